Background: an optimization exercise with open tools, aiming at small area, a short achievable clock period and few clock cycles per item. Do not read the settings as production practice.
Function was checked by simulation only, so behaviour that the tests miss may differ from the original.
Order is by start time. A run may have started before the one above it ended, and the first run may already hold edits.
Some runs may be left out. An edit can pass the tests and still lose a function that they never use.
No activity file was given, so power comes from the tool's default toggle rates.

==> flow/design.v <==
module roberts_stream_conv_ctrl #(
  parameter int ROWS = 512,
  parameter int COLS = 512,
  parameter int CW   = 10
) (
  input  logic       clk,
  input  logic       rst,
  input  logic       k_wr_en,
  input  logic [1:0] k_wr_idx,
  input  logic [7:0] k_wr_data,
  input  logic       start,
  output logic       busy,
  output logic       done,
  input  logic       s_valid,
  output logic       s_ready,
  input  logic [7:0] s_data,
  output logic       m_valid,
  input  logic       m_ready,
  output logic [7:0] m_data,
  output logic       m_last
);
  localparam int LBW = (COLS > 1) ? $clog2(COLS) : 1;
  localparam logic [CW-1:0] LAST_ROW = ROWS - 1;
  localparam logic [CW-1:0] LAST_COL = COLS - 1;
  typedef enum logic [1:0] {IDLE, RUN, DRAIN, DONE} state_t;
  state_t          state_q, state_d;
  logic [3:0][7:0] k_q, k_d;
  logic [CW-1:0]   row_q, row_d, col_q, col_d;
  logic [7:0]      a_q, a_d, c_q, c_d;
  logic            mv_q, mv_d, ml_q, ml_d;
  logic [7:0]      md_q, md_d;
  logic [7:0] lb_mem [COLS];
  logic [7:0] b_pix;
  logic in_hs, out_hs, last_px, border;
  logic signed [16:0] p00, p01, p10, p11;
  logic signed [18:0] sum;
  logic        [18:0] mag;
  logic        [7:0]  clamped;
  function automatic logic signed [16:0] pmul(input logic [7:0] p, input logic [7:0] k);
    logic signed [16:0] pe, ke;
    pe = $signed({9'b0, p});
    ke = $signed({{9{k[7]}}, k});
    pmul = pe * ke;
  endfunction
  assign s_ready = (state_q == RUN) && (!mv_q || m_ready);
  assign in_hs   = s_valid && s_ready;
  assign out_hs  = mv_q && m_ready;
  assign last_px = (row_q == LAST_ROW) && (col_q == LAST_COL);
  assign border  = (row_q == '0) || (col_q == '0) || (row_q == LAST_ROW) || (col_q == LAST_COL);
  assign b_pix = lb_mem[col_q[LBW-1:0]];
  assign p00 = pmul(a_q,    k_q[0]);
  assign p01 = pmul(b_pix,  k_q[1]);
  assign p10 = pmul(c_q,    k_q[2]);
  assign p11 = pmul(s_data, k_q[3]);
  assign sum = p00 + p01 + p10 + p11;
  assign mag = sum[18] ? -sum : sum;
  assign clamped = (mag > 19'd255) ? 8'hFF : mag[7:0];
  assign busy    = (state_q != IDLE);
  assign done    = (state_q == DONE);
  assign m_valid = mv_q;
  assign m_data  = md_q;
  assign m_last  = ml_q;
  always_comb begin
    state_d = state_q;
    k_d     = k_q;
    row_d   = row_q;
    col_d   = col_q;
    a_d     = a_q;
    c_d     = c_q;
    mv_d    = mv_q;
    md_d    = md_q;
    ml_d    = ml_q;
    case (state_q)
      IDLE: begin
        if (k_wr_en) k_d[k_wr_idx] = k_wr_data;
        if (start) begin
          state_d = RUN;
          row_d   = '0;
          col_d   = '0;
        end
      end
      RUN:     if (in_hs && last_px) state_d = DRAIN;
      DRAIN:   if (out_hs && ml_q)   state_d = DONE;
      DONE:    state_d = IDLE;
      default: state_d = IDLE;
    endcase
    if (in_hs) begin
      mv_d = 1'b1;
      md_d = border ? 8'd0 : clamped;
      ml_d = last_px;
      a_d  = b_pix;    
      c_d  = s_data;   
      if (col_q == LAST_COL) begin
        col_d = '0;
        row_d = (row_q == LAST_ROW) ? '0 : row_q + 1'b1;
      end else begin
        col_d = col_q + 1'b1;
      end
    end else if (out_hs) begin
      mv_d = 1'b0;
      ml_d = 1'b0;
    end
  end
  always_ff @(posedge clk or posedge rst) begin
    if (rst) begin
      state_q <= IDLE;
      k_q     <= '0;
      row_q   <= '0;
      col_q   <= '0;
      a_q     <= '0;
      c_q     <= '0;
      mv_q    <= 1'b0;
      md_q    <= '0;
      ml_q    <= 1'b0;
    end else begin
      state_q <= state_d;
      k_q     <= k_d;
      row_q   <= row_d;
      col_q   <= col_d;
      a_q     <= a_d;
      c_q     <= c_d;
      mv_q    <= mv_d;
      md_q    <= md_d;
      ml_q    <= ml_d;
    end
  end
  always_ff @(posedge clk) begin
    if (in_hs) lb_mem[col_q[LBW-1:0]] <= s_data;
  end
endmodule
==> flow/run.sh <==
#!/bin/bash
# synth_recipe.tcl (not shown) runs the flow's synth.tcl, then flattens the netlist and writes it again
# the make line also repeats each setting of config.mk as NAME=value (left out here)
make -C /OpenROAD-flow-scripts/flow DESIGN_CONFIG=/design/flow/config.mk WORK_HOME=/design/flow/orfs CLKGATE_MAP_FILE= SYNTH_SCRIPT=/design/flow/synth_recipe.tcl finish
==> flow/config.mk <==
export PLATFORM = sky130hd
export DESIGN_NAME = roberts_stream_conv_ctrl
export DESIGN_NICKNAME = roberts_stream_conv_ctrl
export VERILOG_FILES = /design/flow/design.v
export SDC_FILE = /design/flow/constraint.sdc
export NUM_CORES = 4
export LEC_CHECK = 0
export CAP_MARGIN = 20
export CORE_MARGIN = 2
export CORE_UTILIZATION = 40
export SLEW_MARGIN = 20
==> flow/constraint.sdc <==
create_clock -name core_clock -period 12.0 [get_ports {clk}]
set_input_delay 2.4000 -clock core_clock [delete_from_list [all_inputs] [get_ports {clk}]]
set_output_delay 2.4000 -clock core_clock [all_outputs]
set_load 0.01 [all_outputs]
==> run_results.csv, run 1 <==
group,metric,value,unit
timing,maxSlewViolCount,0,
timing,rsz0062_at_grt,"false",
synthesis,async_reset_ff_share,1.92,%
timing,setup_viol,0,
critical_path,reg2reg_slack,0.47,ns
global_route,grt_first_pass_wirelength,633000,µm
floorplanning,coreArea,428000,µm²
timing,layout_min_cycle_time,11.53,ns
critical_path,worst-r2r-cell-count,34,
synthesis,ys_ff_latch,4176,
final_layout,final_util,45.3,%
synthesis,synthFlopType,"edfxtp_1",
floorplanning,fp.dieArea,435000,µm²
synthesis,yosysSeqAreaShare,72.7,%
detailed_routing,vias,82400,
detailed_routing,drcViolationCount,0,
final_layout,drive_above_1_share,25.5,%
floorplanning,rows,240,
synthesis,synthCells,8131,
final_layout,final_cell_mix,"edfxtp_1 (4096), mux4_2 (1300), nor2_1 (559)",
cts,cts_tree,"built",
synthesis,syn_area,172000,µm²
placement,dp_hpwl,276000,µm
critical_path,max_stage_delay,0.56,ns
global_route,overflow,0,
synthesis,synth_edf_count,4096,
detailed_routing,routed_wl,441000,µm
detailed_routing,first_pass_iters,6,
cts,htreeDepth,5,
critical_path,regToRegEndpoint,"md_q[0]$_DFFE_PP0P_",
global_route,grt_usage,20.1,%
critical_path,critical_path_class,"reg2reg",
cts,clock_latency,1.02,ns
final_layout,nNetsFinal,8821,
critical_path,cp.arrival,12.38,ns
critical_path,crit_path_start_kind,"flip-flop",
detailed_routing,wl_per_cell,30.5,µm
placement,gp_congestion,0.847,
timing,timing.final.ws_setup,0.468,ns
timing,finalHoldViolCount,0,
floorplanning,start_util,40.2,%
critical_path,crit_top_cell,"fa_1",
cts,cts-root-buf,"clkbuf_16",
critical_path,cp_max_fo,32,
floorplanning,die_w,660,µm
min_path,worstHoldStart,"row_q[3]$_DFF_PP0_",
cts,clock_path_buffers,4,
critical_path,end_kind,"flip-flop",
timing,relSlewSlack,22.4,%
synthesis,ys_types,72,
flow_run,cap_violations,0,
global_route,antenna_found_initial,20,
critical_path,worstPathRequired,12.85,ns
synthesis,avgSynthCellArea,21.2,µm²
placement,preCtsSetupSlack,0.301,ns
synthesis,yosys_warnings,1,
synthesis,syn-num-nets,8556,
detailed_routing,postRouteAntennaNets,0,
critical_path,r2r-start,"col_q[0]$_DFFE_PP0P_",
min_path,min_path_cells,1,
detailed_routing,detail_route.vias_per_cell,5.71,
cts,clock-sinks,4176,
min_path,hold_class,"reg2reg",
timing,tns,0,ns
cts,clk_pin_slew,0.07,ns
timing,max_freq,86.7,MHz
final_layout,area_growth_syn_to_layout,12.6,%
global_route,grt_max_degree,222,
floorplanning,die_height,660,µm
timing,tightest_slew,1.16,ns
cts,numCtsBuffers,413,
outcome,status,"complete, no violations",
final_layout,final_common_cell,"edfxtp_1",
global_route,grt_pass1_vias,84700,
timing,period_share,96.1,%
detailed_routing,drt_iter0_drc,10100,
min_path,holdPathEnd,"row_q[3]$_DFF_PP0_",
critical_path,slowest_stage,"mux4_2",
placement,numPortBuffers,36,
timing,finClkSkew,0.0681,ns
floorplanning,ios,37,
per-layer routing:
layer | track usage [%] | wire, µm
met1 | 28.6 | 181000
met2 | 32.4 | 214000
met3 | 3.39 | 34500
met4 | 5.38 | 11800
met5 | 0 | 23
worst max-delay path, delay by kind of cell, from the launching register on:
family | cells | cell delay [ns]
adder cells (fa/ha/maj) | 9 | 4.18
AND/OR/NAND/NOR | 9 | 2.45
AO/OA/AOI/OAI | 6 | 1.72
multiplexers | 2 | 1.10
buffers and inverters | 7 | 1.20
flip-flops | 1 | 0.51
XOR/XNOR | 1 | 0.13
timing repair:
action	4_1_cts	5_1_grt
setup endpoints to repair	0	8
resized for setup	0	1
setup buffers	0	2
hold buffers	0	0
area by class of cell:
cell class / count / area (µm²)
fillers: 35400 / 234000
flip-flops and latches: 4176 / 125000
multi-input cells: 3154 / 43700
clock buffers: 491 / 10800
well taps: 5687 / 7120
repair buffers: 302 / 3140
clock inverters: 267 / 2730
inverters: 349 / 1320
diodes: 7 / 17.5
state kept, by name (all words and copies together) (netlist names):
signal / cells
k_q: 32
lb_mem: 4096
col_q: 10
row_q: 10
ml_q: 1
c_q: 8
state_q: 2
mv_q: 1
md_q: 8
a_q: 8
cells by family after synthesis:
logic type	share of synthesized area (%)
buf+inv	2.12
compound gates	1.04
mux	17.1
simple gates	2.98
xor+xnor	0.122
fa+ha+maj	3.94
flops	72.7
synthesized netlist by cell type (all sizes together), types with 10 or more instances:
cell | count | area share (%)
a211oi | 10 | 0.047
a21oi | 38 | 0.11
a22o | 40 | 0.20
a22oi | 26 | 0.11
a31oi | 12 | 0.044
and2 | 134 | 0.49
and3 | 16 | 0.058
buf | 215 | 0.84
clkbuf | 237 | 0.52
dfrtp | 80 | 1.2
edfxtp | 4096 | 72
fa | 234 | 2.7
ha | 167 | 1.2
inv | 348 | 0.76
mux2i | 16 | 0.093
mux4 | 1300 | 17
nand2 | 252 | 0.55
nand2b | 27 | 0.098
nand3 | 71 | 0.21
nand4 | 13 | 0.047
nor2 | 565 | 1.2
nor2b | 31 | 0.11
nor3 | 13 | 0.041
o21ai | 60 | 0.17
xnor2 | 13 | 0.066
xor2 | 11 | 0.056
how the worst max path moves through the flow:
stage                                    start                  end  depth (start not counted)
after floorplan           col_q[1]$_DFFE_PP0P_  md_q[0]$_DFFE_PP0P_                         34
after global placement    col_q[0]$_DFFE_PP0P_  md_q[0]$_DFFE_PP0P_                         36
after detailed placement  col_q[0]$_DFFE_PP0P_  md_q[6]$_DFFE_PP0P_                         34
after CTS                 col_q[0]$_DFFE_PP0P_  md_q[0]$_DFFE_PP0P_                         34
after global routing      col_q[0]$_DFFE_PP0P_  md_q[1]$_DFFE_PP0P_                         34
final                     col_q[0]$_DFFE_PP0P_  md_q[0]$_DFFE_PP0P_                         34
through the flow:
stage / area [µm²] / hold WS, ns / std cells
finish: 194000 / 0.532 / 14400
global route: 194000 / 0.558 / 14400
CTS: 194000 / 0.528 / 14400
detailed placement: 180000 / 0.522 / 13700
global placement: 180000 / 0.507 / 13700
floorplan: 172000 / 0.478 / 8131
Testbench counts, summed over its fixed seeds: cycles 2,097,176, items 2,097,152.
Power of run 1 is not shown: the default activity estimate is doubtful for this run.
==> run 2: changes to the inputs <==
==> flow/design.v (replaced) <==
module roberts_stream_conv_ctrl #(
  parameter int ROWS = 512,
  parameter int COLS = 512,
  parameter int CW   = 10
) (
  input  logic       clk,
  input  logic       rst,
  input  logic       k_wr_en,
  input  logic [1:0] k_wr_idx,
  input  logic [7:0] k_wr_data,
  input  logic       start,
  output logic       busy,
  output logic       done,
  input  logic       s_valid,
  output logic       s_ready,
  input  logic [7:0] s_data,
  output logic       m_valid,
  input  logic       m_ready,
  output logic [7:0] m_data,
  output logic       m_last
);
  localparam int N     = COLS;           
  localparam int QW    = $clog2(N);      
  localparam int SB    = 4;              
  localparam int S     = 1 << SB;
  localparam int T     = N / S;          
  localparam int DEPTH = 4;              
  localparam logic [QW-1:0] LAST_ROW = QW'(ROWS - 1);
  localparam logic [QW-1:0] LAST_COL = QW'(COLS - 1);
  logic          busy_q, done_q, run_q, srdy_q, mv_q;
  logic [QW-1:0] q_q, col_q, row_q;
  logic [2:0]    cnt_q;
  logic [3:0][7:0] k_q;
  logic [7:0]      a_q, b_q, c_q, d_q;
  logic fire, pop, start_acc, last_px, border;
  logic run_d, aligned_d;
  logic [2:0] cnt_d;
  assign fire      = s_valid && srdy_q;
  assign pop       = mv_q && m_ready;
  assign start_acc = start && !busy_q;
  assign last_px   = (row_q == LAST_ROW) && (col_q == LAST_COL);
  assign border    = (row_q == '0) || (col_q == '0) || (row_q == LAST_ROW) || (col_q == LAST_COL);
  assign run_d     = start_acc || (run_q && !(fire && last_px));
  assign aligned_d = start_acc || fire || (q_q[SB-1:0] == {SB{1'b1}});
  assign cnt_d     = cnt_q + {2'b0, fire} - {2'b0, pop};
  logic [N-1:0][7:0] ring;
  logic [7:0]        b_rd;
  logic              we_q;
  logic [QW-SB-1:0]  wt_q;
  always_comb begin
    b_rd = ring[{q_q[QW-1:SB], {SB{1'b0}}}];
  end
  logic [N-1:0][7:0] ring_d;
  always_comb begin
    ring_d = {ring[N-2:0], ring[N-1]};
    if (we_q) ring_d[{wt_q, SB'(2)}] = d_q;
  end
  always_ff @(posedge clk) ring <= ring_d;
  logic       v1_q, bd1_q, ls1_q;
  logic       v2_q, bd2_q, ls2_q;
  logic signed [18:0] sum1, sum2_q;
  logic        [18:0] mag2;
  logic        [7:0]  res2;
  always_ff @(posedge clk) begin
    if (fire) begin
      a_q <= b_q;
      b_q <= b_rd;
      c_q <= d_q;
      d_q <= s_data;
    end
    bd1_q  <= border;
    ls1_q  <= last_px;
    sum2_q <= sum1;
    bd2_q  <= bd1_q;
    ls2_q  <= ls1_q;
  end
  assign sum1 = $signed(k_q[0]) * $signed({1'b0, a_q})
              + $signed(k_q[1]) * $signed({1'b0, b_q})
              + $signed(k_q[2]) * $signed({1'b0, c_q})
              + $signed(k_q[3]) * $signed({1'b0, d_q});
  assign mag2 = sum2_q[18] ? 19'(-sum2_q) : 19'(sum2_q);
  assign res2 = bd2_q ? 8'd0 : ((mag2 > 19'd255) ? 8'hFF : mag2[7:0]);
  logic [DEPTH-1:0][8:0] fifo_q;
  logic [2:0]            n_q;
  logic                  push;
  logic [8:0]            push_val;
  assign push     = v2_q;
  assign push_val = {ls2_q, res2};
  always_ff @(posedge clk) begin
    for (int i = 0; i < DEPTH; i++) begin
      if (pop) begin
        if (push && 3'(i) == n_q - 3'd1)
          fifo_q[i] <= push_val;
        else if (i + 1 < DEPTH)
          fifo_q[i] <= fifo_q[(i + 1) % DEPTH];
      end else if (push && 3'(i) == n_q) begin
        fifo_q[i] <= push_val;
      end
    end
  end
  always_ff @(posedge clk or posedge rst) begin
    if (rst) begin
      busy_q <= 1'b0;
      done_q <= 1'b0;
      run_q  <= 1'b0;
      srdy_q <= 1'b0;
      mv_q   <= 1'b0;
      q_q    <= '0;
      col_q  <= '0;
      row_q  <= '0;
      cnt_q  <= '0;
      n_q    <= '0;
      k_q    <= '0;
      v1_q   <= 1'b0;
      v2_q   <= 1'b0;
      we_q   <= 1'b0;
      wt_q   <= '0;
    end else begin
      if (!busy_q && k_wr_en) k_q[k_wr_idx] <= k_wr_data;
      busy_q <= start_acc || (busy_q && !done_q);
      done_q <= pop && fifo_q[0][8];
      run_q  <= run_d;
      srdy_q <= run_d && aligned_d && (cnt_d < 3'(DEPTH));
      cnt_q  <= cnt_d;
      n_q    <= n_q + {2'b0, push} - {2'b0, pop};
      mv_q   <= (n_q + {2'b0, push} - {2'b0, pop}) != 3'd0;
      v1_q   <= fire;
      v2_q   <= v1_q;
      we_q   <= fire;
      wt_q   <= q_q[QW-1:SB];
      if (start_acc) begin
        q_q   <= '0;
        col_q <= '0;
        row_q <= '0;
      end else begin
        if (!fire) q_q <= q_q + 1'b1;
        if (fire) begin
          if (col_q == LAST_COL) begin
            col_q <= '0;
            row_q <= (row_q == LAST_ROW) ? '0 : row_q + 1'b1;
          end else begin
            col_q <= col_q + 1'b1;
          end
        end
      end
    end
  end
  assign busy    = busy_q;
  assign done    = done_q;
  assign s_ready = srdy_q;
  assign m_valid = mv_q;
  assign m_data  = fifo_q[0][7:0];
  assign m_last  = fifo_q[0][8];
endmodule
==> run 2 against run 1 <==
Compared with the run above: register-to-register slack improved by 4.3 ns; cell area decreased by 37%; largest cell class unchanged; still clean; flip-flop and latch count increased by 88; non-clock buffer count decreased by 241; count of clock-buffer cells in the layout increased by 62; hold slack got worse by 0.27 ns; cell count decreased by 29%; via count decreased by 49%.
==> run_results.csv, run 2 <==
group,metric,value,unit
synthesis,ys_ff_latch,4264,
placement,dp_hpwl,102000,µm
final_layout,largest_register_ffs,4096,
critical_path,slowest_stage,"edfxtp_1",
placement,gp_congestion,0.819,
synthesis,yosys_warnings,1,
flow_run,cap_violations,0,
outcome,status,"complete, no violations",
cts,cts-resized-gates,0,
synthesis,synthTopCellsByArea,"dfxtp_1 (79%), fa_1 (4.5%), mux2_2 (2.9%), ha_1 (2.0%), edfxtp_1 (2.0%)",
global_route,grt_max_degree,61,
final_layout,area_growth_syn_to_layout,16.6,%
detailed_routing,postRouteAntennaNets,0,
synthesis,syn-num-nets,6604,
cts,htreeDepth,5,
synthesis,synth_compound_area_share,1.06,%
critical_path,crit_top_cell,"fa_1",
floorplanning,rows,187,
timing,layout_min_cycle_time,7.20,ns
synthesis,synth_edf_count,68,
synthesis,synthCells,6179,
floorplanning,die_w,513,µm
timing,max_freq,139,MHz
cts,postCtsHoldBufs,0,
synthesis,ys_types,61,
critical_path,worst-r2r-cell-count,22,
cts,numCtsBuffers,384,
critical_path,cp_cell_sequence,"buf_4 > and2_1 > fa_1 > fa_1 > inv_1 > fa_1 > inv_1 > fa_1 > fa_1 > fa_1 > fa_1 > inv_1 > fa_1 > inv_1 > ha_1 > a21oi_1 > o211ai_1 > nand3_1 > a21oi_1 > a41oi_1 > nor2b_1 > xnor2_1",
synthesis,synth_xor_area_share,0.321,%
detailed_routing,drcViolationCount,0,
synthesis,async_reset_ff_share,1.81,%
timing,relSlewSlack,26.4,%
placement,numPortBuffers,36,
min_path,hold_class,"reg2reg",
timing,timing.final.ws_setup,4.80,ns
detailed_routing,vias,42100,
final_layout,final_util,46.8,%
synthesis,synthSimpleGateAreaFrac,2.53,%
synthesis,synth_top_area_share,79.4,%
timing,whs,0.266,ns
cts,clk_pin_slew,0.06,ns
synthesis,syn_area,104000,µm²
synthesis,muxShareOfSynthArea,4.63,%
floorplanning,coreArea,259000,µm²
timing,finClkSkew,0.0962,ns
synthesis,synth_comb_area_leader,"adder cells",
final_layout,fill_cells,21800,
detailed_routing,first_pass_iters,5,
cts,clock_latency,0.95,ns
critical_path,end_kind,"flip-flop",
global_route,antenna_found_initial,10,
cts,postCtsSetupBuffers,0,
cts,cts-root-buf,"clkbuf_16",
min_path,worstHoldStart,"ring[3690]$_DFF_P_",
global_route,grt_usage,12.8,%
synthesis,yosysSeqAreaShare,83.2,%
timing,setup_viol,0,
critical_path,cp.arrival,8.03,ns
cts,cts_tree,"built",
cts,clock_path_buffers,4,
min_path,holdPathEnd,"ring[3698]$_DFF_P_",
detailed_routing,detail_route.vias_per_cell,4.11,
timing,period_share,60.0,%
critical_path,cp_max_fo,17,
min_path,min_path_cells,0,
timing,rsz0062_at_grt,"false",
timing,maxSlewViolCount,0,
floorplanning,fp.dieArea,264000,µm²
floorplanning,start_util,40.1,%
floorplanning,die_height,513,µm
global_route,overflow,0,
timing,finalHoldViolCount,0,
detailed_routing,routed_wl,167000,µm
synthesis,avgSynthCellArea,16.8,µm²
synthesis,synthFlopType,"dfxtp_1",
floorplanning,ios,37,
synthesis,synth_largest_area_cell,"dfxtp_1",
critical_path,worstPathRequired,12.83,ns
critical_path,regToRegEndpoint,"sum2_q[16]$_DFF_P_",
critical_path,max_stage_delay,0.61,ns
global_route,grt_pass1_vias,44000,
critical_path,critical_path_class,"reg2reg",
critical_path,crit_path_start_kind,"flip-flop",
placement,preCtsSetupSlack,4.90,ns
final_layout,drive_above_1_share,14.7,%
critical_path,reg2reg_slack,4.80,ns
synthesis,ys_top_cells_by_count,"dfxtp_1 (4119), inv_1 (360), mux2_2 (266)",
synthesis,synthAdderAreaFrac,6.52,%
final_layout,final_cell_mix,"dfxtp_1 (4119), clkbuf_16 (394), inv_1 (358)",
global_route,grt_first_pass_wirelength,258000,µm
final_layout,nNetsFinal,6958,
timing,tns,0,ns
critical_path,r2r-start,"d_q[5]$_DFFE_PP_",
cts,clock-sinks,4264,
synthesis,yosysMostFrequentCell,"dfxtp_1",
final_layout,final_common_cell,"dfxtp_1",
detailed_routing,wl_per_cell,16.3,µm
timing,tightest_slew,1.10,ns
detailed_routing,drt_iter0_drc,1824,
[run 2: critical path, delay by kind of cell (launching register included)]
kind            cells  cell delay [ns]
fa+ha+maj           9             4.18
compound gates      4             0.94
buf+inv             5             0.62
flops               1             0.61
simple gates        3             0.58
xor+xnor            1             0.12
[run 2: cell type report]
class	instances	area, µm²	area share [%]
diodes	5	12.5	0.0103
well taps	3402	4260	3.52
flip-flops and latches	4264	86400	71.4
repair buffers	61	559	0.462
clock buffers	553	11300	9.35
multi-input cells	1462	15700	13.0
clock inverters	125	1460	1.20
inverters	360	1350	1.12
[run 2: per-stage QoR]
stage	std cells	instance area, µm²
2_1_floorplan	6179	104000
3_3_place_gp	9546	108000
3_5_place_dp	9547	108000
4_1_cts	10200	121000
5_1_grt	10200	121000
6_report	10200	121000
[run 2: routing by layer]
metal  vias to the layer above  GRT usage, %  part of all wire, %
li1                      20300             -                    -
met1                     20700          18.1                   50
met2                       717          19.7                   44
met3                       297          2.52                  3.8
met4                         0          4.23                  2.3
met5                         -             0                    0
[run 2: how the worst max path moves through the flow]
stage / startpoint / end / slack [ns] / cells after the start
2_1_floorplan: k_q[7]$_DFFE_PP0P_ / sum2_q[16]$_DFF_P_ / 5.64 / 22
3_3_place_gp: d_q[5]$_DFFE_PP_ / sum2_q[16]$_DFF_P_ / 4.37 / 21
3_5_place_dp: d_q[5]$_DFFE_PP_ / sum2_q[16]$_DFF_P_ / 4.90 / 22
4_1_cts: d_q[5]$_DFFE_PP_ / sum2_q[16]$_DFF_P_ / 4.79 / 22
5_1_grt: d_q[5]$_DFFE_PP_ / sum2_q[15]$_DFF_P_ / 4.41 / 21
6_report: d_q[5]$_DFFE_PP_ / sum2_q[16]$_DFF_P_ / 4.80 / 22
[run 2: logic make-up (layout without fill, tap and decap cells)]
| group | after synthesis | after routing |
|---|---|---|
| buf+inv | 453 | 1099 |
| simple gates | 500 | 500 |
| xor+xnor | 38 | 38 |
| other cells | 0 | 5 |
| fa+ha+maj | 401 | 401 |
| mux | 347 | 347 |
| compound gates | 176 | 176 |
| flops | 4264 | 4264 |
Testbench counts for the RTL of run 2, summed over its fixed seeds: cycles 2,097,192, items 2,097,152.
Power of run 2 is not shown: the default activity estimate is doubtful for this run.
==> run 3: changes to the inputs <==
--- a/flow/design.v
+++ b/flow/design.v
@@ -56,11 +56,15 @@
     if (we_q) ring_d[{wt_q, SB'(2)}] = d_q;
   end
   always_ff @(posedge clk) ring <= ring_d;
-  logic       v1_q, bd1_q, ls1_q;
-  logic       v2_q, bd2_q, ls2_q;
-  logic signed [18:0] sum1, sum2_q;
-  logic        [18:0] mag2;
-  logic        [7:0]  res2;
+  localparam int MIDW = 51;              
+  logic            v1_q, bd1_q, ls1_q;
+  logic            v2_q, bd2_q, ls2_q;
+  logic [17:0]     corr_q, corr_d;
+  logic [MIDW-1:0] mid1, mid2_q;
+  logic [17:0]     cs2_s, cs2_c, pos2;
+  logic [7:0]      neg2;
+  logic            big2;
+  logic [7:0]      res2;
   always_ff @(posedge clk) begin
     if (fire) begin
       a_q <= b_q;
@@ -68,18 +72,26 @@
       c_q <= d_q;
       d_q <= s_data;
     end
+    corr_q <= corr_d;
     bd1_q  <= border;
     ls1_q  <= last_px;
-    sum2_q <= sum1;
+    mid2_q <= mid1;
     bd2_q  <= bd1_q;
     ls2_q  <= ls1_q;
   end
-  assign sum1 = $signed(k_q[0]) * $signed({1'b0, a_q})
-              + $signed(k_q[1]) * $signed({1'b0, b_q})
-              + $signed(k_q[2]) * $signed({1'b0, c_q})
-              + $signed(k_q[3]) * $signed({1'b0, d_q});
-  assign mag2 = sum2_q[18] ? 19'(-sum2_q) : 19'(sum2_q);
-  assign res2 = bd2_q ? 8'd0 : ((mag2 > 19'd255) ? 8'hFF : mag2[7:0]);
+  roberts_mac_corr u_corr (
+    .k0(k_q[0]), .k1(k_q[1]), .k2(k_q[2]), .k3(k_q[3]), .corr(corr_d)
+  );
+  roberts_mac_s1 u_mac1 (
+    .k0(k_q[0]), .k1(k_q[1]), .k2(k_q[2]), .k3(k_q[3]),
+    .x0(a_q),    .x1(b_q),    .x2(c_q),    .x3(d_q),
+    .corr(corr_q), .mid(mid1)
+  );
+  roberts_mac_s2 u_mac2 (.mid(mid2_q), .csa_s(cs2_s), .csa_c(cs2_c));
+  assign pos2 = cs2_s + cs2_c;
+  assign neg2 = (~cs2_s[7:0]) + (~cs2_c[7:0]) + 8'd2;
+  assign big2 = pos2[17] ? !((&pos2[16:8]) && (|pos2[7:0])) : (|pos2[16:8]);
+  assign res2 = bd2_q ? 8'd0 : (big2 ? 8'hFF : (pos2[17] ? neg2 : pos2[7:0]));
   logic [DEPTH-1:0][8:0] fifo_q;
   logic [2:0]            n_q;
   logic                  push;
@@ -105,16 +117,12 @@
       run_q  <= 1'b0;
       srdy_q <= 1'b0;
       mv_q   <= 1'b0;
-      q_q    <= '0;
-      col_q  <= '0;
-      row_q  <= '0;
       cnt_q  <= '0;
       n_q    <= '0;
       k_q    <= '0;
       v1_q   <= 1'b0;
       v2_q   <= 1'b0;
       we_q   <= 1'b0;
-      wt_q   <= '0;
     end else begin
       if (!busy_q && k_wr_en) k_q[k_wr_idx] <= k_wr_data;
       busy_q <= start_acc || (busy_q && !done_q);
@@ -127,20 +135,22 @@
       v1_q   <= fire;
       v2_q   <= v1_q;
       we_q   <= fire;
-      wt_q   <= q_q[QW-1:SB];
-      if (start_acc) begin
-        q_q   <= '0;
-        col_q <= '0;
-        row_q <= '0;
-      end else begin
-        if (!fire) q_q <= q_q + 1'b1;
-        if (fire) begin
-          if (col_q == LAST_COL) begin
-            col_q <= '0;
-            row_q <= (row_q == LAST_ROW) ? '0 : row_q + 1'b1;
-          end else begin
-            col_q <= col_q + 1'b1;
-          end
+    end
+  end
+  always_ff @(posedge clk) begin
+    wt_q <= q_q[QW-1:SB];
+    if (start_acc) begin
+      q_q   <= '0;
+      col_q <= '0;
+      row_q <= '0;
+    end else begin
+      if (!fire) q_q <= q_q + 1'b1;
+      if (fire) begin
+        if (col_q == LAST_COL) begin
+          col_q <= '0;
+          row_q <= (row_q == LAST_ROW) ? '0 : row_q + 1'b1;
+        end else begin
+          col_q <= col_q + 1'b1;
         end
       end
     end
@@ -152,3 +162,488 @@
   assign m_data  = fifo_q[0][7:0];
   assign m_last  = fifo_q[0][8];
 endmodule
+module roberts_mac_s1 (
+  input  logic [7:0] k0, k1, k2, k3,
+  input  logic [7:0] x0, x1, x2, x3,
+  input  logic [17:0] corr,
+  output logic [50:0] mid
+);
+  logic one0_0, two0_0, neg0_0, one0_1, two0_1, neg0_1, one0_2, two0_2, neg0_2, one0_3, two0_3, neg0_3;
+  logic one1_0, two1_0, neg1_0, one1_1, two1_1, neg1_1, one1_2, two1_2, neg1_2, one1_3, two1_3, neg1_3;
+  logic one2_0, two2_0, neg2_0, one2_1, two2_1, neg2_1, one2_2, two2_2, neg2_2, one2_3, two2_3, neg2_3;
+  logic one3_0, two3_0, neg3_0, one3_1, two3_1, neg3_1, one3_2, two3_2, neg3_2, one3_3, two3_3, neg3_3;
+  logic t1, t2, t3, t4, t5, t6, t7, t8, t9, t10, t11, t12, t13, t14, t15, t16;
+  logic t17, t18, t19, t20, t21, t22, t23, t24, t25, t26, t27, t28, t29, t30, t31, t32;
+  logic t33, t34, t35, t36, t37, t38, t39, t40, t41, t42, t43, t44, t45, t46, t47, t48;
+  logic t49, t50, t51, t52, t53, t54, t55, t56, t57, t58, t59, t60, t61, t62, t63, t64;
+  logic t65, t66, t67, t68, t69, t70, t71, t72, t73, t74, t75, t76, t77, t78, t79, t80;
+  logic t81, t82, t83, t84, t85, t86, t87, t88, t89, t90, t91, t92, t93, t94, t95, t96;
+  logic t97, t98, t99, t100, t101, t102, t103, t104, t105, t106, t107, t108, t109, t110, t111, t112;
+  logic t113, t114, t115, t116, t117, t118, t119, t120, t121, t122, t123, t124, t125, t126, t127, t128;
+  logic t129, t130, t131, t132, t133, t134, t135, t136, t137, t138, t139, t140, t141, t142, t143, t144;
+  logic t145, t146, t147, t148, t149, t150, t151, t152, t153, t154, t155, t156, t157, t158, t159, t160;
+  logic t161, t162, t163, t164, t165, t166, t167, t168, t169, t170, t171, t172, t173, t174, t175, t176;
+  logic t177, t178, t179, t180, t181, t182, t183, t184, t185, t186, t187, t188, t189, t190, t191, t192;
+  logic t193, t194, t195, t196, t197, t198, t199, t200, t201, t202, t203, t204, t205, t206, t207, t208;
+  logic t209, t210, t211, t212, t213, t214, t215, t216, t217, t218, t219, t220, t221, t222, t223, t224;
+  logic t225, t226, t227, t228, t229, t230, t231, t232, t233, t234, t235, t236, t237, t238, t239, t240;
+  logic t241, t242;
+  assign one0_0 = k0[0] ^ 1'b0;
+  assign two0_0 = (k0[1] & ~k0[0] & ~1'b0) | (~k0[1] & k0[0] & 1'b0);
+  assign neg0_0 = k0[1];
+  assign one0_1 = k0[2] ^ k0[1];
+  assign two0_1 = (k0[3] & ~k0[2] & ~k0[1]) | (~k0[3] & k0[2] & k0[1]);
+  assign neg0_1 = k0[3];
+  assign one0_2 = k0[4] ^ k0[3];
+  assign two0_2 = (k0[5] & ~k0[4] & ~k0[3]) | (~k0[5] & k0[4] & k0[3]);
+  assign neg0_2 = k0[5];
+  assign one0_3 = k0[6] ^ k0[5];
+  assign two0_3 = (k0[7] & ~k0[6] & ~k0[5]) | (~k0[7] & k0[6] & k0[5]);
+  assign neg0_3 = k0[7];
+  assign one1_0 = k1[0] ^ 1'b0;
+  assign two1_0 = (k1[1] & ~k1[0] & ~1'b0) | (~k1[1] & k1[0] & 1'b0);
+  assign neg1_0 = k1[1];
+  assign one1_1 = k1[2] ^ k1[1];
+  assign two1_1 = (k1[3] & ~k1[2] & ~k1[1]) | (~k1[3] & k1[2] & k1[1]);
+  assign neg1_1 = k1[3];
+  assign one1_2 = k1[4] ^ k1[3];
+  assign two1_2 = (k1[5] & ~k1[4] & ~k1[3]) | (~k1[5] & k1[4] & k1[3]);
+  assign neg1_2 = k1[5];
+  assign one1_3 = k1[6] ^ k1[5];
+  assign two1_3 = (k1[7] & ~k1[6] & ~k1[5]) | (~k1[7] & k1[6] & k1[5]);
+  assign neg1_3 = k1[7];
+  assign one2_0 = k2[0] ^ 1'b0;
+  assign two2_0 = (k2[1] & ~k2[0] & ~1'b0) | (~k2[1] & k2[0] & 1'b0);
+  assign neg2_0 = k2[1];
+  assign one2_1 = k2[2] ^ k2[1];
+  assign two2_1 = (k2[3] & ~k2[2] & ~k2[1]) | (~k2[3] & k2[2] & k2[1]);
+  assign neg2_1 = k2[3];
+  assign one2_2 = k2[4] ^ k2[3];
+  assign two2_2 = (k2[5] & ~k2[4] & ~k2[3]) | (~k2[5] & k2[4] & k2[3]);
+  assign neg2_2 = k2[5];
+  assign one2_3 = k2[6] ^ k2[5];
+  assign two2_3 = (k2[7] & ~k2[6] & ~k2[5]) | (~k2[7] & k2[6] & k2[5]);
+  assign neg2_3 = k2[7];
+  assign one3_0 = k3[0] ^ 1'b0;
+  assign two3_0 = (k3[1] & ~k3[0] & ~1'b0) | (~k3[1] & k3[0] & 1'b0);
+  assign neg3_0 = k3[1];
+  assign one3_1 = k3[2] ^ k3[1];
+  assign two3_1 = (k3[3] & ~k3[2] & ~k3[1]) | (~k3[3] & k3[2] & k3[1]);
+  assign neg3_1 = k3[3];
+  assign one3_2 = k3[4] ^ k3[3];
+  assign two3_2 = (k3[5] & ~k3[4] & ~k3[3]) | (~k3[5] & k3[4] & k3[3]);
+  assign neg3_2 = k3[5];
+  assign one3_3 = k3[6] ^ k3[5];
+  assign two3_3 = (k3[7] & ~k3[6] & ~k3[5]) | (~k3[7] & k3[6] & k3[5]);
+  assign neg3_3 = k3[7];
+  assign t1 = (((one0_0 & x0[6]) | (two0_0 & x0[5])) ^ neg0_0) ^ (((one0_1 & x0[4]) | (two0_1 & x0[3])) ^ neg0_1) ^ (((one0_2 & x0[2]) | (two0_2 & x0[1])) ^ neg0_2);
+  assign t2 = ((((one0_0 & x0[6]) | (two0_0 & x0[5])) ^ neg0_0) & (((one0_1 & x0[4]) | (two0_1 & x0[3])) ^ neg0_1)) | ((((one0_0 & x0[6]) | (two0_0 & x0[5])) ^ neg0_0) & (((one0_2 & x0[2]) | (two0_2 & x0[1])) ^ neg0_2)) | ((((one0_1 & x0[4]) | (two0_1 & x0[3])) ^ neg0_1) & (((one0_2 & x0[2]) | (two0_2 & x0[1])) ^ neg0_2));
+  assign t3 = (((one0_3 & x0[0])) ^ neg0_3) ^ (((one1_0 & x1[6]) | (two1_0 & x1[5])) ^ neg1_0) ^ (((one1_1 & x1[4]) | (two1_1 & x1[3])) ^ neg1_1);
+  assign t4 = ((((one0_3 & x0[0])) ^ neg0_3) & (((one1_0 & x1[6]) | (two1_0 & x1[5])) ^ neg1_0)) | ((((one0_3 & x0[0])) ^ neg0_3) & (((one1_1 & x1[4]) | (two1_1 & x1[3])) ^ neg1_1)) | ((((one1_0 & x1[6]) | (two1_0 & x1[5])) ^ neg1_0) & (((one1_1 & x1[4]) | (two1_1 & x1[3])) ^ neg1_1));
+  assign t5 = (((one0_0 & x0[7]) | (two0_0 & x0[6])) ^ neg0_0) ^ (((one0_1 & x0[5]) | (two0_1 & x0[4])) ^ neg0_1) ^ (((one0_2 & x0[3]) | (two0_2 & x0[2])) ^ neg0_2);
+  assign t6 = ((((one0_0 & x0[7]) | (two0_0 & x0[6])) ^ neg0_0) & (((one0_1 & x0[5]) | (two0_1 & x0[4])) ^ neg0_1)) | ((((one0_0 & x0[7]) | (two0_0 & x0[6])) ^ neg0_0) & (((one0_2 & x0[3]) | (two0_2 & x0[2])) ^ neg0_2)) | ((((one0_1 & x0[5]) | (two0_1 & x0[4])) ^ neg0_1) & (((one0_2 & x0[3]) | (two0_2 & x0[2])) ^ neg0_2));
+  assign t7 = (((one0_3 & x0[1]) | (two0_3 & x0[0])) ^ neg0_3) ^ (((one1_0 & x1[7]) | (two1_0 & x1[6])) ^ neg1_0) ^ (((one1_1 & x1[5]) | (two1_1 & x1[4])) ^ neg1_1);
+  assign t8 = ((((one0_3 & x0[1]) | (two0_3 & x0[0])) ^ neg0_3) & (((one1_0 & x1[7]) | (two1_0 & x1[6])) ^ neg1_0)) | ((((one0_3 & x0[1]) | (two0_3 & x0[0])) ^ neg0_3) & (((one1_1 & x1[5]) | (two1_1 & x1[4])) ^ neg1_1)) | ((((one1_0 & x1[7]) | (two1_0 & x1[6])) ^ neg1_0) & (((one1_1 & x1[5]) | (two1_1 & x1[4])) ^ neg1_1));
+  assign t9 = (((one1_2 & x1[3]) | (two1_2 & x1[2])) ^ neg1_2) ^ (((one1_3 & x1[1]) | (two1_3 & x1[0])) ^ neg1_3) ^ (((one2_0 & x2[7]) | (two2_0 & x2[6])) ^ neg2_0);
+  assign t10 = ((((one1_2 & x1[3]) | (two1_2 & x1[2])) ^ neg1_2) & (((one1_3 & x1[1]) | (two1_3 & x1[0])) ^ neg1_3)) | ((((one1_2 & x1[3]) | (two1_2 & x1[2])) ^ neg1_2) & (((one2_0 & x2[7]) | (two2_0 & x2[6])) ^ neg2_0)) | ((((one1_3 & x1[1]) | (two1_3 & x1[0])) ^ neg1_3) & (((one2_0 & x2[7]) | (two2_0 & x2[6])) ^ neg2_0));
+  assign t11 = (((two0_0 & x0[7])) ^ neg0_0) ^ (((one0_1 & x0[6]) | (two0_1 & x0[5])) ^ neg0_1) ^ (((one0_2 & x0[4]) | (two0_2 & x0[3])) ^ neg0_2);
+  assign t12 = ((((two0_0 & x0[7])) ^ neg0_0) & (((one0_1 & x0[6]) | (two0_1 & x0[5])) ^ neg0_1)) | ((((two0_0 & x0[7])) ^ neg0_0) & (((one0_2 & x0[4]) | (two0_2 & x0[3])) ^ neg0_2)) | ((((one0_1 & x0[6]) | (two0_1 & x0[5])) ^ neg0_1) & (((one0_2 & x0[4]) | (two0_2 & x0[3])) ^ neg0_2));
+  assign t13 = (((one0_3 & x0[2]) | (two0_3 & x0[1])) ^ neg0_3) ^ (((two1_0 & x1[7])) ^ neg1_0) ^ (((one1_1 & x1[6]) | (two1_1 & x1[5])) ^ neg1_1);
+  assign t14 = ((((one0_3 & x0[2]) | (two0_3 & x0[1])) ^ neg0_3) & (((two1_0 & x1[7])) ^ neg1_0)) | ((((one0_3 & x0[2]) | (two0_3 & x0[1])) ^ neg0_3) & (((one1_1 & x1[6]) | (two1_1 & x1[5])) ^ neg1_1)) | ((((two1_0 & x1[7])) ^ neg1_0) & (((one1_1 & x1[6]) | (two1_1 & x1[5])) ^ neg1_1));
+  assign t15 = (((one1_2 & x1[4]) | (two1_2 & x1[3])) ^ neg1_2) ^ (((one1_3 & x1[2]) | (two1_3 & x1[1])) ^ neg1_3) ^ (((two2_0 & x2[7])) ^ neg2_0);
+  assign t16 = ((((one1_2 & x1[4]) | (two1_2 & x1[3])) ^ neg1_2) & (((one1_3 & x1[2]) | (two1_3 & x1[1])) ^ neg1_3)) | ((((one1_2 & x1[4]) | (two1_2 & x1[3])) ^ neg1_2) & (((two2_0 & x2[7])) ^ neg2_0)) | ((((one1_3 & x1[2]) | (two1_3 & x1[1])) ^ neg1_3) & (((two2_0 & x2[7])) ^ neg2_0));
+  assign t17 = (((one2_1 & x2[6]) | (two2_1 & x2[5])) ^ neg2_1) ^ (((one2_2 & x2[4]) | (two2_2 & x2[3])) ^ neg2_2);
+  assign t18 = (((one2_1 & x2[6]) | (two2_1 & x2[5])) ^ neg2_1) & (((one2_2 & x2[4]) | (two2_2 & x2[3])) ^ neg2_2);
+  assign t19 = (((one0_1 & x0[7]) | (two0_1 & x0[6])) ^ neg0_1) ^ (((one0_2 & x0[5]) | (two0_2 & x0[4])) ^ neg0_2) ^ (((one0_3 & x0[3]) | (two0_3 & x0[2])) ^ neg0_3);
+  assign t20 = ((((one0_1 & x0[7]) | (two0_1 & x0[6])) ^ neg0_1) & (((one0_2 & x0[5]) | (two0_2 & x0[4])) ^ neg0_2)) | ((((one0_1 & x0[7]) | (two0_1 & x0[6])) ^ neg0_1) & (((one0_3 & x0[3]) | (two0_3 & x0[2])) ^ neg0_3)) | ((((one0_2 & x0[5]) | (two0_2 & x0[4])) ^ neg0_2) & (((one0_3 & x0[3]) | (two0_3 & x0[2])) ^ neg0_3));
+  assign t21 = (((one1_1 & x1[7]) | (two1_1 & x1[6])) ^ neg1_1) ^ (((one1_2 & x1[5]) | (two1_2 & x1[4])) ^ neg1_2) ^ (((one1_3 & x1[3]) | (two1_3 & x1[2])) ^ neg1_3);
+  assign t22 = ((((one1_1 & x1[7]) | (two1_1 & x1[6])) ^ neg1_1) & (((one1_2 & x1[5]) | (two1_2 & x1[4])) ^ neg1_2)) | ((((one1_1 & x1[7]) | (two1_1 & x1[6])) ^ neg1_1) & (((one1_3 & x1[3]) | (two1_3 & x1[2])) ^ neg1_3)) | ((((one1_2 & x1[5]) | (two1_2 & x1[4])) ^ neg1_2) & (((one1_3 & x1[3]) | (two1_3 & x1[2])) ^ neg1_3));
+  assign t23 = (((two0_1 & x0[7])) ^ neg0_1) ^ (((one0_2 & x0[6]) | (two0_2 & x0[5])) ^ neg0_2) ^ (((one0_3 & x0[4]) | (two0_3 & x0[3])) ^ neg0_3);
+  assign t24 = ((((two0_1 & x0[7])) ^ neg0_1) & (((one0_2 & x0[6]) | (two0_2 & x0[5])) ^ neg0_2)) | ((((two0_1 & x0[7])) ^ neg0_1) & (((one0_3 & x0[4]) | (two0_3 & x0[3])) ^ neg0_3)) | ((((one0_2 & x0[6]) | (two0_2 & x0[5])) ^ neg0_2) & (((one0_3 & x0[4]) | (two0_3 & x0[3])) ^ neg0_3));
+  assign t25 = (((one0_0 & x0[4]) | (two0_0 & x0[3])) ^ neg0_0) ^ (((one0_1 & x0[2]) | (two0_1 & x0[1])) ^ neg0_1) ^ (((one0_2 & x0[0])) ^ neg0_2);
+  assign t26 = ((((one0_0 & x0[4]) | (two0_0 & x0[3])) ^ neg0_0) & (((one0_1 & x0[2]) | (two0_1 & x0[1])) ^ neg0_1)) | ((((one0_0 & x0[4]) | (two0_0 & x0[3])) ^ neg0_0) & (((one0_2 & x0[0])) ^ neg0_2)) | ((((one0_1 & x0[2]) | (two0_1 & x0[1])) ^ neg0_1) & (((one0_2 & x0[0])) ^ neg0_2));
+  assign t27 = (((one1_0 & x1[4]) | (two1_0 & x1[3])) ^ neg1_0) ^ (((one1_1 & x1[2]) | (two1_1 & x1[1])) ^ neg1_1) ^ (((one1_2 & x1[0])) ^ neg1_2);
+  assign t28 = ((((one1_0 & x1[4]) | (two1_0 & x1[3])) ^ neg1_0) & (((one1_1 & x1[2]) | (two1_1 & x1[1])) ^ neg1_1)) | ((((one1_0 & x1[4]) | (two1_0 & x1[3])) ^ neg1_0) & (((one1_2 & x1[0])) ^ neg1_2)) | ((((one1_1 & x1[2]) | (two1_1 & x1[1])) ^ neg1_1) & (((one1_2 & x1[0])) ^ neg1_2));
+  assign t29 = (((one0_0 & x0[5]) | (two0_0 & x0[4])) ^ neg0_0) ^ (((one0_1 & x0[3]) | (two0_1 & x0[2])) ^ neg0_1) ^ (((one0_2 & x0[1]) | (two0_2 & x0[0])) ^ neg0_2);
+  assign t30 = ((((one0_0 & x0[5]) | (two0_0 & x0[4])) ^ neg0_0) & (((one0_1 & x0[3]) | (two0_1 & x0[2])) ^ neg0_1)) | ((((one0_0 & x0[5]) | (two0_0 & x0[4])) ^ neg0_0) & (((one0_2 & x0[1]) | (two0_2 & x0[0])) ^ neg0_2)) | ((((one0_1 & x0[3]) | (two0_1 & x0[2])) ^ neg0_1) & (((one0_2 & x0[1]) | (two0_2 & x0[0])) ^ neg0_2));
+  assign t31 = (((one1_0 & x1[5]) | (two1_0 & x1[4])) ^ neg1_0) ^ (((one1_1 & x1[3]) | (two1_1 & x1[2])) ^ neg1_1) ^ (((one1_2 & x1[1]) | (two1_2 & x1[0])) ^ neg1_2);
+  assign t32 = ((((one1_0 & x1[5]) | (two1_0 & x1[4])) ^ neg1_0) & (((one1_1 & x1[3]) | (two1_1 & x1[2])) ^ neg1_1)) | ((((one1_0 & x1[5]) | (two1_0 & x1[4])) ^ neg1_0) & (((one1_2 & x1[1]) | (two1_2 & x1[0])) ^ neg1_2)) | ((((one1_1 & x1[3]) | (two1_1 & x1[2])) ^ neg1_1) & (((one1_2 & x1[1]) | (two1_2 & x1[0])) ^ neg1_2));
+  assign t33 = (((one2_0 & x2[5]) | (two2_0 & x2[4])) ^ neg2_0) ^ (((one2_1 & x2[3]) | (two2_1 & x2[2])) ^ neg2_1) ^ (((one2_2 & x2[1]) | (two2_2 & x2[0])) ^ neg2_2);
+  assign t34 = ((((one2_0 & x2[5]) | (two2_0 & x2[4])) ^ neg2_0) & (((one2_1 & x2[3]) | (two2_1 & x2[2])) ^ neg2_1)) | ((((one2_0 & x2[5]) | (two2_0 & x2[4])) ^ neg2_0) & (((one2_2 & x2[1]) | (two2_2 & x2[0])) ^ neg2_2)) | ((((one2_1 & x2[3]) | (two2_1 & x2[2])) ^ neg2_1) & (((one2_2 & x2[1]) | (two2_2 & x2[0])) ^ neg2_2));
+  assign t35 = t1 ^ t3 ^ (((one1_2 & x1[2]) | (two1_2 & x1[1])) ^ neg1_2);
+  assign t36 = (t1 & t3) | (t1 & (((one1_2 & x1[2]) | (two1_2 & x1[1])) ^ neg1_2)) | (t3 & (((one1_2 & x1[2]) | (two1_2 & x1[1])) ^ neg1_2));
+  assign t37 = (((one1_3 & x1[0])) ^ neg1_3) ^ (((one2_0 & x2[6]) | (two2_0 & x2[5])) ^ neg2_0) ^ (((one2_1 & x2[4]) | (two2_1 & x2[3])) ^ neg2_1);
+  assign t38 = ((((one1_3 & x1[0])) ^ neg1_3) & (((one2_0 & x2[6]) | (two2_0 & x2[5])) ^ neg2_0)) | ((((one1_3 & x1[0])) ^ neg1_3) & (((one2_1 & x2[4]) | (two2_1 & x2[3])) ^ neg2_1)) | ((((one2_0 & x2[6]) | (two2_0 & x2[5])) ^ neg2_0) & (((one2_1 & x2[4]) | (two2_1 & x2[3])) ^ neg2_1));
+  assign t39 = (((one2_2 & x2[2]) | (two2_2 & x2[1])) ^ neg2_2) ^ (((one2_3 & x2[0])) ^ neg2_3) ^ (((one3_0 & x3[6]) | (two3_0 & x3[5])) ^ neg3_0);
+  assign t40 = ((((one2_2 & x2[2]) | (two2_2 & x2[1])) ^ neg2_2) & (((one2_3 & x2[0])) ^ neg2_3)) | ((((one2_2 & x2[2]) | (two2_2 & x2[1])) ^ neg2_2) & (((one3_0 & x3[6]) | (two3_0 & x3[5])) ^ neg3_0)) | ((((one2_3 & x2[0])) ^ neg2_3) & (((one3_0 & x3[6]) | (two3_0 & x3[5])) ^ neg3_0));
+  assign t41 = (((one3_1 & x3[4]) | (two3_1 & x3[3])) ^ neg3_1) ^ (((one3_2 & x3[2]) | (two3_2 & x3[1])) ^ neg3_2);
+  assign t42 = (((one3_1 & x3[4]) | (two3_1 & x3[3])) ^ neg3_1) & (((one3_2 & x3[2]) | (two3_2 & x3[1])) ^ neg3_2);
+  assign t43 = t2 ^ t4 ^ t5;
+  assign t44 = (t2 & t4) | (t2 & t5) | (t4 & t5);
+  assign t45 = t7 ^ t9 ^ (((one2_1 & x2[5]) | (two2_1 & x2[4])) ^ neg2_1);
+  assign t46 = (t7 & t9) | (t7 & (((one2_1 & x2[5]) | (two2_1 & x2[4])) ^ neg2_1)) | (t9 & (((one2_1 & x2[5]) | (two2_1 & x2[4])) ^ neg2_1));
+  assign t47 = (((one2_2 & x2[3]) | (two2_2 & x2[2])) ^ neg2_2) ^ (((one2_3 & x2[1]) | (two2_3 & x2[0])) ^ neg2_3) ^ (((one3_0 & x3[7]) | (two3_0 & x3[6])) ^ neg3_0);
+  assign t48 = ((((one2_2 & x2[3]) | (two2_2 & x2[2])) ^ neg2_2) & (((one2_3 & x2[1]) | (two2_3 & x2[0])) ^ neg2_3)) | ((((one2_2 & x2[3]) | (two2_2 & x2[2])) ^ neg2_2) & (((one3_0 & x3[7]) | (two3_0 & x3[6])) ^ neg3_0)) | ((((one2_3 & x2[1]) | (two2_3 & x2[0])) ^ neg2_3) & (((one3_0 & x3[7]) | (two3_0 & x3[6])) ^ neg3_0));
+  assign t49 = (((one3_1 & x3[5]) | (two3_1 & x3[4])) ^ neg3_1) ^ (((one3_2 & x3[3]) | (two3_2 & x3[2])) ^ neg3_2) ^ (((one3_3 & x3[1]) | (two3_3 & x3[0])) ^ neg3_3);
+  assign t50 = ((((one3_1 & x3[5]) | (two3_1 & x3[4])) ^ neg3_1) & (((one3_2 & x3[3]) | (two3_2 & x3[2])) ^ neg3_2)) | ((((one3_1 & x3[5]) | (two3_1 & x3[4])) ^ neg3_1) & (((one3_3 & x3[1]) | (two3_3 & x3[0])) ^ neg3_3)) | ((((one3_2 & x3[3]) | (two3_2 & x3[2])) ^ neg3_2) & (((one3_3 & x3[1]) | (two3_3 & x3[0])) ^ neg3_3));
+  assign t51 = t6 ^ t8 ^ t10;
+  assign t52 = (t6 & t8) | (t6 & t10) | (t8 & t10);
+  assign t53 = t11 ^ t13 ^ t15;
+  assign t54 = (t11 & t13) | (t11 & t15) | (t13 & t15);
+  assign t55 = t17 ^ (((one2_3 & x2[2]) | (two2_3 & x2[1])) ^ neg2_3) ^ (((two3_0 & x3[7])) ^ neg3_0);
+  assign t56 = (t17 & (((one2_3 & x2[2]) | (two2_3 & x2[1])) ^ neg2_3)) | (t17 & (((two3_0 & x3[7])) ^ neg3_0)) | ((((one2_3 & x2[2]) | (two2_3 & x2[1])) ^ neg2_3) & (((two3_0 & x3[7])) ^ neg3_0));
+  assign t57 = (((one3_1 & x3[6]) | (two3_1 & x3[5])) ^ neg3_1) ^ (((one3_2 & x3[4]) | (two3_2 & x3[3])) ^ neg3_2) ^ (((one3_3 & x3[2]) | (two3_3 & x3[1])) ^ neg3_3);
+  assign t58 = ((((one3_1 & x3[6]) | (two3_1 & x3[5])) ^ neg3_1) & (((one3_2 & x3[4]) | (two3_2 & x3[3])) ^ neg3_2)) | ((((one3_1 & x3[6]) | (two3_1 & x3[5])) ^ neg3_1) & (((one3_3 & x3[2]) | (two3_3 & x3[1])) ^ neg3_3)) | ((((one3_2 & x3[4]) | (two3_2 & x3[3])) ^ neg3_2) & (((one3_3 & x3[2]) | (two3_3 & x3[1])) ^ neg3_3));
+  assign t59 = t12 ^ t14 ^ t16;
+  assign t60 = (t12 & t14) | (t12 & t16) | (t14 & t16);
+  assign t61 = t18 ^ t19 ^ t21;
+  assign t62 = (t18 & t19) | (t18 & t21) | (t19 & t21);
+  assign t63 = (((one2_1 & x2[7]) | (two2_1 & x2[6])) ^ neg2_1) ^ (((one2_2 & x2[5]) | (two2_2 & x2[4])) ^ neg2_2) ^ (((one2_3 & x2[3]) | (two2_3 & x2[2])) ^ neg2_3);
+  assign t64 = ((((one2_1 & x2[7]) | (two2_1 & x2[6])) ^ neg2_1) & (((one2_2 & x2[5]) | (two2_2 & x2[4])) ^ neg2_2)) | ((((one2_1 & x2[7]) | (two2_1 & x2[6])) ^ neg2_1) & (((one2_3 & x2[3]) | (two2_3 & x2[2])) ^ neg2_3)) | ((((one2_2 & x2[5]) | (two2_2 & x2[4])) ^ neg2_2) & (((one2_3 & x2[3]) | (two2_3 & x2[2])) ^ neg2_3));
+  assign t65 = (((one3_1 & x3[7]) | (two3_1 & x3[6])) ^ neg3_1) ^ (((one3_2 & x3[5]) | (two3_2 & x3[4])) ^ neg3_2) ^ (((one3_3 & x3[3]) | (two3_3 & x3[2])) ^ neg3_3);
+  assign t66 = ((((one3_1 & x3[7]) | (two3_1 & x3[6])) ^ neg3_1) & (((one3_2 & x3[5]) | (two3_2 & x3[4])) ^ neg3_2)) | ((((one3_1 & x3[7]) | (two3_1 & x3[6])) ^ neg3_1) & (((one3_3 & x3[3]) | (two3_3 & x3[2])) ^ neg3_3)) | ((((one3_2 & x3[5]) | (two3_2 & x3[4])) ^ neg3_2) & (((one3_3 & x3[3]) | (two3_3 & x3[2])) ^ neg3_3));
+  assign t67 = t20 ^ t22 ^ t23;
+  assign t68 = (t20 & t22) | (t20 & t23) | (t22 & t23);
+  assign t69 = (((two1_1 & x1[7])) ^ neg1_1) ^ (((one1_2 & x1[6]) | (two1_2 & x1[5])) ^ neg1_2) ^ (((one1_3 & x1[4]) | (two1_3 & x1[3])) ^ neg1_3);
+  assign t70 = ((((two1_1 & x1[7])) ^ neg1_1) & (((one1_2 & x1[6]) | (two1_2 & x1[5])) ^ neg1_2)) | ((((two1_1 & x1[7])) ^ neg1_1) & (((one1_3 & x1[4]) | (two1_3 & x1[3])) ^ neg1_3)) | ((((one1_2 & x1[6]) | (two1_2 & x1[5])) ^ neg1_2) & (((one1_3 & x1[4]) | (two1_3 & x1[3])) ^ neg1_3));
+  assign t71 = (((two2_1 & x2[7])) ^ neg2_1) ^ (((one2_2 & x2[6]) | (two2_2 & x2[5])) ^ neg2_2) ^ (((one2_3 & x2[4]) | (two2_3 & x2[3])) ^ neg2_3);
+  assign t72 = ((((two2_1 & x2[7])) ^ neg2_1) & (((one2_2 & x2[6]) | (two2_2 & x2[5])) ^ neg2_2)) | ((((two2_1 & x2[7])) ^ neg2_1) & (((one2_3 & x2[4]) | (two2_3 & x2[3])) ^ neg2_3)) | ((((one2_2 & x2[6]) | (two2_2 & x2[5])) ^ neg2_2) & (((one2_3 & x2[4]) | (two2_3 & x2[3])) ^ neg2_3));
+  assign t73 = (((two3_1 & x3[7])) ^ neg3_1) ^ (((one3_2 & x3[6]) | (two3_2 & x3[5])) ^ neg3_2) ^ (((one3_3 & x3[4]) | (two3_3 & x3[3])) ^ neg3_3);
+  assign t74 = ((((two3_1 & x3[7])) ^ neg3_1) & (((one3_2 & x3[6]) | (two3_2 & x3[5])) ^ neg3_2)) | ((((two3_1 & x3[7])) ^ neg3_1) & (((one3_3 & x3[4]) | (two3_3 & x3[3])) ^ neg3_3)) | ((((one3_2 & x3[6]) | (two3_2 & x3[5])) ^ neg3_2) & (((one3_3 & x3[4]) | (two3_3 & x3[3])) ^ neg3_3));
+  assign t75 = t24 ^ (((one0_2 & x0[7]) | (two0_2 & x0[6])) ^ neg0_2) ^ (((one0_3 & x0[5]) | (two0_3 & x0[4])) ^ neg0_3);
+  assign t76 = (t24 & (((one0_2 & x0[7]) | (two0_2 & x0[6])) ^ neg0_2)) | (t24 & (((one0_3 & x0[5]) | (two0_3 & x0[4])) ^ neg0_3)) | ((((one0_2 & x0[7]) | (two0_2 & x0[6])) ^ neg0_2) & (((one0_3 & x0[5]) | (two0_3 & x0[4])) ^ neg0_3));
+  assign t77 = (((one1_2 & x1[7]) | (two1_2 & x1[6])) ^ neg1_2) ^ (((one1_3 & x1[5]) | (two1_3 & x1[4])) ^ neg1_3) ^ (((one2_2 & x2[7]) | (two2_2 & x2[6])) ^ neg2_2);
+  assign t78 = ((((one1_2 & x1[7]) | (two1_2 & x1[6])) ^ neg1_2) & (((one1_3 & x1[5]) | (two1_3 & x1[4])) ^ neg1_3)) | ((((one1_2 & x1[7]) | (two1_2 & x1[6])) ^ neg1_2) & (((one2_2 & x2[7]) | (two2_2 & x2[6])) ^ neg2_2)) | ((((one1_3 & x1[5]) | (two1_3 & x1[4])) ^ neg1_3) & (((one2_2 & x2[7]) | (two2_2 & x2[6])) ^ neg2_2));
+  assign t79 = (((one2_3 & x2[5]) | (two2_3 & x2[4])) ^ neg2_3) ^ (((one3_2 & x3[7]) | (two3_2 & x3[6])) ^ neg3_2);
+  assign t80 = (((one2_3 & x2[5]) | (two2_3 & x2[4])) ^ neg2_3) & (((one3_2 & x3[7]) | (two3_2 & x3[6])) ^ neg3_2);
+  assign t81 = (((two0_2 & x0[7])) ^ neg0_2) ^ (((one0_3 & x0[6]) | (two0_3 & x0[5])) ^ neg0_3) ^ (((two1_2 & x1[7])) ^ neg1_2);
+  assign t82 = ((((two0_2 & x0[7])) ^ neg0_2) & (((one0_3 & x0[6]) | (two0_3 & x0[5])) ^ neg0_3)) | ((((two0_2 & x0[7])) ^ neg0_2) & (((two1_2 & x1[7])) ^ neg1_2)) | ((((one0_3 & x0[6]) | (two0_3 & x0[5])) ^ neg0_3) & (((two1_2 & x1[7])) ^ neg1_2));
+  assign t83 = (((one1_3 & x1[6]) | (two1_3 & x1[5])) ^ neg1_3) ^ (((two2_2 & x2[7])) ^ neg2_2);
+  assign t84 = (((one1_3 & x1[6]) | (two1_3 & x1[5])) ^ neg1_3) & (((two2_2 & x2[7])) ^ neg2_2);
+  assign t85 = (((one0_0 & x0[2]) | (two0_0 & x0[1])) ^ neg0_0) ^ (((one0_1 & x0[0])) ^ neg0_1) ^ (((one1_0 & x1[2]) | (two1_0 & x1[1])) ^ neg1_0);
+  assign t86 = ((((one0_0 & x0[2]) | (two0_0 & x0[1])) ^ neg0_0) & (((one0_1 & x0[0])) ^ neg0_1)) | ((((one0_0 & x0[2]) | (two0_0 & x0[1])) ^ neg0_0) & (((one1_0 & x1[2]) | (two1_0 & x1[1])) ^ neg1_0)) | ((((one0_1 & x0[0])) ^ neg0_1) & (((one1_0 & x1[2]) | (two1_0 & x1[1])) ^ neg1_0));
+  assign t87 = (((one1_1 & x1[0])) ^ neg1_1) ^ (((one2_0 & x2[2]) | (two2_0 & x2[1])) ^ neg2_0);
+  assign t88 = (((one1_1 & x1[0])) ^ neg1_1) & (((one2_0 & x2[2]) | (two2_0 & x2[1])) ^ neg2_0);
+  assign t89 = (((one0_0 & x0[3]) | (two0_0 & x0[2])) ^ neg0_0) ^ (((one0_1 & x0[1]) | (two0_1 & x0[0])) ^ neg0_1) ^ (((one1_0 & x1[3]) | (two1_0 & x1[2])) ^ neg1_0);
+  assign t90 = ((((one0_0 & x0[3]) | (two0_0 & x0[2])) ^ neg0_0) & (((one0_1 & x0[1]) | (two0_1 & x0[0])) ^ neg0_1)) | ((((one0_0 & x0[3]) | (two0_0 & x0[2])) ^ neg0_0) & (((one1_0 & x1[3]) | (two1_0 & x1[2])) ^ neg1_0)) | ((((one0_1 & x0[1]) | (two0_1 & x0[0])) ^ neg0_1) & (((one1_0 & x1[3]) | (two1_0 & x1[2])) ^ neg1_0));
+  assign t91 = (((one1_1 & x1[1]) | (two1_1 & x1[0])) ^ neg1_1) ^ (((one2_0 & x2[3]) | (two2_0 & x2[2])) ^ neg2_0) ^ (((one2_1 & x2[1]) | (two2_1 & x2[0])) ^ neg2_1);
+  assign t92 = ((((one1_1 & x1[1]) | (two1_1 & x1[0])) ^ neg1_1) & (((one2_0 & x2[3]) | (two2_0 & x2[2])) ^ neg2_0)) | ((((one1_1 & x1[1]) | (two1_1 & x1[0])) ^ neg1_1) & (((one2_1 & x2[1]) | (two2_1 & x2[0])) ^ neg2_1)) | ((((one2_0 & x2[3]) | (two2_0 & x2[2])) ^ neg2_0) & (((one2_1 & x2[1]) | (two2_1 & x2[0])) ^ neg2_1));
+  assign t93 = (((one3_0 & x3[3]) | (two3_0 & x3[2])) ^ neg3_0) ^ (((one3_1 & x3[1]) | (two3_1 & x3[0])) ^ neg3_1);
+  assign t94 = (((one3_0 & x3[3]) | (two3_0 & x3[2])) ^ neg3_0) & (((one3_1 & x3[1]) | (two3_1 & x3[0])) ^ neg3_1);
+  assign t95 = t25 ^ t27 ^ (((one2_0 & x2[4]) | (two2_0 & x2[3])) ^ neg2_0);
+  assign t96 = (t25 & t27) | (t25 & (((one2_0 & x2[4]) | (two2_0 & x2[3])) ^ neg2_0)) | (t27 & (((one2_0 & x2[4]) | (two2_0 & x2[3])) ^ neg2_0));
+  assign t97 = (((one2_1 & x2[2]) | (two2_1 & x2[1])) ^ neg2_1) ^ (((one2_2 & x2[0])) ^ neg2_2) ^ (((one3_0 & x3[4]) | (two3_0 & x3[3])) ^ neg3_0);
+  assign t98 = ((((one2_1 & x2[2]) | (two2_1 & x2[1])) ^ neg2_1) & (((one2_2 & x2[0])) ^ neg2_2)) | ((((one2_1 & x2[2]) | (two2_1 & x2[1])) ^ neg2_1) & (((one3_0 & x3[4]) | (two3_0 & x3[3])) ^ neg3_0)) | ((((one2_2 & x2[0])) ^ neg2_2) & (((one3_0 & x3[4]) | (two3_0 & x3[3])) ^ neg3_0));
+  assign t99 = (((one3_1 & x3[2]) | (two3_1 & x3[1])) ^ neg3_1) ^ (((one3_2 & x3[0])) ^ neg3_2) ^ corr[4];
+  assign t100 = ((((one3_1 & x3[2]) | (two3_1 & x3[1])) ^ neg3_1) & (((one3_2 & x3[0])) ^ neg3_2)) | ((((one3_1 & x3[2]) | (two3_1 & x3[1])) ^ neg3_1) & corr[4]) | ((((one3_2 & x3[0])) ^ neg3_2) & corr[4]);
+  assign t101 = t26 ^ t28 ^ t29;
+  assign t102 = (t26 & t28) | (t26 & t29) | (t28 & t29);
+  assign t103 = t31 ^ t33 ^ (((one3_0 & x3[5]) | (two3_0 & x3[4])) ^ neg3_0);
+  assign t104 = (t31 & t33) | (t31 & (((one3_0 & x3[5]) | (two3_0 & x3[4])) ^ neg3_0)) | (t33 & (((one3_0 & x3[5]) | (two3_0 & x3[4])) ^ neg3_0));
+  assign t105 = (((one3_1 & x3[3]) | (two3_1 & x3[2])) ^ neg3_1) ^ (((one3_2 & x3[1]) | (two3_2 & x3[0])) ^ neg3_2) ^ corr[5];
+  assign t106 = ((((one3_1 & x3[3]) | (two3_1 & x3[2])) ^ neg3_1) & (((one3_2 & x3[1]) | (two3_2 & x3[0])) ^ neg3_2)) | ((((one3_1 & x3[3]) | (two3_1 & x3[2])) ^ neg3_1) & corr[5]) | ((((one3_2 & x3[1]) | (two3_2 & x3[0])) ^ neg3_2) & corr[5]);
+  assign t107 = t30 ^ t32 ^ t34;
+  assign t108 = (t30 & t32) | (t30 & t34) | (t32 & t34);
+  assign t109 = t35 ^ t37 ^ t39;
+  assign t110 = (t35 & t37) | (t35 & t39) | (t37 & t39);
+  assign t111 = t41 ^ (((one3_3 & x3[0])) ^ neg3_3) ^ corr[6];
+  assign t112 = (t41 & (((one3_3 & x3[0])) ^ neg3_3)) | (t41 & corr[6]) | ((((one3_3 & x3[0])) ^ neg3_3) & corr[6]);
+  assign t113 = t36 ^ t38 ^ t40;
+  assign t114 = (t36 & t38) | (t36 & t40) | (t38 & t40);
+  assign t115 = t42 ^ t43 ^ t45;
+  assign t116 = (t42 & t43) | (t42 & t45) | (t43 & t45);
+  assign t117 = t47 ^ t49 ^ corr[7];
+  assign t118 = (t47 & t49) | (t47 & corr[7]) | (t49 & corr[7]);
+  assign t119 = t44 ^ t46 ^ t48;
+  assign t120 = (t44 & t46) | (t44 & t48) | (t46 & t48);
+  assign t121 = t50 ^ t51 ^ t53;
+  assign t122 = (t50 & t51) | (t50 & t53) | (t51 & t53);
+  assign t123 = t55 ^ t57 ^ corr[8];
+  assign t124 = (t55 & t57) | (t55 & corr[8]) | (t57 & corr[8]);
+  assign t125 = t52 ^ t54 ^ t56;
+  assign t126 = (t52 & t54) | (t52 & t56) | (t54 & t56);
+  assign t127 = t58 ^ t59 ^ t61;
+  assign t128 = (t58 & t59) | (t58 & t61) | (t59 & t61);
+  assign t129 = t63 ^ t65 ^ corr[9];
+  assign t130 = (t63 & t65) | (t63 & corr[9]) | (t65 & corr[9]);
+  assign t131 = t60 ^ t62 ^ t64;
+  assign t132 = (t60 & t62) | (t60 & t64) | (t62 & t64);
+  assign t133 = t66 ^ t67 ^ t69;
+  assign t134 = (t66 & t67) | (t66 & t69) | (t67 & t69);
+  assign t135 = t71 ^ t73 ^ corr[10];
+  assign t136 = (t71 & t73) | (t71 & corr[10]) | (t73 & corr[10]);
+  assign t137 = t68 ^ t70 ^ t72;
+  assign t138 = (t68 & t70) | (t68 & t72) | (t70 & t72);
+  assign t139 = t74 ^ t75 ^ t77;
+  assign t140 = (t74 & t75) | (t74 & t77) | (t75 & t77);
+  assign t141 = t79 ^ (((one3_3 & x3[5]) | (two3_3 & x3[4])) ^ neg3_3) ^ corr[11];
+  assign t142 = (t79 & (((one3_3 & x3[5]) | (two3_3 & x3[4])) ^ neg3_3)) | (t79 & corr[11]) | ((((one3_3 & x3[5]) | (two3_3 & x3[4])) ^ neg3_3) & corr[11]);
+  assign t143 = t76 ^ t78 ^ t80;
+  assign t144 = (t76 & t78) | (t76 & t80) | (t78 & t80);
+  assign t145 = t81 ^ t83 ^ (((one2_3 & x2[6]) | (two2_3 & x2[5])) ^ neg2_3);
+  assign t146 = (t81 & t83) | (t81 & (((one2_3 & x2[6]) | (two2_3 & x2[5])) ^ neg2_3)) | (t83 & (((one2_3 & x2[6]) | (two2_3 & x2[5])) ^ neg2_3));
+  assign t147 = (((two3_2 & x3[7])) ^ neg3_2) ^ (((one3_3 & x3[6]) | (two3_3 & x3[5])) ^ neg3_3) ^ corr[12];
+  assign t148 = ((((two3_2 & x3[7])) ^ neg3_2) & (((one3_3 & x3[6]) | (two3_3 & x3[5])) ^ neg3_3)) | ((((two3_2 & x3[7])) ^ neg3_2) & corr[12]) | ((((one3_3 & x3[6]) | (two3_3 & x3[5])) ^ neg3_3) & corr[12]);
+  assign t149 = t82 ^ t84 ^ (((one0_3 & x0[7]) | (two0_3 & x0[6])) ^ neg0_3);
+  assign t150 = (t82 & t84) | (t82 & (((one0_3 & x0[7]) | (two0_3 & x0[6])) ^ neg0_3)) | (t84 & (((one0_3 & x0[7]) | (two0_3 & x0[6])) ^ neg0_3));
+  assign t151 = (((one1_3 & x1[7]) | (two1_3 & x1[6])) ^ neg1_3) ^ (((one2_3 & x2[7]) | (two2_3 & x2[6])) ^ neg2_3) ^ (((one3_3 & x3[7]) | (two3_3 & x3[6])) ^ neg3_3);
+  assign t152 = ((((one1_3 & x1[7]) | (two1_3 & x1[6])) ^ neg1_3) & (((one2_3 & x2[7]) | (two2_3 & x2[6])) ^ neg2_3)) | ((((one1_3 & x1[7]) | (two1_3 & x1[6])) ^ neg1_3) & (((one3_3 & x3[7]) | (two3_3 & x3[6])) ^ neg3_3)) | ((((one2_3 & x2[7]) | (two2_3 & x2[6])) ^ neg2_3) & (((one3_3 & x3[7]) | (two3_3 & x3[6])) ^ neg3_3));
+  assign t153 = (((two0_3 & x0[7])) ^ neg0_3) ^ (((two1_3 & x1[7])) ^ neg1_3);
+  assign t154 = (((two0_3 & x0[7])) ^ neg0_3) & (((two1_3 & x1[7])) ^ neg1_3);
+  assign t155 = (((one0_0 & x0[0])) ^ neg0_0) ^ (((one1_0 & x1[0])) ^ neg1_0);
+  assign t156 = (((one0_0 & x0[0])) ^ neg0_0) & (((one1_0 & x1[0])) ^ neg1_0);
+  assign t157 = (((one0_0 & x0[1]) | (two0_0 & x0[0])) ^ neg0_0) ^ (((one1_0 & x1[1]) | (two1_0 & x1[0])) ^ neg1_0) ^ (((one2_0 & x2[1]) | (two2_0 & x2[0])) ^ neg2_0);
+  assign t158 = ((((one0_0 & x0[1]) | (two0_0 & x0[0])) ^ neg0_0) & (((one1_0 & x1[1]) | (two1_0 & x1[0])) ^ neg1_0)) | ((((one0_0 & x0[1]) | (two0_0 & x0[0])) ^ neg0_0) & (((one2_0 & x2[1]) | (two2_0 & x2[0])) ^ neg2_0)) | ((((one1_0 & x1[1]) | (two1_0 & x1[0])) ^ neg1_0) & (((one2_0 & x2[1]) | (two2_0 & x2[0])) ^ neg2_0));
+  assign t159 = t85 ^ t87 ^ (((one2_1 & x2[0])) ^ neg2_1);
+  assign t160 = (t85 & t87) | (t85 & (((one2_1 & x2[0])) ^ neg2_1)) | (t87 & (((one2_1 & x2[0])) ^ neg2_1));
+  assign t161 = (((one3_0 & x3[2]) | (two3_0 & x3[1])) ^ neg3_0) ^ (((one3_1 & x3[0])) ^ neg3_1);
+  assign t162 = (((one3_0 & x3[2]) | (two3_0 & x3[1])) ^ neg3_0) & (((one3_1 & x3[0])) ^ neg3_1);
+  assign t163 = t86 ^ t88 ^ t89;
+  assign t164 = (t86 & t88) | (t86 & t89) | (t88 & t89);
+  assign t165 = t91 ^ t93 ^ corr[3];
+  assign t166 = (t91 & t93) | (t91 & corr[3]) | (t93 & corr[3]);
+  assign t167 = t90 ^ t92 ^ t94;
+  assign t168 = (t90 & t92) | (t90 & t94) | (t92 & t94);
+  assign t169 = t95 ^ t97 ^ t99;
+  assign t170 = (t95 & t97) | (t95 & t99) | (t97 & t99);
+  assign t171 = t96 ^ t98 ^ t100;
+  assign t172 = (t96 & t98) | (t96 & t100) | (t98 & t100);
+  assign t173 = t101 ^ t103 ^ t105;
+  assign t174 = (t101 & t103) | (t101 & t105) | (t103 & t105);
+  assign t175 = t102 ^ t104 ^ t106;
+  assign t176 = (t102 & t104) | (t102 & t106) | (t104 & t106);
+  assign t177 = t107 ^ t109 ^ t111;
+  assign t178 = (t107 & t109) | (t107 & t111) | (t109 & t111);
+  assign t179 = t108 ^ t110 ^ t112;
+  assign t180 = (t108 & t110) | (t108 & t112) | (t110 & t112);
+  assign t181 = t113 ^ t115 ^ t117;
+  assign t182 = (t113 & t115) | (t113 & t117) | (t115 & t117);
+  assign t183 = t114 ^ t116 ^ t118;
+  assign t184 = (t114 & t116) | (t114 & t118) | (t116 & t118);
+  assign t185 = t119 ^ t121 ^ t123;
+  assign t186 = (t119 & t121) | (t119 & t123) | (t121 & t123);
+  assign t187 = t120 ^ t122 ^ t124;
+  assign t188 = (t120 & t122) | (t120 & t124) | (t122 & t124);
+  assign t189 = t125 ^ t127 ^ t129;
+  assign t190 = (t125 & t127) | (t125 & t129) | (t127 & t129);
+  assign t191 = t126 ^ t128 ^ t130;
+  assign t192 = (t126 & t128) | (t126 & t130) | (t128 & t130);
+  assign t193 = t131 ^ t133 ^ t135;
+  assign t194 = (t131 & t133) | (t131 & t135) | (t133 & t135);
+  assign t195 = t132 ^ t134 ^ t136;
+  assign t196 = (t132 & t134) | (t132 & t136) | (t134 & t136);
+  assign t197 = t137 ^ t139 ^ t141;
+  assign t198 = (t137 & t139) | (t137 & t141) | (t139 & t141);
+  assign t199 = t138 ^ t140 ^ t142;
+  assign t200 = (t138 & t140) | (t138 & t142) | (t140 & t142);
+  assign t201 = t143 ^ t145 ^ t147;
+  assign t202 = (t143 & t145) | (t143 & t147) | (t145 & t147);
+  assign t203 = t144 ^ t146 ^ t148;
+  assign t204 = (t144 & t146) | (t144 & t148) | (t146 & t148);
+  assign t205 = t149 ^ t151 ^ corr[13];
+  assign t206 = (t149 & t151) | (t149 & corr[13]) | (t151 & corr[13]);
+  assign t207 = t150 ^ t152 ^ t153;
+  assign t208 = (t150 & t152) | (t150 & t153) | (t152 & t153);
+  assign t209 = (((two2_3 & x2[7])) ^ neg2_3) ^ (((two3_3 & x3[7])) ^ neg3_3) ^ corr[14];
+  assign t210 = ((((two2_3 & x2[7])) ^ neg2_3) & (((two3_3 & x3[7])) ^ neg3_3)) | ((((two2_3 & x2[7])) ^ neg2_3) & corr[14]) | ((((two3_3 & x3[7])) ^ neg3_3) & corr[14]);
+  assign t211 = t155 ^ (((one2_0 & x2[0])) ^ neg2_0);
+  assign t212 = t155 & (((one2_0 & x2[0])) ^ neg2_0);
+  assign t213 = t156 ^ t157 ^ (((one3_0 & x3[1]) | (two3_0 & x3[0])) ^ neg3_0);
+  assign t214 = (t156 & t157) | (t156 & (((one3_0 & x3[1]) | (two3_0 & x3[0])) ^ neg3_0)) | (t157 & (((one3_0 & x3[1]) | (two3_0 & x3[0])) ^ neg3_0));
+  assign t215 = t158 ^ t159 ^ t161;
+  assign t216 = (t158 & t159) | (t158 & t161) | (t159 & t161);
+  assign t217 = t160 ^ t162 ^ t163;
+  assign t218 = (t160 & t162) | (t160 & t163) | (t162 & t163);
+  assign t219 = t164 ^ t166 ^ t167;
+  assign t220 = (t164 & t166) | (t164 & t167) | (t166 & t167);
+  assign t221 = t168 ^ t170 ^ t171;
+  assign t222 = (t168 & t170) | (t168 & t171) | (t170 & t171);
+  assign t223 = t172 ^ t174 ^ t175;
+  assign t224 = (t172 & t174) | (t172 & t175) | (t174 & t175);
+  assign t225 = t176 ^ t178 ^ t179;
+  assign t226 = (t176 & t178) | (t176 & t179) | (t178 & t179);
+  assign t227 = t180 ^ t182 ^ t183;
+  assign t228 = (t180 & t182) | (t180 & t183) | (t182 & t183);
+  assign t229 = t184 ^ t186 ^ t187;
+  assign t230 = (t184 & t186) | (t184 & t187) | (t186 & t187);
+  assign t231 = t188 ^ t190 ^ t191;
+  assign t232 = (t188 & t190) | (t188 & t191) | (t190 & t191);
+  assign t233 = t192 ^ t194 ^ t195;
+  assign t234 = (t192 & t194) | (t192 & t195) | (t194 & t195);
+  assign t235 = t196 ^ t198 ^ t199;
+  assign t236 = (t196 & t198) | (t196 & t199) | (t198 & t199);
+  assign t237 = t200 ^ t202 ^ t203;
+  assign t238 = (t200 & t202) | (t200 & t203) | (t202 & t203);
+  assign t239 = t204 ^ t206 ^ t207;
+  assign t240 = (t204 & t206) | (t204 & t207) | (t206 & t207);
+  assign t241 = t208 ^ t210 ^ t154;
+  assign t242 = (t208 & t210) | (t208 & t154) | (t210 & t154);
+  assign mid[0] = t211;
+  assign mid[1] = (((one3_0 & x3[0])) ^ neg3_0);
+  assign mid[2] = corr[0];
+  assign mid[3] = t212;
+  assign mid[4] = t213;
+  assign mid[5] = corr[1];
+  assign mid[6] = t214;
+  assign mid[7] = t215;
+  assign mid[8] = corr[2];
+  assign mid[9] = t216;
+  assign mid[10] = t217;
+  assign mid[11] = t165;
+  assign mid[12] = t218;
+  assign mid[13] = t219;
+  assign mid[14] = t169;
+  assign mid[15] = t220;
+  assign mid[16] = t221;
+  assign mid[17] = t173;
+  assign mid[18] = t222;
+  assign mid[19] = t223;
+  assign mid[20] = t177;
+  assign mid[21] = t224;
+  assign mid[22] = t225;
+  assign mid[23] = t181;
+  assign mid[24] = t226;
+  assign mid[25] = t227;
+  assign mid[26] = t185;
+  assign mid[27] = t228;
+  assign mid[28] = t229;
+  assign mid[29] = t189;
+  assign mid[30] = t230;
+  assign mid[31] = t231;
+  assign mid[32] = t193;
+  assign mid[33] = t232;
+  assign mid[34] = t233;
+  assign mid[35] = t197;
+  assign mid[36] = t234;
+  assign mid[37] = t235;
+  assign mid[38] = t201;
+  assign mid[39] = t236;
+  assign mid[40] = t237;
+  assign mid[41] = t205;
+  assign mid[42] = t238;
+  assign mid[43] = t239;
+  assign mid[44] = t209;
+  assign mid[45] = t240;
+  assign mid[46] = t241;
+  assign mid[47] = corr[15];
+  assign mid[48] = t242;
+  assign mid[49] = corr[16];
+  assign mid[50] = corr[17];
+endmodule
+module roberts_mac_s2 (
+  input  logic [50:0] mid,
+  output logic [17:0] csa_s,
+  output logic [17:0] csa_c
+);
+  logic t243, t244, t245, t246, t247, t248, t249, t250, t251, t252, t253, t254, t255, t256, t257, t258;
+  logic t259, t260, t261, t262, t263, t264, t265, t266, t267, t268, t269, t270, t271, t272, t273, t274;
+  logic t275, t276;
+  assign t243 = mid[0] ^ mid[1];
+  assign t244 = mid[0] & mid[1];
+  assign t245 = mid[3] ^ mid[4] ^ mid[5];
+  assign t246 = (mid[3] & mid[4]) | (mid[3] & mid[5]) | (mid[4] & mid[5]);
+  assign t247 = mid[6] ^ mid[7] ^ mid[8];
+  assign t248 = (mid[6] & mid[7]) | (mid[6] & mid[8]) | (mid[7] & mid[8]);
+  assign t249 = mid[9] ^ mid[10] ^ mid[11];
+  assign t250 = (mid[9] & mid[10]) | (mid[9] & mid[11]) | (mid[10] & mid[11]);
+  assign t251 = mid[12] ^ mid[13] ^ mid[14];
+  assign t252 = (mid[12] & mid[13]) | (mid[12] & mid[14]) | (mid[13] & mid[14]);
+  assign t253 = mid[15] ^ mid[16] ^ mid[17];
+  assign t254 = (mid[15] & mid[16]) | (mid[15] & mid[17]) | (mid[16] & mid[17]);
+  assign t255 = mid[18] ^ mid[19] ^ mid[20];
+  assign t256 = (mid[18] & mid[19]) | (mid[18] & mid[20]) | (mid[19] & mid[20]);
+  assign t257 = mid[21] ^ mid[22] ^ mid[23];
+  assign t258 = (mid[21] & mid[22]) | (mid[21] & mid[23]) | (mid[22] & mid[23]);
+  assign t259 = mid[24] ^ mid[25] ^ mid[26];
+  assign t260 = (mid[24] & mid[25]) | (mid[24] & mid[26]) | (mid[25] & mid[26]);
+  assign t261 = mid[27] ^ mid[28] ^ mid[29];
+  assign t262 = (mid[27] & mid[28]) | (mid[27] & mid[29]) | (mid[28] & mid[29]);
+  assign t263 = mid[30] ^ mid[31] ^ mid[32];
+  assign t264 = (mid[30] & mid[31]) | (mid[30] & mid[32]) | (mid[31] & mid[32]);
+  assign t265 = mid[33] ^ mid[34] ^ mid[35];
+  assign t266 = (mid[33] & mid[34]) | (mid[33] & mid[35]) | (mid[34] & mid[35]);
+  assign t267 = mid[36] ^ mid[37] ^ mid[38];
+  assign t268 = (mid[36] & mid[37]) | (mid[36] & mid[38]) | (mid[37] & mid[38]);
+  assign t269 = mid[39] ^ mid[40] ^ mid[41];
+  assign t270 = (mid[39] & mid[40]) | (mid[39] & mid[41]) | (mid[40] & mid[41]);
+  assign t271 = mid[42] ^ mid[43] ^ mid[44];
+  assign t272 = (mid[42] & mid[43]) | (mid[42] & mid[44]) | (mid[43] & mid[44]);
+  assign t273 = mid[45] ^ mid[46] ^ mid[47];
+  assign t274 = (mid[45] & mid[46]) | (mid[45] & mid[47]) | (mid[46] & mid[47]);
+  assign t275 = mid[48] ^ mid[49];
+  assign t276 = mid[48] & mid[49];
+  assign csa_s[0] = t243;
+  assign csa_c[0] = mid[2];
+  assign csa_s[1] = t244;
+  assign csa_c[1] = t245;
+  assign csa_s[2] = t246;
+  assign csa_c[2] = t247;
+  assign csa_s[3] = t248;
+  assign csa_c[3] = t249;
+  assign csa_s[4] = t250;
+  assign csa_c[4] = t251;
+  assign csa_s[5] = t252;
+  assign csa_c[5] = t253;
+  assign csa_s[6] = t254;
+  assign csa_c[6] = t255;
+  assign csa_s[7] = t256;
+  assign csa_c[7] = t257;
+  assign csa_s[8] = t258;
+  assign csa_c[8] = t259;
+  assign csa_s[9] = t260;
+  assign csa_c[9] = t261;
+  assign csa_s[10] = t262;
+  assign csa_c[10] = t263;
+  assign csa_s[11] = t264;
+  assign csa_c[11] = t265;
+  assign csa_s[12] = t266;
+  assign csa_c[12] = t267;
+  assign csa_s[13] = t268;
+  assign csa_c[13] = t269;
+  assign csa_s[14] = t270;
+  assign csa_c[14] = t271;
+  assign csa_s[15] = t272;
+  assign csa_c[15] = t273;
+  assign csa_s[16] = t274;
+  assign csa_c[16] = t275;
+  assign csa_s[17] = t276;
+  assign csa_c[17] = mid[50];
+endmodule
+module roberts_mac_corr (
+  input  logic [7:0] k0, k1, k2, k3,
+  output logic [17:0] corr
+);
+  assign corr = 18'd88064
+              + ({17'b0, k0[1]} << 0)
+              + ({17'b0, ~k0[1]} << 9)
+              + ({17'b0, k0[3]} << 2)
+              + ({17'b0, ~k0[3]} << 11)
+              + ({17'b0, k0[5]} << 4)
+              + ({17'b0, ~k0[5]} << 13)
+              + ({17'b0, k0[7]} << 6)
+              + ({17'b0, ~k0[7]} << 15)
+              + ({17'b0, k1[1]} << 0)
+              + ({17'b0, ~k1[1]} << 9)
+              + ({17'b0, k1[3]} << 2)
+              + ({17'b0, ~k1[3]} << 11)
+              + ({17'b0, k1[5]} << 4)
+              + ({17'b0, ~k1[5]} << 13)
+              + ({17'b0, k1[7]} << 6)
+              + ({17'b0, ~k1[7]} << 15)
+              + ({17'b0, k2[1]} << 0)
+              + ({17'b0, ~k2[1]} << 9)
+              + ({17'b0, k2[3]} << 2)
+              + ({17'b0, ~k2[3]} << 11)
+              + ({17'b0, k2[5]} << 4)
+              + ({17'b0, ~k2[5]} << 13)
+              + ({17'b0, k2[7]} << 6)
+              + ({17'b0, ~k2[7]} << 15)
+              + ({17'b0, k3[1]} << 0)
+              + ({17'b0, ~k3[1]} << 9)
+              + ({17'b0, k3[3]} << 2)
+              + ({17'b0, ~k3[3]} << 11)
+              + ({17'b0, k3[5]} << 4)
+              + ({17'b0, ~k3[5]} << 13)
+              + ({17'b0, k3[7]} << 6)
+              + ({17'b0, ~k3[7]} << 15);
+endmodule
==> flow/flow/run.sh (new file) <==
#!/bin/bash
# Layout flow: the standard ORFS flow (standard.sh, unchanged synthesis and
# steps), with two tool options changed:
#  - the port buffers that buffer_ports inserts are buf_4 cells instead of the
#    default clkdlybuf4s50_1 delay cells (every port still gets its buffer);
#  - repair_timing aims for a larger setup slack margin, so it sizes the
#    critical paths for a shorter period than the constraint's 12 ns.
# The SDC, clock period, I/O delays and loads are the standard flow's, untouched.
set -euo pipefail
export BUFFER_PORTS_ARGS="-buffer_cell sky130_fd_sc_hd__buf_4"
export SETUP_SLACK_MARGIN=8.0
bash standard.sh > standard_flow.log 2>&1
==> flow/standard.sh (new file) <==
#!/bin/bash
# synth_recipe.tcl (not shown) runs the flow's synth.tcl, then flattens the netlist and writes it again
# the make line also repeats each setting of config.mk as NAME=value (left out here)
make -C /OpenROAD-flow-scripts/flow DESIGN_CONFIG=/design/flow/config.mk WORK_HOME=/design/flow/orfs CLKGATE_MAP_FILE= SYNTH_SCRIPT=/design/flow/synth_recipe.tcl "${@:-finish}"
removed: flow/run.sh
==> run 3 against run 2 <==
Compared with the run above: highest routed layer is now met5; core utilization increased by 0.39 points; non-clock buffer count increased by 118; hold slack improved by 0.011 ns; first-iteration DRC count increased by 47%; die area increased by 1.4%; wire length increased by 14%; critical endpoint is now fifo_q[11]$_DFFE_PP_; critical path type unchanged; flip-flop and latch count increased by 50.
==> run_results.csv, run 3 <==
group,metric,value,unit
detailed_routing,postRouteAntennaNets,0,
floorplanning,ios,37,
critical_path,endpoint,"fifo_q[11]$_DFFE_PP_",
critical_path,cp_max_fo,6,
final_layout,stdcell_count,10900,
synthesis,synth_largest_area_cell,"dfxtp_1",
placement,dp_hpwl,116000,µm
cts,clk_pin_slew,0.07,ns
synthesis,synth_top_area_share,79.9,%
final_layout,final_cell_mix,"dfxtp_1 (4197), clkbuf_16 (391), nand2_1 (320)",
synthesis,yosysSeqAreaShare,82.9,%
final_layout,area_growth_syn_to_layout,17.5,%
power,leakage,49.5,nW
detailed_routing,routed_wl,190000,µm
synthesis,syn_area,105000,µm²
timing,finClkSkew,0.0482,ns
floorplanning,fp.dieArea,267000,µm²
cts,cts_tree,"built",
critical_path,cp_num_buf_inv,2,
flow_run,cap_violations,0,
detailed_routing,vias,46500,
synthesis,synthFlopType,"dfxtp_1",
power,p_seq_share,44.3,%
power,p_sw_share,27.8,%
critical_path,crit_start,"mid2_q[33]$_DFF_P_",
cts,clock-sinks,4314,
cts,htreeDepth,5,
final_layout,largest_register_ffs,4096,
detailed_routing,drt_iter0_drc,2681,
critical_path,cp.depth,13,
critical_path,r2r-start,"mid2_q[33]$_DFF_P_",
detailed_routing,detail_route.vias_per_cell,4.25,
global_route,antenna_found_initial,19,
synthesis,avgSynthCellArea,15.5,µm²
synthesis,yosys_warnings,1,
synthesis,ys_types,72,
power,p_per_area,275,nW/µm²
power,p_int,24.5,mW
min_path,hold_class,"reg2reg",
timing,tightest_slew,1.06,ns
power,p_sw,9.45,mW
timing,max_freq,248,MHz
final_layout,fill_cells,22300,
critical_path,max_stage_delay,0.63,ns
timing,tns,0,ns
critical_path,end_kind,"flip-flop",
floorplanning,die_height,517,µm
critical_path,cp_top_family,"simple AND/OR/NAND/NOR gates",
critical_path,cp_cell_sequence,"inv_1 > fa_1 > inv_1 > ha_1 > a21oi_1 > o21ai_1 > a21oi_1 > o21ai_1 > xor2_1 > or4_4 > or4_4 > a22oi_2 > o21ai_0",
cts,clock_path_buffers,4,
synthesis,yosysMostFrequentCell,"dfxtp_1",
timing,rsz0062_at_grt,"true",
final_layout,final_common_cell,"dfxtp_1",
power,combPwrFrac,20.1,%
global_route,grt_pass1_vias,46400,
placement,dp_cells,10100,
synthesis,synth_edf_count,68,
global_route,overflow,0,
critical_path,slowest_stage,"or4_4",
detailed_routing,first_pass_iters,6,
floorplanning,rows,188,
cts,clock_latency,0.86,ns
global_route,grt_max_degree,51,
cts,numCtsBuffers,380,
timing,relSlewSlack,29.5,%
critical_path,worst-r2r-cell-count,13,
final_layout,drive_above_1_share,16.3,%
floorplanning,coreArea,262000,µm²
synthesis,ys_top_cells_by_count,"dfxtp_1 (4201), nand2_1 (323), o21ai_0 (237)",
power,peakVddDrop,0.243,mV
cts,postCtsHoldBufs,0,
synthesis,ys_ff_latch,4314,
timing,layout_min_cycle_time,4.03,ns
synthesis,async_reset_ff_share,1.04,%
cts,cts-root-buf,"clkbuf_16",
timing,period_share,33.6,%
critical_path,reg2reg_slack,7.97,ns
global_route,grt_first_pass_wirelength,285000,µm
min_path,worstHoldStart,"ring[4017]$_DFF_P_",
synthesis,syn-num-nets,7027,
placement,numPortBuffers,36,
detailed_routing,wl_per_cell,17.4,µm
synthesis,synthTopCellsByArea,"dfxtp_1 (80%), fa_1 (2.6%), mux2_2 (2.2%), edfxtp_1 (1.9%), mux4_2 (1.7%)",
timing,setup_viol,0,
critical_path,cp.arrival,4.62,ns
timing,maxSlewViolCount,0,
critical_path,crit_path_start_kind,"flip-flop",
floorplanning,die_w,517,µm
outcome,status,"complete, no violations",
critical_path,worstPathRequired,12.59,ns
placement,gp_congestion,0.873,
floorplanning,start_util,40.2,%
final_layout,nNetsFinal,7336,
global_route,grt_usage,14.1,%
detailed_routing,drcViolationCount,0,
critical_path,regToRegEndpoint,"fifo_q[11]$_DFFE_PP_",
power,pwr-share-clk,35.6,%
timing,finalHoldViolCount,0,
synthesis,synthCells,6783,
critical_path,critical_path_class,"reg2reg",
[run 3: changes by cell type after synthesis, moves of 56 or more]
cell,change
dfxtp_1,+82
mux2_2,-56
clkbuf_1,+132
nor2_1,+122
o21ai_0,+182
nand2_1,+174
a21oi_1,+143
fa_1,-97
o22ai_1,+59
inv_1,-144
ha_1,-84
and2_1,-146
[run 3: cell type report]
class | instances | area [µm²] | area share (%)
sequential | 4314 | 87300 | 70.6
multi-input combinational | 1998 | 16600 | 13.5
clock buffer | 538 | 11100 | 9.00
tap | 3515 | 4400 | 3.56
clock inverter | 142 | 1660 | 1.34
timing repair buffer | 179 | 1610 | 1.30
inverter | 219 | 853 | 0.690
antenna | 15 | 37.5 | 0.0304
[run 3: metal layers]
metal	vias to the layer above	share of wire, %	track usage [%]
li1	22600	-	-
met2	943	44	21.4
met3	340	5.1	3.33
met5	-	0.013	0
met1	22500	48	19.5
met4	4	3.2	5.33
[run 3: per-stage QoR]
| stage | worst slack (ns) | instance area [µm²] | total power, mW | utilization, % | hold slack [ns] |
|---|---|---|---|---|---|
| 4_1_cts | 7.98 | 123000 | 34.2 | 46.9 | 0.277 |
| 5_1_grt | 7.81 | 124000 | 35.7 | 47.2 | 0.282 |
| 3_5_place_dp | 7.26 | 109000 | 21.6 | 41.7 | 0.312 |
| 6_report | 7.97 | 124000 | 34.0 | 47.2 | 0.277 |
| 2_1_floorplan | 7.99 | 105000 | 19.6 | - | 0.310 |
| 3_3_place_gp | 7.37 | 109000 | 21.7 | 41.7 | 0.309 |
[run 3: power by group through the flow]
stage | Combinational, mW | Sequential, mW | Clock, mW
floorplan | 4.40 | 15.2 | 0
global placement | 6.29 | 15.4 | 0
detailed placement | 6.24 | 15.4 | 0
CTS | 6.68 | 15.1 | 12.4
global route | 7.67 | 15.1 | 13.0
finish | 6.84 | 15.0 | 12.1
[run 3: cell families (layout without fill, tap and decap cells)]
kind of cell / after synthesis / after routing / synth area share, %
flip-flops: 4314 / 4314 / 82.9
AND/OR/NAND/NOR: 675 / 676 / 2.77
AO/OA/AOI/OAI: 652 / 652 / 3.64
buffers and inverters: 472 / 1078 / 1.74
multiplexers: 298 / 298 / 4.03
adder cells (fa/ha/maj): 262 / 262 / 3.99
XOR/XNOR: 110 / 110 / 0.915
other: 0 / 15 / 0
[run 3: timing repair]
item / in CTS / in global routing
gates cloned: 4 / 2
resized for setup: 88 / 83
endpoints found under the setup margin: 68 / 44
pin swaps: 14 / 33
setup buffers: 39 / 49
[run 3: worst min-delay path by stage]
stage,to,slack [ns],cells past startpoint
after floorplan,bd2_q$_DFF_P_,0.31,0
after global placement,ring[2888]$_DFF_P_,0.31,0
after CTS,ring[2174]$_DFF_P_,0.28,0
after global routing,ring[2271]$_DFF_P_,0.28,0
final,ring[4025]$_DFF_P_,0.28,0
after detailed placement,ring[112]$_DFF_P_,0.31,0
[run 3: worst register-to-register path: cells and delay by family, from the launching register on]
kind                       cells  cell delay, ns
AOI/OAI and AO/OA              6            1.08
DFF                            1            0.31
and+or+nand+nor                2            1.18
xor gates and xnor gates       1            0.16
buffers and inverters          2            0.12
adders and majority gates      2            0.94
Testbench counts for the RTL of run 3, summed over its fixed seeds: cycles 2,097,192, items 2,097,152.
==> run 4: changes to the inputs <==
--- a/flow/design.v
+++ b/flow/design.v
@@ -24,7 +24,7 @@
   localparam int SB    = 4;              
   localparam int S     = 1 << SB;
   localparam int T     = N / S;          
-  localparam int DEPTH = 4;              
+  localparam int DEPTH = 5;              
   localparam logic [QW-1:0] LAST_ROW = QW'(ROWS - 1);
   localparam logic [QW-1:0] LAST_COL = QW'(COLS - 1);
   logic          busy_q, done_q, run_q, srdy_q, mv_q;
@@ -59,6 +59,8 @@
   localparam int MIDW = 51;              
   logic            v1_q, bd1_q, ls1_q;
   logic            v2_q, bd2_q, ls2_q;
+  logic            v3_q, ls3_q;
+  logic [7:0]      res3_q;
   logic [17:0]     corr_q, corr_d;
   logic [MIDW-1:0] mid1, mid2_q;
   logic [17:0]     cs2_s, cs2_c, pos2;
@@ -78,6 +80,8 @@
     mid2_q <= mid1;
     bd2_q  <= bd1_q;
     ls2_q  <= ls1_q;
+    res3_q <= res2;
+    ls3_q  <= ls2_q;
   end
   roberts_mac_corr u_corr (
     .k0(k_q[0]), .k1(k_q[1]), .k2(k_q[2]), .k3(k_q[3]), .corr(corr_d)
@@ -96,8 +100,8 @@
   logic [2:0]            n_q;
   logic                  push;
   logic [8:0]            push_val;
-  assign push     = v2_q;
-  assign push_val = {ls2_q, res2};
+  assign push     = v3_q;
+  assign push_val = {ls3_q, res3_q};
   always_ff @(posedge clk) begin
     for (int i = 0; i < DEPTH; i++) begin
       if (pop) begin
@@ -122,6 +126,7 @@
       k_q    <= '0;
       v1_q   <= 1'b0;
       v2_q   <= 1'b0;
+      v3_q   <= 1'b0;
       we_q   <= 1'b0;
     end else begin
       if (!busy_q && k_wr_en) k_q[k_wr_idx] <= k_wr_data;
@@ -134,6 +139,7 @@
       mv_q   <= (n_q + {2'b0, push} - {2'b0, pop}) != 3'd0;
       v1_q   <= fire;
       v2_q   <= v1_q;
+      v3_q   <= v2_q;
       we_q   <= fire;
     end
   end
--- a/flow/flow/run.sh
+++ b/flow/flow/run.sh
@@ -8,5 +8,5 @@
 # The SDC, clock period, I/O delays and loads are the standard flow's, untouched.
 set -euo pipefail
 export BUFFER_PORTS_ARGS="-buffer_cell sky130_fd_sc_hd__buf_4"
-export SETUP_SLACK_MARGIN=8.0
+export SETUP_SLACK_MARGIN=8.2
 bash standard.sh > standard_flow.log 2>&1
--- a/flow/config.mk
+++ b/flow/config.mk
@@ -7,5 +7,7 @@
 export LEC_CHECK = 0
 export CAP_MARGIN = 20
 export CORE_MARGIN = 2
-export CORE_UTILIZATION = 40
+export CORE_UTILIZATION = 55
+export CTS_CLUSTER_DIAMETER = 60
+export CTS_CLUSTER_SIZE = 30
 export SLEW_MARGIN = 20
==> run 4 against run 3 <==
Compared with the run above: synthesized cell count shrank 0.68%; wire length shrank 5.6%; worst setup slack gained 0.19 ns; area after synthesis grew 0.32%; first-iteration DRC count grew 5.7%; hold slack gained 0.036 ns; count of clock-buffer cells in the layout shrank 326; sequential power is essentially flat; critical path depth shrank 1; clock power shrank 38%; critical endpoint is now mid2_q[34]$_DFF_P_.
==> run_results.csv, run 4 <==
group,metric,value,unit
detailed_routing,first_pass_iters,5,
global_route,grt_first_pass_wirelength,269000,µm
critical_path,critical_path_class,"reg2reg",
final_layout,multi_input_area,16700,µm²
synthesis,synthTopCellsByArea,"dfxtp_1 (80%), mux2_2 (2.7%), fa_1 (2.6%), edfxtp_1 (2.2%), mux4_2 (1.7%)",
timing,relSlewSlack,20.1,%
cts,clock_path_buffers,3,
critical_path,cp_cell_sequence,"buf_6 > a21oi_2 > a21oi_1 > o22ai_1 > a21oi_2 > fa_2 > inv_2 > fa_1 > fa_2 > inv_1 > fa_2 > fa_1",
critical_path,worstPathRequired,12.69,ns
floorplanning,die_height,442,µm
final_layout,area_growth_syn_to_layout,10.2,%
floorplanning,ios,37,
detailed_routing,drcViolationCount,0,
detailed_routing,wl_per_cell,18.9,µm
final_layout,largest_register_ffs,4096,
cts,cts_tree,"built",
outcome,status,"complete, no violations",
power,p_sw,8.76,mW
synthesis,syn-num-nets,6986,
synthesis,ys_types,66,
synthesis,synth_xor_area_share,0.830,%
synthesis,syn_area,106000,µm²
global_route,use_met1,27.5,%
synthesis,synthFlopType,"dfxtp_1",
synthesis,synth_top_area_share,79.8,%
power,pwr-share-clk,25.4,%
final_layout,final_util,61.1,%
final_layout,final_common_cell,"dfxtp_1",
detailed_routing,vias,44700,
global_route,grt_max_degree,51,
min_path,hold_class,"reg2reg",
power,p_seq_share,51.0,%
cts,clk_pin_slew,0.11,ns
synthesis,muxShareOfSynthArea,4.42,%
cts,cts-root-buf,"clkbuf_16",
synthesis,synthSimpleGateAreaFrac,2.63,%
global_route,overflow,0,
placement,numPortBuffers,36,
timing,setup_viol,0,
synthesis,synth_comb_area_leader,"multiplexers",
power,leakage,46.5,nW
power,p_int,21.0,mW
synthesis,synth_edf_count,77,
critical_path,cp_num_buf_inv,3,
critical_path,cp.arrival,4.53,ns
global_route,antenna_found_initial,12,
timing,tns,0,ns
synthesis,ys_top_cells_by_count,"dfxtp_1 (4210), nand2_1 (309), mux2_2 (253)",
final_layout,fill_cells,14200,
final_layout,nNetsFinal,7154,
final_layout,drive_above_1_share,13.6,%
timing,layout_min_cycle_time,3.84,ns
placement,dp_hpwl,111000,µm
cts,clock_latency,0.88,ns
cts,clock-sinks,4333,
power,p_per_area,256,nW/µm²
detailed_routing,drt_iter0_drc,2834,
synthesis,yosysMostFrequentCell,"dfxtp_1",
global_route,grt.met3_usage,2.66,%
power,p_sw_share,29.5,%
global_route,use_met2,27.2,%
floorplanning,rows,160,
synthesis,synth_compound_area_share,3.39,%
final_layout,final_cell_mix,"dfxtp_1 (4207), nand2_1 (305), mux2_2 (253)",
synthesis,yosysSeqAreaShare,83.1,%
synthesis,synth_largest_area_cell,"dfxtp_1",
critical_path,max_stage_delay,0.65,ns
floorplanning,fp.dieArea,195000,µm²
critical_path,crit_path_start_kind,"flip-flop",
critical_path,end_kind,"flip-flop",
power,peakVddDrop,0.170,mV
timing,tightest_slew,1.19,ns
final_layout,seq_area,87800,µm²
cts,postCtsHoldBufs,0,
critical_path,cp_max_fo,4,
timing,rsz0062_at_grt,"true",
timing,period_share,32.0,%
floorplanning,die_w,442,µm
synthesis,async_reset_ff_share,1.06,%
timing,finClkSkew,0.0723,ns
synthesis,synthAdderAreaFrac,4.03,%
floorplanning,start_util,55.5,%
floorplanning,coreArea,190000,µm²
global_route,grt_pass1_vias,43400,
cts,htreeDepth,4,
synthesis,avgSynthCellArea,15.7,µm²
cts,numCtsBuffers,187,
critical_path,crit_top_cell,"fa_2",
critical_path,cp_top_family,"adder cells",
timing,max_freq,260,MHz
global_route,grt_usage,18.3,%
synthesis,yosys_warnings,1,
detailed_routing,routed_wl,179000,µm
placement,gp_congestion,0.847,
power,combPwrFrac,23.5,%
synthesis,ys_ff_latch,4333,
global_route,grt_most_used_layer,"met1",
timing,maxSlewViolCount,0,
synthesis,synthCells,6737,
critical_path,slowest_stage,"fa_2",
timing,finalHoldViolCount,0,
detailed_routing,detail_route.vias_per_cell,4.69,
flow_run,cap_violations,0,
detailed_routing,postRouteAntennaNets,0,
-- run 4: cell count changes in the layout (fill, tap and decap cells not counted), sizes merged, moves of 19 or more --
cell | previous run | this run
mux2 | 210 | 253
clkinv | 91 | 32
bufinv | 24 | 5
clkbuf | 542 | 214
buf | 174 | 211
-- run 4: layer usage --
layer	wire length, µm	part of all wire, %
met2	76000	42
met4	5700	3.2
met5	20	0.011
met1	91800	51
met3	6030	3.4
-- run 4: path summary, 6_finish.rpt --
path | from | to | slack [ns] | cells after the start
worst max-delay path | a_q[4]$_DFFE_PP_ | mid2_q[34]$_DFF_P_ | 8.16 | 12
worst min-delay path | ring[2647]$_DFF_P_ | ring[2655]$_DFF_P_ | 0.31 | 0
worst min register to register | ring[2647]$_DFF_P_ | ring[2655]$_DFF_P_ | 0.31 | 0
worst max register to register | a_q[4]$_DFFE_PP_ | mid2_q[34]$_DFF_P_ | 8.16 | 12
min in group asynchronous | rst | v1_q$_DFF_PP0_ | 1.54 | 2
max in group asynchronous | rst | k_q[6]$_DFFE_PP0P_ | 9.55 | 3
-- run 4: cell type report --
type / instances / area share, %
Sequential cell: 4333 / 75.5
Clock inverter: 71 / 0.881
Tap cell: 2511 / 2.70
Multi-Input combinational cell: 1969 / 14.3
Inverter: 198 / 0.657
Timing Repair Buffer: 216 / 1.71
Antenna cell: 6 / 0.0129
Clock buffer: 212 / 4.26
-- run 4: power groups by stage --
stage | clock (mW) | sequential (mW) | combinational [mW]
after floorplan | 0 | 15.3 | 4.75
after global placement | 0 | 15.6 | 6.49
after detailed placement | 0 | 15.6 | 6.54
after CTS | 7.78 | 15.2 | 6.87
after global routing | 8.29 | 15.2 | 8.01
final | 7.56 | 15.2 | 7.00
-- run 4: cell families (layout without fill, tap and decap cells) --
logic type / after synthesis / count (layout)
and+or+nand+nor: 651 / 651
other: 0 / 6
muxes: 335 / 335
DFF: 4333 / 4333
xor gates and xnor gates: 100 / 100
buffers and inverters: 435 / 697
adders and majority gates: 266 / 266
AOI/OAI and AO/OA: 617 / 617
-- run 4: repair_timing --
action                     in CTS  in global routing
setup endpoints to repair      50                 34
setup buffers                  81                 43
pin swaps                      11                 45
hold endpoints to repair        0                  0
resized for setup              96                 98
gates cloned                    3                  2
-- run 4: stage by stage --
stage | total power, mW | std cells | area (µm²) | setup slack, ns | hold WS [ns]
after floorplan | 20.1 | 6737 | 106000 | 8.07 | 0.310
after CTS | 29.9 | 9465 | 116000 | 8.12 | 0.301
after global placement | 22.0 | 9097 | 109000 | 7.34 | 0.309
final | 29.7 | 9516 | 116000 | 8.16 | 0.312
after detailed placement | 22.1 | 9098 | 109000 | 7.31 | 0.312
after global routing | 31.5 | 9512 | 116000 | 8.08 | 0.312
Testbench counts for the RTL of run 4, summed over its fixed seeds: cycles 2,097,200, items 2,097,152.
==> run 5: changes to the inputs <==
==> flow/flow/run.sh (replaced) <==
#!/bin/bash
# Layout flow: the standard ORFS flow (standard.sh, unchanged synthesis and
# steps), with these tool options changed:
#  - the port buffers that buffer_ports inserts are buf_4 cells instead of the
#    default clkdlybuf4s50_1 delay cells (every port still gets its buffer);
#  - repair_timing aims for a larger setup slack margin, so it sizes the
#    critical paths for a shorter period than the constraint's 12 ns;
#  - clock tree synthesis clusters up to 30 sinks per leaf buffer and inserts
#    no dummy loads.
# The SDC, clock period, I/O delays and loads are the standard flow's, untouched.
set -euo pipefail
export BUFFER_PORTS_ARGS="-buffer_cell sky130_fd_sc_hd__buf_4"
export SETUP_SLACK_MARGIN=8.2
export CTS_ARGS="-sink_clustering_enable -repair_clock_nets -sink_clustering_size 30 -sink_clustering_max_diameter 60 -dont_use_dummy_load"
bash standard.sh > standard_flow.log 2>&1
--- a/flow/config.mk
+++ b/flow/config.mk
@@ -5,6 +5,7 @@
 export SDC_FILE = /design/flow/constraint.sdc
 export NUM_CORES = 4
 export LEC_CHECK = 0
+export ABC_AREA = 1
 export CAP_MARGIN = 20
 export CORE_MARGIN = 2
 export CORE_UTILIZATION = 55
==> run 5 against run 4 <==
Compared with the run above: flip-flop and latch count is the same; non-clock buffer count down 96; sequential share of layout area increased by 2.6 points; first-iteration DRC count up 8.2%; wire length grew 1.6%; via count up 3.0%; global-route usage rose by 0.63 points; die area shrank 1.5%; area after synthesis down 1.5%; worst setup slack worse by 0.043 ns; hold slack worse by 0.054 ns.
==> run_results.csv, run 5 <==
group,metric,value,unit
outcome,status,"complete, no violations",
floorplanning,fp.dieArea,193000,µm²
critical_path,crit_path_start_kind,"flip-flop",
detailed_routing,wl_per_cell,18.8,µm
critical_path,worstPathRequired,12.72,ns
cts,clock_latency,0.85,ns
cts,clock_path_buffers,3,
global_route,antenna_found_initial,8,
final_layout,final_common_cell,"dfxtp_1",
final_layout,nNetsFinal,7438,
synthesis,yosysMostFrequentCell,"dfxtp_1",
synthesis,synthCells,7053,
floorplanning,coreArea,188000,µm²
floorplanning,die_height,439,µm
synthesis,syn-num-nets,7302,
synthesis,ys_types,48,
cts,postCtsHoldBufs,0,
detailed_routing,drt_iter0_drc,3067,
synthesis,avgSynthCellArea,14.7,µm²
critical_path,critical_path_class,"reg2reg",
final_layout,area_growth_syn_to_layout,8.12,%
timing,max_freq,257,MHz
timing,setup_viol,0,
synthesis,yosys_warnings,1,
timing,relSlewSlack,35.8,%
placement,gp_congestion,0.874,
detailed_routing,detail_route.vias_per_cell,4.75,
detailed_routing,postRouteAntennaNets,0,
critical_path,slowest_stage,"dfrtp_4",
final_layout,final_cell_mix,"dfxtp_1 (4208), o21ai_0 (694), nand2_1 (367)",
cts,numCtsBuffers,185,
synthesis,synth_edf_count,77,
timing,layout_min_cycle_time,3.89,ns
cts,clk_pin_slew,0.09,ns
timing,finClkSkew,0.0808,ns
global_route,grt_pass1_vias,44800,
detailed_routing,routed_wl,182000,µm
timing,tightest_slew,0.962,ns
final_layout,largest_register_ffs,4096,
floorplanning,ios,37,
global_route,grt_first_pass_wirelength,273000,µm
detailed_routing,vias,46000,
synthesis,async_reset_ff_share,1.06,%
synthesis,ys_top_cells_by_count,"dfxtp_1 (4210), o21ai_0 (696), nand2_1 (377)",
timing,maxSlewViolCount,0,
floorplanning,die_w,439,µm
critical_path,end_kind,"flip-flop",
critical_path,cp_max_fo,7,
detailed_routing,first_pass_iters,18,
synthesis,syn_area,104000,µm²
detailed_routing,drcViolationCount,0,
synthesis,synthTopCellsByArea,"dfxtp_1 (81%), o21ai_0 (3.4%), fa_1 (2.6%), edfxtp_1 (2.2%), nand2_1 (1.4%)",
synthesis,yosysSeqAreaShare,84.4,%
critical_path,cp_cell_sequence,"nand2_2 > nor2_2 > a21oi_2 > buf_6 > o22ai_1 > xor2_1 > fa_1 > inv_2 > fa_1 > fa_2 > inv_1 > fa_2 > fa_2",
cts,cts-root-buf,"clkbuf_16",
placement,dp_hpwl,119000,µm
cts,clock-sinks,4333,
synthesis,ys_ff_latch,4333,
cts,cts_tree,"built",
cts,htreeDepth,4,
critical_path,crit_top_cell,"fa_2",
placement,numPortBuffers,36,
global_route,overflow,0,
flow_run,cap_violations,0,
synthesis,synthFlopType,"dfxtp_1",
floorplanning,rows,159,
timing,rsz0062_at_grt,"true",
timing,period_share,32.4,%
timing,tns,0,ns
min_path,hold_class,"reg2reg",
global_route,grt_max_degree,93,
critical_path,max_stage_delay,0.54,ns
timing,finalHoldViolCount,0,
floorplanning,start_util,55.4,%
synthesis,synth_largest_area_cell,"dfxtp_1",
synthesis,synth_top_area_share,81.1,%
final_layout,drive_above_1_share,6.86,%
global_route,grt_usage,19.0,%
critical_path,cp.arrival,4.60,ns
[run 5: changes by cell type in the layout (fill, tap and decap cells not counted), moves of 80 or more]
| cell | before | now |
|---|---|---|
| o21ai_0 | 223 | 694 |
| mux2_2 | 253 | 36 |
| inv_1 | 180 | 337 |
| a21oi_1 | 182 | 45 |
| o22ai_1 | 48 | 161 |
| xor2_1 | 48 | 147 |
| mux4_2 | 80 | 0 |
[run 5: final cells by class]
class,count,area (µm²)
Antenna cell,2,5.00
Sequential cell,4333,87800
Tap cell,2495,3120
Fill cell,14500,75400
Timing Repair Buffer,120,961
Clock buffer,185,4630
Multi-Input combinational cell,2166,14500
Inverter,383,1480
[run 5: worst max-delay path, delay by kind of cell (launching register included)]
family,cells,cell delay [ns]
fa+ha+maj,5,2.47
simple gates,2,0.15
xor+xnor,1,0.17
buf+inv,3,0.28
compound gates,2,0.19
flops,1,0.54
[run 5: path summary, 6_finish.rpt]
| kind | startpoint | to | slack (ns) | depth (start not counted) |
|---|---|---|---|---|
| setup / recovery | k_q[3]$_DFFE_PP0P_ | mid2_q[28]$_DFF_P_ | 8.11 | 13 |
| setup reg to reg | k_q[3]$_DFFE_PP0P_ | mid2_q[28]$_DFF_P_ | 8.11 | 13 |
| hold reg to reg | ring[163]$_DFF_P_ | ring[171]$_DFF_P_ | 0.26 | 0 |
| min in group asynchronous | rst | run_q$_DFF_PP0_ | 1.77 | 3 |
| hold / removal | ring[163]$_DFF_P_ | ring[171]$_DFF_P_ | 0.26 | 0 |
| max in group asynchronous | rst | k_q[1]$_DFFE_PP0P_ | 9.54 | 3 |
[run 5: kinds of logic after synthesis]
logic type	share of synthesized area, %
adders and majority gates	3.70
xor gates and xnor gates	1.35
buffers and inverters	2.07
and+or+nand+nor	3.00
AOI/OAI and AO/OA	5.11
muxes	0.390
DFF	84.4
[run 5: metrics by stage]
step / utilization [%] / hold WS (ns) / cells / area (µm²) / setup slack (ns)
after floorplan: - / 0.310 / 7053 / 104000 / 7.97
after global placement: 57.1 / 0.309 / 9454 / 107000 / 7.08
after detailed placement: 57.1 / 0.312 / 9455 / 107000 / 7.64
after CTS: 59.7 / 0.260 / 9670 / 112000 / 8.15
after global routing: 59.9 / 0.262 / 9682 / 112000 / 7.99
final: 59.9 / 0.259 / 9684 / 112000 / 8.11
[run 5: metal layers]
metal / vias up / share of wire [%] / track usage [%] / routed length (µm)
li1: 22600 / - / - / -
met1: 22300 / 50 / 27.8 / 90700
met2: 775 / 44 / 29.4 / 80200
met3: 276 / 3.7 / 2.81 / 6820
met4: 0 / 2.5 / 5.20 / 4590
met5: - / 0 / 0 / 0
[run 5: repair_timing]
action	in CTS	in global routing
endpoints found under the setup margin	29	18
resized for setup	64	38
setup buffers	30	12
pin swaps	21	18
gates cloned	0	0
Power of run 5 is not shown: the default activity estimate is doubtful for this run.
==> run 6: changes to the inputs <==
--- a/flow/design.v
+++ b/flow/design.v
@@ -619,37 +619,10 @@
   input  logic [7:0] k0, k1, k2, k3,
   output logic [17:0] corr
 );
-  assign corr = 18'd88064
-              + ({17'b0, k0[1]} << 0)
-              + ({17'b0, ~k0[1]} << 9)
-              + ({17'b0, k0[3]} << 2)
-              + ({17'b0, ~k0[3]} << 11)
-              + ({17'b0, k0[5]} << 4)
-              + ({17'b0, ~k0[5]} << 13)
-              + ({17'b0, k0[7]} << 6)
-              + ({17'b0, ~k0[7]} << 15)
-              + ({17'b0, k1[1]} << 0)
-              + ({17'b0, ~k1[1]} << 9)
-              + ({17'b0, k1[3]} << 2)
-              + ({17'b0, ~k1[3]} << 11)
-              + ({17'b0, k1[5]} << 4)
-              + ({17'b0, ~k1[5]} << 13)
-              + ({17'b0, k1[7]} << 6)
-              + ({17'b0, ~k1[7]} << 15)
-              + ({17'b0, k2[1]} << 0)
-              + ({17'b0, ~k2[1]} << 9)
-              + ({17'b0, k2[3]} << 2)
-              + ({17'b0, ~k2[3]} << 11)
-              + ({17'b0, k2[5]} << 4)
-              + ({17'b0, ~k2[5]} << 13)
-              + ({17'b0, k2[7]} << 6)
-              + ({17'b0, ~k2[7]} << 15)
-              + ({17'b0, k3[1]} << 0)
-              + ({17'b0, ~k3[1]} << 9)
-              + ({17'b0, k3[3]} << 2)
-              + ({17'b0, ~k3[3]} << 11)
-              + ({17'b0, k3[5]} << 4)
-              + ({17'b0, ~k3[5]} << 13)
-              + ({17'b0, k3[7]} << 6)
-              + ({17'b0, ~k3[7]} << 15);
+  logic [8:0] nsum;
+  assign nsum = {2'b0, k0[7], 1'b0, k0[5], 1'b0, k0[3], 1'b0, k0[1]}
+              + {2'b0, k1[7], 1'b0, k1[5], 1'b0, k1[3], 1'b0, k1[1]}
+              + {2'b0, k2[7], 1'b0, k2[5], 1'b0, k2[3], 1'b0, k2[1]}
+              + {2'b0, k3[7], 1'b0, k3[5], 1'b0, k3[3], 1'b0, k3[1]};
+  assign corr = {9'b0, nsum} - {nsum, 9'b0};
 endmodule
==> run 6 against run 5 <==
Compared with the run above: area after synthesis shrank 0.23%; wire length shrank 0.60%; fmax grew 1.6%; global-route usage shrank 0.13 points; clock skew grew 0.0034 ns; flip-flop and latch count shrank 1; sequential share of layout area grew 0.069 points; cell area shrank 0.11%; register-to-register slack gained 0.06 ns; non-clock buffer count grew 3; critical path type unchanged; critical endpoint is now mid2_q[25]$_DFF_P_; highest routed layer unchanged.
==> run_results.csv, run 6 <==
group,metric,value,unit
placement,gp_congestion,0.878,
outcome,status,"complete, no violations",
synthesis,synth_edf_count,77,
timing,setup_viol,0,
timing,whs,0.255,ns
final_layout,stdcell_count,9684,
cts,cts-root-buf,"clkbuf_16",
min_path,hold_class,"reg2reg",
timing,finClkSkew,0.0842,ns
detailed_routing,drt_iter0_drc,3054,
timing,relSlewSlack,32.4,%
synthesis,synth_comb_area_leader,"compound AO/OA/AOI/OAI gates",
timing,tns,0,ns
synthesis,synthAdderAreaFrac,3.41,%
final_layout,final_cell_mix,"dfxtp_1 (4206), o21ai_0 (689), nand2_1 (374)",
synthesis,ys_ff_latch,4332,
timing,max_freq,261,MHz
global_route,antenna_found_initial,7,
floorplanning,rows,159,
floorplanning,die_height,438,µm
critical_path,cp_max_fo,8,
cts,clock_path_buffers,3,
final_layout,final_common_cell,"dfxtp_1",
synthesis,synth_compound_area_share,5.00,%
floorplanning,ios,37,
synthesis,synth_top_area_share,81.2,%
final_layout,final_util,59.9,%
timing,finalHoldViolCount,0,
critical_path,critical_path_class,"reg2reg",
flow_run,cap_violations,0,
cts,clock-sinks,4332,
cts,cts_tree,"built",
floorplanning,die_w,438,µm
synthesis,synth_xor_area_share,1.38,%
timing,maxSlewViolCount,0,
detailed_routing,wl_per_cell,18.7,µm
synthesis,yosysMostFrequentCell,"dfxtp_1",
final_layout,area_growth_syn_to_layout,8.24,%
synthesis,syn-num-nets,7274,
cts,clock_latency,0.84,ns
floorplanning,fp.dieArea,192000,µm²
synthesis,muxShareOfSynthArea,0.391,%
timing,rsz0062_at_grt,"true",
timing,layout_min_cycle_time,3.83,ns
timing,period_share,31.9,%
synthesis,synthCells,7048,
detailed_routing,vias,45900,
detailed_routing,postRouteAntennaNets,0,
final_layout,drive_above_1_share,7.15,%
global_route,grt_first_pass_wirelength,270000,µm
global_route,grt_usage,18.8,%
timing,tightest_slew,1.00,ns
cts,htreeDepth,4,
synthesis,avgSynthCellArea,14.7,µm²
placement,dp_cells,9457,
detailed_routing,routed_wl,181000,µm
cts,postCtsHoldBufs,0,
cts,clk_pin_slew,0.10,ns
global_route,overflow,0,
synthesis,syn_area,104000,µm²
synthesis,ys_types,48,
placement,dp_hpwl,117000,µm
critical_path,end_kind,"flip-flop",
synthesis,yosysSeqAreaShare,84.6,%
detailed_routing,drcViolationCount,0,
critical_path,cp.arrival,4.50,ns
critical_path,worstPathRequired,12.67,ns
global_route,grt_max_degree,79,
final_layout,nNetsFinal,7414,
global_route,grt_pass1_vias,44500,
synthesis,synth_largest_area_cell,"dfxtp_1",
final_layout,largest_register_ffs,4096,
placement,numPortBuffers,36,
detailed_routing,detail_route.vias_per_cell,4.74,
synthesis,synthTopCellsByArea,"dfxtp_1 (81%), o21ai_0 (3.3%), fa_1 (2.6%), edfxtp_1 (2.2%), nand2_1 (1.4%)",
cts,numCtsBuffers,186,
floorplanning,coreArea,188000,µm²
synthesis,yosys_warnings,1,
synthesis,synthFlopType,"dfxtp_1",
floorplanning,start_util,55.3,%
critical_path,crit_path_start_kind,"flip-flop",
detailed_routing,first_pass_iters,5,
synthesis,ys_top_cells_by_count,"dfxtp_1 (4209), o21ai_0 (690), nand2_1 (384)",
synthesis,async_reset_ff_share,1.06,%
synthesis,synthSimpleGateAreaFrac,3.16,%
## run 6: cell types whose count changed after synthesis, moves of 6 or more
cell      previous run  this run
ha_1                88        68
a21oi_1             55        44
nand3_1             68        79
o22ai_1            170       159
inv_1              362       371
nand2_2              2        11
nor2_1             239       248
a21oi_2              0         8
nand2_1            377       384
o211ai_1            12         5
o221ai_1            21        28
nor3_1              23        17
o21ai_0            696       690
## run 6: logic make-up after synthesis
group | after synthesis
buffers and inverters | 566
muxes | 36
AOI/OAI and AO/OA | 959
DFF | 4332
and+or+nand+nor | 790
adders and majority gates | 202
xor gates and xnor gates | 163
## run 6: routing by layer
metal / GRT usage, % / vias to the layer above / wire length, µm
met5: 0 / - / 0
met2: 29.0 / 794 / 79300
met3: 2.68 / 294 / 6810
li1: - / 22500 / -
met4: 6.56 / 0 / 5920
met1: 27.4 / 22300 / 89100
## run 6: final cells by class
| cell class | count | area [µm²] |
|---|---|---|
| inverters | 395 | 1510 |
| diodes | 3 | 7.51 |
| flip-flops and latches | 4332 | 87800 |
| clock buffers | 186 | 4650 |
| repair buffers | 123 | 997 |
| well taps | 2495 | 3120 |
| fillers | 14500 | 75300 |
| multi-input cells | 2150 | 14300 |
## run 6: worst paths after layout
check	start	end	slack [ns]	depth (start not counted)
setup / recovery	k_q[5]$_DFFE_PP0P_	mid2_q[25]$_DFF_P_	8.17	11
hold / removal	ring[3235]$_DFF_P_	ring[3243]$_DFF_P_	0.25	0
setup reg to reg	k_q[5]$_DFFE_PP0P_	mid2_q[25]$_DFF_P_	8.17	11
hold reg to reg	ring[3235]$_DFF_P_	ring[3243]$_DFF_P_	0.25	0
max in group asynchronous	rst	k_q[5]$_DFFE_PP0P_	9.51	3
min in group asynchronous	rst	v1_q$_DFF_PP0_	1.79	3
## run 6: through the flow
stage          setup slack (ns)  instance area, µm²
2_1_floorplan              7.99              104000
3_3_place_gp               7.46              107000
3_5_place_dp               7.46              107000
4_1_cts                    8.14              112000
5_1_grt                    8.05              112000
6_report                   8.17              112000
## run 6: worst max-delay path, stage by stage, from the launching register on
cell     delay, ns
dfrtp_4       0.55
nand2_4       0.10
nor2_2        0.05
a21oi_4       0.26
o22ai_2       0.13
xor2_2        0.17
fa_1          0.59
fa_1          0.46
fa_2          0.38
fa_1          0.55
inv_2         0.04
fa_1          0.44
## run 6: timing repair
item / 4_1_cts / 5_1_grt
hold endpoints to repair: 0 / 0
setup buffers: 25 / 13
gates resized for setup: 55 / 57
pin swaps: 6 / 31
gates cloned: 0 / 0
endpoints found under the setup margin: 33 / 28
Testbench counts for the RTL of run 6, summed over its fixed seeds: cycles 2,097,200, items 2,097,152.
Power of run 6 is not shown: the default activity estimate is doubtful for this run.
==> run 7: changes to the inputs <==
--- a/flow/design.v
+++ b/flow/design.v
@@ -56,7 +56,7 @@
     if (we_q) ring_d[{wt_q, SB'(2)}] = d_q;
   end
   always_ff @(posedge clk) ring <= ring_d;
-  localparam int MIDW = 51;              
+  localparam int MIDW = 66;              
   logic            v1_q, bd1_q, ls1_q;
   logic            v2_q, bd2_q, ls2_q;
   logic            v3_q, ls3_q;
@@ -172,7 +172,7 @@
   input  logic [7:0] k0, k1, k2, k3,
   input  logic [7:0] x0, x1, x2, x3,
   input  logic [17:0] corr,
-  output logic [50:0] mid
+  output logic [65:0] mid
 );
   logic one0_0, two0_0, neg0_0, one0_1, two0_1, neg0_1, one0_2, two0_2, neg0_2, one0_3, two0_3, neg0_3;
   logic one1_0, two1_0, neg1_0, one1_1, two1_1, neg1_1, one1_2, two1_2, neg1_2, one1_3, two1_3, neg1_3;
@@ -191,9 +191,7 @@
   logic t161, t162, t163, t164, t165, t166, t167, t168, t169, t170, t171, t172, t173, t174, t175, t176;
   logic t177, t178, t179, t180, t181, t182, t183, t184, t185, t186, t187, t188, t189, t190, t191, t192;
   logic t193, t194, t195, t196, t197, t198, t199, t200, t201, t202, t203, t204, t205, t206, t207, t208;
-  logic t209, t210, t211, t212, t213, t214, t215, t216, t217, t218, t219, t220, t221, t222, t223, t224;
-  logic t225, t226, t227, t228, t229, t230, t231, t232, t233, t234, t235, t236, t237, t238, t239, t240;
-  logic t241, t242;
+  logic t209, t210;
   assign one0_0 = k0[0] ^ 1'b0;
   assign two0_0 = (k0[1] & ~k0[0] & ~1'b0) | (~k0[1] & k0[0] & 1'b0);
   assign neg0_0 = k0[1];
@@ -452,134 +450,151 @@
   assign t208 = (t150 & t152) | (t150 & t153) | (t152 & t153);
   assign t209 = (((two2_3 & x2[7])) ^ neg2_3) ^ (((two3_3 & x3[7])) ^ neg3_3) ^ corr[14];
   assign t210 = ((((two2_3 & x2[7])) ^ neg2_3) & (((two3_3 & x3[7])) ^ neg3_3)) | ((((two2_3 & x2[7])) ^ neg2_3) & corr[14]) | ((((two3_3 & x3[7])) ^ neg3_3) & corr[14]);
-  assign t211 = t155 ^ (((one2_0 & x2[0])) ^ neg2_0);
-  assign t212 = t155 & (((one2_0 & x2[0])) ^ neg2_0);
-  assign t213 = t156 ^ t157 ^ (((one3_0 & x3[1]) | (two3_0 & x3[0])) ^ neg3_0);
-  assign t214 = (t156 & t157) | (t156 & (((one3_0 & x3[1]) | (two3_0 & x3[0])) ^ neg3_0)) | (t157 & (((one3_0 & x3[1]) | (two3_0 & x3[0])) ^ neg3_0));
-  assign t215 = t158 ^ t159 ^ t161;
-  assign t216 = (t158 & t159) | (t158 & t161) | (t159 & t161);
-  assign t217 = t160 ^ t162 ^ t163;
-  assign t218 = (t160 & t162) | (t160 & t163) | (t162 & t163);
-  assign t219 = t164 ^ t166 ^ t167;
-  assign t220 = (t164 & t166) | (t164 & t167) | (t166 & t167);
-  assign t221 = t168 ^ t170 ^ t171;
-  assign t222 = (t168 & t170) | (t168 & t171) | (t170 & t171);
-  assign t223 = t172 ^ t174 ^ t175;
-  assign t224 = (t172 & t174) | (t172 & t175) | (t174 & t175);
-  assign t225 = t176 ^ t178 ^ t179;
-  assign t226 = (t176 & t178) | (t176 & t179) | (t178 & t179);
-  assign t227 = t180 ^ t182 ^ t183;
-  assign t228 = (t180 & t182) | (t180 & t183) | (t182 & t183);
-  assign t229 = t184 ^ t186 ^ t187;
-  assign t230 = (t184 & t186) | (t184 & t187) | (t186 & t187);
-  assign t231 = t188 ^ t190 ^ t191;
-  assign t232 = (t188 & t190) | (t188 & t191) | (t190 & t191);
-  assign t233 = t192 ^ t194 ^ t195;
-  assign t234 = (t192 & t194) | (t192 & t195) | (t194 & t195);
-  assign t235 = t196 ^ t198 ^ t199;
-  assign t236 = (t196 & t198) | (t196 & t199) | (t198 & t199);
-  assign t237 = t200 ^ t202 ^ t203;
-  assign t238 = (t200 & t202) | (t200 & t203) | (t202 & t203);
-  assign t239 = t204 ^ t206 ^ t207;
-  assign t240 = (t204 & t206) | (t204 & t207) | (t206 & t207);
-  assign t241 = t208 ^ t210 ^ t154;
-  assign t242 = (t208 & t210) | (t208 & t154) | (t210 & t154);
-  assign mid[0] = t211;
-  assign mid[1] = (((one3_0 & x3[0])) ^ neg3_0);
-  assign mid[2] = corr[0];
-  assign mid[3] = t212;
-  assign mid[4] = t213;
-  assign mid[5] = corr[1];
-  assign mid[6] = t214;
-  assign mid[7] = t215;
-  assign mid[8] = corr[2];
-  assign mid[9] = t216;
-  assign mid[10] = t217;
-  assign mid[11] = t165;
-  assign mid[12] = t218;
-  assign mid[13] = t219;
-  assign mid[14] = t169;
-  assign mid[15] = t220;
-  assign mid[16] = t221;
-  assign mid[17] = t173;
-  assign mid[18] = t222;
-  assign mid[19] = t223;
-  assign mid[20] = t177;
-  assign mid[21] = t224;
-  assign mid[22] = t225;
-  assign mid[23] = t181;
-  assign mid[24] = t226;
-  assign mid[25] = t227;
-  assign mid[26] = t185;
-  assign mid[27] = t228;
-  assign mid[28] = t229;
-  assign mid[29] = t189;
-  assign mid[30] = t230;
-  assign mid[31] = t231;
-  assign mid[32] = t193;
-  assign mid[33] = t232;
-  assign mid[34] = t233;
-  assign mid[35] = t197;
-  assign mid[36] = t234;
-  assign mid[37] = t235;
-  assign mid[38] = t201;
-  assign mid[39] = t236;
-  assign mid[40] = t237;
-  assign mid[41] = t205;
-  assign mid[42] = t238;
-  assign mid[43] = t239;
-  assign mid[44] = t209;
-  assign mid[45] = t240;
-  assign mid[46] = t241;
-  assign mid[47] = corr[15];
-  assign mid[48] = t242;
-  assign mid[49] = corr[16];
-  assign mid[50] = corr[17];
+  assign mid[0] = t155;
+  assign mid[1] = (((one2_0 & x2[0])) ^ neg2_0);
+  assign mid[2] = (((one3_0 & x3[0])) ^ neg3_0);
+  assign mid[3] = corr[0];
+  assign mid[4] = t156;
+  assign mid[5] = t157;
+  assign mid[6] = (((one3_0 & x3[1]) | (two3_0 & x3[0])) ^ neg3_0);
+  assign mid[7] = corr[1];
+  assign mid[8] = t158;
+  assign mid[9] = t159;
+  assign mid[10] = t161;
+  assign mid[11] = corr[2];
+  assign mid[12] = t160;
+  assign mid[13] = t162;
+  assign mid[14] = t163;
+  assign mid[15] = t165;
+  assign mid[16] = t164;
+  assign mid[17] = t166;
+  assign mid[18] = t167;
+  assign mid[19] = t169;
+  assign mid[20] = t168;
+  assign mid[21] = t170;
+  assign mid[22] = t171;
+  assign mid[23] = t173;
+  assign mid[24] = t172;
+  assign mid[25] = t174;
+  assign mid[26] = t175;
+  assign mid[27] = t177;
+  assign mid[28] = t176;
+  assign mid[29] = t178;
+  assign mid[30] = t179;
+  assign mid[31] = t181;
+  assign mid[32] = t180;
+  assign mid[33] = t182;
+  assign mid[34] = t183;
+  assign mid[35] = t185;
+  assign mid[36] = t184;
+  assign mid[37] = t186;
+  assign mid[38] = t187;
+  assign mid[39] = t189;
+  assign mid[40] = t188;
+  assign mid[41] = t190;
+  assign mid[42] = t191;
+  assign mid[43] = t193;
+  assign mid[44] = t192;
+  assign mid[45] = t194;
+  assign mid[46] = t195;
+  assign mid[47] = t197;
+  assign mid[48] = t196;
+  assign mid[49] = t198;
+  assign mid[50] = t199;
+  assign mid[51] = t201;
+  assign mid[52] = t200;
+  assign mid[53] = t202;
+  assign mid[54] = t203;
+  assign mid[55] = t205;
+  assign mid[56] = t204;
+  assign mid[57] = t206;
+  assign mid[58] = t207;
+  assign mid[59] = t209;
+  assign mid[60] = t208;
+  assign mid[61] = t210;
+  assign mid[62] = t154;
+  assign mid[63] = corr[15];
+  assign mid[64] = corr[16];
+  assign mid[65] = corr[17];
 endmodule
 module roberts_mac_s2 (
-  input  logic [50:0] mid,
+  input  logic [65:0] mid,
   output logic [17:0] csa_s,
   output logic [17:0] csa_c
 );
+  logic t211, t212, t213, t214, t215, t216, t217, t218, t219, t220, t221, t222, t223, t224, t225, t226;
+  logic t227, t228, t229, t230, t231, t232, t233, t234, t235, t236, t237, t238, t239, t240, t241, t242;
   logic t243, t244, t245, t246, t247, t248, t249, t250, t251, t252, t253, t254, t255, t256, t257, t258;
   logic t259, t260, t261, t262, t263, t264, t265, t266, t267, t268, t269, t270, t271, t272, t273, t274;
   logic t275, t276;
-  assign t243 = mid[0] ^ mid[1];
-  assign t244 = mid[0] & mid[1];
-  assign t245 = mid[3] ^ mid[4] ^ mid[5];
-  assign t246 = (mid[3] & mid[4]) | (mid[3] & mid[5]) | (mid[4] & mid[5]);
-  assign t247 = mid[6] ^ mid[7] ^ mid[8];
-  assign t248 = (mid[6] & mid[7]) | (mid[6] & mid[8]) | (mid[7] & mid[8]);
-  assign t249 = mid[9] ^ mid[10] ^ mid[11];
-  assign t250 = (mid[9] & mid[10]) | (mid[9] & mid[11]) | (mid[10] & mid[11]);
-  assign t251 = mid[12] ^ mid[13] ^ mid[14];
-  assign t252 = (mid[12] & mid[13]) | (mid[12] & mid[14]) | (mid[13] & mid[14]);
-  assign t253 = mid[15] ^ mid[16] ^ mid[17];
-  assign t254 = (mid[15] & mid[16]) | (mid[15] & mid[17]) | (mid[16] & mid[17]);
-  assign t255 = mid[18] ^ mid[19] ^ mid[20];
-  assign t256 = (mid[18] & mid[19]) | (mid[18] & mid[20]) | (mid[19] & mid[20]);
-  assign t257 = mid[21] ^ mid[22] ^ mid[23];
-  assign t258 = (mid[21] & mid[22]) | (mid[21] & mid[23]) | (mid[22] & mid[23]);
-  assign t259 = mid[24] ^ mid[25] ^ mid[26];
-  assign t260 = (mid[24] & mid[25]) | (mid[24] & mid[26]) | (mid[25] & mid[26]);
-  assign t261 = mid[27] ^ mid[28] ^ mid[29];
-  assign t262 = (mid[27] & mid[28]) | (mid[27] & mid[29]) | (mid[28] & mid[29]);
-  assign t263 = mid[30] ^ mid[31] ^ mid[32];
-  assign t264 = (mid[30] & mid[31]) | (mid[30] & mid[32]) | (mid[31] & mid[32]);
-  assign t265 = mid[33] ^ mid[34] ^ mid[35];
-  assign t266 = (mid[33] & mid[34]) | (mid[33] & mid[35]) | (mid[34] & mid[35]);
-  assign t267 = mid[36] ^ mid[37] ^ mid[38];
-  assign t268 = (mid[36] & mid[37]) | (mid[36] & mid[38]) | (mid[37] & mid[38]);
-  assign t269 = mid[39] ^ mid[40] ^ mid[41];
-  assign t270 = (mid[39] & mid[40]) | (mid[39] & mid[41]) | (mid[40] & mid[41]);
-  assign t271 = mid[42] ^ mid[43] ^ mid[44];
-  assign t272 = (mid[42] & mid[43]) | (mid[42] & mid[44]) | (mid[43] & mid[44]);
-  assign t273 = mid[45] ^ mid[46] ^ mid[47];
-  assign t274 = (mid[45] & mid[46]) | (mid[45] & mid[47]) | (mid[46] & mid[47]);
-  assign t275 = mid[48] ^ mid[49];
-  assign t276 = mid[48] & mid[49];
+  assign t211 = mid[0] ^ mid[1];
+  assign t212 = mid[0] & mid[1];
+  assign t213 = mid[4] ^ mid[5] ^ mid[6];
+  assign t214 = (mid[4] & mid[5]) | (mid[4] & mid[6]) | (mid[5] & mid[6]);
+  assign t215 = mid[8] ^ mid[9] ^ mid[10];
+  assign t216 = (mid[8] & mid[9]) | (mid[8] & mid[10]) | (mid[9] & mid[10]);
+  assign t217 = mid[12] ^ mid[13] ^ mid[14];
+  assign t218 = (mid[12] & mid[13]) | (mid[12] & mid[14]) | (mid[13] & mid[14]);
+  assign t219 = mid[16] ^ mid[17] ^ mid[18];
+  assign t220 = (mid[16] & mid[17]) | (mid[16] & mid[18]) | (mid[17] & mid[18]);
+  assign t221 = mid[20] ^ mid[21] ^ mid[22];
+  assign t222 = (mid[20] & mid[21]) | (mid[20] & mid[22]) | (mid[21] & mid[22]);
+  assign t223 = mid[24] ^ mid[25] ^ mid[26];
+  assign t224 = (mid[24] & mid[25]) | (mid[24] & mid[26]) | (mid[25] & mid[26]);
+  assign t225 = mid[28] ^ mid[29] ^ mid[30];
+  assign t226 = (mid[28] & mid[29]) | (mid[28] & mid[30]) | (mid[29] & mid[30]);
+  assign t227 = mid[32] ^ mid[33] ^ mid[34];
+  assign t228 = (mid[32] & mid[33]) | (mid[32] & mid[34]) | (mid[33] & mid[34]);
+  assign t229 = mid[36] ^ mid[37] ^ mid[38];
+  assign t230 = (mid[36] & mid[37]) | (mid[36] & mid[38]) | (mid[37] & mid[38]);
+  assign t231 = mid[40] ^ mid[41] ^ mid[42];
+  assign t232 = (mid[40] & mid[41]) | (mid[40] & mid[42]) | (mid[41] & mid[42]);
+  assign t233 = mid[44] ^ mid[45] ^ mid[46];
+  assign t234 = (mid[44] & mid[45]) | (mid[44] & mid[46]) | (mid[45] & mid[46]);
+  assign t235 = mid[48] ^ mid[49] ^ mid[50];
+  assign t236 = (mid[48] & mid[49]) | (mid[48] & mid[50]) | (mid[49] & mid[50]);
+  assign t237 = mid[52] ^ mid[53] ^ mid[54];
+  assign t238 = (mid[52] & mid[53]) | (mid[52] & mid[54]) | (mid[53] & mid[54]);
+  assign t239 = mid[56] ^ mid[57] ^ mid[58];
+  assign t240 = (mid[56] & mid[57]) | (mid[56] & mid[58]) | (mid[57] & mid[58]);
+  assign t241 = mid[60] ^ mid[61] ^ mid[62];
+  assign t242 = (mid[60] & mid[61]) | (mid[60] & mid[62]) | (mid[61] & mid[62]);
+  assign t243 = t211 ^ mid[2];
+  assign t244 = t211 & mid[2];
+  assign t245 = t212 ^ t213 ^ mid[7];
+  assign t246 = (t212 & t213) | (t212 & mid[7]) | (t213 & mid[7]);
+  assign t247 = t214 ^ t215 ^ mid[11];
+  assign t248 = (t214 & t215) | (t214 & mid[11]) | (t215 & mid[11]);
+  assign t249 = t216 ^ t217 ^ mid[15];
+  assign t250 = (t216 & t217) | (t216 & mid[15]) | (t217 & mid[15]);
+  assign t251 = t218 ^ t219 ^ mid[19];
+  assign t252 = (t218 & t219) | (t218 & mid[19]) | (t219 & mid[19]);
+  assign t253 = t220 ^ t221 ^ mid[23];
+  assign t254 = (t220 & t221) | (t220 & mid[23]) | (t221 & mid[23]);
+  assign t255 = t222 ^ t223 ^ mid[27];
+  assign t256 = (t222 & t223) | (t222 & mid[27]) | (t223 & mid[27]);
+  assign t257 = t224 ^ t225 ^ mid[31];
+  assign t258 = (t224 & t225) | (t224 & mid[31]) | (t225 & mid[31]);
+  assign t259 = t226 ^ t227 ^ mid[35];
+  assign t260 = (t226 & t227) | (t226 & mid[35]) | (t227 & mid[35]);
+  assign t261 = t228 ^ t229 ^ mid[39];
+  assign t262 = (t228 & t229) | (t228 & mid[39]) | (t229 & mid[39]);
+  assign t263 = t230 ^ t231 ^ mid[43];
+  assign t264 = (t230 & t231) | (t230 & mid[43]) | (t231 & mid[43]);
+  assign t265 = t232 ^ t233 ^ mid[47];
+  assign t266 = (t232 & t233) | (t232 & mid[47]) | (t233 & mid[47]);
+  assign t267 = t234 ^ t235 ^ mid[51];
+  assign t268 = (t234 & t235) | (t234 & mid[51]) | (t235 & mid[51]);
+  assign t269 = t236 ^ t237 ^ mid[55];
+  assign t270 = (t236 & t237) | (t236 & mid[55]) | (t237 & mid[55]);
+  assign t271 = t238 ^ t239 ^ mid[59];
+  assign t272 = (t238 & t239) | (t238 & mid[59]) | (t239 & mid[59]);
+  assign t273 = t240 ^ t241 ^ mid[63];
+  assign t274 = (t240 & t241) | (t240 & mid[63]) | (t241 & mid[63]);
+  assign t275 = t242 ^ mid[64];
+  assign t276 = t242 & mid[64];
   assign csa_s[0] = t243;
-  assign csa_c[0] = mid[2];
+  assign csa_c[0] = mid[3];
   assign csa_s[1] = t244;
   assign csa_c[1] = t245;
   assign csa_s[2] = t246;
@@ -613,7 +628,7 @@
   assign csa_s[16] = t274;
   assign csa_c[16] = t275;
   assign csa_s[17] = t276;
-  assign csa_c[17] = mid[50];
+  assign csa_c[17] = mid[65];
 endmodule
 module roberts_mac_corr (
   input  logic [7:0] k0, k1, k2, k3,
--- a/flow/flow/run.sh
+++ b/flow/flow/run.sh
@@ -10,6 +10,6 @@
 # The SDC, clock period, I/O delays and loads are the standard flow's, untouched.
 set -euo pipefail
 export BUFFER_PORTS_ARGS="-buffer_cell sky130_fd_sc_hd__buf_4"
-export SETUP_SLACK_MARGIN=8.2
+export SETUP_SLACK_MARGIN=8.25
 export CTS_ARGS="-sink_clustering_enable -repair_clock_nets -sink_clustering_size 30 -sink_clustering_max_diameter 60 -dont_use_dummy_load"
 bash standard.sh > standard_flow.log 2>&1
==> run 7 against run 6 <==
Compared with the run above: still clean on timing, DRC and antenna; register-to-register slack gained 0.17 ns; cell area is 0.56% lower; fmax grew 1.3%; sequential share of layout area increased by 0.71 points; hold slack worse by 0.0017 ns; clock skew increased by 0.022 ns; first-iteration DRC count up 1.9%; die area about the same; largest cell class unchanged; highest routed layer unchanged.
==> run_results.csv, run 7 <==
group,metric,value,unit
synthesis,synth_edf_count,77,
synthesis,synthCells,7000,
placement,dp_hpwl,117000,µm
critical_path,cp.arrival,1.37,ns
timing,rsz0062_at_grt,"true",
critical_path,crit_path_start_kind,"flip-flop",
floorplanning,die_w,438,µm
global_route,grt_first_pass_wirelength,273000,µm
synthesis,yosys_warnings,1,
flow_run,cap_violations,0,
global_route,overflow,0,
synthesis,ys_types,50,
critical_path,end_kind,"output port",
floorplanning,ios,37,
timing,tightest_slew,1.12,ns
timing,layout_min_cycle_time,3.77,ns
cts,clock-sinks,4347,
critical_path,worstPathRequired,9.60,ns
global_route,antenna_found_initial,18,
synthesis,avgSynthCellArea,14.8,µm²
placement,dp_cells,9397,
final_layout,stdcell_count,9595,
synthesis,synthFlopType,"dfxtp_1",
critical_path,cp_cell_sequence,"buf_6",
critical_path,endpoint,"s_ready",
critical_path,crit_start,"srdy_q$_DFF_PP0_",
cts,clock_latency,0.85,ns
placement,preCtsSetupSlack,7.71,ns
cts,htreeDepth,4,
cts,numCtsBuffers,185,
floorplanning,start_util,55.3,%
final_layout,final_common_cell,"dfxtp_1",
placement,numPortBuffers,36,
global_route,grt_pass1_vias,44300,
timing,max_freq,265,MHz
critical_path,r2r-start,"k_q[13]$_DFFE_PP0P_",
floorplanning,rows,159,
synthesis,yosysMostFrequentCell,"dfxtp_1",
final_layout,largest_register_ffs,4096,
synthesis,async_reset_ff_share,1.06,%
final_layout,final_cell_mix,"dfxtp_1 (4221), o21ai_0 (690), nand2_1 (358)",
critical_path,regToRegEndpoint,"mid2_q[35]$_DFF_P_",
min_path,hold_class,"reg2reg",
cts,clk_pin_slew,0.10,ns
detailed_routing,detail_route.vias_per_cell,4.75,
synthesis,syn_area,104000,µm²
synthesis,synth_largest_area_cell,"dfxtp_1",
cts,clock_path_buffers,3,
detailed_routing,routed_wl,182000,µm
detailed_routing,first_pass_iters,7,
critical_path,cp_max_fo,2,
cts,cts_tree,"built",
critical_path,cp.depth,1,
final_layout,nNetsFinal,7322,
global_route,grt_usage,19.0,%
critical_path,slowest_stage,"dfrtp_2",
timing,timing.final.ws_setup,8.23,ns
critical_path,reg2reg_slack,8.34,ns
cts,postCtsHoldBufs,0,
final_layout,drive_above_1_share,5.38,%
timing,setup_viol,0,
detailed_routing,drcViolationCount,0,
floorplanning,die_height,438,µm
final_layout,area_growth_syn_to_layout,7.64,%
floorplanning,coreArea,188000,µm²
timing,tns,0,ns
detailed_routing,postRouteAntennaNets,0,
timing,finalHoldViolCount,0,
critical_path,max_stage_delay,0.43,ns
synthesis,ys_top_cells_by_count,"dfxtp_1 (4224), o21ai_0 (692), nand2_1 (363)",
outcome,status,"complete, no violations",
timing,maxSlewViolCount,0,
cts,cts-root-buf,"clkbuf_16",
synthesis,syn-num-nets,7223,
timing,period_share,31.5,%
critical_path,cp_num_buf_inv,1,
detailed_routing,drt_iter0_drc,3111,
synthesis,yosysSeqAreaShare,84.9,%
synthesis,ys_ff_latch,4347,
critical_path,cp_top_family,"flip-flops",
critical_path,critical_path_class,"reg2out",
floorplanning,fp.dieArea,192000,µm²
global_route,grt_max_degree,133,
placement,gp_congestion,0.872,
critical_path,worst-r2r-cell-count,10,
synthesis,synthTopCellsByArea,"dfxtp_1 (82%), o21ai_0 (3.3%), fa_1 (2.6%), edfxtp_1 (2.2%), xor2_1 (1.3%)",
timing,relSlewSlack,25.4,%
detailed_routing,vias,45600,
timing,finClkSkew,0.107,ns
detailed_routing,wl_per_cell,19.0,µm
synthesis,synth_top_area_share,81.5,%
-- run 7: cell count changes after synthesis, sizes merged, moves of 3 or more --
cell    before   now
buf         35    28
clkbuf     136   144
clkinv      12     8
dfxtp     4209  4224
ha          68    65
inv        383   342
nand2      397   368
o21ai      702   705
o22ai      159   163
-- run 7: how the worst min path moves through the flow --
stage | slack (ns) | start | depth (start not counted) | to
finish | 0.25 | ring[3950]$_DFF_P_ | 0 | ring[3958]$_DFF_P_
global placement | 0.31 | ring[331]$_DFF_P_ | 0 | ring[339]$_DFF_P_
CTS | 0.25 | ring[1910]$_DFF_P_ | 0 | ring[1918]$_DFF_P_
floorplan | 0.31 | bd1_q$_DFF_P_ | 0 | bd2_q$_DFF_P_
detailed placement | 0.31 | ring[1134]$_DFF_P_ | 0 | ring[1142]$_DFF_P_
global route | 0.25 | ring[1910]$_DFF_P_ | 0 | ring[1918]$_DFF_P_
-- run 7: stage by stage --
stage / utilization [%] / hold WS [ns] / area, µm²
2_1_floorplan: - / 0.310 / 104000
3_3_place_gp: 56.9 / 0.309 / 107000
3_5_place_dp: 56.9 / 0.312 / 107000
4_1_cts: 59.4 / 0.247 / 112000
5_1_grt: 59.5 / 0.249 / 112000
6_report: 59.5 / 0.253 / 112000
-- run 7: layout make-up --
| class | instances | area (µm²) |
|---|---|---|
| Multi-Input combinational cell | 2131 | 13800 |
| Tap cell | 2495 | 3120 |
| Sequential cell | 4347 | 88000 |
| Clock buffer | 185 | 4630 |
| Inverter | 350 | 1330 |
| Timing Repair Buffer | 84 | 704 |
| Fill cell | 14400 | 75900 |
| Antenna cell | 3 | 7.51 |
-- run 7: logic make-up (layout without fill, tap and decap cells) --
family,after synthesis,in the layout,synth area share (%)
flip-flops,4347,4347,84.9
AO/OA/AOI/OAI,969,969,5.04
AND/OR/NAND/NOR,764,764,3.03
buffers and inverters,522,619,1.94
adder cells (fa/ha/maj),199,199,3.37
XOR/XNOR,163,163,1.38
multiplexers,36,36,0.391
other,0,3,0
-- run 7: what timing repair did --
action	in CTS	in global routing
setup endpoints to repair	41	33
setup buffers	1	9
endpoints found under the hold margin	0	0
pin swaps	0	2
cloned	0	0
gates resized for setup	19	21
-- run 7: layer usage --
| layer | up-vias | wire length (µm) | track usage (%) |
|---|---|---|---|
| met5 | - | 0 | 0 |
| li1 | 22400 | - | - |
| met1 | 22200 | 90100 | 27.9 |
| met2 | 786 | 80100 | 29.4 |
| met3 | 275 | 7260 | 2.79 |
| met4 | 0 | 4550 | 5.27 |
Testbench counts for the RTL of run 7, summed over its fixed seeds: cycles 2,097,200, items 2,097,152.
Power of run 7 is not shown: the default activity estimate is doubtful for this run.
==> run 8: changes to the inputs <==
--- a/flow/config.mk
+++ b/flow/config.mk
@@ -8,7 +8,7 @@
 export ABC_AREA = 1
 export CAP_MARGIN = 20
 export CORE_MARGIN = 2
-export CORE_UTILIZATION = 55
+export CORE_UTILIZATION = 70
 export CTS_CLUSTER_DIAMETER = 60
 export CTS_CLUSTER_SIZE = 30
 export SLEW_MARGIN = 20
==> run 8 against run 7 <==
Compared with the run above: count of clock-buffer cells in the layout fell by 8; non-clock buffer count rose by 8; critical path depth stayed put; still clean.
==> run_results.csv, run 8 <==
group,metric,value,unit
synthesis,synth_largest_area_cell,"dfxtp_1",
flow_run,cap_violations,0,
timing,layout_min_cycle_time,3.74,ns
global_route,grt_usage,24.8,%
cts,clock_latency,0.80,ns
final_layout,largest_register_ffs,4096,
detailed_routing,first_pass_iters,5,
placement,preCtsSetupSlack,7.71,ns
floorplanning,rows,141,
synthesis,ys_types,50,
min_path,hold_class,"reg2reg",
placement,dp_cells,8836,
global_route,overflow,0,
critical_path,cp_num_buf_inv,1,
critical_path,max_stage_delay,0.42,ns
cts,clk_pin_slew,0.10,ns
cts,htreeDepth,4,
synthesis,synthFlopType,"dfxtp_1",
synthesis,synth_edf_count,77,
global_route,grt_pass1_vias,46600,
floorplanning,coreArea,147000,µm²
floorplanning,die_w,389,µm
timing,maxSlewViolCount,0,
placement,numPortBuffers,36,
global_route,grt_first_pass_wirelength,281000,µm
placement,gp_congestion,0.883,
final_layout,fill_cells,8707,
global_route,antenna_found_initial,7,
synthesis,async_reset_ff_share,1.06,%
synthesis,ys_ff_latch,4347,
cts,cts-root-buf,"clkbuf_16",
cts,clock-sinks,4347,
final_layout,final_cell_mix,"dfxtp_1 (4222), o21ai_0 (690), nand2_1 (358)",
critical_path,r2r-start,"k_q[19]$_DFFE_PP0P_",
final_layout,final_common_cell,"dfxtp_1",
synthesis,syn_area,104000,µm²
synthesis,synthCells,7000,
timing,finClkSkew,0.100,ns
critical_path,crit_path_start_kind,"flip-flop",
critical_path,cp_max_fo,2,
detailed_routing,routed_wl,187000,µm
final_layout,area_growth_syn_to_layout,6.78,%
timing,timing.final.ws_setup,8.26,ns
detailed_routing,postRouteAntennaNets,0,
cts,cts_tree,"built",
detailed_routing,wl_per_cell,20.7,µm
final_layout,nNetsFinal,7322,
synthesis,yosys_warnings,1,
synthesis,avgSynthCellArea,14.8,µm²
final_layout,drive_above_1_share,5.33,%
synthesis,yosysMostFrequentCell,"dfxtp_1",
critical_path,cp_top_family,"flip-flops",
critical_path,regToRegEndpoint,"mid2_q[35]$_DFF_P_",
placement,dp_hpwl,117000,µm
critical_path,slowest_stage,"edfxtp_1",
critical_path,reg2reg_slack,8.36,ns
global_route,grt_max_degree,192,
detailed_routing,drt_iter0_drc,3080,
synthesis,synthTopCellsByArea,"dfxtp_1 (82%), o21ai_0 (3.3%), fa_1 (2.6%), edfxtp_1 (2.2%), xor2_1 (1.3%)",
critical_path,cp.arrival,1.34,ns
final_layout,stdcell_count,9029,
synthesis,synth_top_area_share,81.5,%
timing,tns,0,ns
synthesis,yosysSeqAreaShare,84.9,%
detailed_routing,drcViolationCount,0,
critical_path,end_kind,"output port",
synthesis,syn-num-nets,7223,
timing,rsz0062_at_grt,"true",
min_path,worstHoldStart,"ring[2889]$_DFF_P_",
timing,finalHoldViolCount,0,
critical_path,crit_start,"fifo_q[8]$_DFFE_PP_",
cts,postCtsHoldBufs,0,
timing,max_freq,267,MHz
timing,setup_viol,0,
timing,relSlewSlack,37.6,%
cts,numCtsBuffers,177,
critical_path,worstPathRequired,9.60,ns
detailed_routing,vias,46500,
synthesis,ys_top_cells_by_count,"dfxtp_1 (4224), o21ai_0 (692), nand2_1 (363)",
floorplanning,ios,37,
critical_path,critical_path_class,"reg2out",
critical_path,worst-r2r-cell-count,10,
detailed_routing,detail_route.vias_per_cell,5.15,
floorplanning,start_util,70.3,%
timing,tightest_slew,0.937,ns
timing,period_share,31.2,%
critical_path,cp_cell_sequence,"buf_6",
min_path,holdPathEnd,"ring[2897]$_DFF_P_",
min_path,min_path_cells,0,
cts,clock_path_buffers,3,
outcome,status,"complete, no violations",
floorplanning,die_height,389,µm
floorplanning,fp.dieArea,151000,µm²
==> run 8: cell counts after synthesis <==
No cell type changed its count.
==> run 8: repair_timing <==
item / 4_1_cts / 5_1_grt
resized for setup: 22 / 16
setup buffers: 3 / 11
setup endpoints to repair: 39 / 32
==> run 8: kinds of logic (layout without fill, tap and decap cells) <==
group	Yosys count	in the layout	synth area share, %
flops	4347	4347	84.9
other cells	0	2	0
compound gates	969	969	5.04
buf+inv	522	619	1.94
mux	36	36	0.391
xor+xnor	163	163	1.38
simple gates	764	764	3.03
fa+ha+maj	199	199	3.37
==> run 8: how the worst max path moves through the flow <==
stage | cells past startpoint | end | slack (ns)
after floorplan | 11 | srdy_q$_DFF_PP0_ | 7.97
after global placement | 11 | mv_q$_DFF_PP0_ | 7.70
after detailed placement | 11 | mv_q$_DFF_PP0_ | 7.71
after CTS | 1 | m_last | 8.19
after global routing | 1 | m_last | 8.18
final | 1 | m_last | 8.26
==> run 8: area by class of cell <==
type / instances / area (µm²) / area share (%)
timing repair buffer: 92 / 752 / 0.679
sequential: 4347 / 88000 / 79.5
inverter: 350 / 1320 / 1.19
clock buffer: 177 / 4430 / 4.00
tap: 1930 / 2410 / 2.18
multi-input combinational: 2131 / 13800 / 12.5
antenna: 2 / 5.00 / 0.00452
==> run 8: metrics by stage <==
stage               instance area [µm²]  util [%]  hold slack (ns)
floorplan                        104000         -            0.310
global placement                 106000      71.9            0.309
detailed placement               106000      71.9            0.312
CTS                              111000      75.0            0.244
global route                     111000      75.1            0.247
finish                           111000      75.1            0.242
==> run 8: metal layers <==
layer	vias to the layer above	global-route usage [%]	share of wire (%)
met3	321	3.07	4.0
met2	1023	39.7	46
met4	0	8.32	3.2
met5	-	0	0
met1	22800	35.7	47
li1	22400	-	-
Power of run 8 is not shown: the default activity estimate is doubtful for this run.

==> what the ideal ports hide <==
No port has a modelled driver above. Below, the same layouts with a new extraction and two added sets of constraints.
Step 1: set_driving_cell puts a clkbuf_16 on clk and a buf_2 on each other input, an assumption about the parent block.
Step 2 also shifts input and output timing later by t, the mid clock arrival at the registers, as if the neighbouring blocks saw the same clock.
a / b / c = no drivers / after step 1 / after step 2; a / b = the first two.
| run | t, ns | setup slack, ns | worst setup path after step 2 | worst register clock-pin slew, ns |
|---|---|---|---|---|
| run 1 | 1.093 | 0.468 / 0.468 / 0.468 | register to register | 0.07 / 0.07 |
| run 2 | 0.998 | 4.797 / 4.797 / 4.797 | register to register | 0.08 / 0.08 |
| run 3 | 0.918 | 7.968 / 7.968 / 7.578 | input to register | 0.07 / 0.07 |
| run 4 | 0.917 | 8.156 / 8.140 / 7.709 | input to register | 0.11 / 0.11 |
| run 5 | 0.887 | 8.113 / 8.113 / 7.729 | input to register | 0.11 / 0.11 |
| run 6 | 0.886 | 8.174 / 8.162 / 7.712 | input to register | 0.11 / 0.11 |
| run 7 | 0.885 | 8.225 / 8.142 / 7.725 | input to register | 0.11 / 0.11 |
| run 8 | 0.855 | 8.258 / 8.172 / 7.746 | input to register | 0.11 / 0.11 |
After both steps setup and hold are still met in every run listed. The setup slack of run 8, which loses most, moves by -0.086 ns with the drivers and by -0.512 ns with both steps.
